This design comes from an exercise in tuning for small area and few clock cycles on the open sky130 flow, not from production work. The RTL was checked by simulation tests, not by an equivalence proof against the original design. The runs stand in the order in which they began. Some may have run side by side, so a run need not build on the results above it, and the first need not be the original design. Not every run is shown, and edits may drop behaviour that the tests do not exercise. No activity file was given, so power comes from the tool's default toggle rates.

==> flow/design.v <==
package nonogram_pkg;
    localparam int MAX_DIM    = 8;
    localparam int NUM_LINES  = 2 * MAX_DIM;     
    localparam int LINE_IDX_W = 4;
    localparam int DIM_W      = 4;               
    typedef logic [MAX_DIM-1:0] pattern_t;
    typedef logic [LINE_IDX_W-1:0] line_idx_t;
    typedef logic [MAX_DIM*MAX_DIM-1:0] board_t;
    typedef struct packed {
        pattern_t known;
        pattern_t assigned;
    } line_view_t;
    typedef struct packed {
        line_idx_t line;
        pattern_t  ones;     
        pattern_t  zeros;    
    } line_update_t;
endpackage
module board_state (
    input  logic                      clk,
    input  logic                      rst,
    input  logic                      start,
    input  logic [3:0]                num_rows,
    input  logic [3:0]                num_cols,
    input  nonogram_pkg::line_idx_t    view_line,
    input  nonogram_pkg::line_update_t upd,
    input  logic                      upd_valid,
    output nonogram_pkg::line_view_t   view,
    output nonogram_pkg::board_t       known,
    output nonogram_pkg::board_t       assigned,
    output logic                      complete
);
    localparam int MAX_DIM = nonogram_pkg::MAX_DIM;
    localparam int POS_W   = $clog2(MAX_DIM);
    nonogram_pkg::board_t act;         
    nonogram_pkg::board_t set_ones;
    nonogram_pkg::board_t set_zeros;
    logic [MAX_DIM-1:0][MAX_DIM-1:0] known_t;
    logic [MAX_DIM-1:0][MAX_DIM-1:0] assigned_t;
    logic                    view_is_row;
    nonogram_pkg::line_idx_t view_col;
    logic [POS_W-1:0]        view_pos;      
    logic                    upd_is_row;
    nonogram_pkg::line_idx_t upd_col;
    logic [POS_W-1:0]        upd_pos;
    assign view_is_row = view_line < num_rows;
    assign view_col    = view_line - num_rows;
    assign view_pos    = view_is_row ? view_line[POS_W-1:0] : view_col[POS_W-1:0];
    assign upd_is_row  = upd.line < num_rows;
    assign upd_col     = upd.line - num_rows;
    assign upd_pos     = upd_is_row ? upd.line[POS_W-1:0] : upd_col[POS_W-1:0];
    for (genvar r = 0; r < MAX_DIM; r++) begin : g_row
        for (genvar c = 0; c < MAX_DIM; c++) begin : g_col
            assign known_t[c][r]      = known[r*MAX_DIM + c];
            assign assigned_t[c][r]   = assigned[r*MAX_DIM + c];
            assign act[r*MAX_DIM + c] = (num_rows > r) && (num_cols > c);
        end
    end
    always_comb begin
        if (view_is_row) begin
            view.known    = known[view_pos*MAX_DIM +: MAX_DIM];
            view.assigned = assigned[view_pos*MAX_DIM +: MAX_DIM];
        end else begin
            view.known    = known_t[view_pos];
            view.assigned = assigned_t[view_pos];
        end
    end
    always_comb begin
        set_ones  = '0;
        set_zeros = '0;
        for (int i = 0; i < MAX_DIM; i++) begin
            if (upd_is_row) begin
                set_ones[upd_pos*MAX_DIM + i]  = upd.ones[i];
                set_zeros[upd_pos*MAX_DIM + i] = upd.zeros[i];
            end else begin
                set_ones[i*MAX_DIM + upd_pos]  = upd.ones[i];
                set_zeros[i*MAX_DIM + upd_pos] = upd.zeros[i];
            end
        end
        set_ones  = set_ones & act;
        set_zeros = set_zeros & act;
    end
    always_ff @(posedge clk) begin
        if (rst || start) begin
            known    <= '0;
            assigned <= '0;
        end else if (upd_valid) begin
            known    <= known | set_ones | set_zeros;
            assigned <= (assigned | set_ones) & ~set_zeros;
        end
    end
    assign complete = &(known | ~act);
endmodule
module option_filter #(
    parameter int COUNT_W = 7
) (
    input  logic                                          clk,
    input  logic                                          rst,
    input  logic                                          start,
    input  logic [nonogram_pkg::NUM_LINES-1:0][COUNT_W-1:0] counts,
    input  nonogram_pkg::pattern_t                         in_word,
    input  logic                                          in_valid,
    output logic                                          in_ready,
    output nonogram_pkg::pattern_t                         out_word,
    output logic                                          out_valid,
    input  logic                                          out_ready,
    output nonogram_pkg::line_idx_t                        view_line,
    input  nonogram_pkg::line_view_t                       view,
    input  logic                                          complete,
    output nonogram_pkg::line_update_t                     upd,
    output logic                                          upd_valid,
    output logic                                          solved
);
    localparam int NUM_LINES  = nonogram_pkg::NUM_LINES;
    localparam int LINE_IDX_W = nonogram_pkg::LINE_IDX_W;
    localparam logic [1:0] IDLE   = 2'd0;
    localparam logic [1:0] HEADER = 2'd1;
    localparam logic [1:0] FILTER = 2'd2;
    localparam logic [1:0] WRITE  = 2'd3;
    logic [1:0] state;
    logic [NUM_LINES-1:0][COUNT_W-1:0] count_tab;   
    nonogram_pkg::line_idx_t cur_line;
    logic [COUNT_W-1:0]      left;        
    logic [COUNT_W-1:0]      kept;        
    logic                    single;      
    nonogram_pkg::pattern_t  ones_acc;
    nonogram_pkg::pattern_t  zeros_acc;
    nonogram_pkg::line_idx_t hdr_line;
    logic [COUNT_W-1:0]      hdr_count;
    logic                    out_free;
    logic                    in_fire;
    logic                    clash;
    logic                    push;
    assign hdr_line  = in_word[LINE_IDX_W-1:0];
    assign hdr_count = count_tab[hdr_line];
    assign out_free = !out_valid || out_ready;
    assign in_ready = out_free && (state == FILTER || (state == HEADER && !complete));
    assign in_fire  = in_valid && in_ready;
    assign clash = |((in_word ^ view.assigned) & view.known);
    assign push = in_fire &&
                  (state == HEADER || (state == FILTER && !single && !clash));
    assign view_line = cur_line;
    assign upd_valid = (state == WRITE);
    assign upd = {cur_line, ones_acc & ~zeros_acc, zeros_acc & ~ones_acc};
    always_ff @(posedge clk) begin
        if (rst) begin
            state     <= IDLE;
            out_valid <= 1'b0;
            solved    <= 1'b0;
        end else begin
            if (push) begin
                out_valid <= 1'b1;
            end else if (out_ready) begin
                out_valid <= 1'b0;
            end
            case (state)
                IDLE: begin
                    if (start) begin
                        state  <= HEADER;
                        solved <= 1'b0;
                    end
                end
                HEADER: begin
                    if (complete) begin
                        solved <= 1'b1;      
                        state  <= IDLE;
                    end else if (in_fire && hdr_count != '0) begin
                        state <= FILTER;
                    end
                end
                FILTER: begin
                    if (in_fire && left == 1) begin
                        state <= WRITE;
                    end
                end
                WRITE: state <= HEADER;      
                default: state <= IDLE;
            endcase
        end
    end
    always_ff @(posedge clk) begin
        if (push) begin
            out_word <= in_word;
        end
        if (state == IDLE && start) begin
            count_tab <= counts;
        end
        if (state == WRITE) begin
            count_tab[cur_line] <= kept;
        end
        if (state == HEADER && in_fire) begin
            cur_line  <= hdr_line;
            left      <= hdr_count;
            single    <= (hdr_count == 1);
            kept      <= '0;
            ones_acc  <= '1;
            zeros_acc <= '1;
        end
        if (state == FILTER && in_fire) begin
            left <= left - 1'b1;
            if (single || !clash) begin
                ones_acc  <= ones_acc & in_word;
                zeros_acc <= zeros_acc & ~in_word;
            end
            if (push) begin
                kept <= kept + 1'b1;
            end
        end
    end
endmodule
module nonogram_solver (
    input  logic          clk,
    input  logic          rst,
    input  logic          start,
    input  logic [3:0]    num_rows,
    input  logic [3:0]    num_cols,
    input  logic [111:0]  counts,        
    input  logic [7:0]    in_word,
    input  logic          in_valid,
    output logic          in_ready,
    output logic [7:0]    out_word,
    output logic          out_valid,
    input  logic          out_ready,
    output logic [63:0]   known,
    output logic [63:0]   assigned,
    output logic          solved
);
    localparam int COUNT_W = 7;
    nonogram_pkg::line_idx_t    view_line;
    nonogram_pkg::line_view_t   view;
    nonogram_pkg::line_update_t upd;
    logic                       upd_valid;
    logic                       complete;
    option_filter #(
        .COUNT_W(COUNT_W)
    ) u_filter (
        .clk       (clk),
        .rst       (rst),
        .start     (start),
        .counts    (counts),
        .in_word   (in_word),
        .in_valid  (in_valid),
        .in_ready  (in_ready),
        .out_word  (out_word),
        .out_valid (out_valid),
        .out_ready (out_ready),
        .view_line (view_line),
        .view      (view),
        .complete  (complete),
        .upd       (upd),
        .upd_valid (upd_valid),
        .solved    (solved)
    );
    board_state u_board (
        .clk       (clk),
        .rst       (rst),
        .start     (start),
        .num_rows  (num_rows),
        .num_cols  (num_cols),
        .view_line (view_line),
        .upd       (upd),
        .upd_valid (upd_valid),
        .view      (view),
        .known     (known),
        .assigned  (assigned),
        .complete  (complete)
    );
endmodule
==> flow/run.sh <==
#!/bin/bash
# synth_recipe.tcl (not shown) runs the flow's synth.tcl, then flattens the netlist and writes it again
# the make line also repeats each setting of config.mk as NAME=value (left out here)
make -C /OpenROAD-flow-scripts/flow DESIGN_CONFIG=/design/flow/config.mk WORK_HOME=/design/flow/orfs CLKGATE_MAP_FILE= SYNTH_SCRIPT=/design/flow/synth_recipe.tcl finish
==> flow/config.mk <==
export PLATFORM = sky130hd
export DESIGN_NAME = nonogram_solver
export DESIGN_NICKNAME = nonogram_solver
export VERILOG_FILES = /design/flow/design.v
export SDC_FILE = /design/flow/constraint.sdc
export NUM_CORES = 4
export LEC_CHECK = 0
export CAP_MARGIN = 20
export CORE_MARGIN = 2
export CORE_UTILIZATION = 40
export SLEW_MARGIN = 20
==> flow/constraint.sdc <==
create_clock -name core_clock -period 10.0 [get_ports {clk}]
set_input_delay 2.0000 -clock core_clock [delete_from_list [all_inputs] [get_ports {clk}]]
set_output_delay 2.0000 -clock core_clock [all_outputs]
set_load 0.01 [all_outputs]
==> impl_results.md, run 1 <==
- Share of post-route cells with drive strength above 1: under 10%
- Final slew viol count: 0
- Number of setup violations in the final report: 0
- Peak ir drop on the vdd network: between 150 and 200 uV
- Count of nets after finishing: around 2600
- Synthesis-to-finish area growth: 24.1%
- RSZ-0062 raised after global routing: no
- Initial antenna violation count: 3
- Cell-by-cell trace of the critical path: clkdlybuf4s50_1 > nor2_1 > o32ai_1 > o31ai_1 > o2111ai_1 > nor4_1 > nand3_1 > a21o_1 > and2_1 > clkdlybuf4s50_1
- Ratio of total power to cell area: about 200 nW/um^2
- Library cell used as clock root buffer: clkbuf_16
- Crit path top cell by count: clkdlybuf4s50_1
- Most common cell after layout, fill and taps aside: clkdlybuf4s50_1
- Required time of the critical path: 8000 ps
- Number of vias per cell after detailed routing: between 7 and 8
- First-pass GRT wire length: around 150 mm
- Clock slew at reported path FFs: ~60 ps
- Startpoint-to-endpoint class of the critical path: in2out
- Shortest clock period the worst path allows after layout: around 8000 ps
- Number of hold-repair buffers added at the cts stage: 0
- Average cell area after synthesis: around 8.3 um^2
- Number of cells traversed by the worst register-to-register path: 14
- Startpoint Class: input port
- Setup skew after layout: slightly above 40 ps
- Transition at the pin with the smallest max-transition slack: about 1300 ps
- Slowest stage cell on the critical path: nor2_1
- Capture instance of the worst register-to-register path: u_board.known[18]$_SDFFE_PP0P_
- Period utilisation layout: 82.2%
- Highest fanout seen on the critical path: 13
- Final design area excluding fillers: between 20000 and 25000 um^2
- Pin count of the biggest net entering global routing: 80
- Standard-cell row count: slightly below 80
- Vias in the first global route: between 20000 and 25000
- Static leakage power: between 8 and 9 nW
- Number of cells upsized or downsized after cts: 0
- Post-DP HPWL: between 80 and 90 mm
- Die H: between 200 and 250 um
- Io pins: around 270
- Placed cell area: about 22000 um^2
- Placeable core region: between 40000 and 50000 um^2
- Worst EP arrival: 6220 ps
- Utilization after layout: between 50 and 60%
- Port bufs: approximately 270
- Hold-critical path depth: 1
- Initial DRC Count: ~3400
- Post-detailed-route wirelength per cell: 36.2 um
- Buffers from clock root to sink, at most: 3
- Worst hold path startpoint: u_filter.zeros_acc[0]$_DFF_P_
- Number of distinct library cells after synthesis: 95
- Starting utilization of the core area: 40.3%
- Gate Count Post-Synth: around 2300
- Syn Std Cell Area: roughly 19000 um^2
- Worst-Skew Late Latency: roughly 600 ps
- Number of flops mapped to enable cells by yosys: 20
- Worst setup slack for register-to-register paths: around 3600 ps
- Hold Crit Endpoint: u_filter.zeros_acc[0]$_DFF_P_
- Yosys synthesis warning count: 2
- Total Routed Length: 112 mm
- Commonest cells after routing, fill and taps aside: clkdlybuf4s50_1, dfxtp_1, nor2_1
- Startpoint of the worst register-to-register path: u_filter.cur_line[1]$_DFFE_PP_
- Pre-antenna DRT Iters: 7
- Die X: about 220 um
- Kind of end point of the critical path: output port
- Number of buffers inserted by post-CTS setup repair: 0
- Placer congestion estimate: roughly 1.1
- Final Total Pwr: about 0.0047 W
- Post-synthesis sequential element count: 287
- Overflow after GRT: 0
- Post-DRT Antenna Nets: 0
- Top flip-flop cell by instance count after synthesis: dfxtp_1
- TritonCTS clock tree: done
- Maximum clock rate: 122 MHz
- Final-report hold violation count: 0
- GRT Total Usage: a little under half
- Share of the yosys chip area belonging to registers: 31.9%
- CTS buffer count: 34
- Detailed-route DRC error count: 0
- Run status: timing/DRC/antenna clean
- Worst min-delay path class: reg2reg
- CTS HTree Levels: 2
- Final total negative setup slack: 0 ps
- Slew margin rel.: between 10% and 20%
- Clock sink total: roughly 290
- Biggest cell delay along the critical path: ~900 ps
- Max capacitance violation total: 0
- Async set-or-reset flop fraction in the synthesized netlist: 0%
- Via count of the routed design: roughly 22000
- Die outline area: 48400 um^2
## cell families after synthesis
kind of cell	synth area share, %
and+or+nand+nor	19.5
muxes	15.1
AOI/OAI and AO/OA	24.6
buffers and inverters	4.96
DFF	31.9
adders and majority gates	1.58
xor gates and xnor gates	2.49
## how the worst max path moves through the flow
stage / end / from / cells after the start
3_5_place_dp: in_ready / num_cols[3] / 10
4_1_cts: in_ready / num_cols[3] / 10
5_1_grt: in_ready / num_cols[3] / 10
2_1_floorplan: u_board.assigned[39]$_SDFFE_PP0P_ / num_rows[3] / 21
6_report: in_ready / num_cols[3] / 10
3_3_place_gp: in_ready / num_cols[3] / 10
## area by class of cell
cell class              count  area (um^2)
diodes                      3         7.51
clock buffers              46          947
clock inverters            14          170
fillers                  4501        23100
inverters                  45          169
multi-input cells        1745        11900
flip-flops and latches    287         5950
well taps                 607          759
repair buffers            346         3260
## registers in the layout, summed over array words and instances, names as in the netlist
name                cells
u_filter.out_valid      1
u_filter.solved         1
u_filter.state          2
u_filter.count_tab    112
u_filter.zeros_acc      8
u_filter.ones_acc       8
u_board.assigned       64
u_filter.cur_line       4
u_filter.kept           7
u_filter.left           7
u_filter.out_word       8
u_board.known          64
u_filter.single         1
## metrics by stage
step / hold slack [ps] / setup slack, ps / cells
CTS: 478 / 1730 / 3090
detailed placement: 459 / 1760 / 3030
global route: 502 / 1760 / 3091
global placement: 457 / 1820 / 3030
finish: 478 / 1780 / 3093
floorplan: 442 / 3440 / 2250
## critical path: cells and delay by family
| kind | cells | cell delay (ps) |
|---|---|---|
| AOI/OAI and AO/OA | 4 | 1010 |
| buffers and inverters | 2 | 1240 |
| and+or+nand+nor | 4 | 1950 |
## routing by layer
metal  track usage, %  vias to the layer above  share of wire (%)
li1                 -                     8940                  -
met1             58.4                    10600                 38
met2             66.0                     1929                 41
met3             12.0                      480                 13
met4             31.2                        2                8.5
met5                0                        -              0.012
## synthesized netlist by cell type (8+ instances only)
cell type	instances	area, um^2
o22ai_1	106	663
ha_1	22	275
edfxtp_1	20	601
a21oi_1	113	566
inv_1	42	158
a22o_1	20	175
xor2_1	40	350
buf_1	23	86.3
o21ai_0	101	505
mux2i_1	170	1700
a31oi_1	36	225
mux2_2	18	203
nor2_1	247	927
buf_2	26	130
dfxtp_1	267	5350
or3_1	10	62.6
o221ai_1	8	70.1
nand3_1	73	365
or2_2	10	62.6
nand2_1	164	616
nand2b_1	34	213
a21o_1	9	67.6
clkbuf_1	111	417
mux4_2	39	878
a22oi_1	69	518
and3_1	13	81.3
nor3_1	144	721
xnor2_1	13	114
o211a_1	11	110
a311oi_1	9	78.8
a32oi_1	14	123
o31a_1	23	201
o31ai_1	11	82.6
nor4_1	17	106
nor2b_1	12	75.1
a221oi_1	11	96.3
nand3b_1	8	60.1
a211oi_1	29	218
## power breakdown
part	switching, W	total, W	internal (W)
combinational	0.00113	0.00176	0.000635
clock	0.000565	0.00127	0.000706
sequential	0.000178	0.00162	0.00144
total	0.00187	0.00465	0.00278
Testbench counts, summed over its fixed seeds: cycles 109,206.
==> run 2, diff against run 1 <==
==> flow/design.v (replaced) <==
package nonogram_pkg;
    localparam int MAX_DIM    = 8;
    localparam int NUM_LINES  = 2 * MAX_DIM;     
    localparam int LINE_IDX_W = 4;
    localparam int DIM_W      = 4;               
    typedef logic [MAX_DIM-1:0] pattern_t;
    typedef logic [LINE_IDX_W-1:0] line_idx_t;
    typedef logic [MAX_DIM*MAX_DIM-1:0] board_t;
    typedef struct packed {
        pattern_t known;
        pattern_t assigned;
    } line_view_t;
    typedef struct packed {
        line_idx_t line;
        pattern_t  ones;     
        pattern_t  zeros;    
    } line_update_t;
endpackage
module board_state (
    input  logic          clk,
    input  logic          clr,
    input  logic [3:0]    num_rows,
    input  logic [3:0]    num_cols,
    input  logic [3:0]    line,
    input  logic          upd,
    input  logic [7:0]    set1,
    input  logic [7:0]    set0,
    output logic [7:0]    vk,
    output logic [7:0]    va,
    output logic [63:0]   known,
    output logic [63:0]   assigned,
    output logic          complete
);
    logic       is_row;
    logic [3:0] col_idx;
    logic [2:0] pos;
    logic [7:0] row_act;
    logic [7:0] col_act;
    logic [7:0] rsel;        
    logic [7:0] csel;        
    assign is_row  = line < num_rows;
    assign col_idx = line - num_rows;
    assign pos     = is_row ? line[2:0] : col_idx[2:0];
    always_comb begin
        for (int i = 0; i < 8; i++) begin
            row_act[i] = num_rows > i;
            col_act[i] = num_cols > i;
            rsel[i]    = is_row && (pos == i);
            csel[i]    = !is_row && (pos == i);
        end
        for (int i = 0; i < 8; i++) begin
            vk[i] = 1'b0;
            va[i] = 1'b0;
            for (int j = 0; j < 8; j++) begin
                vk[i] = vk[i] | (rsel[j] & known[j*8 + i])    | (csel[j] & known[i*8 + j]);
                va[i] = va[i] | (rsel[j] & assigned[j*8 + i]) | (csel[j] & assigned[i*8 + j]);
            end
        end
    end
    logic [7:0] rs1;     
    logic [7:0] rs0;
    logic [7:0] cs1;     
    logic [7:0] cs0;
    assign rs1 = set1 & col_act;
    assign rs0 = set0 & col_act;
    assign cs1 = set1 & row_act;
    assign cs0 = set0 & row_act;
    always_ff @(posedge clk) begin
        for (int r = 0; r < 8; r++) begin
            for (int c = 0; c < 8; c++) begin
                logic s1;
                logic s0;
                s1 = upd && ((rsel[r] && rs1[c]) || (csel[c] && cs1[r]));
                s0 = upd && ((rsel[r] && rs0[c]) || (csel[c] && cs0[r]));
                if (clr) begin
                    known[r*8 + c]    <= 1'b0;
                    assigned[r*8 + c] <= 1'b0;
                end else begin
                    known[r*8 + c]    <= known[r*8 + c] | s1 | s0;
                    assigned[r*8 + c] <= (assigned[r*8 + c] | s1) & ~s0;
                end
            end
        end
    end
    always_comb begin
        complete = 1'b1;
        for (int r = 0; r < 8; r++) begin
            for (int c = 0; c < 8; c++) begin
                if (row_act[r] && col_act[c] && !known[r*8 + c]) complete = 1'b0;
            end
        end
    end
endmodule
module count_table (
    input  logic          clk,
    input  logic          start,
    input  logic [111:0]  counts,
    input  logic [3:0]    line,
    input  logic          dec,
    output logic [6:0]    count
);
    logic [15:0][6:0] tab;
    logic [6:0]       wd;
    logic [15:0]      en;
    assign count = tab[line];
    assign wd    = count - 1'b1;
    always_comb begin
        for (int i = 0; i < 16; i++) begin
            en[i] = start || (dec && line == i);
        end
    end
    always_ff @(posedge clk) begin
        for (int i = 0; i < 16; i++) begin
            if (en[i]) begin
                tab[i] <= start ? counts[i*7 +: 7] : wd;
            end
        end
    end
endmodule
module nonogram_solver (
    input  logic          clk,
    input  logic          rst,
    input  logic          start,
    input  logic [3:0]    num_rows,
    input  logic [3:0]    num_cols,
    input  logic [111:0]  counts,        
    input  logic [7:0]    in_word,
    input  logic          in_valid,
    output logic          in_ready,
    output logic [7:0]    out_word,
    output logic          out_valid,
    input  logic          out_ready,
    output logic [63:0]   known,
    output logic [63:0]   assigned,
    output logic          solved
);
    logic        run;         
    logic        fresh;       
    logic [6:0]  left;        
    logic [3:0]  cur_line;
    logic [7:0]  ones_acc;
    logic [7:0]  zeros_acc;
    logic [6:0]  ct_rd;
    logic [6:0]  rem;
    logic        is_hdr;
    logic        sgl;
    logic        complete;
    logic        stop;
    logic        in_fire;
    logic        clash;
    logic        fold;
    logic        keep;
    logic        last;
    logic        push;
    logic [7:0]  vk;
    logic [7:0]  va;
    assign rem    = fresh ? ct_rd : left;
    assign is_hdr = (rem == '0);
    assign sgl    = fresh && (ct_rd == 1);
    assign stop     = is_hdr && complete;
    assign solved   = run && stop;
    assign in_ready = run && !start && !stop && (!out_valid || out_ready);
    assign in_fire  = in_valid && in_ready;
    assign clash = |((in_word ^ va) & vk);
    assign fold  = sgl || !clash;
    assign keep  = !sgl && !clash;
    assign last  = in_fire && !is_hdr && (rem == 1);
    assign push  = in_fire && (is_hdr || keep);
    logic [7:0] ones_new;
    logic [7:0] zeros_new;
    logic [7:0] set1;
    logic [7:0] set0;
    assign ones_new  = ones_acc  & (fold ? in_word  : 8'hff);
    assign zeros_new = zeros_acc & (fold ? ~in_word : 8'hff);
    assign set1      = ones_new & ~zeros_new;
    assign set0      = zeros_new & ~ones_new;
    always_ff @(posedge clk) begin
        if (rst) begin
            run       <= 1'b0;
            out_valid <= 1'b0;
        end else begin
            if (start) begin
                run <= 1'b1;
            end
            if (push) begin
                out_valid <= 1'b1;
            end else if (out_ready) begin
                out_valid <= 1'b0;
            end
        end
        if (push) begin
            out_word <= in_word;
        end
        if (start) begin
            fresh <= 1'b0;
            left  <= '0;
        end else if (in_fire) begin
            fresh <= is_hdr;
            if (!is_hdr) begin
                left <= rem - 1'b1;
            end
        end
        if (in_fire) begin
            if (is_hdr) begin
                cur_line  <= in_word[3:0];
                ones_acc  <= '1;
                zeros_acc <= '1;
            end else begin
                ones_acc  <= ones_new;
                zeros_acc <= zeros_new;
            end
        end
    end
    count_table u_counts (
        .clk    (clk),
        .start  (start),
        .counts (counts),
        .line   (cur_line),
        .dec    (in_fire && !is_hdr && !keep),
        .count  (ct_rd)
    );
    board_state u_board (
        .clk      (clk),
        .clr      (rst || start),
        .num_rows (num_rows),
        .num_cols (num_cols),
        .line     (cur_line),
        .upd      (last && !rst),
        .set1     (set1),
        .set0     (set0),
        .vk       (vk),
        .va       (va),
        .known    (known),
        .assigned (assigned),
        .complete (complete)
    );
endmodule
--- a/flow/config.mk
+++ b/flow/config.mk
@@ -10,2 +10,4 @@
 export CORE_UTILIZATION = 40
+export CTS_BUF_LIST = sky130_fd_sc_hd__clkbuf_4
 export SLEW_MARGIN = 20
+export SYNTH_HIERARCHICAL = 1
==> impl_results.md, run 2 <==
- Kind of end point of the critical path: output port
- Port bufs: 271
- Post-detailed-route wirelength per cell: approximately 31 um
- Worst EP arrival: 6350 ps
- Post-synthesis sequential element count: between 200 and 300
- Number of cells upsized or downsized after cts: 0
- Number of vias per cell after detailed routing: ~6.5
- Detailed-route DRC error count: 0
- Total Routed Length: approximately 84 mm
- Largest reg by FF count: u_counts.tab
- Initial DRC Count: roughly 2200
- Worst-Skew Late Latency: ~820 ps
- Static leakage power: 7.30 nW
- Required time of the critical path: 8000 ps
- Gate Count Post-Synth: ~1800
- Final total negative setup slack: 0 ps
- Number of fillers in the final layout: around 3700
- RSZ-0062 raised after global routing: no
- Final slew viol count: 0
- Overflow after GRT: 0
- Shortest clock period the worst path allows after layout: about 8400 ps
- Highest fanout seen on the critical path: 15
- Startpoint-to-endpoint class of the critical path: in2out
- Post-DP HPWL: approximately 62 mm
- Share of the yosys chip area belonging to registers: 42.9%
- CTS buffer count: slightly below 80
- Number of setup violations in the final report: 0
- Clock sink total: between 200 and 300
- Setup skew after layout: between 50 and 60 ps
- Worst min-delay path class: reg2reg
- Share of the synthesized area in the top cell type: between 20 and 30%
- Run status: timing/DRC/antenna clean
- Largest regs: u_counts.tab x112, u_board.assigned x64, u_board.known x64
- Die H: between 200 and 250 um
- Clock slew at reported path FFs: approximately 60 ps
- Buf+Inv Stages, Crit Path: 3
- Number of flip-flops under the largest register name: ~110
- Placer congestion estimate: approximately 1.0
- Starting utilization of the core area: between 40% and 50%
- Top Family by Delay on Critical Path: simple AND/OR/NAND/NOR gates
- Crit path top cell by count: clkdlybuf4s50_1
- Startpoint Class: input port
- Slowest stage cell on the critical path: clkdlybuf4s50_1
- Ranking of synthesized cells by instance count: nor2_1, nand2_1, edfxtp_1
- Place WS: approximately 1400 ps
- Number of hold-repair buffers added at the cts stage: 0
- Biggest cell delay along the critical path: approximately 810 ps
- Ratio of total power to cell area: between 100 and 150 nW/um^2
- Transition at the pin with the smallest max-transition slack: 1200 ps
- Final-report hold violation count: 0
- Peak ir drop on the vdd network: between 90 and 100 uV
- Library cell used as clock root buffer: clkbuf_4
- Number of flops mapped to enable cells by yosys: 140
- Commonest cells after routing, fill and taps aside: clkdlybuf4s50_1, nor2_1, nand2_1
- Placed cell area: roughly 20000 um^2
- Top cells by area in the synthesized netlist: edfxtp_1, dfxtp_1, o22ai_1
- Number of buffers inserted by post-CTS setup repair: 0
- CTS HTree Levels: 3
- Async set-or-reset flop fraction in the synthesized netlist: 0%
- Vias in the first global route: roughly 17000
- Library cell occupying the most area in the post-synthesis netlist: edfxtp_1
- First-pass GRT wire length: roughly 120 mm
- Count of nets after finishing: approximately 2200
- GRT Total Usage: between 30 and 40%
- Number of distinct library cells after synthesis: 88
- Most common cell after layout, fill and taps aside: clkdlybuf4s50_1
- Share of post-route cells with drive strength above 1: 13.1%
- Yosys synthesis warning count: 9
- Pre-antenna DRT Iters: 6
- Io pins: between 200 and 300
- Final design area excluding fillers: 20500 um^2
- Slew margin rel.: ~20%
- Post-DRT Antenna Nets: 0
- Synthesis-to-finish area growth: 26.5%
- Average cell area after synthesis: ~9.0 um^2
- Placeable core region: approximately 40000 um^2
- Max capacitance violation total: 0
- TritonCTS clock tree: done
- Leading cell type by number of instances after synthesis: nor2_1
- Initial antenna violation count: 3
- WHS: roughly 470 ps
- Buffers from clock root to sink, at most: 3
- Syn Std Cell Area: 16200 um^2
- Period utilisation layout: a little over four fifths
- Top flip-flop cell by instance count after synthesis: edfxtp_1
- Die outline area: between 40000 and 50000 um^2
- Cell-by-cell trace of the critical path: clkdlybuf4s50_1 > or2_2 > nor2_1 > a21oi_1 > o31ai_1 > o21ai_0 > nor4_1 > buf_4 > and3_1 > clkdlybuf4s50_1
- Pin count of the biggest net entering global routing: 83
- Standard-cell row count: 73
- Die X: around 210 um
- Maximum clock rate: between 100 and 150 MHz
- Via count of the routed design: 17400
- Final critical-path setup slack: roughly 1600 ps
- Utilization after layout: about half
[run 2: changes by cell type after synthesis, moves of 39 or more]
cell | previous run | this run
a22oi_1 | 69 | 25
dfxtp_1 | 267 | 138
edfxtp_1 | 20 | 140
inv_1 | 42 | 82
mux2i_1 | 170 | 55
nor2_1 | 247 | 192
o21ai_0 | 101 | 62
[run 2: final cells by class]
class                           count  area (um^2)  area share [%]
Clock buffer                      102          766            3.73
Timing Repair Buffer              333         3200            15.6
Antenna cell                        6         15.0          0.0731
Inverter                           86          323            1.57
Clock inverter                     32          223            1.08
Sequential cell                   278         6970            33.9
Multi-Input combinational cell   1309         8400            40.9
Tap cell                          525          657            3.20
[run 2: kinds of logic after synthesis]
| kind of cell | count (synthesis) | synth area share, % |
|---|---|---|
| and+or+nand+nor | 636 | 18.4 |
| AOI/OAI and AO/OA | 555 | 23.0 |
| DFF | 278 | 42.9 |
| buffers and inverters | 216 | 5.72 |
| muxes | 97 | 8.43 |
| xor gates and xnor gates | 12 | 0.763 |
| adders and majority gates | 9 | 0.724 |
[run 2: routing by layer]
metal	track usage, %	up-vias	wire, um
met1	48.3	8367	31500
met3	9.84	298	8300
met2	60.6	1250	37000
li1	-	7448	-
met5	0	-	0
met4	27.8	0	6770
[run 2: tightest hold or removal path: stages (launching register included)]
cell and delay, ps:
dfxtp_1 310, nand2_1 50, a21oi_1 60
[run 2: per-module statistics from Yosys, one instance, submodules excluded]
module,copies in the design,cells inside,cell area [um^2]
board_state,1,1135,8300
count_table,1,445,5740
nonogram_solver,1,223,2200
[run 2: worst paths after layout]
kind / slack (ps) / cells after the start / start / endpoint
worst max-delay path: 1650 / 10 / num_cols[3] / solved
worst min-delay path: 470 / 2 / left[6]$_SDFFE_PP0N_ / left[6]$_SDFFE_PP0N_
worst max register to register: 2540 / 20 / cur_line[0]$_DFFE_PP_ / u_board.known[33]$_SDFF_PP0_
worst min register to register: 470 / 2 / left[6]$_SDFFE_PP0N_ / left[6]$_SDFFE_PP0N_
[run 2: stage by stage]
step                cells  power (W)
detailed placement   2530    0.00179
global route         2669    0.00296
CTS                  2664    0.00286
finish               2671    0.00286
floorplan            1803    0.00159
global placement     2529    0.00179
[run 2: power breakdown]
part | switching [W] | internal [W] | total (W)
sequential | 0.0000168 | 0.00127 | 0.00128
clock | 0.000517 | 0.000556 | 0.00107
combinational | 0.000318 | 0.000182 | 0.000500
total | 0.000852 | 0.00201 | 0.00286
Testbench counts for the RTL of run 2, summed over its fixed seeds: cycles 95,857.
==> run 3, diff against run 2 <==
--- a/flow/config.mk
+++ b/flow/config.mk
@@ -10,3 +10,2 @@
 export CORE_UTILIZATION = 40
-export CTS_BUF_LIST = sky130_fd_sc_hd__clkbuf_4
 export SLEW_MARGIN = 20
==> impl_results.md, run 3 <==
- Pin count of the biggest net entering global routing: 83
- Length of routed met3 wiring: between 8 and 9 mm
- Placer congestion estimate: around 1.0
- Final slew viol count: 0
- Syn Std Cell Area: roughly 16000 um^2
- Crit path top cell by count: clkdlybuf4s50_1
- Worst-Skew Late Latency: approximately 600 ps
- Share of post-route cells with drive strength above 1: 10.7%
- Final-report hold violation count: 0
- Vias in the first global route: ~16000
- Ratio of total power to cell area: 144 nW/um^2
- Final total negative setup slack: 0 ps
- Shortest clock period the worst path allows after layout: about 8500 ps
- Clock sink total: roughly 280
- Top cells by area in the synthesized netlist: edfxtp_1, dfxtp_1, o22ai_1
- Startpoint of the worst register-to-register path: cur_line[0]$_DFFE_PP_
- First-pass GRT wire length: 117 mm
- Library cell used as clock root buffer: clkbuf_16
- Async set-or-reset flop fraction in the synthesized netlist: 0%
- Post-DP HPWL: ~60 mm
- Slowest stage cell on the critical path: clkdlybuf4s50_1
- Top flip-flop cell by instance count after synthesis: edfxtp_1
- Met2 WL: around 37 mm
- Via count of the routed design: approximately 17000
- Die H: 206 um
- Die X: 206 um
- Placed cell area: between 15000 and 20000 um^2
- Biggest cell delay along the critical path: 820 ps
- Number of hold-repair buffers added at the cts stage: 0
- Top Family by Delay on Critical Path: simple AND/OR/NAND/NOR gates
- Total Routed Length: between 80 and 90 mm
- Detailed-route DRC error count: 0
- Number of buffers inserted by post-CTS setup repair: 0
- Multiplexer area fraction after synthesis: under 10%
- Initial antenna violation count: 0
- Portion of total power attributed to the clock network: approximately two fifths
- Largest family of logic cells by synthesized area: compound AO/OA/AOI/OAI gates
- Leading cell type by number of instances after synthesis: nor2_1
- Capture instance of the worst register-to-register path: u_board.known[33]$_SDFF_PP0_
- Io pins: roughly 270
- Worst EP arrival: between 6000 and 7000 ps
- Number of flip-flops under the largest register name: between 100 and 150
- Hold-critical path depth: 2
- Most common cell after layout, fill and taps aside: clkdlybuf4s50_1
- Worst setup slack for register-to-register paths: 2460 ps
- Top routing layer used: met4
- Highest fanout seen on the critical path: 15
- Largest reg by FF count: u_counts.tab
- Portion of total power attributed to sequential cells: a little over two fifths
- Gate Count Post-Synth: around 1800
- Static leakage power: about 7.2 nW
- Maximum clock rate: between 100 and 150 MHz
- Startpoint-to-endpoint class of the critical path: in2out
- Buf+Inv Stages, Crit Path: 3
- Post-detailed-route wirelength per cell: 32.1 um
- Number of fillers in the final layout: around 3700
- Number of setup violations in the final report: 0
- TritonCTS clock tree: done
- Number of vias per cell after detailed routing: 6.53
- Placeable core region: between 30000 and 40000 um^2
- Slew margin rel.: 22.2%
- Required time of the critical path: approximately 8000 ps
- RSZ-0062 raised after global routing: no
- Library cell occupying the most area in the post-synthesis netlist: edfxtp_1
- M1 wire length: between 30 and 40 mm
- Standard-cell row count: 73
- Pre-antenna DRT Iters: 6
- Initial DRC Count: about 2400
- Period utilisation layout: 84.7%
- Cell-by-cell trace of the critical path: clkdlybuf4s50_1 > or2_2 > nor2_1 > a21oi_1 > o31ai_1 > o21ai_0 > nor4_1 > buf_4 > and3_1 > clkdlybuf4s50_1
- Buffers from clock root to sink, at most: 3
- Ranking of synthesized cells by instance count: nor2_1, nand2_1, edfxtp_1
- Number of cells upsized or downsized after cts: 0
- Die outline area: approximately 42000 um^2
- Largest regs: u_counts.tab x112, u_board.assigned x64, u_board.known x64
- Count of nets after finishing: around 2200
- CTS HTree Levels: 1
- Post-DRT Antenna Nets: 0
- Complex-gate fraction of the synthesized area: a little under a quarter
- Hold Crit Endpoint: left[6]$_SDFFE_PP0N_
- Transition at the pin with the smallest max-transition slack: roughly 1200 ps
- Total net switching power: 0.000832 W
- Setup skew after layout: roughly 25 ps
- Number of distinct library cells after synthesis: 88
- Fraction of synthesized cell area in xor and xnor cells: 0.763%
- Yosys synthesis warning count: 9
- Run status: timing/DRC/antenna clean
- Combinational group share of total power: ~17%
- Switching share of power: around 28%
- Footprint of the multi-input gates: 8400 um^2
- Worst hold path startpoint: left[6]$_SDFFE_PP0N_
- Number of flops mapped to enable cells by yosys: 140
- Starting utilization of the core area: between 40 and 50%
- Kind of end point of the critical path: output port
- CTS buffer count: 31
- Number of diodes: 0
- Worst min-delay path class: reg2reg
- Simple-gate area share of the yosys netlist: between 10% and 20%
- Average cell area after synthesis: about 9 um^2
- Port bufs: 271
- Number of stages on the worst setup path: 10
- Internal power: between 0.002 and 0.0025 W
- Commonest cells after routing, fill and taps aside: clkdlybuf4s50_1, nor2_1, nand2_1
- Final design area excluding fillers: 20600 um^2
- Share of the synthesized area in the top cell type: 25.9%
- Max capacitance violation total: 0
- Clock slew at reported path FFs: around 60 ps
- GRT Total Usage: 38.8%
- Overflow after GRT: 0
- Post-synthesis sequential element count: between 200 and 300
- Share of synthesized cell area in full adder, half adder and majority cells: less than 1%
- Peak ir drop on the vdd network: 127 uV
- Sequential cell area: 6970 um^2
- Number of cells traversed by the worst register-to-register path: 20
- Synthesis-to-finish area growth: 26.6%
- Startpoint Class: input port
- Share of the yosys chip area belonging to registers: 42.9%
[run 3: stage by stage]
| stage | instances | power (W) | hold WS, ps | utilization [%] | setup WS [ps] |
|---|---|---|---|---|---|
| floorplan | 1803 | 0.00159 | 436 | - | 3760 |
| global placement | 2529 | 0.00179 | 447 | 48.8 | 1450 |
| detailed placement | 2530 | 0.00179 | 462 | 48.9 | 1360 |
| CTS | 2588 | 0.00295 | 470 | 51.5 | 1840 |
| global route | 2588 | 0.00304 | 498 | 51.5 | 1450 |
| finish | 2588 | 0.00296 | 466 | 51.5 | 1530 |
[run 3: final cells by class]
type                            count  share of cell area (%)
Clock inverter                     14                   0.590
Timing Repair Buffer              332                    15.4
Tap cell                          525                    3.19
Multi-Input combinational cell   1309                    40.8
Sequential cell                   278                    33.9
Clock buffer                       44                    4.54
Inverter                           86                    1.57
[run 3: how the worst max path moves through the flow]
stage,from,endpoint,slack (ps)
floorplan,num_rows[0],u_board.assigned[29]$_SDFF_PP0_,3760
global placement,num_rows[0],u_board.known[25]$_SDFF_PP0_,1450
detailed placement,num_rows[0],u_board.known[9]$_SDFF_PP0_,1360
CTS,num_cols[3],solved,1840
global route,num_rows[0],u_board.known[9]$_SDFF_PP0_,1450
finish,num_cols[3],solved,1530
[run 3: modules after synthesis (local to each module, per instance)]
module	times used	area (um^2)	flops+latches	cells
nonogram_solver	1	2200	38	223
count_table	1	5740	112	445
board_state	1	8300	128	1135
[run 3: routing by layer]
layer / up-vias / global-route usage [%]
met2: 1167 / 60.8
li1: 7297 / -
met3: 280 / 7.74
met4: 0 / 26.2
met1: 8165 / 48.5
met5: - / 0
[run 3: cell families (layout without fill, tap and decap cells)]
kind of cell	count (synthesis)	in the layout
buffers and inverters	216	476
xor gates and xnor gates	12	12
and+or+nand+nor	636	636
DFF	278	278
AOI/OAI and AO/OA	555	555
adders and majority gates	9	9
muxes	97	97
[run 3: worst register-to-register path, stage by stage, from the launching register on]
cell and delay (ps):
edfxtp_1 320, buf_4 340, clkinv_1 580, ha_1 390
inv_1 70, fa_2 600, and2_0 410, buf_4 260
mux2i_1 240, nor2_1 120, a221oi_1 440, nand3_1 350
xor2_1 280, a221oi_2 330, nand3_2 480, and3_1 380
a211oi_1 610, nand3_1 670, o22ai_1 440, nor3_1 80
nor2_1 90
[run 3: power groups by stage]
| stage | logic, W | clock network [W] | registers (W) |
|---|---|---|---|
| final | 0.000499 | 0.00118 | 0.00128 |
| after floorplan | 0.000288 | 0 | 0.00130 |
| after CTS | 0.000487 | 0.00118 | 0.00128 |
| after global routing | 0.000525 | 0.00122 | 0.00129 |
| after detailed placement | 0.000485 | 0 | 0.00131 |
| after global placement | 0.000482 | 0 | 0.00131 |
==> run 4, diff against run 3 <==
==> flow/flow/run.sh (new file) <==
#!/bin/bash
# The standard layout, with the smallest buffer on every input and output port
# in place of the default port buffer.
set -euo pipefail
export BUFFER_PORTS_ARGS="-buffer_cell sky130_fd_sc_hd__buf_1"
bash standard.sh > standard.log 2>&1
==> flow/standard.sh (new file) <==
#!/bin/bash
# synth_recipe.tcl (not shown) runs the flow's synth.tcl, then flattens the netlist and writes it again
# the make line also repeats each setting of config.mk as NAME=value (left out here)
make -C /OpenROAD-flow-scripts/flow DESIGN_CONFIG=/design/flow/config.mk WORK_HOME=/design/flow/orfs CLKGATE_MAP_FILE= SYNTH_SCRIPT=/design/flow/synth_recipe.tcl "${@:-finish}"
--- a/flow/config.mk
+++ b/flow/config.mk
@@ -10,2 +10,3 @@
 export CORE_UTILIZATION = 40
+export CTS_BUF_LIST = sky130_fd_sc_hd__clkbuf_4
 export SLEW_MARGIN = 20
removed: flow/run.sh
==> impl_results.md, run 4 <==
- Run status: timing/DRC/antenna clean
- Biggest cell delay along the critical path: between 900 and 1000 ps
- Largest reg by FF count: u_counts.tab
- Starting utilization of the core area: between 40 and 50%
- Peak ir drop on the vdd network: approximately 95 uV
- Synthesis-to-finish area growth: 15.9%
- Worst hold path startpoint: left[6]$_SDFFE_PP0N_
- Gate Count Post-Synth: 1803
- Overflow after GRT: 0
- Clock slew at reported path FFs: 60 ps
- Sequential cell area: 6970 um^2
- Highest fanout seen on the critical path: 31
- Number of flops mapped to enable cells by yosys: 140
- Largest family of logic cells by synthesized area: compound AO/OA/AOI/OAI gates
- Share of post-route cells with drive strength above 1: a little over an eighth
- Number of setup violations in the final report: 0
- Simple-gate area share of the yosys netlist: 18.4%
- Capture instance of the worst register-to-register path: u_board.assigned[33]$_SDFF_PP0_
- Worst setup slack for register-to-register paths: roughly 2300 ps
- Static leakage power: between 6 and 7 nW
- TritonCTS clock tree: done
- Placeable core region: 39900 um^2
- Die X: a little over 200 um
- Number of flip-flops under the largest register name: ~110
- Standard-cell row count: 73
- Shortest clock period the worst path allows after layout: ~7900 ps
- Detailed-route DRC error count: 0
- Maximum clock rate: about 130 MHz
- First-pass GRT wire length: between 100 and 150 mm
- Buffers from clock root to sink, at most: 3
- Ratio of total power to cell area: roughly 150 nW/um^2
- Post-DP HPWL: 58.0 mm
- Post-synthesis sequential element count: roughly 280
- Async set-or-reset flop fraction in the synthesized netlist: 0%
- Largest regs: u_counts.tab x112, u_board.assigned x64, u_board.known x64
- Average cell area after synthesis: 9.01 um^2
- Post-detailed-route wirelength per cell: about 30 um
- Fraction of synthesized cell area in xor and xnor cells: less than 1%
- Worst min-delay path class: reg2reg
- Pin count of the biggest net entering global routing: 85
- GRT Total Usage: between 30% and 40%
- Hold Crit Endpoint: left[6]$_SDFFE_PP0N_
- Initial DRC Count: approximately 2200
- Syn Std Cell Area: ~16000 um^2
- Port bufs: between 200 and 300
- Number of buffers inserted by post-CTS setup repair: 0
- Top cells by area in the synthesized netlist: edfxtp_1, dfxtp_1, o22ai_1
- Initial antenna violation count: 3
- Startpoint Class: input port
- Library cell occupying the most area in the post-synthesis netlist: edfxtp_1
- Number of cells upsized or downsized after cts: 0
- Io pins: between 200 and 300
- Final total negative setup slack: 0 ps
- Number of fillers in the final layout: around 4000
- Top Family by Delay on Critical Path: compound AO/OA/AOI/OAI gates
- Final design area excluding fillers: 18800 um^2
- Kind of end point of the critical path: register
- Period utilisation layout: around 79%
- Startpoint of the worst register-to-register path: cur_line[0]$_DFFE_PP_
- Placed cell area: about 18000 um^2
- Total Routed Length: 80.0 mm
- Via count of the routed design: 17100
- Pre-antenna DRT Iters: 6
- Slew margin rel.: 27.1%
- Library cell used as clock root buffer: clkbuf_4
- Die outline area: ~42000 um^2
- Placer congestion estimate: ~1.1
- Clock sink total: between 200 and 300
- Final-report hold violation count: 0
- Buf+Inv Stages, Crit Path: 2
- Commonest cells after routing, fill and taps aside: buf_1, nor2_1, nand2_1
- Max capacitance violation total: 0
- Post-DRT Antenna Nets: 0
- Number of cells traversed by the worst register-to-register path: 19
- Startpoint-to-endpoint class of the critical path: in2reg
- Number of vias per cell after detailed routing: 6.38
- CTS HTree Levels: 3
- Multiplexer area fraction after synthesis: approximately 8.4%
- Setup skew after layout: 62.8 ps
- Top flip-flop cell by instance count after synthesis: edfxtp_1
- Number of distinct library cells after synthesis: ~90
- Number of hold-repair buffers added at the cts stage: 0
- Share of the yosys chip area belonging to registers: ~43%
- Share of synthesized cell area in full adder, half adder and majority cells: less than 1%
- Final slew viol count: 0
- RSZ-0062 raised after global routing: no
- Worst-Skew Late Latency: ~840 ps
- Footprint of the multi-input gates: ~8400 um^2
- Slowest stage cell on the critical path: a311oi_1
- Worst EP arrival: just under 9000 ps
- Required time of the critical path: 10740 ps
- CTS buffer count: 78
- Share of the synthesized area in the top cell type: about a quarter
- Hold-critical path depth: 2
- Cell-by-cell trace of the critical path: buf_1 > ha_1 > inv_1 > fa_2 > and2_0 > a222oi_1 > o22ai_1 > a221oi_1 > nand3_1 > xor2_1 > a22o_1 > a221oi_2 > nand3_2 > a311oi_1 > nand3_1 > o22ai_1 > nor2_1 > nor3_1
- Most common cell after layout, fill and taps aside: buf_1
- Transition at the pin with the smallest max-transition slack: between 1000 and 1500 ps
- Complex-gate fraction of the synthesized area: a little under a quarter
- Yosys synthesis warning count: 9
- Die H: 206 um
- Ranking of synthesized cells by instance count: nor2_1, nand2_1, edfxtp_1
- Leading cell type by number of instances after synthesis: nor2_1
- Vias in the first global route: between 15000 and 20000
- Count of nets after finishing: 2225
==> run 4: kinds of logic after synthesis <==
group | Yosys count
adder cells (fa/ha/maj) | 9
buffers and inverters | 216
AND/OR/NAND/NOR | 636
AO/OA/AOI/OAI | 555
XOR/XNOR | 12
flip-flops | 278
multiplexers | 97
==> run 4: worst register-to-register path: cells and delay by family (launching register included) <==
family                     cells  cell delay [ps]
and+or+nand+nor                6             2150
DFF                            1              340
xor gates and xnor gates       1              220
AOI/OAI and AO/OA              7             2860
buffers and inverters          3              930
adders and majority gates      2             1130
==> run 4: layout make-up <==
type,count,area share (%)
well taps,525,3.49
clock buffers,120,4.79
diodes,7,0.0931
inverters,86,1.72
multi-input cells,1309,44.5
clock inverters,17,0.559
repair buffers,331,7.81
flip-flops and latches,278,37.0
==> run 4: worst max path at each step <==
stage	from	endpoint	slack, ps	cells past startpoint
2_1_floorplan	num_rows[0]	u_board.assigned[29]$_SDFF_PP0_	3760	19
3_3_place_gp	num_rows[0]	u_board.assigned[17]$_SDFF_PP0_	1630	18
3_5_place_dp	num_rows[0]	u_board.assigned[9]$_SDFF_PP0_	1640	18
4_1_cts	num_rows[0]	u_board.assigned[9]$_SDFF_PP0_	2450	18
5_1_grt	num_rows[0]	u_board.assigned[9]$_SDFF_PP0_	1990	18
6_report	num_rows[0]	u_board.assigned[33]$_SDFF_PP0_	2080	18
==> run 4: routing by layer <==
metal / GRT usage (%) / vias to the layer above / share of wire (%)
li1: - / 7431 / -
met4: 23.9 / 0 / 7.0
met1: 47.4 / 8219 / 39
met3: 9.14 / 268 / 10
met5: 0 / - / 0
met2: 57.0 / 1133 / 44
==> run 4: modules after synthesis, one instance, submodules excluded <==
module | copies in the design | flip-flops and latches
count_table | 1 | 112
nonogram_solver | 1 | 38
board_state | 1 | 128
==> run 4: metrics by stage <==
step / hold WS, ps / utilization [%] / worst slack [ps] / instances / power (W)
after floorplan: 436 / - / 3760 / 1803 / 0.00159
after global placement: 448 / 44.5 / 1630 / 2528 / 0.00175
after detailed placement: 455 / 44.5 / 1640 / 2528 / 0.00175
after CTS: 464 / 47.1 / 2450 / 2665 / 0.00283
after global routing: 483 / 47.1 / 1990 / 2673 / 0.00294
final: 470 / 47.1 / 2080 / 2673 / 0.00283
==> run 4: report_power, final <==
part	switching [W]	internal (W)	total, W
logic	0.000311	0.000145	0.000457
registers	0.0000170	0.00127	0.00128
clock network	0.000517	0.000570	0.00109
total	0.000845	0.00198	0.00283
==> run 5, diff against run 4 <==
==> flow/flow/run.sh (replaced) <==
#!/bin/bash
# The standard layout with three changes: the smallest buffer on every input
# and output port, a clock tree of small buffers in clusters without dummy
# loads, and downsizing of gates off the critical paths after global routing.
set -euo pipefail
export BUFFER_PORTS_ARGS="-buffer_cell sky130_fd_sc_hd__buf_1"
export CTS_ARGS="-sink_clustering_enable -repair_clock_nets -dont_use_dummy_load -buf_list sky130_fd_sc_hd__clkbuf_4 -sink_clustering_size 12 -sink_clustering_max_diameter 40"
export RECOVER_POWER=100
bash standard.sh > standard.log 2>&1
==> impl_results.md, run 5 <==
- Average cell area after synthesis: between 9 and 10 um^2
- Period utilisation layout: a little under 90%
- Number of buffers inserted by post-CTS setup repair: 0
- Initial DRC Count: around 2200
- Crit path top cell by count: nand3_1
- Clock slew at reported path FFs: ~100 ps
- Worst min-delay path class: reg2reg
- Synthesis-to-finish area growth: 10.7%
- Starting utilization of the core area: 40.7%
- Critical Path Start: num_rows[1]
- Length of routed met3 wiring: roughly 8 mm
- Standard-cell row count: 73
- Startpoint Class: input port
- Pre-antenna DRT Iters: 6
- Total Routed Length: ~79 mm
- GRT Total Usage: approximately 37%
- Port bufs: approximately 270
- Max capacitance violation total: 6
- Static leakage power: roughly 6.1 nW
- Share of the synthesized area in the top cell type: ~26%
- Overflow after GRT: 0
- Highest fanout seen on the critical path: 31
- Top routing layer used: met5
- Peak ir drop on the vdd network: ~84 uV
- Placeable core region: around 40000 um^2
- Number of flip-flops under the largest register name: 112
- Kind of end point of the critical path: register
- Largest regs: u_counts.tab x112, u_board.assigned x64, u_board.known x64
- Syn Std Cell Area: about 16000 um^2
- Startpoint of the worst register-to-register path: cur_line[0]$_DFFE_PP_
- Final total negative setup slack: 0 ps
- Worst-Skew Late Latency: 820 ps
- Transition at the pin with the smallest max-transition slack: around 3300 ps
- Worst EP arrival: around 9400 ps
- M1 wire length: between 30 and 40 mm
- CTS HTree Levels: 2
- WHS: 473 ps
- Detailed-route DRC error count: 0
- Gate Count Post-Synth: 1803
- Share of the yosys chip area belonging to registers: a little over two fifths
- First-pass GRT wire length: between 100 and 150 mm
- Ranking of synthesized cells by instance count: nor2_1, nand2_1, edfxtp_1
- Ratio of total power to cell area: around 130 nW/um^2
- Vias in the first global route: ~16000
- Final Total Pwr: approximately 0.0023 W
- Die H: about 210 um
- Number of fillers in the final layout: roughly 4000
- Post-synthesis sequential element count: 278
- TritonCTS clock tree: done
- Buffers from clock root to sink, at most: 3
- Post-detailed-route wirelength per cell: 30.6 um
- Shortest clock period the worst path allows after layout: 8780 ps
- Post-DP HPWL: about 58 mm
- Final critical-path setup slack: between 1000 and 1500 ps
- Count of nets after finishing: approximately 2200
- Leading cell type by number of instances after synthesis: nor2_1
- Clock sink total: around 280
- Top cells by area in the synthesized netlist: edfxtp_1, dfxtp_1, o22ai_1
- Die outline area: about 42000 um^2
- Failed Checks: capacitance limit, slew limit
- Library cell occupying the most area in the post-synthesis netlist: edfxtp_1
- RSZ-0062 raised after global routing: no
- CTS buffer count: 44
- Most common cell after layout, fill and taps aside: buf_1
- Startpoint-to-endpoint class of the critical path: in2reg
- Number of flops mapped to enable cells by yosys: 140
- Biggest cell delay along the critical path: approximately 1700 ps
- Io pins: roughly 270
- Worst hold path startpoint: left[6]$_SDFFE_PP0N_
- Top flip-flop cell by instance count after synthesis: edfxtp_1
- Number of distinct library cells after synthesis: between 80 and 90
- Final design area excluding fillers: between 15000 and 20000 um^2
- Post-DRT Antenna Nets: 0
- Number of vias per cell after detailed routing: 6.49
- Cell-by-cell trace of the critical path: buf_1 > inv_1 > fa_1 > nor2_1 > a222oi_1 > o22ai_1 > a221oi_1 > nand3_1 > xor2_1 > a22o_1 > a221oi_2 > nand3_1 > nand2_1 > clkbuf_1 > a211oi_1 > nand3_1 > o22ai_1 > nor3_1
- Required time of the critical path: 10600 ps
- Number of cells upsized or downsized after cts: 0
- Async set-or-reset flop fraction in the synthesized netlist: 0%
- Met2 WL: between 30 and 40 mm
- Final slew viol count: between 200 and 250
- Maximum clock rate: roughly 110 MHz
- Share of post-route cells with drive strength above 1: around 8.3%
- Commonest cells after routing, fill and taps aside: buf_1, nor2_1, nand2_1
- Placer congestion estimate: 1.06
- Slowest stage cell on the critical path: fa_1
- Placed cell area: around 18000 um^2
- Die X: 206 um
- Final-report hold violation count: 0
- Initial antenna violation count: 4
- Setup skew after layout: 84.3 ps
- Place WS: approximately 1600 ps
- Run status: complete, but fails checks
- Number of hold-repair buffers added at the cts stage: 0
- Largest reg by FF count: u_counts.tab
- Number of setup violations in the final report: 0
- Pin count of the biggest net entering global routing: 85
- Slew margin rel.: -118%
- Library cell used as clock root buffer: clkbuf_4
- Yosys synthesis warning count: 9
- Via count of the routed design: around 17000
==> run 5: logic make-up (layout without fill, tap and decap cells) <==
group | count (synthesis) | after routing | synth area share (%)
DFF | 278 | 278 | 42.9
buffers and inverters | 216 | 460 | 5.72
and+or+nand+nor | 636 | 636 | 18.4
AOI/OAI and AO/OA | 555 | 555 | 23.0
xor gates and xnor gates | 12 | 12 | 0.763
muxes | 97 | 97 | 8.43
other | 0 | 6 | 0
adders and majority gates | 9 | 9 | 0.724
==> run 5: layout make-up <==
type                            instances  area (um^2)  area share [%]
Multi-Input combinational cell       1309         8310            46.2
Sequential cell                       278         6970            38.7
Timing Repair Buffer                  330         1380            7.66
Tap cell                              525          657            3.65
Clock buffer                           44          330            1.84
Inverter                               86          323            1.80
Antenna cell                            6         15.0          0.0835
==> run 5: per-stage QoR <==
stage | utilization [%] | std cells
2_1_floorplan | - | 1803
3_3_place_gp | 44.5 | 2528
3_5_place_dp | 44.5 | 2528
4_1_cts | 45.4 | 2572
5_1_grt | 45.0 | 2575
6_report | 45.1 | 2578
==> run 5: per-layer routing <==
metal	up-vias	track usage, %
li1	7297	-
met1	8083	47.3
met2	1085	56.1
met3	255	8.30
met4	2	23.6
met5	-	0
==> run 5: critical path, delay by kind of cell <==
kind / cells / cell delay [ps]
adders and majority gates: 1 / 1680
and+or+nand+nor: 6 / 2120
xor gates and xnor gates: 1 / 230
AOI/OAI and AO/OA: 7 / 2460
buffers and inverters: 3 / 870
==> run 5: worst paths after layout <==
| path | cells after the start | slack (ps) | end |
|---|---|---|---|
| worst min-delay path | 2 | 470 | left[6]$_SDFFE_PP0N_ |
| worst max register to register | 20 | 1770 | u_board.assigned[9]$_SDFF_PP0_ |
| worst min register to register | 2 | 470 | left[6]$_SDFFE_PP0N_ |
| worst max-delay path | 18 | 1220 | u_board.assigned[9]$_SDFF_PP0_ |
==> run 5: report_power, final <==
part / switching (W) / total, W / internal (W) / leakage (nW)
clock network: 0.000394 / 0.000595 / 0.000201 / 0.202
logic: 0.000307 / 0.000448 / 0.000141 / 3.48
registers: 0.0000168 / 0.00128 / 0.00127 / 2.46
==> run 5: per-module statistics from Yosys (local to each module, per instance) <==
module / flip-flops and latches / cells inside / cell area, um^2 / times used
count_table: 112 / 445 / 5740 / 1
nonogram_solver: 38 / 223 / 2200 / 1
board_state: 128 / 1135 / 8300 / 1
==> run 6, diff against run 5 <==
--- a/flow/design.v
+++ b/flow/design.v
@@ -18,2 +18,107 @@
 endpackage
+module line_decode (
+    input  logic [3:0] num_rows,
+    input  logic [3:0] num_cols,
+    input  logic [3:0] line,
+    output logic [7:0] rsel,       
+    output logic [7:0] csel,       
+    output logic [7:0] row_act,
+    output logic [7:0] col_act
+);
+    logic       is_row;
+    logic [3:0] col_idx;
+    assign is_row  = line < num_rows;
+    assign col_idx = line - num_rows;
+    always_comb begin
+        for (int i = 0; i < 8; i++) begin
+            row_act[i] = num_rows > i;
+            col_act[i] = num_cols > i;
+            rsel[i]    = is_row && line[2:0] == i;
+            csel[i]    = !is_row && col_idx[2:0] == i;
+        end
+    end
+endmodule
+module board_view (
+    input  logic [7:0]  rsel,
+    input  logic [7:0]  csel,
+    input  logic [63:0] known,
+    input  logic [63:0] assigned,
+    output logic [7:0]  vk,
+    output logic [7:0]  va
+);
+    always_comb begin
+        for (int i = 0; i < 8; i++) begin
+            vk[i] = 1'b0;
+            va[i] = 1'b0;
+            for (int j = 0; j < 8; j++) begin
+                vk[i] = vk[i] | (rsel[j] & known[j*8 + i])    | (csel[j] & known[i*8 + j]);
+                va[i] = va[i] | (rsel[j] & assigned[j*8 + i]) | (csel[j] & assigned[i*8 + j]);
+            end
+        end
+    end
+endmodule
+module board_spread (
+    input  logic       upd,
+    input  logic [7:0] rsel,
+    input  logic [7:0] csel,
+    input  logic [7:0] row_act,
+    input  logic [7:0] col_act,
+    input  logic [7:0] set1,
+    input  logic [7:0] set0,
+    output logic [7:0] ru,
+    output logic [7:0] cu,
+    output logic [7:0] r1,
+    output logic [7:0] r0,
+    output logic [7:0] c1,
+    output logic [7:0] c0
+);
+    assign ru = {8{upd}} & rsel;
+    assign cu = {8{upd}} & csel;
+    assign r1 = set1 & col_act;
+    assign r0 = set0 & col_act;
+    assign c1 = set1 & row_act;
+    assign c0 = set0 & row_act;
+endmodule
+module board_cells (
+    input  logic        clk,
+    input  logic        clr,
+    input  logic [7:0]  ru,
+    input  logic [7:0]  cu,
+    input  logic [7:0]  r1,
+    input  logic [7:0]  r0,
+    input  logic [7:0]  c1,
+    input  logic [7:0]  c0,
+    output logic [63:0] known,
+    output logic [63:0] assigned
+);
+    always_ff @(posedge clk) begin
+        for (int r = 0; r < 8; r++) begin
+            for (int c = 0; c < 8; c++) begin
+                logic s1;
+                logic s0;
+                s1 = (ru[r] & r1[c]) | (cu[c] & c1[r]);
+                s0 = (ru[r] & r0[c]) | (cu[c] & c0[r]);
+                known[r*8 + c]    <= (known[r*8 + c] & !clr) | s1 | s0;
+                assigned[r*8 + c] <= s1 | (assigned[r*8 + c] & !(s0 | clr));
+            end
+        end
+    end
+endmodule
+module board_complete (
+    input  logic [7:0]  row_act,
+    input  logic [7:0]  col_act,
+    input  logic [63:0] known,
+    output logic        complete
+);
+    logic [7:0] row_done;
+    always_comb begin
+        for (int r = 0; r < 8; r++) begin
+            row_done[r] = 1'b1;
+            for (int c = 0; c < 8; c++) begin
+                row_done[r] = row_done[r] & (known[r*8 + c] | !col_act[c]);
+            end
+        end
+    end
+    assign complete = &(row_done | ~row_act);
+endmodule
 module board_state (
@@ -33,61 +138,62 @@
 );
-    logic       is_row;
-    logic [3:0] col_idx;
-    logic [2:0] pos;
+    logic [7:0] rsel;
+    logic [7:0] csel;
     logic [7:0] row_act;
     logic [7:0] col_act;
-    logic [7:0] rsel;        
-    logic [7:0] csel;        
-    assign is_row  = line < num_rows;
-    assign col_idx = line - num_rows;
-    assign pos     = is_row ? line[2:0] : col_idx[2:0];
-    always_comb begin
-        for (int i = 0; i < 8; i++) begin
-            row_act[i] = num_rows > i;
-            col_act[i] = num_cols > i;
-            rsel[i]    = is_row && (pos == i);
-            csel[i]    = !is_row && (pos == i);
-        end
-        for (int i = 0; i < 8; i++) begin
-            vk[i] = 1'b0;
-            va[i] = 1'b0;
-            for (int j = 0; j < 8; j++) begin
-                vk[i] = vk[i] | (rsel[j] & known[j*8 + i])    | (csel[j] & known[i*8 + j]);
-                va[i] = va[i] | (rsel[j] & assigned[j*8 + i]) | (csel[j] & assigned[i*8 + j]);
-            end
-        end
-    end
-    logic [7:0] rs1;     
-    logic [7:0] rs0;
-    logic [7:0] cs1;     
-    logic [7:0] cs0;
-    assign rs1 = set1 & col_act;
-    assign rs0 = set0 & col_act;
-    assign cs1 = set1 & row_act;
-    assign cs0 = set0 & row_act;
-    always_ff @(posedge clk) begin
-        for (int r = 0; r < 8; r++) begin
-            for (int c = 0; c < 8; c++) begin
-                logic s1;
-                logic s0;
-                s1 = upd && ((rsel[r] && rs1[c]) || (csel[c] && cs1[r]));
-                s0 = upd && ((rsel[r] && rs0[c]) || (csel[c] && cs0[r]));
-                if (clr) begin
-                    known[r*8 + c]    <= 1'b0;
-                    assigned[r*8 + c] <= 1'b0;
-                end else begin
-                    known[r*8 + c]    <= known[r*8 + c] | s1 | s0;
-                    assigned[r*8 + c] <= (assigned[r*8 + c] | s1) & ~s0;
-                end
-            end
-        end
-    end
-    always_comb begin
-        complete = 1'b1;
-        for (int r = 0; r < 8; r++) begin
-            for (int c = 0; c < 8; c++) begin
-                if (row_act[r] && col_act[c] && !known[r*8 + c]) complete = 1'b0;
-            end
-        end
-    end
+    logic [7:0] ru;
+    logic [7:0] cu;
+    logic [7:0] r1;
+    logic [7:0] r0;
+    logic [7:0] c1;
+    logic [7:0] c0;
+    line_decode u_decode (
+        .num_rows (num_rows),
+        .num_cols (num_cols),
+        .line     (line),
+        .rsel     (rsel),
+        .csel     (csel),
+        .row_act  (row_act),
+        .col_act  (col_act)
+    );
+    board_view u_view (
+        .rsel     (rsel),
+        .csel     (csel),
+        .known    (known),
+        .assigned (assigned),
+        .vk       (vk),
+        .va       (va)
+    );
+    board_spread u_spread (
+        .upd     (upd),
+        .rsel    (rsel),
+        .csel    (csel),
+        .row_act (row_act),
+        .col_act (col_act),
+        .set1    (set1),
+        .set0    (set0),
+        .ru      (ru),
+        .cu      (cu),
+        .r1      (r1),
+        .r0      (r0),
+        .c1      (c1),
+        .c0      (c0)
+    );
+    board_cells u_cells (
+        .clk      (clk),
+        .clr      (clr),
+        .ru       (ru),
+        .cu       (cu),
+        .r1       (r1),
+        .r0       (r0),
+        .c1       (c1),
+        .c0       (c0),
+        .known    (known),
+        .assigned (assigned)
+    );
+    board_complete u_complete (
+        .row_act  (row_act),
+        .col_act  (col_act),
+        .known    (known),
+        .complete (complete)
+    );
 endmodule
==> impl_results.md, run 6 <==
- Run status: complete, but fails checks
- Failed Checks: capacitance limit, slew limit
- Initial antenna violation count: 3
- Ranking of synthesized cells by instance count: a22oi_1, edfxtp_1, dfxtp_1
- Number of cells upsized or downsized after cts: 0
- Share of post-route cells with drive strength above 1: a little over 10%
- Number of flip-flops under the largest register name: about 110
- Number of flops mapped to enable cells by yosys: 140
- Maximum clock rate: roughly 120 MHz
- Yosys synthesis warning count: 12
- Peak ir drop on the vdd network: just under 70 uV
- CTS HTree Levels: 2
- Met2 demand-to-capacity share in global routing: between 40 and 50%
- Final Total Pwr: approximately 0.0022 W
- Vias in the first global route: 14200
- Worst min-delay path class: reg2reg
- GR Util met3: under 10%
- Routing layer with the top usage in global route: met2
- Io pins: between 200 and 300
- Placeable core region: a little over 40000 um^2
- Met1 GRT Util: 42.0%
- CTS buffer count: 44
- Most common cell after layout, fill and taps aside: buf_1
- Highest fanout seen on the critical path: 27
- Place WS: ~2300 ps
- Die outline area: about 43000 um^2
- Startpoint-to-endpoint class of the critical path: in2reg
- Post-DP HPWL: 50.9 mm
- GRT Total Usage: between 30% and 40%
- Pre-antenna DRT Iters: 6
- Number of buffers inserted by post-CTS setup repair: 0
- Async set-or-reset flop fraction in the synthesized netlist: 0%
- Total Routed Length: about 71 mm
- Starting utilization of the core area: between 40 and 50%
- TritonCTS clock tree: done
- Largest regs: u_counts.tab x112, u_board.u_cells.assigned x64, u_board.u_cells.known x64
- Worst-Skew Late Latency: slightly above 800 ps
- Gate Count Post-Synth: 1608
- Die X: approximately 210 um
- Standard-cell row count: 74
- Shortest clock period the worst path allows after layout: between 8000 and 9000 ps
- Commonest cells after routing, fill and taps aside: buf_1, a22oi_1, edfxtp_1
- Ratio of total power to cell area: 128 nW/um^2
- Post-synthesis sequential element count: between 200 and 300
- Transition at the pin with the smallest max-transition slack: approximately 3500 ps
- Final slew viol count: 149
- Largest reg by FF count: u_counts.tab
- Static leakage power: about 6.6 nW
- Worst EP arrival: approximately 8900 ps
- Post-DRT Antenna Nets: 0
- Count of nets after finishing: roughly 1900
- Syn Std Cell Area: between 15000 and 20000 um^2
- RSZ-0062 raised after global routing: no
- Final-report hold violation count: 0
- Required time of the critical path: approximately 11000 ps
- Post-detailed-route wirelength per cell: between 30 and 40 um
- Kind of end point of the critical path: register
- Buffers from clock root to sink, at most: 3
- Number of setup violations in the final report: 0
- Final total negative setup slack: 0 ps
- Pin count of the biggest net entering global routing: roughly 130
- Via count of the routed design: ~15000
- Number of vias per cell after detailed routing: around 6.5
- Slew margin rel.: -130%
- Initial DRC Count: around 2200
- Library cell used as clock root buffer: clkbuf_4
- Die H: around 210 um
- Number of distinct library cells after synthesis: 79
- Leading cell type by number of instances after synthesis: a22oi_1
- Final design area excluding fillers: ~18000 um^2
- First-pass GRT wire length: 98.9 mm
- Period utilisation layout: between 80% and 90%
- Placed cell area: roughly 17000 um^2
- Share of the synthesized area in the top cell type: roughly a quarter
- Share of the yosys chip area belonging to registers: approximately 43%
- Clock sink total: between 200 and 300
- Port bufs: around 270
- Average cell area after synthesis: approximately 10 um^2
- Top flip-flop cell by instance count after synthesis: edfxtp_1
- Setup skew after layout: approximately 170 ps
- Placer congestion estimate: approximately 0.99
- Number of hold-repair buffers added at the cts stage: 0
- Startpoint Class: input port
- Max capacitance violation total: 4
- WHS: around 480 ps
- Final critical-path setup slack: between 1500 and 2000 ps
- Top cells by area in the synthesized netlist: edfxtp_1, dfxtp_1, a22oi_1
- Clock slew at reported path FFs: ~120 ps
- Synthesis-to-finish area growth: 7.28%
- Detailed-route DRC error count: 0
- Overflow after GRT: 0
- Library cell occupying the most area in the post-synthesis netlist: edfxtp_1
## run 6: cell types whose count changed after synthesis, sizes merged, moves of 51 or more
cell	before	now
a21oi	139	35
nor2b	11	66
nor2	193	56
nand2b	12	71
a21bo	0	64
a22oi	25	214
nor3	117	8
nand2	142	56
mux2i	59	8
o22ai	131	33
## run 6: worst max-delay path, cell delays in order
cell	delay, ps
clkbuf_1	190
ha_1	270
fa_1	410
nand2b_1	170
a21oi_1	890
nor4_2	80
buf_4	260
a22o_1	250
a221oi_1	400
nand4_1	170
xor2_1	210
a221oi_1	100
nand3_1	670
nand2_1	630
a211oi_1	570
and2_0	970
a22oi_1	300
a21bo_2	270
## run 6: power breakdown
part | switching, W | internal [W] | total, W
combinational | 0.000247 | 0.000119 | 0.000367
sequential | 0.0000189 | 0.00127 | 0.00129
clock | 0.000392 | 0.000201 | 0.000592
total | 0.000658 | 0.00159 | 0.00225
## run 6: final cells by class
type | count | area [um^2]
multi-input cells | 1096 | 8100
diodes | 2 | 5.00
clock buffers | 44 | 330
well taps | 532 | 666
repair buffers | 301 | 1220
fillers | 4009 | 23000
flip-flops and latches | 278 | 6970
inverters | 69 | 259
## run 6: final timing paths
path	startpoint	to	slack, ps	cells past startpoint
setup / recovery	num_rows[0]	u_board.u_cells.assigned[20]$_DFF_P_	1820	18
hold / removal	left[6]$_SDFFE_PP0N_	left[6]$_SDFFE_PP0N_	480	2
setup reg to reg	cur_line[1]$_DFFE_PP_	u_board.u_cells.assigned[20]$_DFF_P_	2340	18
hold reg to reg	left[6]$_SDFFE_PP0N_	left[6]$_SDFFE_PP0N_	480	2
## run 6: per-module statistics from Yosys (local to each module, per instance), a selection
module	copies in the design	flops+latches
board_cells	1	128
count_table	1	112
nonogram_solver	1	38
line_decode	1	0
board_view	1	0
board_complete	1	0
## run 6: metrics by stage
step / utilization [%] / instances
2_1_floorplan: - / 1608
3_3_place_gp: 42.7 / 2272
3_5_place_dp: 42.8 / 2276
4_1_cts: 43.6 / 2320
5_1_grt: 43.3 / 2321
6_report: 43.3 / 2322
## run 6: cells by family (layout without fill, tap and decap cells)
kind of cell,after synthesis,in the layout,synth area share (%)
XOR/XNOR,12,12,0.643
AND/OR/NAND/NOR,475,475,16.7
adder cells (fa/ha/maj),8,8,0.658
flip-flops,278,278,42.6
buffers and inverters,234,414,7.68
AO/OA/AOI/OAI,562,562,26.9
multiplexers,39,39,4.76
other,0,2,0
## run 6: per-layer routing
metal	up-vias	part of all wire (%)
met1	7375	39
met4	4	5.6
li1	6479	-
met2	1068	44
met3	208	12
met5	-	0.041
Testbench counts for the RTL of run 6, summed over its fixed seeds: cycles 95,857.
==> run 7, diff against run 6 <==
==> flow/design.v: back to that of run 2 <==
==> flow/flow/run.sh (replaced) <==
#!/bin/bash
# The standard layout with three changes: the smallest buffer on every input
# and output port, and a clock tree of small buffers in clusters without dummy
# loads.
set -euo pipefail
export BUFFER_PORTS_ARGS="-buffer_cell sky130_fd_sc_hd__buf_1"
export CTS_ARGS="-sink_clustering_enable -repair_clock_nets -dont_use_dummy_load -buf_list sky130_fd_sc_hd__clkbuf_4 -sink_clustering_size 12 -sink_clustering_max_diameter 40"
bash standard.sh > standard.log 2>&1
==> impl_results.md, run 7 <==
- Number of fillers in the final layout: 4020
- Number of distinct library cells after synthesis: about 90
- Most common cell after layout, fill and taps aside: buf_1
- Combinational group share of total power: about a fifth
- Async set-or-reset flop fraction in the synthesized netlist: 0%
- Number of flip-flops under the largest register name: between 100 and 150
- Io pins: about 270
- Total net switching power: 0.000722 W
- Top cells by area in the synthesized netlist: edfxtp_1, dfxtp_1, o22ai_1
- M1 wire length: ~31 mm
- Slowest stage cell on the critical path: fa_2
- Met2 WL: approximately 34 mm
- Number of placed instances, taps included: between 2000 and 3000
- Shortest clock period the worst path allows after layout: slightly below 8000 ps
- Yosys synthesis warning count: 9
- Detailed-route DRC error count: 0
- Share of post-route cells with drive strength above 1: about a tenth
- Transition at the pin with the smallest max-transition slack: around 1000 ps
- Number of cells traversed by the worst register-to-register path: 20
- Total Routed Length: just under 80 mm
- Portion of total power attributed to sequential cells: a little under three fifths
- CTS buffer count: 44
- RSZ-0062 raised after global routing: no
- Startpoint of the worst register-to-register path: cur_line[0]$_DFFE_PP_
- Commonest cells after routing, fill and taps aside: buf_1, nor2_1, nand2_1
- Die H: about 200 um
- Maximum clock rate: about 130 MHz
- Length of routed met3 wiring: about 8.2 mm
- Ranking of synthesized cells by instance count: nor2_1, nand2_1, edfxtp_1
- Number of setup violations in the final report: 0
- Syn Std Cell Area: approximately 16000 um^2
- Die X: roughly 200 um
- Share of the yosys chip area belonging to registers: about 43%
- Post-synthesis sequential element count: 278
- Synthesis-to-finish area growth: 11.7%
- Final total negative setup slack: 0 ps
- Static leakage power: 6.23 nW
- Post-DRT Antenna Nets: 0
- Number of vias per cell after detailed routing: roughly 6.5
- Pre-antenna DRT Iters: 6
- Largest regs: u_counts.tab x112, u_board.assigned x64, u_board.known x64
- Biggest cell delay along the critical path: ~1100 ps
- Overflow after GRT: 0
- Run status: timing/DRC/antenna clean
- Buffers from clock root to sink, at most: 3
- Crit path top cell by count: nand3_1
- Internal power: around 0.0016 W
- Standard-cell row count: 73
- Period utilisation layout: 79.5%
- Number of cells upsized or downsized after cts: 0
- TritonCTS clock tree: done
- Top routing layer used: met5
- GRT Total Usage: between 30 and 40%
- Final-report hold violation count: 0
- Number of hold-repair buffers added at the cts stage: 0
- Number of buffers inserted by post-CTS setup repair: 0
- Placer congestion estimate: between 1 and 1.5
- Vias in the first global route: roughly 16000
- Pin count of the biggest net entering global routing: 85
- Ratio of total power to cell area: 129 nW/um^2
- Clock slew at reported path FFs: approximately 60 ps
- Via count of the routed design: around 17000
- Sequential cell area: 6970 um^2
- Startpoint Class: input port
- Critical Path Start: num_rows[0]
- Destination of the critical timing path: u_board.assigned[9]$_SDFF_PP0_
- Port bufs: approximately 270
- Setup skew after layout: around 76 ps
- Leading cell type by number of instances after synthesis: nor2_1
- Worst-Skew Late Latency: roughly 800 ps
- Average cell area after synthesis: approximately 9 um^2
- Die outline area: 42200 um^2
- Portion of total power attributed to the clock network: roughly a quarter
- Peak ir drop on the vdd network: ~83 uV
- Clock sink total: around 280
- Count of nets after finishing: approximately 2200
- Highest fanout seen on the critical path: 31
- Required time of the critical path: approximately 11000 ps
- Slew margin rel.: around 30%
- Share of the synthesized area in the top cell type: between 20% and 30%
- Number of flops mapped to enable cells by yosys: 140
- Top flip-flop cell by instance count after synthesis: edfxtp_1
- Gate Count Post-Synth: roughly 1800
- Startpoint-to-endpoint class of the critical path: in2reg
- Final slew viol count: 0
- Max capacitance violation total: 0
- CTS HTree Levels: 2
- Placeable core region: 39900 um^2
- Initial DRC Count: ~2100
- Library cell occupying the most area in the post-synthesis netlist: edfxtp_1
- Switching share of power: between 30% and 40%
- Worst EP arrival: 8540 ps
- Worst setup slack for register-to-register paths: approximately 2400 ps
- First-pass GRT wire length: ~110 mm
- Initial antenna violation count: 4
- Starting utilization of the core area: 40.7%
- Kind of end point of the critical path: register
- Library cell used as clock root buffer: clkbuf_4
- Worst min-delay path class: reg2reg
- Post-detailed-route wirelength per cell: slightly above 30 um
- Footprint of the multi-input gates: between 8000 and 9000 um^2
- Largest reg by FF count: u_counts.tab
- Cell-by-cell trace of the critical path: buf_1 > ha_1 > inv_1 > fa_2 > and2_0 > mux2i_1 > nor2_1 > a221oi_1 > nand3_1 > xor2_1 > a221oi_2 > nand3_2 > nand2_1 > buf_4 > a211oi_1 > nand3_1 > o22ai_1 > nor3_1
- Count of placed standard cells in the final layout, fillers left out: roughly 2600
- Capture instance of the worst register-to-register path: u_board.assigned[9]$_SDFF_PP0_
- Post-DP HPWL: a little under 60 mm
==> run 7: worst min-delay path by stage <==
stage,slack [ps],cells after the start,start,to
CTS,470,2,left[6]$_SDFFE_PP0N_,left[6]$_SDFFE_PP0N_
global placement,450,2,left[6]$_SDFFE_PP0N_,left[6]$_SDFFE_PP0N_
global route,490,2,left[0]$_SDFFE_PP0N_,left[0]$_SDFFE_PP0N_
finish,480,2,left[5]$_SDFFE_PP0N_,left[5]$_SDFFE_PP0N_
floorplan,440,2,left[6]$_SDFFE_PP0N_,left[6]$_SDFFE_PP0N_
detailed placement,450,2,left[6]$_SDFFE_PP0N_,left[6]$_SDFFE_PP0N_
==> run 7: routing by layer <==
metal / vias up / global-route usage, %
li1: 7298 / -
met1: 8013 / 47.3
met2: 1108 / 56.1
met3: 263 / 8.30
met4: 2 / 23.6
met5: - / 0
==> run 7: per-module statistics from Yosys, one instance, submodules excluded <==
module,times used,area (um^2)
board_state,1,8300
count_table,1,5740
nonogram_solver,1,2200
==> run 7: kinds of logic after synthesis <==
group           after synthesis  synth area share, %
simple gates                636                 18.4
mux                          97                 8.43
compound gates              555                 23.0
buf+inv                     216                 5.72
xor+xnor                     12                0.763
fa+ha+maj                     9                0.724
flops                       278                 42.9
==> run 7: worst max-delay path, delay by kind of cell <==
| family | cells | cell delay (ps) |
|---|---|---|
| AOI/OAI and AO/OA | 4 | 1390 |
| and+or+nand+nor | 7 | 2560 |
| xor gates and xnor gates | 1 | 240 |
| adders and majority gates | 2 | 1370 |
| buffers and inverters | 3 | 710 |
| muxes | 1 | 210 |
==> run 7: layout make-up <==
class / count / share of cell area [%]
Antenna cell: 7 / 0.0965
Multi-Input combinational cell: 1309 / 46.2
Timing Repair Buffer: 330 / 8.07
Tap cell: 525 / 3.62
Sequential cell: 278 / 38.4
Inverter: 86 / 1.78
Clock buffer: 44 / 1.82
==> run 7: per-stage QoR <==
step	instance area (um^2)	power (W)	worst slack, ps	hold WS [ps]	utilization (%)
3_3_place_gp	17800	0.00175	1630	448	44.5
3_5_place_dp	17800	0.00175	1640	455	44.5
5_1_grt	18100	0.00242	1910	487	45.4
2_1_floorplan	16200	0.00159	3760	436	-
6_report	18100	0.00234	2050	476	45.5
4_1_cts	18100	0.00234	2400	472	45.4
==> run 7: power by group through the flow <==
stage / registers [W] / clock network, W / logic (W)
after CTS: 0.00128 / 0.000606 / 0.000447
after global placement: 0.00131 / 0 / 0.000443
final: 0.00128 / 0.000595 / 0.000457
after detailed placement: 0.00131 / 0 / 0.000445
after global routing: 0.00129 / 0.000649 / 0.000486
after floorplan: 0.00130 / 0 / 0.000288
Testbench counts for the RTL of run 7, summed over its fixed seeds: cycles 95,857.
==> run 8, diff against run 7 <==
==> flow/design.v: back to that of run 6 <==
==> impl_results.md, run 8 <==
- Number of hold-repair buffers added at the cts stage: 0
- Footprint of the multi-input gates: a little over 8000 um^2
- Number of buffers inserted by post-CTS setup repair: 0
- Number of fillers in the final layout: 3985
- WHS: about 470 ps
- Share of post-route cells with drive strength above 1: roughly 12%
- First-pass GRT wire length: 98.9 mm
- Number of distinct library cells after synthesis: 79
- Largest reg by FF count: u_counts.tab
- CTS buffer count: 44
- Number of placed instances, taps included: roughly 2300
- Number of flops mapped to enable cells by yosys: 140
- Setup skew after layout: between 150 and 200 ps
- Peak ir drop on the vdd network: approximately 68 uV
- Required time of the critical path: 8000 ps
- Die X: around 210 um
- Detailed-route DRC error count: 0
- Final design area excluding fillers: roughly 18000 um^2
- Post-DRT Antenna Nets: 0
- Share of the synthesized area in the top cell type: about a quarter
- Synthesis-to-finish area growth: 8.18%
- Commonest cells after routing, fill and taps aside: buf_1, a22oi_1, edfxtp_1
- Most common cell after layout, fill and taps aside: buf_1
- GRT Total Usage: 32.5%
- Count of placed standard cells in the final layout, fillers left out: between 2000 and 2500
- Top flip-flop cell by instance count after synthesis: edfxtp_1
- Placeable core region: 40600 um^2
- Hold-critical path depth: 2
- Maximum clock rate: between 100 and 150 MHz
- Overflow after GRT: 0
- Via count of the routed design: roughly 15000
- Post-synthesis sequential element count: 278
- Shortest clock period the worst path allows after layout: between 7000 and 8000 ps
- Number of cells traversed by the worst register-to-register path: 19
- Pin count of the biggest net entering global routing: between 100 and 150
- Worst EP arrival: 5440 ps
- Run status: timing/DRC/antenna clean
- Startpoint Class: input port
- Ratio of total power to cell area: 127 nW/um^2
- Final-report hold violation count: 0
- Total Routed Length: roughly 70 mm
- Period utilisation layout: between 70% and 80%
- Async set-or-reset flop fraction in the synthesized netlist: 0%
- Vias in the first global route: between 10000 and 15000
- Number of setup violations in the final report: 0
- Worst-Skew Late Latency: between 800 and 900 ps
- Leading cell type by number of instances after synthesis: a22oi_1
- Final slew viol count: 0
- Max capacitance violation total: 0
- Slew margin rel.: roughly a quarter
- Final Total Pwr: between 0.002 and 0.0025 W
- Buffers from clock root to sink, at most: 3
- Placed cell area: between 15000 and 20000 um^2
- Final total negative setup slack: 0 ps
- Starting utilization of the core area: just over 40%
- Static leakage power: around 6.7 nW
- Startpoint-to-endpoint class of the critical path: in2out
- Transition at the pin with the smallest max-transition slack: between 1000 and 1500 ps
- Post-detailed-route wirelength per cell: between 30 and 40 um
- Sequential cell area: 6970 um^2
- Kind of end point of the critical path: output port
- Number of vias per cell after detailed routing: roughly 6.6
- Standard-cell row count: 74
- Largest regs: u_counts.tab x112, u_board.u_cells.assigned x64, u_board.u_cells.known x64
- Syn Std Cell Area: around 16000 um^2
- Placer congestion estimate: just under 1
- Die H: ~200 um
- Gate Count Post-Synth: approximately 1600
- Worst min-delay path class: reg2reg
- Port bufs: ~270
- CTS HTree Levels: 2
- Top cells by area in the synthesized netlist: edfxtp_1, dfxtp_1, a22oi_1
- Clock slew at reported path FFs: 70 ps
- Number of flip-flops under the largest register name: about 110
- Library cell occupying the most area in the post-synthesis netlist: edfxtp_1
- Average cell area after synthesis: between 10 and 15 um^2
- Highest fanout seen on the critical path: 8
- TritonCTS clock tree: done
- Library cell used as clock root buffer: clkbuf_4
- Post-DP HPWL: about 51 mm
- Initial DRC Count: around 2100
- Initial antenna violation count: 3
- Number of cells upsized or downsized after cts: 0
- Ranking of synthesized cells by instance count: a22oi_1, edfxtp_1, dfxtp_1
- Die outline area: between 40000 and 50000 um^2
- Share of the yosys chip area belonging to registers: between 40 and 50%
- Io pins: around 270
- Yosys synthesis warning count: 12
- Clock sink total: about 280
- Count of nets after finishing: roughly 1900
- Pre-antenna DRT Iters: 8
- RSZ-0062 raised after global routing: no
run 8: final timing paths:
path | startpoint | to | slack, ps
setup / recovery | num_cols[3] | solved | 2560
hold / removal | left[5]$_SDFFE_PP0N_ | left[5]$_SDFFE_PP0N_ | 470
setup reg to reg | cur_line[1]$_DFFE_PP_ | u_board.u_cells.assigned[17]$_DFF_P_ | 3400
hold reg to reg | left[5]$_SDFFE_PP0N_ | left[5]$_SDFFE_PP0N_ | 470
run 8: cell families (layout without fill, tap and decap cells):
group	after synthesis	in the layout	synth area share, %
AOI/OAI and AO/OA	562	562	26.9
buffers and inverters	234	414	7.68
adders and majority gates	8	8	0.658
xor gates and xnor gates	12	12	0.643
DFF	278	278	42.6
other	0	1	0
and+or+nand+nor	475	475	16.7
muxes	39	39	4.76
run 8: modules after synthesis, one instance, submodules excluded, excerpt:
module | flip-flops and latches | times used | cells
line_decode | 0 | 1 | 56
board_view | 0 | 1 | 188
board_cells | 128 | 1 | 590
count_table | 112 | 1 | 451
board_complete | 0 | 1 | 51
nonogram_solver | 38 | 1 | 223
run 8: area by class of cell:
class                   count  area share [%]
well taps                 532            3.76
repair buffers            301            7.07
diodes                      1          0.0141
flip-flops and latches    278            39.4
inverters                  69            1.46
clock buffers              44            1.87
multi-input cells        1096            46.4
run 8: through the flow:
step	setup WS, ps	utilization [%]
2_1_floorplan	4090	-
3_3_place_gp	2330	42.7
3_5_place_dp	2260	42.8
4_1_cts	2680	43.6
5_1_grt	2460	43.6
6_report	2560	43.6
run 8: where the power goes:
part	total [W]	internal, W	switching [W]
Combinational	0.000373	0.000122	0.000251
Clock	0.000592	0.000201	0.000392
Sequential	0.00129	0.00127	0.0000188
run 8: critical path, stage by stage:
cell and delay, ps:
buf_1 170, or3_4 460, or2_1 290, inv_2 220
o22ai_1 130, o41ai_1 990, nand4_1 170, nor2_1 590
and3_1 270, buf_1 150
run 8: routing by layer:
metal	global-route usage, %	wire, um	vias to the layer above
li1	-	-	6465
met1	42.0	27200	7386
met2	49.9	31100	1145
met3	8.59	8470	209
met4	17.2	3890	4
met5	0.476	29	-
Testbench counts for the RTL of run 8, summed over its fixed seeds: cycles 95,857.
==> run 9, diff against run 8 <==
==> flow/flow/run.sh (replaced) <==
#!/bin/bash
# The standard layout with two changes: the smallest buffer on every input
# and output port, and a clock tree of small buffers in clusters without dummy
# loads.
set -euo pipefail
export BUFFER_PORTS_ARGS="-buffer_cell sky130_fd_sc_hd__buf_1"
export CTS_ARGS="-sink_clustering_enable -repair_clock_nets -dont_use_dummy_load -buf_list sky130_fd_sc_hd__clkbuf_4 -sink_clustering_size 10 -sink_clustering_max_diameter 30"
bash standard.sh > standard.log 2>&1
--- a/flow/config.mk
+++ b/flow/config.mk
@@ -9,4 +9,4 @@
 export CORE_MARGIN = 2
-export CORE_UTILIZATION = 40
-export CTS_BUF_LIST = sky130_fd_sc_hd__clkbuf_4
+export CORE_UTILIZATION = 60
+export GPL_TIMING_DRIVEN = 0
 export SLEW_MARGIN = 20
==> impl_results.md, run 9 <==
- Kind of end point of the critical path: register
- Starting utilization of the core area: around three fifths
- Peak ir drop on the vdd network: between 100 and 150 uV
- Setup skew after layout: between 100 and 150 ps
- Period utilisation layout: between 80% and 90%
- CTS HTree Levels: 2
- Final slew viol count: 0
- Top flip-flop cell by instance count after synthesis: edfxtp_1
- Synthesis-to-finish area growth: 12.2%
- Number of cells upsized or downsized after cts: 0
- Io pins: around 270
- Average cell area after synthesis: between 10 and 15 um^2
- TritonCTS clock tree: done
- RSZ-0062 raised after global routing: no
- Static leakage power: a little over 7 nW
- Number of hold-repair buffers added at the cts stage: 0
- Number of vias per cell after detailed routing: ~7.3
- Maximum clock rate: roughly 120 MHz
- Worst EP arrival: 8610 ps
- Detailed-route DRC error count: 0
- Startpoint Class: input port
- Standard-cell row count: 60
- Initial antenna violation count: 2
- Final total negative setup slack: 0 ps
- Gate Count Post-Synth: roughly 1600
- Final-report hold violation count: 0
- Library cell occupying the most area in the post-synthesis netlist: edfxtp_1
- Top routing layer used: met5
- Via count of the routed design: between 15000 and 20000
- Initial DRC Count: between 2000 and 3000
- Pin count of the biggest net entering global routing: 18
- Required time of the critical path: between 10000 and 15000 ps
- Largest reg by FF count: u_counts.tab
- Die H: around 170 um
- Highest fanout seen on the critical path: 9
- Shortest clock period the worst path allows after layout: 8050 ps
- Number of distinct library cells after synthesis: 79
- Slew margin rel.: between 15 and 20%
- Startpoint-to-endpoint class of the critical path: in2reg
- Number of flops mapped to enable cells by yosys: 140
- Yosys synthesis warning count: 12
- Post-DRT Antenna Nets: 0
- Final Total Pwr: approximately 0.0023 W
- Top cells by area in the synthesized netlist: edfxtp_1, dfxtp_1, a22oi_1
- Number of setup violations in the final report: 0
- Library cell used as clock root buffer: clkbuf_4
- Count of nets after finishing: 2089
- Leading cell type by number of instances after synthesis: a22oi_1
- Worst min-delay path class: reg2reg
- CTS buffer count: 56
- Post-detailed-route wirelength per cell: roughly 32 um
- Number of fillers in the final layout: approximately 2100
- Number of flip-flops under the largest register name: about 110
- Die outline area: about 29000 um^2
- Most common cell after layout, fill and taps aside: buf_1
- Length of routed met3 wiring: 10.3 mm
- Syn Std Cell Area: 16400 um^2
- Ranking of synthesized cells by instance count: a22oi_1, edfxtp_1, dfxtp_1
- Commonest cells after routing, fill and taps aside: buf_1, a22oi_1, edfxtp_1
- Pre-antenna DRT Iters: 7
- Number of buffers inserted by post-CTS setup repair: 0
- Share of the yosys chip area belonging to registers: 42.6%
- Utilization after layout: between 60 and 70%
- Share of the synthesized area in the top cell type: 25.7%
- Clock sink total: 278
- Total Routed Length: 73.8 mm
- Met2 WL: 31.3 mm
- Die X: 169 um
- Worst-Skew Late Latency: about 790 ps
- First-pass GRT wire length: 106 mm
- Post-synthesis sequential element count: 278
- M1 wire length: 24.8 mm
- Async set-or-reset flop fraction in the synthesized netlist: 0%
- Buffers from clock root to sink, at most: 3
- Run status: timing/DRC/antenna clean
- Transition at the pin with the smallest max-transition slack: 1230 ps
- Max capacitance violation total: 0
- Ratio of total power to cell area: about 130 nW/um^2
- Post-DP HPWL: 53.7 mm
- Vias in the first global route: about 16000
- Clock slew at reported path FFs: ~70 ps
- Port bufs: roughly 270
- Placeable core region: approximately 27000 um^2
- GRT Total Usage: 51.0%
- Placer congestion estimate: between 1 and 1.5
- Share of post-route cells with drive strength above 1: around 15%
- Largest regs: u_counts.tab x112, u_board.u_cells.assigned x64, u_board.u_cells.known x64
- Overflow after GRT: 0
## run 9: layout make-up
class                           instances  area, um^2  share of cell area [%]
Multi-Input combinational cell       1096        8160                    44.5
Sequential cell                       278        6970                    38.0
Timing Repair Buffer                  282        1100                    6.02
Buffer                                165         997                    5.44
Tap cell                              341         427                    2.33
Clock buffer                           56         420                    2.29
Inverter                               69         259                    1.41
Antenna cell                            2        5.00                  0.0273
## run 9: power breakdown
group	total (W)	switching, W	internal (W)
Sequential	0.00129	0.0000182	0.00127
Combinational	0.000387	0.000256	0.000132
Clock	0.000662	0.000409	0.000253
Total	0.00234	0.000683	0.00165
## run 9: critical path, stage by stage
cell      delay [ps]
buf_1            190
ha_1             270
fa_1             440
nand2b_1         190
a21oi_2          440
nor4_1           170
clkbuf_2         250
a22oi_1          500
and4_1           270
nand4_1          310
xor2_1           290
a22o_1           260
a221oi_2         190
nand3_2          210
and3_1           230
a211oi_1         660
and2_1           250
buf_1            910
a22oi_1          280
a21bo_2          270
## run 9: final timing paths
check | startpoint | to | slack [ps] | cells after the start
worst max-delay path | num_rows[0] | u_board.u_cells.assigned[20]$_DFF_P_ | 1950 | 20
worst min-delay path | left[6]$_SDFFE_PP0N_ | left[6]$_SDFFE_PP0N_ | 470 | 2
worst max register to register | cur_line[0]$_DFFE_PP_ | u_board.u_cells.assigned[20]$_DFF_P_ | 2730 | 20
worst min register to register | left[6]$_SDFFE_PP0N_ | left[6]$_SDFFE_PP0N_ | 470 | 2
## run 9: kinds of logic (layout without fill, tap and decap cells)
| logic type | after synthesis | after routing | synth area share [%] |
|---|---|---|---|
| AOI/OAI and AO/OA | 562 | 562 | 26.9 |
| DFF | 278 | 278 | 42.6 |
| and+or+nand+nor | 475 | 475 | 16.7 |
| adders and majority gates | 8 | 8 | 0.658 |
| buffers and inverters | 234 | 572 | 7.68 |
| xor gates and xnor gates | 12 | 12 | 0.643 |
| muxes | 39 | 39 | 4.76 |
| other | 0 | 2 | 0 |
## run 9: per-module statistics from Yosys, one instance, submodules excluded, excerpt
module / cells inside / copies in the design / area [um^2] / flops+latches
board_cells: 590 / 1 / 5900 / 128
board_complete: 51 / 1 / 317 / 0
board_spread: 49 / 1 / 327 / 0
board_view: 188 / 1 / 1390 / 0
count_table: 451 / 1 / 5850 / 112
line_decode: 56 / 1 / 370 / 0
nonogram_solver: 223 / 1 / 2200 / 38
## run 9: per-stage QoR
| stage | setup slack (ps) | instances | instance area (um^2) | hold slack [ps] |
|---|---|---|---|---|
| 6_report | 1950 | 2289 | 18300 | 472 |
| 5_1_grt | 1980 | 2289 | 18300 | 508 |
| 4_1_cts | 2760 | 2286 | 18300 | 470 |
| 3_5_place_dp | 2060 | 2230 | 17900 | 460 |
| 3_3_place_gp | 1300 | 2220 | 17800 | 445 |
| 2_1_floorplan | 4090 | 1608 | 16400 | 436 |
## run 9: routing by layer
metal | GRT usage, % | up-vias
met5 | 0 | -
li1 | - | 6805
met4 | 39.7 | 2
met2 | 76.6 | 1617
met3 | 17.9 | 480
met1 | 59.8 | 7883
==> run 10, diff against run 9 <==
--- a/flow/config.mk
+++ b/flow/config.mk
@@ -9,3 +9,3 @@
 export CORE_MARGIN = 2
-export CORE_UTILIZATION = 60
+export CORE_UTILIZATION = 40
 export GPL_TIMING_DRIVEN = 0
==> impl_results.md, run 10 <==
- Count of nets after finishing: between 2000 and 2500
- Share of the synthesized area in the top cell type: between 20% and 30%
- Die X: between 200 and 250 um
- Commonest cells after routing, fill and taps aside: buf_1, a22oi_1, edfxtp_1
- Die H: 206 um
- Post-DP HPWL: 59.0 mm
- Crit path top cell by count: a22oi_1
- Transition at the pin with the smallest max-transition slack: 1140 ps
- Startpoint Class: input port
- Startpoint-to-endpoint class of the critical path: in2reg
- Number of placed instances, taps included: 2425
- Number of distinct library cells after synthesis: 79
- CTS HTree Levels: 3
- Number of stages on the worst setup path: 19
- Worst EP arrival: 8360 ps
- Run status: timing/DRC/antenna clean
- Largest reg by FF count: u_counts.tab
- Library cell occupying the most area in the post-synthesis netlist: edfxtp_1
- Worst min-delay path class: reg2reg
- Max capacitance violation total: 0
- Average cell area after synthesis: ~10 um^2
- Ranking of synthesized cells by instance count: a22oi_1, edfxtp_1, dfxtp_1
- Final total negative setup slack: 0 ps
- Clock slew at reported path FFs: about 80 ps
- Number of cells traversed by the worst register-to-register path: 19
- Top Family by Delay on Critical Path: buffers and inverters
- Post-DRT Antenna Nets: 0
- Combinational group share of total power: between 15 and 20%
- Overflow after GRT: 0
- Initial antenna violation count: 3
- Standard-cell row count: between 70 and 80
- Starting utilization of the core area: roughly 40%
- Ratio of total power to cell area: 129 nW/um^2
- Required time of the critical path: approximately 11000 ps
- Place WS: around 1900 ps
- Number of vias per cell after detailed routing: between 6 and 7
- Total net switching power: a little under 0.0007 W
- Highest fanout seen on the critical path: 10
- Utilization after layout: about 46%
- Clock sink total: approximately 280
- Number of setup violations in the final report: 0
- Portion of total power attributed to sequential cells: a little over half
- Cell-by-cell trace of the critical path: buf_1 > ha_1 > fa_1 > xor2_1 > or2_1 > nor3_2 > clkbuf_1 > a22oi_1 > nand4_1 > xor2_1 > a22oi_1 > nand3_2 > buf_2 > a21oi_1 > a311oi_1 > and2_1 > clkbuf_1 > a22oi_1 > a21bo_2
- Post-detailed-route wirelength per cell: 31.4 um
- Synthesis-to-finish area growth: 14.3%
- Shortest clock period the worst path allows after layout: a little under 8000 ps
- Library cell used as clock root buffer: clkbuf_4
- GRT Total Usage: 36.7%
- Final-report hold violation count: 0
- Vias in the first global route: between 15000 and 20000
- Footprint of the multi-input gates: roughly 8200 um^2
- TritonCTS clock tree: done
- Share of the yosys chip area belonging to registers: a little over two fifths
- Static leakage power: 7.21 nW
- Most common cell after layout, fill and taps aside: buf_1
- Yosys synthesis warning count: 12
- Count of placed standard cells in the final layout, fillers left out: approximately 2500
- Largest regs: u_counts.tab x112, u_board.u_cells.assigned x64, u_board.u_cells.known x64
- Peak ir drop on the vdd network: around 73 uV
- Initial DRC Count: slightly above 2000
- Number of hold-repair buffers added at the cts stage: 0
- Gate Count Post-Synth: between 1500 and 2000
- Biggest cell delay along the critical path: 800 ps
- Kind of end point of the critical path: register
- Slew margin rel.: about a quarter
- Period utilisation layout: 77.0%
- Buffers from clock root to sink, at most: 3
- Hold-critical path depth: 2
- Slowest stage cell on the critical path: a311oi_1
- Syn Std Cell Area: 16400 um^2
- Sequential cell area: between 6000 and 7000 um^2
- Switching share of power: 28.9%
- Buf+Inv Stages, Crit Path: 4
- Number of flops mapped to enable cells by yosys: 140
- CTS buffer count: between 60 and 70
- Pin count of the biggest net entering global routing: 11
- First-pass GRT wire length: 110 mm
- Final Total Pwr: roughly 0.0024 W
- Number of flip-flops under the largest register name: about 110
- RSZ-0062 raised after global routing: no
- Post-synthesis sequential element count: 278
- Port bufs: about 270
- Number of cells upsized or downsized after cts: 0
- Top cells by area in the synthesized netlist: edfxtp_1, dfxtp_1, a22oi_1
- Worst-Skew Late Latency: between 700 and 800 ps
- Leading cell type by number of instances after synthesis: a22oi_1
- Final critical-path setup slack: between 2000 and 2500 ps
- Number of fillers in the final layout: 4001
- Total Routed Length: ~78 mm
- Io pins: between 200 and 300
- Detailed-route DRC error count: 0
- Number of buffers inserted by post-CTS setup repair: 0
- Placeable core region: ~41000 um^2
- Via count of the routed design: about 16000
- Async set-or-reset flop fraction in the synthesized netlist: 0%
- Maximum clock rate: 130 MHz
- Final slew viol count: 0
- Pre-antenna DRT Iters: 7
- Share of post-route cells with drive strength above 1: about 15%
- Top flip-flop cell by instance count after synthesis: edfxtp_1
- Internal power: ~0.0017 W
- Portion of total power attributed to the clock network: around 30%
- Placer congestion estimate: 1.04
- Setup skew after layout: roughly 110 ps
- Die outline area: 42500 um^2
==> run 10: cell count changes in the layout (fill, tap and decap cells not counted) <==
cell | before | now
nor3_2 | 2 | 3
clkbuf_4 | 56 | 68
buf_6 | 38 | 37
nor3_1 | 6 | 5
diode_2 | 2 | 1
buf_4 | 18 | 22
==> run 10: cell type report <==
type	instances	area share [%]
multi-input cells	1096	43.7
flip-flops and latches	278	37.3
repair buffers	285	6.01
plain buffers	165	5.34
well taps	532	3.56
clock buffers	68	2.73
inverters	69	1.39
diodes	1	0.0134
==> run 10: through the flow <==
stage	area (um^2)	hold slack [ps]
after floorplan	16400	436
after global placement	18000	446
after detailed placement	18200	451
after CTS	18700	461
after global routing	18700	483
final	18700	462
==> run 10: power by group through the flow <==
stage          Combinational (W)  Sequential, W  Clock (W)
2_1_floorplan           0.000233        0.00130          0
3_3_place_gp            0.000372        0.00131          0
3_5_place_dp            0.000380        0.00131          0
4_1_cts                 0.000382        0.00129   0.000737
5_1_grt                 0.000418        0.00129   0.000795
6_report                0.000392        0.00129   0.000728
==> run 10: layer usage <==
| layer | GRT usage, % | up-vias | routed length (um) | share of wire, % |
|---|---|---|---|---|
| met2 | 55.4 | 1231 | 34000 | 43 |
| met4 | 20.0 | 4 | 4520 | 5.8 |
| met1 | 47.6 | 7808 | 30500 | 39 |
| met3 | 10.3 | 262 | 9370 | 12 |
| met5 | 0 | - | 23 | 0.029 |
| li1 | - | 6827 | - | - |
==> run 10: worst min-delay path: cells and delay by family, from the launching register on <==
kind	cells	cell delay [ps]
compound gates	1	50
flops	1	310
simple gates	1	50
==> run 10: path summary, 6_finish.rpt <==
path,startpoint,endpoint,slack (ps)
setup / recovery,num_rows[0],u_board.u_cells.assigned[23]$_DFF_P_,2300
hold / removal,left[6]$_SDFFE_PP0N_,left[6]$_SDFFE_PP0N_,460
setup reg to reg,cur_line[0]$_DFFE_PP_,u_board.u_cells.assigned[23]$_DFF_P_,3060
hold reg to reg,left[6]$_SDFFE_PP0N_,left[6]$_SDFFE_PP0N_,460
==> run 10: per-module statistics from Yosys (local to each module, per instance), a selection <==
module           cell area [um^2]  times used
count_table                  5850           1
board_spread                  327           1
board_cells                  5900           1
board_complete                317           1
board_view                   1390           1
line_decode                   370           1
nonogram_solver              2200           1
==> run 10: cell families after synthesis <==
| group | count (synthesis) | share of synthesized area, % |
|---|---|---|
| AND/OR/NAND/NOR | 475 | 16.7 |
| multiplexers | 39 | 4.76 |
| flip-flops | 278 | 42.6 |
| buffers and inverters | 234 | 7.68 |
| XOR/XNOR | 12 | 0.643 |
| adder cells (fa/ha/maj) | 8 | 0.658 |
| AO/OA/AOI/OAI | 562 | 26.9 |
==> run 11, diff against run 10 <==
==> flow/flow/run.sh (replaced) <==
#!/bin/bash
# The standard layout with three changes: the smallest buffer on every input
# and output port, a clock tree of small buffers in clusters without dummy
# loads, and the buffers from synthesis removed before placement rather than
# sized up.
set -euo pipefail
export BUFFER_PORTS_ARGS="-buffer_cell sky130_fd_sc_hd__buf_1"
export REMOVE_ABC_BUFFERS=1
export CTS_ARGS="-sink_clustering_enable -repair_clock_nets -dont_use_dummy_load -buf_list sky130_fd_sc_hd__clkbuf_4 -sink_clustering_size 12 -sink_clustering_max_diameter 40"
bash standard.sh > standard.log 2>&1
--- a/flow/config.mk
+++ b/flow/config.mk
@@ -9,4 +9,3 @@
 export CORE_MARGIN = 2
-export CORE_UTILIZATION = 40
-export GPL_TIMING_DRIVEN = 0
+export CORE_UTILIZATION = 60
 export SLEW_MARGIN = 20
==> impl_results.md, run 11 <==
- Number of cells upsized or downsized after cts: 0
- Worst setup slack for register-to-register paths: 4080 ps
- Synthesis-to-finish area growth: 6.62%
- Die X: 169 um
- Starting utilization of the core area: around three fifths
- Library cell occupying the most area in the post-synthesis netlist: edfxtp_1
- Number of buffers inserted by post-CTS setup repair: 0
- Ratio of total power to cell area: roughly 130 nW/um^2
- Pre-antenna DRT Iters: 9
- Total Routed Length: ~63 mm
- Standard-cell row count: 60
- Largest reg by FF count: u_counts.tab
- Final slew viol count: 0
- Crit path top cell by count: buf_1
- Startpoint Class: input port
- Buffers from clock root to sink, at most: 3
- Period utilisation layout: ~72%
- Number of vias per cell after detailed routing: just over 7
- Initial antenna violation count: 1
- CTS HTree Levels: 2
- Number of setup violations in the final report: 0
- Kind of end point of the critical path: output port
- Maximum clock rate: ~140 MHz
- Yosys synthesis warning count: 12
- Biggest cell delay along the critical path: ~580 ps
- Setup skew after layout: between 90 and 100 ps
- Share of the yosys chip area belonging to registers: 42.6%
- Leading cell type by number of instances after synthesis: a22oi_1
- Initial DRC Count: roughly 2200
- Share of post-route cells with drive strength above 1: 11.9%
- Vias in the first global route: 14500
- Clock sink total: roughly 280
- Number of hold-repair buffers added at the cts stage: 0
- Transition at the pin with the smallest max-transition slack: roughly 1100 ps
- Startpoint-to-endpoint class of the critical path: in2out
- Most common cell after layout, fill and taps aside: buf_1
- Count of nets after finishing: 1931
- Max capacitance violation total: 0
- Post-DP HPWL: roughly 44 mm
- Top cells by area in the synthesized netlist: edfxtp_1, dfxtp_1, a22oi_1
- Run status: timing/DRC/antenna clean
- Ranking of synthesized cells by instance count: a22oi_1, edfxtp_1, dfxtp_1
- Port bufs: 271
- Worst min-delay path class: reg2reg
- Async set-or-reset flop fraction in the synthesized netlist: 0%
- Number of distinct library cells after synthesis: 79
- Via count of the routed design: 15300
- Slowest stage cell on the critical path: o41ai_1
- Worst-Skew Late Latency: 690 ps
- Highest fanout seen on the critical path: 8
- Overflow after GRT: 0
- Syn Std Cell Area: approximately 16000 um^2
- Pin count of the biggest net entering global routing: 85
- Shortest clock period the worst path allows after layout: between 7000 and 8000 ps
- Largest regs: u_counts.tab x112, u_board.u_cells.assigned x64, u_board.u_cells.known x64
- Post-synthesis sequential element count: approximately 280
- Io pins: 272
- Static leakage power: about 6.7 nW
- Number of fillers in the final layout: 2236
- CTS buffer count: 40
- Clock slew at reported path FFs: ~110 ps
- Placeable core region: about 27000 um^2
- Die outline area: around 29000 um^2
- Die H: about 170 um
- Share of the synthesized area in the top cell type: around 26%
- Top flip-flop cell by instance count after synthesis: edfxtp_1
- Worst EP arrival: about 5200 ps
- Gate Count Post-Synth: around 1600
- Detailed-route DRC error count: 0
- GRT Total Usage: a little over two fifths
- Commonest cells after routing, fill and taps aside: buf_1, a22oi_1, edfxtp_1
- WHS: about 470 ps
- Peak ir drop on the vdd network: just under 100 uV
- TritonCTS clock tree: done
- Slew margin rel.: 25.9%
- Final total negative setup slack: 0 ps
- Number of flip-flops under the largest register name: between 100 and 150
- Final-report hold violation count: 0
- Library cell used as clock root buffer: clkbuf_4
- First-pass GRT wire length: between 90 and 100 mm
- Cell-by-cell trace of the critical path: buf_1 > or3_4 > or2_1 > inv_2 > o22ai_1 > o41ai_1 > nand4_1 > nor2_1 > and3_1 > buf_1
- Average cell area after synthesis: 10.2 um^2
- Placer congestion estimate: ~1.0
- Post-detailed-route wirelength per cell: just under 30 um
- Required time of the critical path: roughly 8000 ps
- Number of flops mapped to enable cells by yosys: 140
- Post-DRT Antenna Nets: 0
- RSZ-0062 raised after global routing: no
## run 11: cell count changes in the layout (fill, tap and decap cells not counted), sizes merged
cell,before,now
buf,379,304
clkbuf,139,41
## run 11: cells by family after synthesis
family                     Yosys count  synth area share, %
buffers and inverters              234                 7.68
xor gates and xnor gates            12                0.643
adders and majority gates            8                0.658
muxes                               39                 4.76
DFF                                278                 42.6
AOI/OAI and AO/OA                  562                 26.9
and+or+nand+nor                    475                 16.7
## run 11: path summary, 6_finish.rpt
check | startpoint | to | depth (start not counted)
worst max-delay path | num_cols[3] | solved | 10
worst min-delay path | left[6]$_SDFFE_PP0N_ | left[6]$_SDFFE_PP0N_ | 2
worst max register to register | cur_line[0]$_DFFE_PP_ | u_board.u_cells.known[52]$_DFF_P_ | 19
worst min register to register | left[6]$_SDFFE_PP0N_ | left[6]$_SDFFE_PP0N_ | 2
## run 11: worst max-delay path, delay by kind of cell
| kind | cells | cell delay [ps] |
|---|---|---|
| AO/OA/AOI/OAI | 2 | 710 |
| buffers and inverters | 3 | 550 |
| AND/OR/NAND/NOR | 5 | 1970 |
## run 11: Yosys stat by module, one instance, submodules excluded, excerpt
module,copies in the design,cells inside,flops+latches,area [um^2]
board_view,1,188,0,1390
board_spread,1,49,0,327
board_cells,1,590,128,5900
count_table,1,451,112,5850
line_decode,1,56,0,370
nonogram_solver,1,223,38,2200
board_complete,1,51,0,317
## run 11: where the power goes
part | switching (W) | leakage (nW) | internal, W | total, W
registers | 0.0000183 | 2.46 | 0.00127 | 0.00129
logic | 0.000237 | 4.01 | 0.000123 | 0.000360
clock network | 0.000371 | 0.184 | 0.000183 | 0.000554
total | 0.000626 | 6.66 | 0.00157 | 0.00220
## run 11: cell type report
type	instances	area [um^2]	share of cell area, %
multi-input cells	1096	8200	47.1
flip-flops and latches	278	6970	40.0
repair buffers	305	1280	7.32
well taps	341	427	2.45
clock buffers	40	300	1.72
inverters	69	259	1.49
diodes	1	2.50	0.0144
## run 11: metrics by stage
stage          cells  power, W  utilization (%)  cell area [um^2]  setup WS, ps
2_1_floorplan   1443   0.00151                -             15400          3610
3_3_place_gp    2088   0.00165             63.6             17100          2670
3_5_place_dp    2089   0.00166             63.7             17100          2580
4_1_cts         2129   0.00219             64.9             17400          3090
5_1_grt         2130   0.00227             64.9             17400          2670
6_report        2130   0.00220             64.9             17400          2780
## run 11: per-layer routing
metal	global-route usage (%)	wire [um]
met1	52.4	22100
met2	68.5	28100
met3	10.6	7780
met4	29.3	5220
met5	0	0
==> run 12, diff against run 11 <==
==> flow/flow/run.sh (replaced) <==
#!/bin/bash
# The standard layout with three changes: the smallest buffer on every input
# and output port; logic gates that synthesis sized up swapped back to their
# smallest size before placement (downsize.tcl), leaving placement's repair to
# size up what the layout needs; and a clock tree of small buffers in small
# clusters without dummy loads.
set -euo pipefail
export BUFFER_PORTS_ARGS="-buffer_cell sky130_fd_sc_hd__buf_1"
export CTS_ARGS="-sink_clustering_enable -repair_clock_nets -dont_use_dummy_load -buf_list sky130_fd_sc_hd__clkbuf_4 -sink_clustering_size 10 -sink_clustering_max_diameter 25"
bash standard.sh floorplan > standard_floorplan.log 2>&1
RES=orfs/results/$FLOW_PLATFORM/nonogram_solver/base PLATFORM_DIR=$FLOW_HOME/platforms/$FLOW_PLATFORM \
    openroad -no_init -exit flow/downsize.tcl > downsize.log 2>&1
bash standard.sh finish > standard.log 2>&1
==> flow/flow/downsize.tcl (new file) <==
# Swap every logic gate that synthesis sized up for the weakest cell with the
# same function and pins, where that cell is smaller; placement's repair then
# sizes up only what the layout needs. Flip-flops, buffers and inverters are
# left alone.
set res $::env(RES)
read_liberty $::env(PLATFORM_DIR)/lib/sky130_fd_sc_hd__tt_025C_1v80.lib
read_db $res/2_floorplan.odb
set n 0
foreach inst [get_cells *] {
  set m [get_property $inst ref_name]
  if {![regexp {^(sky130_fd_sc_hd__([a-z0-9]+))_([0-9]+)$} $m -> base func drive]} { continue }
  if {$drive <= 1} { continue }
  if {[regexp {^(buf|clkbuf|inv|clkinv|bufinv|dfxtp|edfxtp|dfrtp|dfstp|dfbbp|dfxbp|sdf|sedf|dlx|dlclkp|conb|tap|fill|decap|diode|clkdly|dlygate|dlymetal)} $func]} { continue }
  foreach d {1 0} {
    set cand [get_lib_cells -quiet ${base}_$d]
    if {[llength $cand] && [get_property $cand area] < [get_property [get_lib_cells $m] area]} {
      replace_cell $inst $cand
      incr n
      break
    }
  }
}
puts "downsized $n gates"
write_db $res/2_floorplan.odb
==> impl_results.md, run 12 <==
- Number of buffers inserted by post-CTS setup repair: 0
- Buffers from clock root to sink, at most: 3
- First-pass GRT wire length: 93.0 mm
- Utilization after layout: between 60% and 70%
- Synthesis-to-finish area growth: 6.68%
- Startpoint Class: input port
- Setup skew after layout: roughly 120 ps
- Count of placed standard cells in the final layout, fillers left out: between 2000 and 2500
- Number of setup violations in the final report: 0
- Largest reg by FF count: u_counts.tab
- Number of distinct library cells after synthesis: 79
- Starting utilization of the core area: ~61%
- Share of the synthesized area in the top cell type: 25.7%
- Library cell occupying the most area in the post-synthesis netlist: edfxtp_1
- Initial antenna violation count: 3
- Number of vias per cell after detailed routing: 7.20
- Peak ir drop on the vdd network: slightly above 100 uV
- Capture instance of the worst register-to-register path: u_board.u_cells.assigned[35]$_DFF_P_
- Average cell area after synthesis: approximately 10 um^2
- Highest fanout seen on the critical path: 27
- Detailed-route DRC error count: 0
- Total Routed Length: 63.6 mm
- Io pins: about 270
- Placeable core region: 26900 um^2
- Number of hold-repair buffers added at the cts stage: 0
- Overflow after GRT: 0
- Ratio of total power to cell area: 136 nW/um^2
- Kind of end point of the critical path: register
- Startpoint-to-endpoint class of the critical path: in2reg
- Hold Crit Endpoint: left[6]$_SDFFE_PP0N_
- Startpoint of the worst register-to-register path: cur_line[0]$_DFFE_PP_
- Post-synthesis sequential element count: 278
- Share of the yosys chip area belonging to registers: 42.6%
- Final Total Pwr: around 0.0024 W
- Gate Count Post-Synth: approximately 1600
- Worst EP arrival: ~8400 ps
- Number of flops mapped to enable cells by yosys: 140
- Post-DRT Antenna Nets: 0
- Async set-or-reset flop fraction in the synthesized netlist: 0%
- Vias in the first global route: approximately 15000
- Via count of the routed design: ~16000
- CTS HTree Levels: 3
- Top cells by area in the synthesized netlist: edfxtp_1, dfxtp_1, a22oi_1
- Largest regs: u_counts.tab x112, u_board.u_cells.assigned x64, u_board.u_cells.known x64
- Number of cells upsized or downsized after cts: 0
- Period utilisation layout: between 70% and 80%
- Die outline area: approximately 29000 um^2
- Run status: timing/DRC/antenna clean
- Ranking of synthesized cells by instance count: a22oi_1, edfxtp_1, dfxtp_1
- Die X: approximately 170 um
- Die H: roughly 170 um
- Yosys synthesis warning count: 12
- Required time of the critical path: around 10000 ps
- Count of nets after finishing: just under 2000
- Worst setup slack for register-to-register paths: around 2300 ps
- Transition at the pin with the smallest max-transition slack: between 1000 and 1500 ps
- Static leakage power: 6.78 nW
- Worst min-delay path class: reg2reg
- TritonCTS clock tree: done
- Port bufs: between 200 and 300
- Clock slew at reported path FFs: approximately 60 ps
- Syn Std Cell Area: roughly 16000 um^2
- Slew margin rel.: a little under a third
- Number of cells traversed by the worst register-to-register path: 19
- Pin count of the biggest net entering global routing: ~110
- Commonest cells after routing, fill and taps aside: buf_1, a22oi_1, edfxtp_1
- Number of flip-flops under the largest register name: between 100 and 150
- Standard-cell row count: 60
- Initial DRC Count: between 2000 and 2500
- Clock sink total: 278
- Post-DP HPWL: 44.8 mm
- GRT Total Usage: about 44%
- Final total negative setup slack: 0 ps
- Shortest clock period the worst path allows after layout: 7930 ps
- Maximum clock rate: 126 MHz
- Final slew viol count: 0
- Worst-Skew Late Latency: 720 ps
- Number of placed instances, taps included: 2092
- Library cell used as clock root buffer: clkbuf_4
- Final-report hold violation count: 0
- Placer congestion estimate: ~1.1
- Worst hold path startpoint: left[6]$_SDFFE_PP0N_
- Post-detailed-route wirelength per cell: just under 30 um
- Top flip-flop cell by instance count after synthesis: edfxtp_1
- Most common cell after layout, fill and taps aside: buf_1
- Pre-antenna DRT Iters: 6
- Share of post-route cells with drive strength above 1: between 10 and 15%
- Max capacitance violation total: 0
- Leading cell type by number of instances after synthesis: a22oi_1
- RSZ-0062 raised after global routing: no
- Hold-critical path depth: 2
- CTS buffer count: 74
## run 12: cell counts after synthesis
No cell type changed its count.
## run 12: report_power, final
group | switching, W | internal (W)
combinational | 0.000228 | 0.000119
clock | 0.000406 | 0.000334
sequential | 0.0000177 | 0.00127
total | 0.000652 | 0.00172
## run 12: modules after synthesis, one instance, submodules excluded, a selection
module / cells inside / flops+latches
nonogram_solver: 223 / 38
board_cells: 590 / 128
count_table: 451 / 112
board_spread: 49 / 0
board_view: 188 / 0
board_complete: 51 / 0
line_decode: 56 / 0
## run 12: metrics by stage
stage	setup WS (ps)	cell area (um^2)	hold slack, ps
final	2070	17400	458
after global routing	1840	17400	472
after CTS	2530	17400	454
after detailed placement	1880	16900	446
after global placement	1810	16900	442
after floorplan	4090	16400	436
## run 12: kinds of logic (layout without fill, tap and decap cells)
logic type / after synthesis / after routing / share of synthesized area [%]
AND/OR/NAND/NOR: 475 / 475 / 16.7
XOR/XNOR: 12 / 12 / 0.643
buffers and inverters: 234 / 452 / 7.68
multiplexers: 39 / 39 / 4.76
adder cells (fa/ha/maj): 8 / 8 / 0.658
other: 0 / 3 / 0
AO/OA/AOI/OAI: 562 / 562 / 26.9
flip-flops: 278 / 278 / 42.6
## run 12: final cells by class
type | count | area, um^2
well taps | 341 | 427
flip-flops and latches | 278 | 6970
diodes | 3 | 7.51
repair buffers | 309 | 1310
inverters | 69 | 259
multi-input cells | 1096 | 7920
fillers | 2238 | 9430
clock buffers | 74 | 556
## run 12: metal layers
layer / track usage, % / share of wire [%] / up-vias
li1: - / - / 6565
met1: 54.2 / 35 / 7328
met2: 66.2 / 43 / 1342
met3: 14.6 / 13 / 385
met4: 31.1 / 8.3 / 4
met5: 0 / 0.042 / -
## run 12: worst max-delay path by stage
stage                startpoint                              endpoint  cells after the start
floorplan           num_rows[0]            u_counts.tab[56]$_DFFE_PP_                     18
global route        num_rows[0]  u_board.u_cells.assigned[35]$_DFF_P_                     18
finish              num_rows[0]  u_board.u_cells.assigned[35]$_DFF_P_                     18
detailed placement  num_rows[0]     u_board.u_cells.known[33]$_DFF_P_                     19
CTS                 num_rows[0]  u_board.u_cells.assigned[35]$_DFF_P_                     19
global placement    num_rows[0]            u_counts.tab[36]$_DFFE_PP_                     18
## run 12: worst max-delay path: stages
cell and delay, ps:
buf_1 150, ha_1 240, fa_1 390, nand2b_1 160, a21oi_1 710, nor3_2 80, buf_4 250, a22oi_1 580
and4_1 280, nand4_1 190, xor2_1 260, a22oi_1 100, nand3_1 700, nand2_1 690, a211oi_1 430, and2_1 740
a22oi_1 200, a21bo_1 230
==> run 13, diff against run 12 <==
--- a/flow/flow/run.sh
+++ b/flow/flow/run.sh
@@ -8,3 +8,3 @@
 export BUFFER_PORTS_ARGS="-buffer_cell sky130_fd_sc_hd__buf_1"
-export CTS_ARGS="-sink_clustering_enable -repair_clock_nets -dont_use_dummy_load -buf_list sky130_fd_sc_hd__clkbuf_4 -sink_clustering_size 10 -sink_clustering_max_diameter 25"
+export CTS_ARGS="-sink_clustering_enable -repair_clock_nets -dont_use_dummy_load -buf_list sky130_fd_sc_hd__clkbuf_8 -sink_clustering_size 16 -sink_clustering_max_diameter 35"
 bash standard.sh floorplan > standard_floorplan.log 2>&1
==> impl_results.md, run 13 <==
- Run status: timing/DRC/antenna clean
- Worst min-delay path class: reg2reg
- Die H: roughly 170 um
- Ranking of synthesized cells by instance count: a22oi_1, edfxtp_1, dfxtp_1
- Synthesis-to-finish area growth: 7.33%
- Detailed-route DRC error count: 0
- Initial DRC Count: about 2400
- Kind of end point of the critical path: register
- Top Family by Delay on Critical Path: simple AND/OR/NAND/NOR gates
- Slew margin rel.: a little under a third
- Total Routed Length: between 60 and 70 mm
- Placeable core region: 26900 um^2
- TritonCTS clock tree: done
- Startpoint-to-endpoint class of the critical path: in2reg
- Overflow after GRT: 0
- Highest fanout seen on the critical path: 27
- Die outline area: ~29000 um^2
- Top flip-flop cell by instance count after synthesis: edfxtp_1
- Footprint of the multi-input gates: about 7900 um^2
- Share of post-route cells with drive strength above 1: under 10%
- CTS HTree Levels: 2
- Most common cell after layout, fill and taps aside: buf_1
- Placer congestion estimate: 1.05
- Number of hold-repair buffers added at the cts stage: 0
- Commonest cells after routing, fill and taps aside: buf_1, a22oi_1, edfxtp_1
- Worst setup slack for register-to-register paths: between 2000 and 2500 ps
- Gate Count Post-Synth: between 1500 and 2000
- Standard-cell row count: 60
- Final critical-path setup slack: between 2000 and 2500 ps
- Largest regs: u_counts.tab x112, u_board.u_cells.assigned x64, u_board.u_cells.known x64
- Final slew viol count: 0
- Pin count of the biggest net entering global routing: 107
- Post-detailed-route wirelength per cell: 29.5 um
- Buf+Inv Stages, Crit Path: 2
- Vias in the first global route: 14500
- Static leakage power: around 6.8 nW
- Die X: about 170 um
- Post-DRT Antenna Nets: 0
- Number of fillers in the final layout: 2193
- Average cell area after synthesis: slightly above 10 um^2
- Async set-or-reset flop fraction in the synthesized netlist: 0%
- Cell-by-cell trace of the critical path: buf_1 > ha_1 > fa_1 > nand2b_1 > a21oi_1 > nor4b_2 > buf_4 > a22o_1 > a221oi_1 > nand4_1 > xor2_1 > a22o_1 > a221oi_1 > nand3_1 > nand2_1 > a211oi_1 > and2_1 > a22oi_1 > a21bo_1
- Number of cells upsized or downsized after cts: 0
- Period utilisation layout: between 70 and 80%
- Worst-Skew Late Latency: about 590 ps
- Maximum clock rate: ~130 MHz
- Number of vias per cell after detailed routing: a little over 7
- Transition at the pin with the smallest max-transition slack: roughly 1000 ps
- Starting utilization of the core area: between 60% and 70%
- First-pass GRT wire length: between 90 and 100 mm
- Worst EP arrival: 8360 ps
- Via count of the routed design: 15500
- Library cell used as clock root buffer: clkbuf_8
- Post-DP HPWL: 44.8 mm
- Number of flops mapped to enable cells by yosys: 140
- Share of the synthesized area in the top cell type: between 20% and 30%
- Required time of the critical path: 10440 ps
- Port bufs: around 270
- Number of placed instances, taps included: about 2100
- Count of placed standard cells in the final layout, fillers left out: between 2000 and 2500
- Number of flip-flops under the largest register name: approximately 110
- Ratio of total power to cell area: approximately 140 nW/um^2
- Clock slew at reported path FFs: 50 ps
- GRT Total Usage: a little over two fifths
- Setup skew after layout: about 70 ps
- Sequential cell area: between 6000 and 7000 um^2
- Final-report hold violation count: 0
- Startpoint Class: input port
- Library cell occupying the most area in the post-synthesis netlist: edfxtp_1
- Number of setup violations in the final report: 0
- Place WS: approximately 1900 ps
- Slowest stage cell on the critical path: a21oi_1
- Post-synthesis sequential element count: between 200 and 300
- Buffers from clock root to sink, at most: 3
- Peak ir drop on the vdd network: between 100 and 150 uV
- Pre-antenna DRT Iters: 9
- Share of the yosys chip area belonging to registers: a little over two fifths
- Clock sink total: around 280
- Yosys synthesis warning count: 12
- Final total negative setup slack: 0 ps
- Syn Std Cell Area: ~16000 um^2
- Number of buffers inserted by post-CTS setup repair: 0
- Biggest cell delay along the critical path: about 730 ps
- Max capacitance violation total: 0
- Leading cell type by number of instances after synthesis: a22oi_1
- Shortest clock period the worst path allows after layout: 7920 ps
- CTS buffer count: 49
- Count of nets after finishing: 1944
- Top cells by area in the synthesized netlist: edfxtp_1, dfxtp_1, a22oi_1
- Largest reg by FF count: u_counts.tab
- Number of distinct library cells after synthesis: 79
- Io pins: between 200 and 300
- RSZ-0062 raised after global routing: no
- Initial antenna violation count: 2
-- run 13: cell counts after synthesis --
Identical to the previous run, type by type.
-- run 13: worst reg2reg max path, cell delays in order (launching register included) --
cell,delay (ps)
edfxtp_1,330
buf_4,560
inv_1,360
ha_1,280
fa_1,390
nand2b_1,160
a21oi_1,730
nor4b_2,110
buf_4,260
a22o_1,270
a221oi_1,290
nand4_1,170
xor2_1,340
a22o_1,180
a221oi_1,50
nand3_1,720
nand2_1,690
a211oi_1,450
and2_1,710
a22oi_1,230
a21bo_1,220
-- run 13: layer usage --
layer | GRT usage, % | vias to the layer above | wire length, um
met1 | 54.8 | 7274 | 22500
li1 | - | 6502 | -
met4 | 28.2 | 0 | 4970
met2 | 66.8 | 1346 | 27400
met5 | 0 | - | 0
met3 | 12.6 | 369 | 8410
-- run 13: logic make-up after synthesis --
family	share of synthesized area, %
buf+inv	7.68
mux	4.76
flops	42.6
simple gates	16.7
compound gates	26.9
fa+ha+maj	0.658
xor+xnor	0.643
-- run 13: final timing paths --
| path | to | startpoint | depth (start not counted) |
|---|---|---|---|
| setup reg to reg | u_board.u_cells.assigned[33]$_DFF_P_ | cur_line[0]$_DFFE_PP_ | 20 |
| setup / recovery | u_board.u_cells.assigned[33]$_DFF_P_ | num_rows[0] | 19 |
| hold reg to reg | left[6]$_SDFFE_PP0N_ | left[6]$_SDFFE_PP0N_ | 2 |
| hold / removal | left[6]$_SDFFE_PP0N_ | left[6]$_SDFFE_PP0N_ | 2 |
-- run 13: where the power goes --
group | leakage [nW] | total [W] | internal (W) | switching [W]
clock network | 0.352 | 0.000842 | 0.000428 | 0.000414
registers | 2.46 | 0.00129 | 0.00127 | 0.0000178
logic | 3.98 | 0.000346 | 0.000118 | 0.000227
total | 6.79 | 0.00248 | 0.00182 | 0.000660
-- run 13: layout make-up --
| cell class | instances | share of cell area, % |
|---|---|---|
| Inverter | 69 | 1.48 |
| Sequential cell | 278 | 39.7 |
| Antenna cell | 1 | 0.0143 |
| Timing Repair Buffer | 309 | 7.44 |
| Multi-Input combinational cell | 1096 | 45.1 |
| Tap cell | 341 | 2.43 |
| Clock buffer | 49 | 3.84 |
-- run 13: modules after synthesis, one instance, submodules excluded, a selection --
module	flip-flops and latches	copies in the design	cell area, um^2	cells
board_spread	0	1	327	49
board_view	0	1	1390	188
count_table	112	1	5850	451
board_complete	0	1	317	51
board_cells	128	1	5900	590
line_decode	0	1	370	56
nonogram_solver	38	1	2200	223
-- run 13: stage by stage --
step | total power (W) | util [%] | hold WS [ps] | cell area, um^2
floorplan | 0.00154 | - | 436 | 16400
global placement | 0.00163 | 62.7 | 442 | 16900
detailed placement | 0.00164 | 62.7 | 446 | 16900
CTS | 0.00247 | 65.2 | 453 | 17500
global route | 0.00255 | 65.3 | 471 | 17500
finish | 0.00248 | 65.3 | 456 | 17600
==> run 14, diff against run 13 <==
--- a/flow/flow/run.sh
+++ b/flow/flow/run.sh
@@ -8,3 +8,3 @@
 export BUFFER_PORTS_ARGS="-buffer_cell sky130_fd_sc_hd__buf_1"
-export CTS_ARGS="-sink_clustering_enable -repair_clock_nets -dont_use_dummy_load -buf_list sky130_fd_sc_hd__clkbuf_8 -sink_clustering_size 16 -sink_clustering_max_diameter 35"
+export CTS_ARGS="-sink_clustering_enable -repair_clock_nets -dont_use_dummy_load -buf_list sky130_fd_sc_hd__clkbuf_4 -sink_clustering_size 12 -sink_clustering_max_diameter 35"
 bash standard.sh floorplan > standard_floorplan.log 2>&1
==> impl_results.md, run 14 <==
- Run status: timing/DRC/antenna clean
- Startpoint-to-endpoint class of the critical path: in2reg
- Footprint of the multi-input gates: around 8000 um^2
- Vias in the first global route: 14500
- Initial DRC Count: approximately 2500
- Hold Crit Endpoint: left[6]$_SDFFE_PP0N_
- Internal power: ~0.0016 W
- Initial antenna violation count: 4
- Most common cell after layout, fill and taps aside: buf_1
- Library cell occupying the most area in the post-synthesis netlist: edfxtp_1
- Combinational group share of total power: about 16%
- Setup skew after layout: 71.9 ps
- Via count of the routed design: 15500
- Ratio of total power to cell area: roughly 130 nW/um^2
- Slew margin rel.: between 30% and 40%
- Io pins: 272
- Startpoint Class: input port
- CTS HTree Levels: 2
- Clock sink total: ~280
- Placeable core region: roughly 27000 um^2
- Final-report hold violation count: 0
- Overflow after GRT: 0
- Starting utilization of the core area: 60.8%
- Worst min-delay path class: reg2reg
- Library cell used as clock root buffer: clkbuf_4
- Worst setup slack for register-to-register paths: around 2300 ps
- Max capacitance violation total: 0
- Die outline area: between 20000 and 30000 um^2
- Post-DRT Antenna Nets: 0
- Number of hold-repair buffers added at the cts stage: 0
- Syn Std Cell Area: around 16000 um^2
- Post-DP HPWL: roughly 45 mm
- Number of cells upsized or downsized after cts: 0
- Static leakage power: 6.67 nW
- Top flip-flop cell by instance count after synthesis: edfxtp_1
- Ranking of synthesized cells by instance count: a22oi_1, edfxtp_1, dfxtp_1
- Hold-critical path depth: 2
- Biggest cell delay along the critical path: between 800 and 900 ps
- Average cell area after synthesis: roughly 10 um^2
- Top Family by Delay on Critical Path: simple AND/OR/NAND/NOR gates
- GRT Total Usage: between 40 and 50%
- Required time of the critical path: roughly 11000 ps
- Number of buffers inserted by post-CTS setup repair: 0
- Number of distinct library cells after synthesis: 79
- CTS buffer count: roughly 50
- Number of placed instances, taps included: about 2100
- Count of nets after finishing: a little under 2000
- Switching share of power: 28.2%
- Synthesis-to-finish area growth: 5.53%
- Slowest stage cell on the critical path: nand2_1
- First-pass GRT wire length: a little over 90 mm
- Detailed-route DRC error count: 0
- Leading cell type by number of instances after synthesis: a22oi_1
- Die H: about 170 um
- Period utilisation layout: around four fifths
- Number of setup violations in the final report: 0
- Largest regs: u_counts.tab x112, u_board.u_cells.assigned x64, u_board.u_cells.known x64
- RSZ-0062 raised after global routing: no
- Port bufs: ~270
- Commonest cells after routing, fill and taps aside: buf_1, a22oi_1, edfxtp_1
- TritonCTS clock tree: done
- Count of placed standard cells in the final layout, fillers left out: 2145
- Gate Count Post-Synth: 1608
- Cell-by-cell trace of the critical path: buf_1 > ha_1 > fa_1 > nand2b_1 > a21oi_1 > nor3_2 > buf_4 > a22oi_1 > and4_1 > nand4_1 > xor2_1 > a22o_1 > a221oi_1 > nand3_1 > nand2_1 > a211oi_1 > and2_1 > a22oi_1 > nand3_1
- Async set-or-reset flop fraction in the synthesized netlist: 0%
- Buf+Inv Stages, Crit Path: 2
- Final critical-path setup slack: 2110 ps
- Share of the yosys chip area belonging to registers: between 40% and 50%
- Pin count of the biggest net entering global routing: 107
- Clock slew at reported path FFs: ~80 ps
- Maximum clock rate: between 100 and 150 MHz
- Number of cells traversed by the worst register-to-register path: 20
- Final total negative setup slack: 0 ps
- Pre-antenna DRT Iters: 7
- Final Total Pwr: 0.00224 W
- Placer congestion estimate: 1.05
- Portion of total power attributed to the clock network: between 20% and 30%
- Largest reg by FF count: u_counts.tab
- Kind of end point of the critical path: register
- Capture instance of the worst register-to-register path: u_board.u_cells.known[33]$_DFF_P_
- Share of the synthesized area in the top cell type: around a quarter
- Worst EP arrival: ~8500 ps
- Total Routed Length: ~63 mm
- Portion of total power attributed to sequential cells: a little under three fifths
- Number of flip-flops under the largest register name: between 100 and 150
- Share of post-route cells with drive strength above 1: under 10%
- Worst hold path startpoint: left[6]$_SDFFE_PP0N_
- Highest fanout seen on the critical path: 27
- Number of fillers in the final layout: about 2200
- Sequential cell area: roughly 7000 um^2
- Shortest clock period the worst path allows after layout: around 7900 ps
- Post-synthesis sequential element count: 278
- Startpoint of the worst register-to-register path: cur_line[0]$_DFFE_PP_
- Peak ir drop on the vdd network: 106 uV
- Number of flops mapped to enable cells by yosys: 140
- Place WS: 1880 ps
- Total net switching power: around 0.00063 W
- Yosys synthesis warning count: 12
- Final slew viol count: 0
- Post-detailed-route wirelength per cell: approximately 30 um
- Top cells by area in the synthesized netlist: edfxtp_1, dfxtp_1, a22oi_1
- Number of vias per cell after detailed routing: 7.22
- Standard-cell row count: 60
- Buffers from clock root to sink, at most: 3
- Die X: 169 um
- Transition at the pin with the smallest max-transition slack: between 1000 and 1500 ps
- Worst-Skew Late Latency: between 700 and 800 ps
## run 14: stage by stage
step                cell area (um^2)  hold slack [ps]  util [%]
floorplan                      16400              436         -
CTS                            17200              456      64.1
global placement               16900              442      62.7
global route                   17300              474      64.2
finish                         17300              455      64.2
detailed placement             16900              446      62.7
## run 14: modules after synthesis (local to each module, per instance), a selection
| module | cells | times used |
|---|---|---|
| nonogram_solver | 223 | 1 |
| board_cells | 590 | 1 |
| board_spread | 49 | 1 |
| line_decode | 56 | 1 |
| board_complete | 51 | 1 |
| count_table | 451 | 1 |
| board_view | 188 | 1 |
## run 14: worst max-delay path by stage
stage,startpoint,to,cells after the start
6_report,num_rows[0],u_board.u_cells.known[33]$_DFF_P_,19
5_1_grt,num_rows[0],u_board.u_cells.known[34]$_DFF_P_,19
4_1_cts,num_rows[0],u_board.u_cells.assigned[33]$_DFF_P_,19
3_5_place_dp,num_rows[0],u_board.u_cells.known[33]$_DFF_P_,19
3_3_place_gp,num_rows[0],u_counts.tab[36]$_DFFE_PP_,18
2_1_floorplan,num_rows[0],u_counts.tab[56]$_DFFE_PP_,18
## run 14: layout make-up
type / count / share of cell area, %
diodes: 3 / 0.0435
clock buffers: 49 / 2.13
inverters: 69 / 1.50
multi-input cells: 1096 / 45.9
flip-flops and latches: 278 / 40.4
well taps: 341 / 2.47
repair buffers: 309 / 7.57
## run 14: power groups by stage
stage	logic (W)	registers [W]	clock network [W]
detailed placement	0.000333	0.00131	0
floorplan	0.000233	0.00130	0
global placement	0.000325	0.00131	0
finish	0.000346	0.00129	0.000607
CTS	0.000334	0.00128	0.000612
global route	0.000369	0.00129	0.000658
## run 14: metal layers
metal | vias up | track usage [%] | share of wire [%] | wire [um]
li1 | 6509 | - | - | -
met1 | 7303 | 54.6 | 35 | 22200
met2 | 1320 | 67.1 | 44 | 27800
met3 | 348 | 14.0 | 14 | 8580
met4 | 0 | 27.6 | 7.4 | 4690
met5 | - | 0 | 0 | 0
## run 14: worst reg2reg max path: stages (launching register included)
cell and delay [ps]:
edfxtp_1 330, buf_4 560, inv_1 370, ha_1 280, fa_1 390, nand2b_1 160
a21oi_1 730, nor3_2 90, buf_4 250, a22oi_1 560, and4_1 310, nand4_1 150
xor2_1 200, a22o_1 250, a221oi_1 220, nand3_1 760, nand2_1 890, a211oi_1 200
and2_1 470, a22oi_1 340, nand3_1 120
## run 14: logic make-up (layout without fill, tap and decap cells)
group	count (synthesis)	count (layout)	share of synthesized area, %
AND/OR/NAND/NOR	475	475	16.7
adder cells (fa/ha/maj)	8	8	0.658
buffers and inverters	234	427	7.68
multiplexers	39	39	4.76
XOR/XNOR	12	12	0.643
other	0	3	0
flip-flops	278	278	42.6
AO/OA/AOI/OAI	562	562	26.9
==> run 15, diff against run 14 <==
--- a/flow/design.v
+++ b/flow/design.v
@@ -22,2 +22,3 @@
     input  logic [3:0] line,
+    output logic       is_row,
     output logic [7:0] rsel,       
@@ -27,3 +28,2 @@
 );
-    logic       is_row;
     logic [3:0] col_idx;
@@ -59,24 +59,2 @@
 endmodule
-module board_spread (
-    input  logic       upd,
-    input  logic [7:0] rsel,
-    input  logic [7:0] csel,
-    input  logic [7:0] row_act,
-    input  logic [7:0] col_act,
-    input  logic [7:0] set1,
-    input  logic [7:0] set0,
-    output logic [7:0] ru,
-    output logic [7:0] cu,
-    output logic [7:0] r1,
-    output logic [7:0] r0,
-    output logic [7:0] c1,
-    output logic [7:0] c0
-);
-    assign ru = {8{upd}} & rsel;
-    assign cu = {8{upd}} & csel;
-    assign r1 = set1 & col_act;
-    assign r0 = set0 & col_act;
-    assign c1 = set1 & row_act;
-    assign c0 = set0 & row_act;
-endmodule
 module board_cells (
@@ -84,8 +62,6 @@
     input  logic        clr,
-    input  logic [7:0]  ru,
-    input  logic [7:0]  cu,
-    input  logic [7:0]  r1,
-    input  logic [7:0]  r0,
-    input  logic [7:0]  c1,
-    input  logic [7:0]  c0,
+    input  logic [7:0]  rsel,
+    input  logic [7:0]  csel,
+    input  logic [7:0]  det,
+    input  logic [7:0]  one,
     output logic [63:0] known,
@@ -96,8 +72,8 @@
             for (int c = 0; c < 8; c++) begin
-                logic s1;
-                logic s0;
-                s1 = (ru[r] & r1[c]) | (cu[c] & c1[r]);
-                s0 = (ru[r] & r0[c]) | (cu[c] & c0[r]);
-                known[r*8 + c]    <= (known[r*8 + c] & !clr) | s1 | s0;
-                assigned[r*8 + c] <= s1 | (assigned[r*8 + c] & !(s0 | clr));
+                logic hit;
+                logic v;
+                hit = (rsel[r] & det[c]) | (csel[c] & det[r]);
+                v   = (rsel[r] & one[c]) | (csel[c] & one[r]);
+                known[r*8 + c]    <= !clr & (known[r*8 + c] | hit);
+                assigned[r*8 + c] <= !clr & (hit ? v : assigned[r*8 + c]);
             end
@@ -129,5 +105,7 @@
     input  logic [3:0]    line,
-    input  logic          upd,
-    input  logic [7:0]    set1,
-    input  logic [7:0]    set0,
+    input  logic [7:0]    det,
+    input  logic [7:0]    one,
+    output logic          is_row,
+    output logic [7:0]    row_act,
+    output logic [7:0]    col_act,
     output logic [7:0]    vk,
@@ -140,10 +118,2 @@
     logic [7:0] csel;
-    logic [7:0] row_act;
-    logic [7:0] col_act;
-    logic [7:0] ru;
-    logic [7:0] cu;
-    logic [7:0] r1;
-    logic [7:0] r0;
-    logic [7:0] c1;
-    logic [7:0] c0;
     line_decode u_decode (
@@ -152,2 +122,3 @@
         .line     (line),
+        .is_row   (is_row),
         .rsel     (rsel),
@@ -165,17 +136,2 @@
     );
-    board_spread u_spread (
-        .upd     (upd),
-        .rsel    (rsel),
-        .csel    (csel),
-        .row_act (row_act),
-        .col_act (col_act),
-        .set1    (set1),
-        .set0    (set0),
-        .ru      (ru),
-        .cu      (cu),
-        .r1      (r1),
-        .r0      (r0),
-        .c1      (c1),
-        .c0      (c0)
-    );
     board_cells u_cells (
@@ -183,8 +139,6 @@
         .clr      (clr),
-        .ru       (ru),
-        .cu       (cu),
-        .r1       (r1),
-        .r0       (r0),
-        .c1       (c1),
-        .c0       (c0),
+        .rsel     (rsel),
+        .csel     (csel),
+        .det      (det),
+        .one      (one),
         .known    (known),
@@ -278,2 +232,8 @@
     logic [7:0] set0;
+    logic       is_row;
+    logic [7:0] row_act;
+    logic [7:0] col_act;
+    logic [7:0] len_mask;    
+    logic [7:0] det;
+    logic [7:0] one;
     assign ones_new  = ones_acc  & (fold ? in_word  : 8'hff);
@@ -282,2 +242,5 @@
     assign set0      = zeros_new & ~ones_new;
+    assign len_mask  = {8{last && !rst}} & (is_row ? col_act : row_act);
+    assign det       = (set1 | set0) & len_mask;
+    assign one       = set1 & len_mask;
     always_ff @(posedge clk) begin
@@ -333,5 +296,7 @@
         .line     (cur_line),
-        .upd      (last && !rst),
-        .set1     (set1),
-        .set0     (set0),
+        .det      (det),
+        .one      (one),
+        .is_row   (is_row),
+        .row_act  (row_act),
+        .col_act  (col_act),
         .vk       (vk),
==> impl_results.md, run 15 <==
- Average cell area after synthesis: ~10 um^2
- Startpoint-to-endpoint class of the critical path: in2reg
- Final-report hold violation count: 0
- Post-DRT Antenna Nets: 0
- Number of hold-repair buffers added at the cts stage: 0
- Final total negative setup slack: 0 ps
- Startpoint Class: input port
- Buffers from clock root to sink, at most: 3
- Period utilisation layout: about four fifths
- Sequential cell area: 6970 um^2
- CTS HTree Levels: 2
- Yosys synthesis warning count: 12
- Library cell used as clock root buffer: clkbuf_4
- Async set-or-reset flop fraction in the synthesized netlist: 0%
- Worst-Skew Late Latency: between 700 and 800 ps
- Port bufs: 271
- Number of flip-flops under the largest register name: around 110
- Die H: between 150 and 200 um
- Pin count of the biggest net entering global routing: between 100 and 150
- Number of flops mapped to enable cells by yosys: 140
- Largest reg by FF count: u_counts.tab
- CTS buffer count: 44
- Initial DRC Count: ~2300
- Cell-by-cell trace of the critical path: buf_1 > ha_1 > fa_1 > nand2b_1 > a21oi_1 > inv_2 > and4_1 > buf_4 > o21ai_0 > and4_1 > nand4_1 > xor2_1 > a22oi_1 > nand4_1 > nand2_1 > buf_4 > a21boi_0 > ha_1 > nor3b_4 > a22oi_1 > a221oi_1 > a211oi_1
- Number of buffers inserted by post-CTS setup repair: 0
- Number of distinct library cells after synthesis: 75
- Count of placed standard cells in the final layout, fillers left out: 2095
- Commonest cells after routing, fill and taps aside: buf_1, inv_1, a22oi_1
- Slowest stage cell on the critical path: nor3b_4
- Leading cell type by number of instances after synthesis: inv_1
- Ranking of synthesized cells by instance count: inv_1, a22oi_1, edfxtp_1
- Synthesis-to-finish area growth: 8.94%
- Number of cells upsized or downsized after cts: 0
- Complex-gate fraction of the synthesized area: between 20% and 30%
- Transition at the pin with the smallest max-transition slack: about 1100 ps
- Die outline area: between 20000 and 30000 um^2
- Share of synthesized cell area in full adder, half adder and majority cells: around 1.3%
- Slew margin rel.: around a quarter
- Post-synthesis sequential element count: approximately 280
- Highest fanout seen on the critical path: 24
- Worst min-delay path class: reg2reg
- Number of fillers in the final layout: a little over 2000
- Footprint of the multi-input gates: 7040 um^2
- Fraction of synthesized cell area in xor and xnor cells: less than 1%
- Worst EP arrival: 8440 ps
- Simple-gate area share of the yosys netlist: approximately 9.1%
- Number of setup violations in the final report: 0
- Peak ir drop on the vdd network: 110 uV
- Post-DP HPWL: 39.8 mm
- GRT Total Usage: 41.8%
- Clock slew at reported path FFs: approximately 110 ps
- Required time of the critical path: 10480 ps
- Share of the synthesized area in the top cell type: 27.2%
- Overflow after GRT: 0
- Placer congestion estimate: 1.02
- Detailed-route DRC error count: 0
- Run status: timing/DRC/antenna clean
- Syn Std Cell Area: approximately 15000 um^2
- Starting utilization of the core area: ~61%
- Ratio of total power to cell area: 131 nW/um^2
- Setup skew after layout: 83.9 ps
- Utilization after layout: between 60% and 70%
- Number of vias per cell after detailed routing: 7.10
- Total Routed Length: 57.4 mm
- Biggest cell delay along the critical path: between 600 and 700 ps
- Largest family of logic cells by synthesized area: compound AO/OA/AOI/OAI gates
- Final design area excluding fillers: 16800 um^2
- Max capacitance violation total: 0
- Final slew viol count: 0
- Pre-antenna DRT Iters: 7
- Most common cell after layout, fill and taps aside: buf_1
- Initial antenna violation count: 1
- Standard-cell row count: slightly below 60
- Placed cell area: between 15000 and 20000 um^2
- Share of post-route cells with drive strength above 1: about a tenth
- Io pins: approximately 270
- Die X: approximately 160 um
- Top flip-flop cell by instance count after synthesis: edfxtp_1
- Gate Count Post-Synth: 1537
- Kind of end point of the critical path: register
- First-pass GRT wire length: ~85 mm
- Vias in the first global route: approximately 14000
- Number of placed instances, taps included: around 2000
- Static leakage power: 5.63 nW
- RSZ-0062 raised after global routing: no
- Clock sink total: ~280
- Via count of the routed design: ~15000
- Multiplexer area fraction after synthesis: 6.01%
- TritonCTS clock tree: done
- Placeable core region: 25200 um^2
- Share of the yosys chip area belonging to registers: 45.1%
- Count of nets after finishing: about 1900
- Top cells by area in the synthesized netlist: edfxtp_1, dfxtp_1, a22oi_1
- Post-detailed-route wirelength per cell: roughly 27 um
- Largest regs: u_counts.tab x112, u_board.u_cells.assigned x64, u_board.u_cells.known x64
- Final Total Pwr: about 0.0022 W
- Library cell occupying the most area in the post-synthesis netlist: edfxtp_1
- Shortest clock period the worst path allows after layout: 7960 ps
- Maximum clock rate: about 130 MHz
-- run 15: cell types whose count changed after synthesis, moves of 18 or more --
cell / previous run / this run
a211oi_1: 10 / 59
a21bo_1: 46 / 0
a21bo_2: 18 / 0
a21oi_1: 34 / 87
a221oi_1: 31 / 89
a22oi_1: 198 / 144
and2_1: 39 / 3
buf_6: 36 / 18
inv_1: 61 / 175
nand2b_1: 71 / 5
nand3_1: 86 / 21
nor2b_1: 66 / 3
-- run 15: critical path: cells and delay by family --
family	cells	cell delay [ps]
AO/OA/AOI/OAI	7	1770
buffers and inverters	4	1100
adder cells (fa/ha/maj)	3	1000
AND/OR/NAND/NOR	7	2360
XOR/XNOR	1	190
-- run 15: layout make-up --
class / count / area share, %
Multi-Input combinational cell: 942 / 41.9
Sequential cell: 278 / 41.4
Timing Repair Buffer: 316 / 8.14
Inverter: 184 / 4.11
Tap cell: 330 / 2.46
Clock buffer: 44 / 1.97
Antenna cell: 1 / 0.0149
-- run 15: kinds of logic after synthesis --
| logic type | Yosys count |
|---|---|
| AO/OA/AOI/OAI | 606 |
| XOR/XNOR | 12 |
| adder cells (fa/ha/maj) | 16 |
| buffers and inverters | 317 |
| flip-flops | 278 |
| multiplexers | 53 |
| AND/OR/NAND/NOR | 255 |
-- run 15: final timing paths --
path	start	endpoint	slack (ps)	cells past startpoint
setup / recovery	num_rows[0]	u_board.u_cells.assigned[51]$_DFF_P_	2040	22
hold / removal	run$_SDFFE_PP0P_	run$_SDFFE_PP0P_	510	2
setup reg to reg	cur_line[0]$_DFFE_PP_	u_board.u_cells.assigned[51]$_DFF_P_	3040	22
hold reg to reg	run$_SDFFE_PP0P_	run$_SDFFE_PP0P_	510	2
-- run 15: metal layers --
layer	share of wire [%]	GRT usage, %	up-vias
met4	7.0	25.3	0
met3	13	12.1	293
met5	0	0	-
met1	36	52.9	6982
met2	44	63.5	1211
li1	-	-	6394
-- run 15: stage by stage --
stage | hold slack [ps] | worst slack [ps]
2_1_floorplan | 457 | 2830
3_3_place_gp | 476 | 1750
3_5_place_dp | 489 | 1620
4_1_cts | 503 | 2270
5_1_grt | 529 | 1720
6_report | 506 | 2040
-- run 15: report_power, final --
part           leakage (nW)  switching, W  internal (W)
logic                  2.97      0.000219      0.000122
registers              2.46     0.0000181       0.00127
clock network         0.202      0.000376      0.000201
total                  5.63      0.000613       0.00159
-- run 15: per-module statistics from Yosys (local to each module, per instance), a selection --
module,copies in the design,flip-flops and latches,cell area (um^2),cells
board_view,1,0,1390,188
line_decode,1,0,382,53
board_cells,1,128,5110,550
count_table,1,112,5850,451
nonogram_solver,1,38,2380,244
board_complete,1,0,317,51
Testbench counts for the RTL of run 15, summed over its fixed seeds: cycles 95,857.
==> run 16, diff against run 15 <==
--- a/flow/design.v
+++ b/flow/design.v
@@ -179,2 +179,38 @@
 endmodule
+module line_fold (
+    input  logic       clk,
+    input  logic       rst,
+    input  logic       take,       
+    input  logic       is_hdr,     
+    input  logic       fold,       
+    input  logic       last,       
+    input  logic [7:0] word,
+    input  logic       is_row,
+    input  logic [7:0] row_act,
+    input  logic [7:0] col_act,
+    output logic [7:0] det,        
+    output logic [7:0] one         
+);
+    logic [7:0] ones_acc;
+    logic [7:0] zeros_acc;
+    logic [7:0] ones_new;
+    logic [7:0] zeros_new;
+    logic [7:0] len_mask;
+    assign ones_new  = ones_acc  & (fold ? word  : 8'hff);
+    assign zeros_new = zeros_acc & (fold ? ~word : 8'hff);
+    assign len_mask  = {8{last && !rst}} & (is_row ? col_act : row_act);
+    assign det       = (ones_new ^ zeros_new) & len_mask;
+    assign one       = ones_new & ~zeros_new & len_mask;
+    always_ff @(posedge clk) begin
+        if (take) begin
+            if (is_hdr) begin
+                ones_acc  <= '1;
+                zeros_acc <= '1;
+            end else begin
+                ones_acc  <= ones_new;
+                zeros_acc <= zeros_new;
+            end
+        end
+    end
+endmodule
 module nonogram_solver (
@@ -200,4 +236,2 @@
     logic [3:0]  cur_line;
-    logic [7:0]  ones_acc;
-    logic [7:0]  zeros_acc;
     logic [6:0]  ct_rd;
@@ -228,6 +262,2 @@
     assign push  = in_fire && (is_hdr || keep);
-    logic [7:0] ones_new;
-    logic [7:0] zeros_new;
-    logic [7:0] set1;
-    logic [7:0] set0;
     logic       is_row;
@@ -235,12 +265,18 @@
     logic [7:0] col_act;
-    logic [7:0] len_mask;    
     logic [7:0] det;
     logic [7:0] one;
-    assign ones_new  = ones_acc  & (fold ? in_word  : 8'hff);
-    assign zeros_new = zeros_acc & (fold ? ~in_word : 8'hff);
-    assign set1      = ones_new & ~zeros_new;
-    assign set0      = zeros_new & ~ones_new;
-    assign len_mask  = {8{last && !rst}} & (is_row ? col_act : row_act);
-    assign det       = (set1 | set0) & len_mask;
-    assign one       = set1 & len_mask;
+    line_fold u_fold (
+        .clk     (clk),
+        .rst     (rst),
+        .take    (in_fire),
+        .is_hdr  (is_hdr),
+        .fold    (fold),
+        .last    (last),
+        .word    (in_word),
+        .is_row  (is_row),
+        .row_act (row_act),
+        .col_act (col_act),
+        .det     (det),
+        .one     (one)
+    );
     always_ff @(posedge clk) begin
@@ -274,7 +310,2 @@
                 cur_line  <= in_word[3:0];
-                ones_acc  <= '1;
-                zeros_acc <= '1;
-            end else begin
-                ones_acc  <= ones_new;
-                zeros_acc <= zeros_new;
             end
==> impl_results.md, run 16 <==
- CTS HTree Levels: 2
- Startpoint Class: input port
- Final Total Pwr: 0.00218 W
- Ratio of total power to cell area: 130 nW/um^2
- Share of post-route cells with drive strength above 1: around a tenth
- Count of placed standard cells in the final layout, fillers left out: between 2000 and 2500
- Portion of total power attributed to sequential cells: between 50% and 60%
- Worst EP arrival: a little over 8000 ps
- Number of vias per cell after detailed routing: 7.08
- Number of hold-repair buffers added at the cts stage: 0
- Worst hold path startpoint: left[4]$_SDFFE_PP0P_
- Run status: timing/DRC/antenna clean
- Starting utilization of the core area: between 60 and 70%
- Number of flops mapped to enable cells by yosys: 140
- Final slew viol count: 0
- Most common cell after layout, fill and taps aside: buf_1
- Total net switching power: 0.000595 W
- Top Family by Delay on Critical Path: simple AND/OR/NAND/NOR gates
- Biggest cell delay along the critical path: around 600 ps
- Number of setup violations in the final report: 0
- Number of placed instances, taps included: 2036
- Port bufs: 271
- Cell-by-cell trace of the critical path: buf_1 > ha_1 > fa_1 > nand2b_1 > a21oi_1 > inv_2 > nor4b_2 > buf_4 > a22oi_1 > and4_1 > nand4_1 > xor2_1 > a22oi_1 > and4_1 > nand2b_1 > nand2b_1 > and2_1 > ha_1 > nor3_1 > buf_4 > a22oi_1 > a221oi_1 > a211oi_1
- RSZ-0062 raised after global routing: no
- Worst setup slack for register-to-register paths: 2520 ps
- Worst-Skew Late Latency: between 600 and 700 ps
- WHS: around 490 ps
- Async set-or-reset flop fraction in the synthesized netlist: 0%
- CTS buffer count: 44
- Largest reg by FF count: u_counts.tab
- Capture instance of the worst register-to-register path: u_board.u_cells.assigned[17]$_DFF_P_
- Period utilisation layout: 77.9%
- Number of buffers inserted by post-CTS setup repair: 0
- Pre-antenna DRT Iters: 9
- Average cell area after synthesis: 10.1 um^2
- Share of the yosys chip area belonging to registers: a little under half
- Top cells by area in the synthesized netlist: edfxtp_1, dfxtp_1, a22oi_1
- Startpoint of the worst register-to-register path: cur_line[0]$_DFFE_PP_
- Count of nets after finishing: around 1900
- Vias in the first global route: between 10000 and 15000
- Transition at the pin with the smallest max-transition slack: roughly 1200 ps
- Placer congestion estimate: 1.01
- Library cell used as clock root buffer: clkbuf_4
- Shortest clock period the worst path allows after layout: approximately 7800 ps
- Maximum clock rate: approximately 130 MHz
- Placeable core region: about 25000 um^2
- Yosys synthesis warning count: 13
- TritonCTS clock tree: done
- Peak ir drop on the vdd network: about 130 uV
- Ranking of synthesized cells by instance count: inv_1, a22oi_1, edfxtp_1
- Commonest cells after routing, fill and taps aside: buf_1, inv_1, a22oi_1
- Buf+Inv Stages, Crit Path: 4
- Detailed-route DRC error count: 0
- Synthesis-to-finish area growth: 8.64%
- Post-synthesis sequential element count: 278
- Total Routed Length: between 50 and 60 mm
- Number of cells traversed by the worst register-to-register path: 24
- Hold-critical path depth: 2
- Number of cells upsized or downsized after cts: 0
- Highest fanout seen on the critical path: 31
- Post-DRT Antenna Nets: 0
- Switching share of power: between 20% and 30%
- Pin count of the biggest net entering global routing: about 110
- Buffers from clock root to sink, at most: 3
- GRT Total Usage: 41.4%
- Via count of the routed design: about 15000
- Clock slew at reported path FFs: about 90 ps
- Initial antenna violation count: 1
- Required time of the critical path: ~11000 ps
- Number of flip-flops under the largest register name: roughly 110
- Combinational group share of total power: between 10% and 20%
- Internal power: 0.00158 W
- Largest regs: u_counts.tab x112, u_board.u_cells.assigned x64, u_board.u_cells.known x64
- Die H: about 160 um
- Gate Count Post-Synth: about 1500
- Post-detailed-route wirelength per cell: ~27 um
- Io pins: between 200 and 300
- Leading cell type by number of instances after synthesis: inv_1
- Standard-cell row count: 58
- Initial DRC Count: ~2500
- Top flip-flop cell by instance count after synthesis: edfxtp_1
- First-pass GRT wire length: between 80 and 90 mm
- Library cell occupying the most area in the post-synthesis netlist: edfxtp_1
- Syn Std Cell Area: approximately 15000 um^2
- Number of distinct library cells after synthesis: between 60 and 70
- Die X: 164 um
- Die outline area: between 20000 and 30000 um^2
- Share of the synthesized area in the top cell type: between 20% and 30%
- Slowest stage cell on the critical path: a21oi_1
- Number of fillers in the final layout: between 2000 and 2500
- Kind of end point of the critical path: register
- Slew margin rel.: roughly 18%
- Worst min-delay path class: reg2reg
- Final-report hold violation count: 0
- Post-DP HPWL: approximately 40 mm
- Overflow after GRT: 0
- Portion of total power attributed to the clock network: 26.6%
- Final total negative setup slack: 0 ps
- Clock sink total: 278
- Hold Crit Endpoint: left[4]$_SDFFE_PP0P_
- Max capacitance violation total: 0
- Setup skew after layout: 72.7 ps
- Startpoint-to-endpoint class of the critical path: in2reg
- Static leakage power: 5.65 nW
-- run 16: cell count changes after synthesis, sizes merged, moves of 7 or more --
cell,delta
inv,-12
mux2,-7
a31oi,-17
nor2,-14
and2,+8
o21ai,-10
nand2b,+8
nand2,+21
a21o,+16
clkbuf,-7
a21boi,-8
mux2i,+9
-- run 16: how the worst max path moves through the flow --
stage                start                                   end  slack [ps]  depth (start not counted)
2_1_floorplan  num_rows[0]  u_board.u_cells.assigned[20]$_DFF_P_        2750                         23
3_3_place_gp   num_rows[0]  u_board.u_cells.assigned[29]$_DFF_P_        1880                         21
3_5_place_dp   num_rows[0]  u_board.u_cells.assigned[59]$_DFF_P_        1730                         21
4_1_cts        num_rows[0]   u_board.u_cells.assigned[3]$_DFF_P_        2340                         21
5_1_grt        num_rows[0]  u_board.u_cells.assigned[42]$_DFF_P_        1940                         23
6_report       num_rows[0]  u_board.u_cells.assigned[17]$_DFF_P_        2210                         23
-- run 16: kinds of logic (layout without fill, tap and decap cells) --
kind of cell | count (synthesis) | count (layout) | synth area share (%)
and+or+nand+nor | 274 | 274 | 9.69
muxes | 55 | 55 | 6.09
other | 0 | 1 | 0
buffers and inverters | 303 | 534 | 9.22
DFF | 278 | 278 | 45.2
adders and majority gates | 16 | 16 | 1.35
xor gates and xnor gates | 14 | 14 | 0.796
AOI/OAI and AO/OA | 581 | 581 | 27.6
-- run 16: power by group through the flow --
stage / combinational (W) / sequential (W) / clock (W)
global route: 0.000341 / 0.00128 / 0.000623
floorplan: 0.000228 / 0.00130 / 0
CTS: 0.000310 / 0.00128 / 0.000582
detailed placement: 0.000308 / 0.00131 / 0
finish: 0.000316 / 0.00128 / 0.000580
global placement: 0.000302 / 0.00130 / 0
-- run 16: area by class of cell --
type	instances	area, um^2	area share, %
antenna	1	2.50	0.0149
clock buffer	44	330	1.97
timing repair buffer	318	1370	8.21
sequential	278	6970	41.6
inverter	172	646	3.86
multi-input combinational	940	7010	41.9
tap	330	413	2.47
-- run 16: worst reg2reg max path, stage by stage (launching register included) --
cell	delay [ps]
edfxtp_1	320
buf_4	550
inv_1	270
ha_1	270
fa_1	420
nand2b_1	170
a21oi_1	600
inv_2	390
nor4b_2	390
buf_4	460
a22oi_1	260
and4_1	240
nand4_1	110
xor2_1	80
a22oi_1	200
and4_1	340
nand2b_1	510
nand2b_1	150
and2_1	190
ha_1	290
nor3_1	230
buf_4	380
a22oi_1	200
a221oi_1	250
a211oi_1	90
-- run 16: layer usage --
metal,part of all wire [%],vias up,global-route usage (%),routed length (um)
li1,-,6301,-,-
met4,6.9,0,26.3,3960
met2,45,1279,64.5,25500
met3,12,285,8.51,7090
met1,36,6875,52.7,20400
met5,0,-,0,0
-- run 16: metrics by stage --
stage	utilization [%]	setup slack (ps)	area, um^2
3_5_place_dp	65.0	1730	16400
4_1_cts	66.3	2340	16700
5_1_grt	66.5	1940	16700
2_1_floorplan	-	2750	15400
6_report	66.5	2210	16700
3_3_place_gp	65.0	1880	16400
-- run 16: modules after synthesis, one instance, submodules excluded, a selection --
module,flip-flops and latches,times used,area [um^2]
nonogram_solver,22,1,1250
line_fold,16,1,1110
board_complete,0,1,317
count_table,112,1,5850
board_cells,128,1,5110
line_decode,0,1,382
board_view,0,1,1390
Testbench counts for the RTL of run 16, summed over its fixed seeds: cycles 95,857.
==> run 17, diff against run 16 <==
--- a/flow/design.v
+++ b/flow/design.v
@@ -36,3 +36,3 @@
             rsel[i]    = is_row && line[2:0] == i;
-            csel[i]    = !is_row && col_idx[2:0] == i;
+            csel[i]    = !is_row && col_act[i] && col_idx == i;
         end
--- a/flow/flow/run.sh
+++ b/flow/flow/run.sh
@@ -8,3 +8,3 @@
 export BUFFER_PORTS_ARGS="-buffer_cell sky130_fd_sc_hd__buf_1"
-export CTS_ARGS="-sink_clustering_enable -repair_clock_nets -dont_use_dummy_load -buf_list sky130_fd_sc_hd__clkbuf_4 -sink_clustering_size 12 -sink_clustering_max_diameter 35"
+export CTS_ARGS="-sink_clustering_enable -repair_clock_nets -dont_use_dummy_load -buf_list sky130_fd_sc_hd__clkbuf_4 -sink_clustering_size 12 -sink_clustering_max_diameter 30"
 bash standard.sh floorplan > standard_floorplan.log 2>&1
--- a/flow/config.mk
+++ b/flow/config.mk
@@ -7,6 +7,6 @@
 export LEC_CHECK = 0
-export CAP_MARGIN = 20
+export CAP_MARGIN = 0
 export CORE_MARGIN = 2
 export CORE_UTILIZATION = 60
-export SLEW_MARGIN = 20
+export SLEW_MARGIN = 0
 export SYNTH_HIERARCHICAL = 1
==> impl_results.md, run 17 <==
- Initial antenna violation count: 1
- Standard-cell row count: 58
- Number of buffers inserted by post-CTS setup repair: 0
- Final-report hold violation count: 0
- Met2 demand-to-capacity share in global routing: about two thirds
- Post-detailed-route wirelength per cell: 27.5 um
- Post-synthesis sequential element count: roughly 280
- Run status: timing/DRC/antenna clean
- Async set-or-reset flop fraction in the synthesized netlist: 0%
- Library cell occupying the most area in the post-synthesis netlist: edfxtp_1
- Transition at the pin with the smallest max-transition slack: 1330 ps
- Worst min-delay path class: reg2reg
- TritonCTS clock tree: done
- Count of placed standard cells in the final layout, fillers left out: around 2100
- Sequential cell area: between 6000 and 7000 um^2
- Max capacitance violation total: 0
- Most common cell after layout, fill and taps aside: buf_1
- Final total negative setup slack: 0 ps
- CTS HTree Levels: 2
- Startpoint Class: input port
- Detailed-route DRC error count: 0
- Placer congestion estimate: 1.03
- Leading cell type by number of instances after synthesis: inv_1
- CTS buffer count: between 50 and 60
- Required time of the critical path: 10590 ps
- First-pass GRT wire length: roughly 85 mm
- Pre-antenna DRT Iters: 8
- Die H: ~160 um
- Final slew viol count: 0
- Hold-critical path depth: 2
- Top cells by area in the synthesized netlist: edfxtp_1, dfxtp_1, a22oi_1
- Largest reg by FF count: u_counts.tab
- Peak ir drop on the vdd network: around 110 uV
- Worst EP arrival: ~8600 ps
- Count of nets after finishing: roughly 1900
- GR Util met3: 9.19%
- Clock sink total: 278
- Met1 GRT Util: ~53%
- Number of hold-repair buffers added at the cts stage: 0
- Gate Count Post-Synth: about 1500
- Shortest clock period the worst path allows after layout: 7980 ps
- Maximum clock rate: approximately 130 MHz
- Post-DRT Antenna Nets: 0
- Overflow after GRT: 0
- Number of cells traversed by the worst register-to-register path: 23
- Highest fanout seen on the critical path: 20
- GRT Total Usage: between 40% and 50%
- Port bufs: approximately 270
- Static leakage power: 5.74 nW
- Largest regs: u_counts.tab x112, u_board.u_cells.assigned x64, u_board.u_cells.known x64
- Via count of the routed design: approximately 15000
- Startpoint-to-endpoint class of the critical path: in2reg
- Kind of end point of the critical path: register
- Average cell area after synthesis: 10.1 um^2
- Share of post-route cells with drive strength above 1: between 9 and 10%
- Synthesis-to-finish area growth: 8.90%
- Share of the yosys chip area belonging to registers: approximately 45%
- Clock slew at reported path FFs: ~90 ps
- Buffers from clock root to sink, at most: 3
- Io pins: between 200 and 300
- Top flip-flop cell by instance count after synthesis: edfxtp_1
- Initial DRC Count: around 2500
- Number of flip-flops under the largest register name: between 100 and 150
- Period utilisation layout: around four fifths
- Number of fillers in the final layout: between 2000 and 2500
- Ratio of total power to cell area: 132 nW/um^2
- Commonest cells after routing, fill and taps aside: buf_1, inv_1, a22oi_1
- Routing layer with the top usage in global route: met2
- Number of vias per cell after detailed routing: 7.08
- Slew margin rel.: ~11%
- Number of flops mapped to enable cells by yosys: 140
- Number of setup violations in the final report: 0
- Yosys synthesis warning count: 13
- RSZ-0062 raised after global routing: no
- Placeable core region: 25300 um^2
- Library cell used as clock root buffer: clkbuf_4
- Number of placed instances, taps included: a little over 2000
- Pin count of the biggest net entering global routing: 94
- Vias in the first global route: roughly 14000
- Syn Std Cell Area: about 15000 um^2
- Die X: 165 um
- Ranking of synthesized cells by instance count: inv_1, a22oi_1, edfxtp_1
- Share of the synthesized area in the top cell type: between 20% and 30%
- Setup skew after layout: between 100 and 150 ps
- Footprint of the multi-input gates: ~7000 um^2
- Post-DP HPWL: between 40 and 50 mm
- Number of distinct library cells after synthesis: 71
- Number of cells upsized or downsized after cts: 0
- Die outline area: ~27000 um^2
- Starting utilization of the core area: between 60% and 70%
- Worst-Skew Late Latency: ~750 ps
- Total Routed Length: 57.9 mm
run 17: cell count changes in the layout (fill, tap and decap cells not counted), sizes merged, moves of 2 or more:
cell / previous run / this run
clkbuf: 45 / 54
and4: 19 / 17
nor3: 16 / 20
nor2: 45 / 48
nand2: 76 / 80
inv: 172 / 175
nor4: 7 / 2
o21ai: 41 / 43
run 17: final timing paths:
check | start | endpoint | slack, ps
min | left[6]$_SDFFE_PP0P_ | left[6]$_SDFFE_PP0P_ | 470
min reg2reg | left[6]$_SDFFE_PP0P_ | left[6]$_SDFFE_PP0P_ | 470
max reg2reg | cur_line[0]$_DFFE_PP_ | u_board.u_cells.assigned[2]$_DFF_P_ | 2550
max | num_rows[0] | u_board.u_cells.assigned[2]$_DFF_P_ | 2020
run 17: kinds of logic after synthesis:
family,Yosys count,share of synthesized area [%]
buffers and inverters,305,9.17
adder cells (fa/ha/maj),17,1.42
AND/OR/NAND/NOR,282,9.82
multiplexers,55,6.06
AO/OA/AOI/OAI,587,27.7
flip-flops,278,45.0
XOR/XNOR,14,0.840
run 17: layer usage:
| metal | vias to the layer above | wire length (um) |
|---|---|---|
| met5 | - | 0 |
| met4 | 0 | 4320 |
| met3 | 301 | 6730 |
| met2 | 1271 | 26000 |
| met1 | 6993 | 20900 |
| li1 | 6375 | - |
run 17: where the power goes:
group,total [W],internal (W),switching [W]
registers,0.00128,0.00126,0.0000162
logic,0.000311,0.000115,0.000196
clock network,0.000629,0.000240,0.000389
run 17: cell type report:
type / instances / share of cell area, %
multi-input cells: 955 / 41.8
flip-flops and latches: 278 / 41.3
repair buffers: 318 / 8.14
inverters: 175 / 3.89
well taps: 330 / 2.45
clock buffers: 53 / 2.36
diodes: 1 / 0.0148
run 17: worst max-delay path, stage by stage:
cell and delay (ps):
buf_1 190, ha_1 180, inv_1 60, fa_1 440
a21o_1 200, a21oi_1 130, buf_4 230, nand2b_1 190
nor2_2 800, o21ai_0 390, and4_1 280, nand4_1 200
xor2_1 100, a22oi_1 200, and4_1 360, nand2b_1 590
nand2_1 150, nand2_1 110, ha_1 130, nor3b_2 1030
a221oi_1 260, a211oi_1 290
run 17: per-stage QoR:
| stage | total power, W | util, % | worst slack, ps | instance area (um^2) | hold slack, ps |
|---|---|---|---|---|---|
| CTS | 0.00221 | 66.8 | 2390 | 16900 | 472 |
| global route | 0.00230 | 66.8 | 1810 | 16900 | 505 |
| floorplan | 0.00152 | - | 2930 | 15500 | 447 |
| detailed placement | 0.00161 | 65.2 | 1710 | 16500 | 462 |
| finish | 0.00222 | 66.8 | 2020 | 16900 | 475 |
| global placement | 0.00160 | 65.2 | 1890 | 16500 | 459 |
run 17: Yosys stat by module, one instance, submodules excluded, a selection:
module,cells inside,times used
board_view,188,1
line_fold,103,1
line_decode,70,1
board_cells,550,1
count_table,451,1
nonogram_solver,125,1
board_complete,51,1
Testbench counts for the RTL of run 17, summed over its fixed seeds: cycles 95,857.
==> run 18, diff against run 17 <==
--- a/flow/flow/run.sh
+++ b/flow/flow/run.sh
@@ -5,5 +5,7 @@
 # size up what the layout needs; and a clock tree of small buffers in small
-# clusters without dummy loads.
+# clusters without dummy loads. The buffers from synthesis are removed before
+# placement.
 set -euo pipefail
 export BUFFER_PORTS_ARGS="-buffer_cell sky130_fd_sc_hd__buf_1"
+export REMOVE_ABC_BUFFERS=1
 export CTS_ARGS="-sink_clustering_enable -repair_clock_nets -dont_use_dummy_load -buf_list sky130_fd_sc_hd__clkbuf_4 -sink_clustering_size 12 -sink_clustering_max_diameter 30"
--- a/flow/config.mk
+++ b/flow/config.mk
@@ -7,6 +7,7 @@
 export LEC_CHECK = 0
-export CAP_MARGIN = 0
+export CAP_MARGIN = 20
 export CORE_MARGIN = 2
 export CORE_UTILIZATION = 60
-export SLEW_MARGIN = 0
+export GPL_TIMING_DRIVEN = 0
+export SLEW_MARGIN = 20
 export SYNTH_HIERARCHICAL = 1
==> impl_results.md, run 18 <==
- Final-report hold violation count: 0
- Number of distinct library cells after synthesis: 71
- Share of post-route cells with drive strength above 1: between 10% and 20%
- Largest reg by FF count: u_counts.tab
- Number of flops mapped to enable cells by yosys: 140
- Ranking of synthesized cells by instance count: inv_1, a22oi_1, edfxtp_1
- Number of cells upsized or downsized after cts: 0
- Max capacitance violation total: 0
- Static leakage power: between 6 and 7 nW
- Largest regs: u_counts.tab x112, u_board.u_cells.assigned x64, u_board.u_cells.known x64
- Buf+Inv Stages, Crit Path: 5
- Io pins: ~270
- Average cell area after synthesis: between 10 and 15 um^2
- Pre-antenna DRT Iters: 6
- Port bufs: 271
- Total net switching power: between 0.0006 and 0.0007 W
- CTS buffer count: 59
- Clock slew at reported path FFs: roughly 80 ps
- Die H: between 150 and 200 um
- Top flip-flop cell by instance count after synthesis: edfxtp_1
- Post-synthesis sequential element count: 278
- Slowest stage cell on the critical path: nor3_2
- Most common cell after layout, fill and taps aside: buf_1
- Die X: approximately 160 um
- Vias in the first global route: ~14000
- First-pass GRT wire length: 79.9 mm
- Run status: timing/DRC/antenna clean
- Hold-critical path depth: 2
- Placeable core region: between 20000 and 30000 um^2
- Number of stages on the worst setup path: 25
- Leading cell type by number of instances after synthesis: inv_1
- Utilization after layout: 69.1%
- Number of cells traversed by the worst register-to-register path: 25
- Library cell used as clock root buffer: clkbuf_4
- Library cell occupying the most area in the post-synthesis netlist: edfxtp_1
- Number of buffers inserted by post-CTS setup repair: 0
- Final design area excluding fillers: between 15000 and 20000 um^2
- Startpoint-to-endpoint class of the critical path: in2reg
- Kind of end point of the critical path: register
- Total Routed Length: 53.5 mm
- Number of hold-repair buffers added at the cts stage: 0
- Setup skew after layout: between 80 and 90 ps
- Number of setup violations in the final report: 0
- Commonest cells after routing, fill and taps aside: buf_1, inv_1, a22oi_1
- Maximum clock rate: ~120 MHz
- Startpoint Class: input port
- Highest fanout seen on the critical path: 16
- Clock sink total: 278
- Number of flip-flops under the largest register name: ~110
- GRT Total Usage: about two fifths
- Post-DRT Antenna Nets: 0
- Internal power: around 0.0017 W
- Ratio of total power to cell area: 130 nW/um^2
- Syn Std Cell Area: between 15000 and 20000 um^2
- Worst-Skew Late Latency: about 730 ps
- Detailed-route DRC error count: 0
- Combinational group share of total power: ~14%
- Switching share of power: between 20% and 30%
- Required time of the critical path: approximately 11000 ps
- Peak ir drop on the vdd network: 99.8 uV
- Count of placed standard cells in the final layout, fillers left out: between 2000 and 2500
- Slew margin rel.: about a quarter
- Standard-cell row count: 58
- Synthesis-to-finish area growth: 12.7%
- RSZ-0062 raised after global routing: no
- Share of the yosys chip area belonging to registers: ~45%
- Yosys synthesis warning count: 13
- Die outline area: about 27000 um^2
- Portion of total power attributed to the clock network: between 20% and 30%
- Final slew viol count: 0
- Placed cell area: 17000 um^2
- Post-DP HPWL: a little under 40 mm
- CTS HTree Levels: 2
- Portion of total power attributed to sequential cells: between 50% and 60%
- Number of vias per cell after detailed routing: 6.85
- Biggest cell delay along the critical path: between 700 and 800 ps
- Transition at the pin with the smallest max-transition slack: 1110 ps
- Shortest clock period the worst path allows after layout: between 8000 and 9000 ps
- Post-detailed-route wirelength per cell: 24.8 um
- Initial antenna violation count: 1
- Period utilisation layout: between 80% and 90%
- Via count of the routed design: about 15000
- Gate Count Post-Synth: around 1500
- Placer congestion estimate: ~1
- Share of the synthesized area in the top cell type: a little over a quarter
- Buffers from clock root to sink, at most: 3
- Count of nets after finishing: ~2000
- Number of placed instances, taps included: 2096
- Worst EP arrival: approximately 9100 ps
- Top Family by Delay on Critical Path: simple AND/OR/NAND/NOR gates
- Pin count of the biggest net entering global routing: between 60 and 70
- Initial DRC Count: 2306
- Async set-or-reset flop fraction in the synthesized netlist: 0%
- TritonCTS clock tree: done
- Worst min-delay path class: reg2reg
- Top cells by area in the synthesized netlist: edfxtp_1, dfxtp_1, a22oi_1
- Starting utilization of the core area: ~61%
- Overflow after GRT: 0
==> run 18: changes by cell type in the layout (fill, tap and decap cells not counted), sizes merged <==
cell,before,now
buf,317,360
clkbuf,54,59
==> run 18: per-stage QoR <==
step	setup WS (ps)	TNS, ps	total power [W]	hold WS (ps)
after floorplan	901	0	0.00150	444
after CTS	1300	0	0.00227	483
after global routing	1270	0	0.00235	513
after global placement	-4330	-735780	0.00159	462
final	1460	0	0.00227	486
after detailed placement	606	0	0.00162	474
==> run 18: cell families after synthesis <==
logic type,count (synthesis),synth area share [%]
compound gates,587,27.7
xor+xnor,14,0.840
fa+ha+maj,17,1.42
buf+inv,305,9.17
flops,278,45.0
mux,55,6.06
simple gates,282,9.82
==> run 18: worst paths after layout <==
check	slack [ps]	from	end
hold / removal	490	run$_SDFFE_PP0P_	run$_SDFFE_PP0P_
setup reg to reg	2050	cur_line[0]$_DFFE_PP_	u_board.u_cells.assigned[35]$_DFF_P_
hold reg to reg	490	run$_SDFFE_PP0P_	run$_SDFFE_PP0P_
setup / recovery	1460	num_rows[0]	u_board.u_cells.assigned[35]$_DFF_P_
==> run 18: power groups by stage <==
stage / registers (W) / clock network, W / logic, W
CTS: 0.00128 / 0.000673 / 0.000317
global route: 0.00129 / 0.000718 / 0.000348
global placement: 0.00131 / 0 / 0.000285
finish: 0.00128 / 0.000663 / 0.000321
detailed placement: 0.00131 / 0 / 0.000315
floorplan: 0.00130 / 0 / 0.000198
==> run 18: cell type report <==
type / count / area, um^2
tap: 330 / 413
fill: 2070 / 7790
antenna: 1 / 2.50
inverter: 175 / 657
multi-input combinational: 955 / 7140
clock buffer: 59 / 443
sequential: 278 / 6970
timing repair buffer: 360 / 1840
==> run 18: worst min-delay path, delay by kind of cell (launching register included) <==
kind          cells  cell delay, ps
simple gates      2             120
flops             1             340
==> run 18: per-module statistics from Yosys (local to each module, per instance), excerpt <==
| module | flip-flops and latches | copies in the design | cells inside |
|---|---|---|---|
| count_table | 112 | 1 | 451 |
| board_view | 0 | 1 | 188 |
| board_complete | 0 | 1 | 51 |
| line_fold | 16 | 1 | 103 |
| board_cells | 128 | 1 | 550 |
| line_decode | 0 | 1 | 70 |
| nonogram_solver | 22 | 1 | 125 |
==> run 18: routing by layer <==
layer,global-route usage (%),vias to the layer above,part of all wire (%),routed length (um)
met5,0,-,0,0
met4,22.2,0,6.3,3390
met3,7.06,239,11,5640
met2,62.6,1086,46,24600
met1,49.2,6965,37,19800
li1,-,6489,-,-
==> run 19, diff against run 18 <==
--- a/flow/design.v
+++ b/flow/design.v
@@ -76,4 +76,4 @@
                 v   = (rsel[r] & one[c]) | (csel[c] & one[r]);
-                known[r*8 + c]    <= !clr & (known[r*8 + c] | hit);
-                assigned[r*8 + c] <= !clr & (hit ? v : assigned[r*8 + c]);
+                known[r*8 + c]    <= (known[r*8 + c] & !clr) | hit;
+                assigned[r*8 + c] <= v | (assigned[r*8 + c] & !clr & !hit);
             end
--- a/flow/flow/run.sh
+++ b/flow/flow/run.sh
@@ -5,7 +5,5 @@
 # size up what the layout needs; and a clock tree of small buffers in small
-# clusters without dummy loads. The buffers from synthesis are removed before
-# placement.
+# clusters without dummy loads.
 set -euo pipefail
 export BUFFER_PORTS_ARGS="-buffer_cell sky130_fd_sc_hd__buf_1"
-export REMOVE_ABC_BUFFERS=1
 export CTS_ARGS="-sink_clustering_enable -repair_clock_nets -dont_use_dummy_load -buf_list sky130_fd_sc_hd__clkbuf_4 -sink_clustering_size 12 -sink_clustering_max_diameter 30"
--- a/flow/config.mk
+++ b/flow/config.mk
@@ -10,3 +10,2 @@
 export CORE_UTILIZATION = 60
-export GPL_TIMING_DRIVEN = 0
 export SLEW_MARGIN = 20
==> impl_results.md, run 19 <==
- Number of flops mapped to enable cells by yosys: between 100 and 150
- Run status: timing/DRC/antenna clean
- Detailed-route DRC error count: 0
- Peak ir drop on the vdd network: around 99 uV
- Largest regs: u_counts.tab x112, u_board.u_cells.assigned x64, u_board.u_cells.known x64
- Final critical-path setup slack: around 2600 ps
- RSZ-0062 raised after global routing: no
- Io pins: about 270
- Shortest clock period the worst path allows after layout: 7360 ps
- Placeable core region: 25200 um^2
- Number of buffers inserted by post-CTS setup repair: 0
- Die X: roughly 160 um
- TritonCTS clock tree: done
- CTS HTree Levels: 2
- Number of placed instances, taps included: 2001
- Final Total Pwr: 0.00224 W
- Initial antenna violation count: 2
- Clock slew at reported path FFs: approximately 50 ps
- GRT Total Usage: 42.2%
- Average cell area after synthesis: a little over 10 um^2
- CTS buffer count: 55
- Port bufs: between 200 and 300
- Cell-by-cell trace of the critical path: buf_1 > inv_1 > ha_1 > a21o_1 > a31oi_1 > xnor2_1 > nor3_2 > buf_4 > a22oi_1 > and4_1 > nand4_1 > xor2_1 > a22oi_1 > and4_1 > nand2b_1 > nand2b_1 > and2_1 > ha_1 > nor3_2 > buf_4 > a22oi_1 > a31o_1
- Final slew viol count: 0
- Final total negative setup slack: 0 ps
- Post-detailed-route wirelength per cell: 28.1 um
- Library cell occupying the most area in the post-synthesis netlist: edfxtp_1
- Share of the synthesized area in the top cell type: 27.3%
- Count of placed standard cells in the final layout, fillers left out: between 2000 and 2500
- Startpoint-to-endpoint class of the critical path: in2reg
- Setup skew after layout: about 110 ps
- Post-synthesis sequential element count: 278
- Crit path top cell by count: a22oi_1
- Top flip-flop cell by instance count after synthesis: edfxtp_1
- Final-report hold violation count: 0
- Starting utilization of the core area: about three fifths
- Number of setup violations in the final report: 0
- Buf+Inv Stages, Crit Path: 4
- Static leakage power: between 5 and 6 nW
- Number of distinct library cells after synthesis: 71
- Slowest stage cell on the critical path: xnor2_1
- Slew margin rel.: 22.5%
- Worst min-delay path class: reg2reg
- Number of hold-repair buffers added at the cts stage: 0
- Most common cell after layout, fill and taps aside: buf_1
- Biggest cell delay along the critical path: 900 ps
- Top cells by area in the synthesized netlist: edfxtp_1, dfxtp_1, a22oi_1
- Ratio of total power to cell area: around 130 nW/um^2
- Syn Std Cell Area: between 15000 and 20000 um^2
- Transition at the pin with the smallest max-transition slack: roughly 1200 ps
- Post-DP HPWL: a little under 40 mm
- Pin count of the biggest net entering global routing: around 110
- Leading cell type by number of instances after synthesis: a22oi_1
- Max capacitance violation total: 0
- Count of nets after finishing: roughly 1900
- Clock sink total: between 200 and 300
- Die H: about 160 um
- Number of cells upsized or downsized after cts: 0
- Share of post-route cells with drive strength above 1: approximately 11%
- Worst-Skew Late Latency: about 740 ps
- Pre-antenna DRT Iters: 7
- Kind of end point of the critical path: register
- Maximum clock rate: around 140 MHz
- First-pass GRT wire length: 84.4 mm
- Number of vias per cell after detailed routing: 7.12
- Commonest cells after routing, fill and taps aside: buf_1, a22oi_1, edfxtp_1
- Place WS: 1860 ps
- Number of flip-flops under the largest register name: about 110
- Required time of the critical path: 10520 ps
- Highest fanout seen on the critical path: 32
- Initial DRC Count: roughly 2200
- Async set-or-reset flop fraction in the synthesized netlist: 0%
- Placer congestion estimate: just over 1
- Synthesis-to-finish area growth: 9.22%
- Worst EP arrival: between 7000 and 8000 ps
- Share of the yosys chip area belonging to registers: between 40% and 50%
- WHS: 480 ps
- Number of fillers in the final layout: approximately 2100
- Yosys synthesis warning count: 13
- Die outline area: approximately 27000 um^2
- Library cell used as clock root buffer: clkbuf_4
- Gate Count Post-Synth: 1485
- Total Routed Length: ~58 mm
- Buffers from clock root to sink, at most: 3
- Post-DRT Antenna Nets: 0
- Ranking of synthesized cells by instance count: a22oi_1, edfxtp_1, dfxtp_1
- Standard-cell row count: a little under 60
- Overflow after GRT: 0
- Largest reg by FF count: u_counts.tab
- Period utilisation layout: around 74%
- Via count of the routed design: 14700
- Top Family by Delay on Critical Path: simple AND/OR/NAND/NOR gates
- Startpoint Class: input port
- Vias in the first global route: about 14000
run 19: cell types whose count changed after synthesis, moves of 55 or more:
cell / change
o21ai_0: +61
inv_1: -56
a221oi_1: -56
a211oi_1: -56
a31o_1: +55
a21oi_1: -64
a22o_1: +56
run 19: kinds of logic (layout without fill, tap and decap cells):
group / count (synthesis) / after routing / synth area share [%]
buffers and inverters: 252 / 495 / 8.19
AOI/OAI and AO/OA: 603 / 603 / 29.1
DFF: 278 / 278 / 45.2
adders and majority gates: 17 / 17 / 1.43
other: 0 / 2 / 0
and+or+nand+nor: 274 / 274 / 9.67
muxes: 47 / 47 / 5.57
xor gates and xnor gates: 14 / 14 / 0.844
run 19: cell type report:
| type | instances | area [um^2] | share of cell area [%] |
|---|---|---|---|
| inverter | 120 | 450 | 2.67 |
| antenna | 2 | 5.00 | 0.0297 |
| sequential | 278 | 6970 | 41.4 |
| tap | 330 | 413 | 2.45 |
| multi-input combinational | 955 | 7210 | 42.8 |
| clock buffer | 55 | 413 | 2.45 |
| timing repair buffer | 320 | 1390 | 8.25 |
run 19: report_power, final:
part	internal (W)	leakage, nW	switching, W	total [W]
clock network	0.000248	0.253	0.000389	0.000637
logic	0.000118	3.20	0.000200	0.000318
registers	0.00126	2.46	0.0000158	0.00128
total	0.00163	5.91	0.000605	0.00224
run 19: through the flow:
| step | utilization [%] | instance area (um^2) |
|---|---|---|
| 2_1_floorplan | - | 15400 |
| 3_3_place_gp | 65.0 | 16400 |
| 3_5_place_dp | 65.1 | 16400 |
| 4_1_cts | 66.7 | 16800 |
| 5_1_grt | 66.9 | 16800 |
| 6_report | 66.9 | 16800 |
run 19: per-module statistics from Yosys, one instance, submodules excluded, a selection:
module / cells inside / flops+latches / area [um^2] / times used
board_cells: 497 / 128 / 5050 / 1
board_complete: 51 / 0 / 317 / 1
board_view: 188 / 0 / 1390 / 1
count_table: 451 / 112 / 5850 / 1
line_decode: 70 / 0 / 462 / 1
line_fold: 103 / 16 / 1110 / 1
nonogram_solver: 125 / 22 / 1250 / 1
run 19: tightest hold or removal path, stage by stage, from the launching register on:
cell and delay, ps:
dfxtp_1 330, nor2_1 50, nor2_1 70
run 19: final timing paths:
kind                                       startpoint                                    to  slack [ps]  cells after the start
worst max-delay path                      num_rows[2]  u_board.u_cells.assigned[20]$_DFF_P_        2640                     22
worst min register to register       run$_SDFFE_PP0P_                      run$_SDFFE_PP0P_         480                      2
worst max register to register  cur_line[1]$_DFFE_PP_  u_board.u_cells.assigned[20]$_DFF_P_        3330                     21
worst min-delay path                 run$_SDFFE_PP0P_                      run$_SDFFE_PP0P_         480                      2
run 19: metal layers:
layer | global-route usage, % | up-vias | share of wire (%)
met1 | 54.0 | 6915 | 36
met4 | 24.8 | 0 | 7.1
met2 | 64.9 | 1197 | 44
met3 | 10.6 | 310 | 13
met5 | 0 | - | 0
li1 | - | 6242 | -
Testbench counts for the RTL of run 19, summed over its fixed seeds: cycles 95,857.
==> run 20, diff against run 19 <==
--- a/flow/flow/run.sh
+++ b/flow/flow/run.sh
@@ -8,3 +8,3 @@
 export BUFFER_PORTS_ARGS="-buffer_cell sky130_fd_sc_hd__buf_1"
-export CTS_ARGS="-sink_clustering_enable -repair_clock_nets -dont_use_dummy_load -buf_list sky130_fd_sc_hd__clkbuf_4 -sink_clustering_size 12 -sink_clustering_max_diameter 30"
+export CTS_ARGS="-sink_clustering_enable -repair_clock_nets -dont_use_dummy_load -buf_list sky130_fd_sc_hd__clkbuf_4 -sink_clustering_size 9 -sink_clustering_max_diameter 45"
 bash standard.sh floorplan > standard_floorplan.log 2>&1
==> impl_results.md, run 20 <==
- Count of nets after finishing: ~1900
- Count of placed standard cells in the final layout, fillers left out: between 2000 and 2500
- Setup skew after layout: 79.6 ps
- Number of hold-repair buffers added at the cts stage: 0
- Maximum clock rate: roughly 140 MHz
- Buf+Inv Stages, Crit Path: 3
- Detailed-route DRC error count: 0
- Worst EP arrival: roughly 8000 ps
- Shortest clock period the worst path allows after layout: about 7400 ps
- Final Total Pwr: ~0.0022 W
- Largest reg by FF count: u_counts.tab
- Vias in the first global route: 13500
- Top flip-flop cell by instance count after synthesis: edfxtp_1
- Final-report hold violation count: 0
- Share of the synthesized area in the top cell type: a little over a quarter
- Number of flops mapped to enable cells by yosys: 140
- Total Routed Length: 57.8 mm
- Share of post-route cells with drive strength above 1: 10.2%
- Biggest cell delay along the critical path: about 950 ps
- TritonCTS clock tree: done
- Sequential cell area: ~7000 um^2
- Startpoint-to-endpoint class of the critical path: in2reg
- Post-DP HPWL: approximately 40 mm
- Placer congestion estimate: 1.02
- Synthesis-to-finish area growth: 8.44%
- Port bufs: ~270
- GRT Total Usage: between 40% and 50%
- Share of the yosys chip area belonging to registers: 45.2%
- Post-detailed-route wirelength per cell: ~28 um
- Gate Count Post-Synth: 1485
- Cell-by-cell trace of the critical path: buf_1 > inv_1 > ha_1 > a21o_1 > a31oi_1 > xnor2_1 > nor3_2 > buf_4 > a22oi_1 > and4_1 > nand4_1 > xor2_1 > a22oi_1 > and4_1 > nand2b_1 > nand2_1 > nand2_1 > ha_1 > nor3b_4 > a22o_1 > a31o_1
- Die outline area: approximately 27000 um^2
- Number of setup violations in the final report: 0
- Max capacitance violation total: 0
- Ratio of total power to cell area: between 100 and 150 nW/um^2
- Leading cell type by number of instances after synthesis: a22oi_1
- Period utilisation layout: 73.9%
- Via count of the routed design: 14500
- WHS: slightly below 500 ps
- Placeable core region: ~25000 um^2
- Final slew viol count: 0
- Die H: roughly 160 um
- Number of fillers in the final layout: approximately 2100
- Static leakage power: 5.84 nW
- Worst min-delay path class: reg2reg
- Transition at the pin with the smallest max-transition slack: 1190 ps
- RSZ-0062 raised after global routing: no
- Largest regs: u_counts.tab x112, u_board.u_cells.assigned x64, u_board.u_cells.known x64
- Die X: about 160 um
- Initial antenna violation count: 2
- Kind of end point of the critical path: register
- Run status: timing/DRC/antenna clean
- Highest fanout seen on the critical path: 32
- Number of placed instances, taps included: around 2000
- Slowest stage cell on the critical path: nor3b_4
- Library cell used as clock root buffer: clkbuf_4
- Initial DRC Count: 2257
- Startpoint Class: input port
- Standard-cell row count: between 50 and 60
- CTS HTree Levels: 2
- Final total negative setup slack: 0 ps
- Number of distinct library cells after synthesis: 71
- Syn Std Cell Area: 15400 um^2
- Io pins: 272
- Utilization after layout: between 60% and 70%
- Top cells by area in the synthesized netlist: edfxtp_1, dfxtp_1, a22oi_1
- Most common cell after layout, fill and taps aside: buf_1
- Number of flip-flops under the largest register name: around 110
- Yosys synthesis warning count: 13
- Average cell area after synthesis: between 10 and 15 um^2
- Required time of the critical path: approximately 11000 ps
- Worst-Skew Late Latency: roughly 700 ps
- Top Family by Delay on Critical Path: simple AND/OR/NAND/NOR gates
- Peak ir drop on the vdd network: roughly 120 uV
- Commonest cells after routing, fill and taps aside: buf_1, a22oi_1, edfxtp_1
- First-pass GRT wire length: 84.7 mm
- CTS buffer count: 40
- Ranking of synthesized cells by instance count: a22oi_1, edfxtp_1, dfxtp_1
- Clock sink total: around 280
- Number of vias per cell after detailed routing: 7.12
- Starting utilization of the core area: between 60% and 70%
- Overflow after GRT: 0
- Pin count of the biggest net entering global routing: between 100 and 150
- Post-synthesis sequential element count: around 280
- Buffers from clock root to sink, at most: 3
- Footprint of the multi-input gates: slightly above 7000 um^2
- Async set-or-reset flop fraction in the synthesized netlist: 0%
- Library cell occupying the most area in the post-synthesis netlist: edfxtp_1
- Pre-antenna DRT Iters: 6
- Number of cells upsized or downsized after cts: 0
- Number of buffers inserted by post-CTS setup repair: 0
- Slew margin rel.: between 20% and 30%
- Clock slew at reported path FFs: approximately 70 ps
- Post-DRT Antenna Nets: 0
==> run 20: layer usage <==
metal | track usage [%] | routed length (um) | up-vias
met5 | 0 | 0 | -
met2 | 65.5 | 25700 | 1198
met1 | 54.5 | 20800 | 6848
met3 | 10.8 | 7460 | 301
li1 | - | - | 6200
met4 | 23.4 | 3830 | 0
==> run 20: report_power, final <==
| part | internal, W | switching [W] | total [W] | leakage, nW |
|---|---|---|---|---|
| sequential | 0.00126 | 0.0000156 | 0.00128 | 2.46 |
| combinational | 0.000117 | 0.000200 | 0.000317 | 3.20 |
| clock | 0.000184 | 0.000380 | 0.000564 | 0.184 |
==> run 20: kinds of logic (layout without fill, tap and decap cells) <==
| group | count (synthesis) | after routing | synth area share (%) |
|---|---|---|---|
| AOI/OAI and AO/OA | 603 | 603 | 29.1 |
| DFF | 278 | 278 | 45.2 |
| and+or+nand+nor | 274 | 274 | 9.67 |
| buffers and inverters | 252 | 479 | 8.19 |
| muxes | 47 | 47 | 5.57 |
| adders and majority gates | 17 | 17 | 1.43 |
| xor gates and xnor gates | 14 | 14 | 0.844 |
| other | 0 | 2 | 0 |
==> run 20: modules after synthesis, one instance, submodules excluded, a selection <==
module	flops+latches	copies in the design	cells	area, um^2
board_view	0	1	188	1390
nonogram_solver	22	1	125	1250
count_table	112	1	451	5850
board_complete	0	1	51	317
line_decode	0	1	70	462
board_cells	128	1	497	5050
line_fold	16	1	103	1110
==> run 20: area by class of cell <==
| cell class | instances | area share (%) |
|---|---|---|
| multi-input combinational | 955 | 43.1 |
| tap | 330 | 2.47 |
| antenna | 2 | 0.0299 |
| inverter | 120 | 2.69 |
| sequential | 278 | 41.7 |
| clock buffer | 40 | 1.80 |
| timing repair buffer | 319 | 8.26 |
==> run 20: path summary, 6_finish.rpt <==
path | start | to | slack [ps] | depth (start not counted)
max | num_rows[2] | u_board.u_cells.assigned[61]$_DFF_P_ | 2610 | 21
min | run$_SDFFE_PP0P_ | run$_SDFFE_PP0P_ | 480 | 2
max reg2reg | cur_line[1]$_DFFE_PP_ | u_board.u_cells.assigned[61]$_DFF_P_ | 3350 | 20
min reg2reg | run$_SDFFE_PP0P_ | run$_SDFFE_PP0P_ | 480 | 2
==> run 20: worst reg2reg max path, stage by stage, from the launching register on <==
cell      delay [ps]
edfxtp_1         340
buf_4            560
ha_1             290
a21o_1           130
a31oi_1           50
xnor2_1          870
nor3_2           110
buf_4            290
a22oi_1          580
and4_1           290
nand4_1          100
xor2_1           180
a22oi_1          180
and4_1           310
nand2b_1         530
nand2_1          150
nand2_1          110
ha_1             140
nor3b_4          950
a22o_1           310
a31o_1           110
==> run 20: stage by stage <==
stage	cell area, um^2	setup WS [ps]
2_1_floorplan	15400	2980
3_3_place_gp	16400	1980
3_5_place_dp	16400	1860
4_1_cts	16700	2520
5_1_grt	16700	2430
6_report	16700	2610
==> run 21, diff against run 20 <==
--- a/flow/flow/run.sh
+++ b/flow/flow/run.sh
@@ -12,2 +12,4 @@
     openroad -no_init -exit flow/downsize.tcl > downsize.log 2>&1
+# From placement on, repair buffers nets with small buffers only.
+export DONT_USE_CELLS="sky130_fd_sc_hd__buf_4 sky130_fd_sc_hd__buf_6 sky130_fd_sc_hd__buf_8 sky130_fd_sc_hd__buf_12 sky130_fd_sc_hd__buf_16"
 bash standard.sh finish > standard.log 2>&1
==> impl_results.md, run 21 <==
- Run status: timing/DRC/antenna clean
- Buffers from clock root to sink, at most: 3
- Worst-Skew Late Latency: 700 ps
- Startpoint Class: input port
- Top flip-flop cell by instance count after synthesis: edfxtp_1
- Placer congestion estimate: slightly above 1
- Worst EP arrival: 7980 ps
- Via count of the routed design: ~15000
- Static leakage power: roughly 5.8 nW
- Syn Std Cell Area: 15400 um^2
- Commonest cells after routing, fill and taps aside: buf_1, a22oi_1, edfxtp_1
- Die H: about 160 um
- Die X: about 160 um
- Highest fanout seen on the critical path: 32
- Total Routed Length: between 50 and 60 mm
- Shortest clock period the worst path allows after layout: between 7000 and 8000 ps
- Final-report hold violation count: 0
- Number of flip-flops under the largest register name: approximately 110
- CTS buffer count: 40
- Transition at the pin with the smallest max-transition slack: between 1000 and 1500 ps
- Io pins: 272
- Pre-antenna DRT Iters: 6
- Peak ir drop on the vdd network: around 120 uV
- Number of distinct library cells after synthesis: 71
- Clock sink total: around 280
- Vias in the first global route: between 10000 and 15000
- Most common cell after layout, fill and taps aside: buf_1
- Routing layer with the top usage in global route: met2
- Number of vias per cell after detailed routing: roughly 7
- Placeable core region: 25200 um^2
- Largest regs: u_counts.tab x112, u_board.u_cells.assigned x64, u_board.u_cells.known x64
- Number of setup violations in the final report: 0
- Gate Count Post-Synth: 1485
- Final slew viol count: 0
- Initial DRC Count: 2257
- Kind of end point of the critical path: register
- Standard-cell row count: 58
- Cell-by-cell trace of the critical path: buf_1 > inv_1 > ha_1 > a21o_1 > a31oi_1 > xnor2_1 > nor3_2 > buf_4 > a22oi_1 > and4_1 > nand4_1 > xor2_1 > a22oi_1 > and4_1 > nand2b_1 > nand2_1 > nand2_1 > ha_1 > nor3b_4 > a22o_1 > a31o_1
- Share of the synthesized area in the top cell type: about 27%
- Required time of the critical path: between 10000 and 15000 ps
- Maximum clock rate: 135 MHz
- TritonCTS clock tree: done
- Final design area excluding fillers: 16700 um^2
- Pin count of the biggest net entering global routing: around 110
- Count of nets after finishing: 1864
- Post-DP HPWL: between 30 and 40 mm
- Post-synthesis sequential element count: 278
- Worst setup slack for register-to-register paths: around 3400 ps
- Largest reg by FF count: u_counts.tab
- Share of the yosys chip area belonging to registers: a little under half
- Initial antenna violation count: 2
- Library cell used as clock root buffer: clkbuf_4
- Met2 demand-to-capacity share in global routing: between 60 and 70%
- Max capacitance violation total: 0
- Number of hold-repair buffers added at the cts stage: 0
- First-pass GRT wire length: between 80 and 90 mm
- Biggest cell delay along the critical path: 950 ps
- GR Util met3: 10.8%
- Met1 GRT Util: ~54%
- Die outline area: 27000 um^2
- Ranking of synthesized cells by instance count: a22oi_1, edfxtp_1, dfxtp_1
- Ratio of total power to cell area: 129 nW/um^2
- Clock slew at reported path FFs: about 70 ps
- Number of flops mapped to enable cells by yosys: 140
- Number of buffers inserted by post-CTS setup repair: 0
- GRT Total Usage: 42.4%
- Average cell area after synthesis: just over 10 um^2
- CTS HTree Levels: 2
- Startpoint-to-endpoint class of the critical path: in2reg
- Slowest stage cell on the critical path: nor3b_4
- Library cell occupying the most area in the post-synthesis netlist: edfxtp_1
- Setup skew after layout: between 70 and 80 ps
- Post-detailed-route wirelength per cell: roughly 28 um
- Number of cells upsized or downsized after cts: 0
- Detailed-route DRC error count: 0
- Top cells by area in the synthesized netlist: edfxtp_1, dfxtp_1, a22oi_1
- Share of post-route cells with drive strength above 1: 10.2%
- Async set-or-reset flop fraction in the synthesized netlist: 0%
- Overflow after GRT: 0
- Worst min-delay path class: reg2reg
- Period utilisation layout: between 70% and 80%
- Placed cell area: ~16000 um^2
- Final total negative setup slack: 0 ps
- Slew margin rel.: between 20% and 30%
- Port bufs: roughly 270
- Leading cell type by number of instances after synthesis: a22oi_1
- Synthesis-to-finish area growth: 8.44%
- Yosys synthesis warning count: 13
- Starting utilization of the core area: approximately 61%
- Post-DRT Antenna Nets: 0
- RSZ-0062 raised after global routing: no
run 21: cell counts in the layout (fill, tap and decap cells not counted):
Identical to the previous run, type by type.
run 21: metal layers:
| layer | routed length [um] | vias to the layer above |
|---|---|---|
| met2 | 25700 | 1198 |
| met1 | 20800 | 6848 |
| li1 | - | 6200 |
| met3 | 7460 | 301 |
| met5 | 0 | - |
| met4 | 3830 | 0 |
run 21: final timing paths:
kind / start / to / cells past startpoint
max reg2reg: cur_line[1]$_DFFE_PP_ / u_board.u_cells.assigned[61]$_DFF_P_ / 20
min reg2reg: run$_SDFFE_PP0P_ / run$_SDFFE_PP0P_ / 2
max: num_rows[2] / u_board.u_cells.assigned[61]$_DFF_P_ / 21
min: run$_SDFFE_PP0P_ / run$_SDFFE_PP0P_ / 2
run 21: final cells by class:
type	instances	area, um^2
timing repair buffer	319	1380
clock buffer	40	300
fill	2102	8460
tap	330	413
inverter	120	450
multi-input combinational	955	7210
antenna	2	5.00
sequential	278	6970
run 21: metrics by stage:
| step | cells | total power, W | hold slack, ps | worst slack, ps | utilization, % |
|---|---|---|---|---|---|
| final | 2044 | 0.00216 | 481 | 2610 | 66.4 |
| after CTS | 2041 | 0.00216 | 482 | 2520 | 66.3 |
| after floorplan | 1485 | 0.00152 | 447 | 2980 | - |
| after global routing | 2044 | 0.00224 | 492 | 2430 | 66.4 |
| after global placement | 2000 | 0.00161 | 463 | 1980 | 65.0 |
| after detailed placement | 2001 | 0.00161 | 474 | 1860 | 65.1 |
run 21: critical path, delay by kind of cell:
kind,cells,cell delay [ps]
simple gates,8,2530
buf+inv,3,470
fa+ha+maj,2,520
xor+xnor,2,1050
compound gates,6,1330
run 21: kinds of logic (layout without fill, tap and decap cells):
family	count (synthesis)	count (layout)	synth area share (%)
adder cells (fa/ha/maj)	17	17	1.43
other	0	2	0
XOR/XNOR	14	14	0.844
flip-flops	278	278	45.2
AO/OA/AOI/OAI	603	603	29.1
AND/OR/NAND/NOR	274	274	9.67
buffers and inverters	252	479	8.19
multiplexers	47	47	5.57
run 21: per-module statistics from Yosys (local to each module, per instance), excerpt:
module	area [um^2]	flops+latches	cells inside	times used
board_cells	5050	128	497	1
board_complete	317	0	51	1
board_view	1390	0	188	1
count_table	5850	112	451	1
line_decode	462	0	70	1
line_fold	1110	16	103	1
nonogram_solver	1250	22	125	1
run 21: power breakdown:
| part | switching, W | internal [W] | total, W |
|---|---|---|---|
| Clock | 0.000380 | 0.000184 | 0.000564 |
| Combinational | 0.000200 | 0.000117 | 0.000317 |
| Sequential | 0.0000156 | 0.00126 | 0.00128 |
| Total | 0.000595 | 0.00157 | 0.00216 |
==> run 22, diff against run 21 <==
--- a/flow/flow/run.sh
+++ b/flow/flow/run.sh
@@ -8,3 +8,3 @@
 export BUFFER_PORTS_ARGS="-buffer_cell sky130_fd_sc_hd__buf_1"
-export CTS_ARGS="-sink_clustering_enable -repair_clock_nets -dont_use_dummy_load -buf_list sky130_fd_sc_hd__clkbuf_4 -sink_clustering_size 9 -sink_clustering_max_diameter 45"
+export CTS_ARGS="-sink_clustering_enable -repair_clock_nets -dont_use_dummy_load -buf_list sky130_fd_sc_hd__clkbuf_4 -sink_clustering_size 10 -sink_clustering_max_diameter 50"
 bash standard.sh floorplan > standard_floorplan.log 2>&1
@@ -12,4 +12,2 @@
     openroad -no_init -exit flow/downsize.tcl > downsize.log 2>&1
-# From placement on, repair buffers nets with small buffers only.
-export DONT_USE_CELLS="sky130_fd_sc_hd__buf_4 sky130_fd_sc_hd__buf_6 sky130_fd_sc_hd__buf_8 sky130_fd_sc_hd__buf_12 sky130_fd_sc_hd__buf_16"
 bash standard.sh finish > standard.log 2>&1
==> impl_results.md, run 22 <==
- Largest regs: u_counts.tab x112, u_board.u_cells.assigned x64, u_board.u_cells.known x64
- Worst EP arrival: just over 8000 ps
- Vias in the first global route: 13500
- Period utilisation layout: between 70 and 80%
- Slew margin rel.: between 20 and 25%
- Buffers from clock root to sink, at most: 3
- CTS buffer count: 36
- Pin count of the biggest net entering global routing: 108
- Library cell occupying the most area in the post-synthesis netlist: edfxtp_1
- Total Routed Length: just under 60 mm
- Top routing layer used: met4
- Average cell area after synthesis: approximately 10 um^2
- Length of routed met3 wiring: 7.46 mm
- Highest fanout seen on the critical path: 32
- Share of the yosys chip area belonging to registers: between 40% and 50%
- Detailed-route DRC error count: 0
- WHS: about 500 ps
- Shortest clock period the worst path allows after layout: between 7000 and 8000 ps
- Top cells by area in the synthesized netlist: edfxtp_1, dfxtp_1, a22oi_1
- Clock slew at reported path FFs: 110 ps
- Syn Std Cell Area: between 15000 and 20000 um^2
- Placeable core region: around 25000 um^2
- Startpoint-to-endpoint class of the critical path: in2reg
- Max capacitance violation total: 0
- RSZ-0062 raised after global routing: no
- Initial antenna violation count: 2
- Portion of total power attributed to sequential cells: 59.8%
- Leading cell type by number of instances after synthesis: a22oi_1
- M1 wire length: just over 20 mm
- First-pass GRT wire length: around 84 mm
- Final critical-path setup slack: between 2000 and 2500 ps
- Combinational group share of total power: 14.9%
- Number of hold-repair buffers added at the cts stage: 0
- Number of buffers inserted by post-CTS setup repair: 0
- Ranking of synthesized cells by instance count: a22oi_1, edfxtp_1, dfxtp_1
- Overflow after GRT: 0
- Standard-cell row count: between 50 and 60
- Commonest cells after routing, fill and taps aside: buf_1, a22oi_1, edfxtp_1
- Crit path top cell by count: a22oi_1
- Post-synthesis sequential element count: 278
- Post-DP HPWL: 39.6 mm
- Most common cell after layout, fill and taps aside: buf_1
- Die X: roughly 160 um
- Share of post-route cells with drive strength above 1: roughly 10%
- Number of flops mapped to enable cells by yosys: between 100 and 150
- Die H: 164 um
- Hold-critical path depth: 2
- Number of stages on the worst setup path: 21
- Startpoint Class: input port
- Count of nets after finishing: about 1900
- Final slew viol count: 0
- Place WS: between 1500 and 2000 ps
- Buf+Inv Stages, Crit Path: 3
- Number of setup violations in the final report: 0
- Io pins: ~270
- Yosys synthesis warning count: 13
- Ratio of total power to cell area: ~130 nW/um^2
- Top Family by Delay on Critical Path: simple AND/OR/NAND/NOR gates
- Number of cells traversed by the worst register-to-register path: 19
- Clock sink total: ~280
- Internal power: ~0.0015 W
- Starting utilization of the core area: a little over 60%
- Placer congestion estimate: 1.02
- Async set-or-reset flop fraction in the synthesized netlist: 0%
- Share of the synthesized area in the top cell type: 27.3%
- Kind of end point of the critical path: register
- Number of fillers in the final layout: between 2000 and 2500
- Worst min-delay path class: reg2reg
- Transition at the pin with the smallest max-transition slack: about 1200 ps
- Top flip-flop cell by instance count after synthesis: edfxtp_1
- Largest reg by FF count: u_counts.tab
- Number of distinct library cells after synthesis: a little over 70
- Final-report hold violation count: 0
- Post-detailed-route wirelength per cell: about 28 um
- Port bufs: 271
- Worst-Skew Late Latency: about 690 ps
- Run status: timing/DRC/antenna clean
- Final total negative setup slack: 0 ps
- Required time of the critical path: 10560 ps
- Peak ir drop on the vdd network: between 100 and 150 uV
- Gate Count Post-Synth: between 1000 and 1500
- Setup skew after layout: about 80 ps
- Via count of the routed design: roughly 15000
- Number of vias per cell after detailed routing: just over 7
- Synthesis-to-finish area growth: 8.27%
- Biggest cell delay along the critical path: slightly below 900 ps
- Post-DRT Antenna Nets: 0
- Switching share of power: between 20% and 30%
- GRT Total Usage: between 40% and 50%
- Portion of total power attributed to the clock network: around 25%
- Pre-antenna DRT Iters: 6
- Static leakage power: between 5 and 6 nW
- Met2 WL: 25.8 mm
- Total net switching power: 0.000592 W
- CTS HTree Levels: 2
- Die outline area: 27000 um^2
- Library cell used as clock root buffer: clkbuf_4
- Cell-by-cell trace of the critical path: buf_1 > inv_1 > ha_1 > a21o_1 > a31oi_1 > xnor2_1 > nor3_2 > buf_4 > a22oi_1 > and4_1 > nand4_1 > xor2_1 > a22oi_1 > and4_1 > nand2b_1 > nand2b_1 > and2_1 > ha_1 > nor3_4 > a22oi_1 > a31o_1
- Number of cells upsized or downsized after cts: 0
- Maximum clock rate: between 100 and 150 MHz
- Number of flip-flops under the largest register name: roughly 110
- Slowest stage cell on the critical path: xnor2_1
- Initial DRC Count: about 2100
- TritonCTS clock tree: done
run 22: tightest hold or removal path: stages, from the launching register on:
cell	delay (ps)
dfxtp_1	350
nor2_1	50
nor2_1	70
run 22: cell families after synthesis:
family | synth area share, %
muxes | 5.57
AOI/OAI and AO/OA | 29.1
xor gates and xnor gates | 0.844
and+or+nand+nor | 9.67
adders and majority gates | 1.43
DFF | 45.2
buffers and inverters | 8.19
run 22: power groups by stage:
stage          combinational, W  clock [W]  sequential (W)
6_report               0.000319   0.000542         0.00128
4_1_cts                0.000310   0.000540         0.00128
3_5_place_dp           0.000308          0         0.00131
5_1_grt                0.000342   0.000586         0.00128
3_3_place_gp           0.000304          0         0.00130
2_1_floorplan          0.000225          0         0.00130
run 22: per-layer routing:
metal / track usage, % / vias to the layer above
met2: 65.2 / 1189
li1: - / 6190
met1: 54.4 / 6895
met3: 10.5 / 280
met4: 23.4 / 0
met5: 0 / -
run 22: final timing paths:
kind	startpoint	to	slack (ps)
max	num_rows[2]	u_board.u_cells.assigned[4]$_DFF_P_	2470
min	run$_SDFFE_PP0P_	run$_SDFFE_PP0P_	490
max reg2reg	cur_line[2]$_DFFE_PP_	u_board.u_cells.assigned[4]$_DFF_P_	3240
min reg2reg	run$_SDFFE_PP0P_	run$_SDFFE_PP0P_	490
run 22: cell type report:
class	count	area, um^2	area share, %
tap	330	413	2.47
antenna	1	2.50	0.0150
multi-input combinational	955	7210	43.2
clock buffer	36	270	1.62
sequential	278	6970	41.7
timing repair buffer	319	1380	8.27
inverter	120	450	2.70
run 22: modules after synthesis, one instance, submodules excluded, a selection:
module	area, um^2	cells inside
board_complete	317	51
board_cells	5050	497
board_view	1390	188
count_table	5850	451
line_fold	1110	103
line_decode	462	70
nonogram_solver	1250	125
run 22: per-stage QoR:
step           cells  power (W)  cell area, um^2  utilization, %
6_report        2039    0.00214            16700            66.3
5_1_grt         2039    0.00221            16700            66.3
4_1_cts         2037    0.00213            16700            66.1
3_5_place_dp    2001    0.00161            16400            65.1
3_3_place_gp    2000    0.00161            16400            65.0
2_1_floorplan   1485    0.00152            15400               -
==> run 23, diff against run 22 <==
--- a/flow/flow/run.sh
+++ b/flow/flow/run.sh
@@ -8,3 +8,3 @@
 export BUFFER_PORTS_ARGS="-buffer_cell sky130_fd_sc_hd__buf_1"
-export CTS_ARGS="-sink_clustering_enable -repair_clock_nets -dont_use_dummy_load -buf_list sky130_fd_sc_hd__clkbuf_4 -sink_clustering_size 10 -sink_clustering_max_diameter 50"
+export CTS_ARGS="-sink_clustering_enable -repair_clock_nets -dont_use_dummy_load -buf_list sky130_fd_sc_hd__clkbuf_4 -sink_clustering_size 9 -sink_clustering_max_diameter 45"
 bash standard.sh floorplan > standard_floorplan.log 2>&1
--- a/flow/config.mk
+++ b/flow/config.mk
@@ -9,3 +9,3 @@
 export CORE_MARGIN = 2
-export CORE_UTILIZATION = 60
+export CORE_UTILIZATION = 75
 export SLEW_MARGIN = 20
==> impl_results.md, run 23 <==
- Number of flip-flops under the largest register name: 112
- Number of cells upsized or downsized after cts: 0
- Die H: roughly 150 um
- Portion of total power attributed to sequential cells: between 50 and 60%
- Via count of the routed design: around 16000
- CTS buffer count: 38
- Top flip-flop cell by instance count after synthesis: edfxtp_1
- Total net switching power: ~0.00065 W
- Biggest cell delay along the critical path: 870 ps
- Placeable core region: just over 20000 um^2
- Run status: timing/DRC/antenna clean
- Number of placed instances, taps included: approximately 1900
- Number of buffers inserted by post-CTS setup repair: 0
- Clock slew at reported path FFs: 100 ps
- WHS: 493 ps
- Combinational group share of total power: between 10% and 20%
- Initial DRC Count: 3263
- Setup skew after layout: approximately 140 ps
- Number of distinct library cells after synthesis: 71
- Pin count of the biggest net entering global routing: just over 90
- Length of routed met3 wiring: ~12 mm
- Io pins: between 200 and 300
- TritonCTS clock tree: done
- Post-DP HPWL: ~40 mm
- Worst-Skew Late Latency: 740 ps
- Final-report hold violation count: 0
- Number of setup violations in the final report: 0
- RSZ-0062 raised after global routing: no
- Utilization after layout: 81.9%
- Period utilisation layout: between 70 and 80%
- Starting utilization of the core area: 76.2%
- Average cell area after synthesis: about 10 um^2
- Async set-or-reset flop fraction in the synthesized netlist: 0%
- Worst EP arrival: 8210 ps
- Library cell occupying the most area in the post-synthesis netlist: edfxtp_1
- Leading cell type by number of instances after synthesis: a22oi_1
- Share of the yosys chip area belonging to registers: a little under half
- Worst min-delay path class: reg2reg
- Count of nets after finishing: around 1900
- Met2 WL: ~27 mm
- Startpoint-to-endpoint class of the critical path: in2reg
- Post-synthesis sequential element count: approximately 280
- Ranking of synthesized cells by instance count: a22oi_1, edfxtp_1, dfxtp_1
- Number of flops mapped to enable cells by yosys: between 100 and 150
- Share of the synthesized area in the top cell type: 27.3%
- First-pass GRT wire length: approximately 92 mm
- Switching share of power: 29.3%
- Share of post-route cells with drive strength above 1: between 10% and 20%
- Buffers from clock root to sink, at most: 3
- Required time of the critical path: 10490 ps
- Gate Count Post-Synth: about 1500
- Count of placed standard cells in the final layout, fillers left out: 1979
- Port bufs: between 200 and 300
- Synthesis-to-finish area growth: 7.43%
- Final total negative setup slack: 0 ps
- Buf+Inv Stages, Crit Path: 3
- Largest reg by FF count: u_counts.tab
- Placer congestion estimate: 1.10
- Ratio of total power to cell area: ~130 nW/um^2
- Most common cell after layout, fill and taps aside: buf_1
- Commonest cells after routing, fill and taps aside: buf_1, a22oi_1, edfxtp_1
- Maximum clock rate: roughly 130 MHz
- CTS HTree Levels: 2
- Top Family by Delay on Critical Path: simple AND/OR/NAND/NOR gates
- Max capacitance violation total: 0
- Startpoint Class: input port
- Internal power: around 0.0016 W
- Detailed-route DRC error count: 0
- Overflow after GRT: 0
- Syn Std Cell Area: between 15000 and 20000 um^2
- Pre-antenna DRT Iters: 13
- Kind of end point of the critical path: register
- Yosys synthesis warning count: 13
- Transition at the pin with the smallest max-transition slack: ~1400 ps
- Portion of total power attributed to the clock network: between 20% and 30%
- Highest fanout seen on the critical path: 32
- Initial antenna violation count: 7
- Slew margin rel.: 6.21%
- Vias in the first global route: ~15000
- GRT Total Usage: 56.7%
- Largest regs: u_counts.tab x112, u_board.u_cells.assigned x64, u_board.u_cells.known x64
- Die X: between 100 and 150 um
- Top routing layer used: met5
- Number of hold-repair buffers added at the cts stage: 0
- Die outline area: around 22000 um^2
- Total Routed Length: about 65 mm
- Post-detailed-route wirelength per cell: approximately 33 um
- Worst setup slack for register-to-register paths: 2740 ps
- M1 wire length: 18.8 mm
- Standard-cell row count: 52
- Library cell used as clock root buffer: clkbuf_4
- Shortest clock period the worst path allows after layout: slightly below 8000 ps
- Static leakage power: between 5 and 6 nW
- Peak ir drop on the vdd network: approximately 110 uV
- Top cells by area in the synthesized netlist: edfxtp_1, dfxtp_1, a22oi_1
- Final slew viol count: 0
- Number of vias per cell after detailed routing: between 8 and 9
- Slowest stage cell on the critical path: xnor2_1
- Final Total Pwr: 0.00220 W
- Cell-by-cell trace of the critical path: buf_1 > inv_1 > ha_1 > a21o_1 > a31oi_1 > xnor2_1 > nor4b_2 > buf_4 > a22o_1 > a221oi_1 > nand4_1 > xor2_1 > a22oi_1 > and4_1 > nand2b_1 > nand2b_1 > and2_1 > ha_1 > nor3_2 > a22oi_1 > a31o_1
- Post-DRT Antenna Nets: 0
- Clock sink total: around 280
[run 23: power by group through the flow]
| stage | combinational (W) | sequential, W | clock (W) |
|---|---|---|---|
| after global placement | 0.000292 | 0.00130 | 0 |
| after global routing | 0.000353 | 0.00130 | 0.000587 |
| final | 0.000341 | 0.00130 | 0.000565 |
| after CTS | 0.000315 | 0.00129 | 0.000540 |
| after detailed placement | 0.000306 | 0.00131 | 0 |
| after floorplan | 0.000225 | 0.00130 | 0 |
[run 23: per-layer routing]
metal	up-vias	track usage, %
li1	6177	-
met1	7113	65.9
met2	2109	82.5
met3	722	22.5
met4	8	47.5
met5	-	0
[run 23: final timing paths]
kind                                            start  depth (start not counted)                                   end
worst max-delay path                      num_rows[2]                         21  u_board.u_cells.assigned[47]$_DFF_P_
worst max register to register  cur_line[0]$_DFFE_PP_                         21  u_board.u_cells.assigned[47]$_DFF_P_
worst min-delay path             left[6]$_SDFFE_PP0P_                          2                  left[6]$_SDFFE_PP0P_
worst min register to register   left[6]$_SDFFE_PP0P_                          2                  left[6]$_SDFFE_PP0P_
[run 23: cell families after synthesis]
family | Yosys count | share of synthesized area (%)
compound gates | 603 | 29.1
fa+ha+maj | 17 | 1.43
mux | 47 | 5.57
simple gates | 274 | 9.67
buf+inv | 252 | 8.19
flops | 278 | 45.2
xor+xnor | 14 | 0.844
[run 23: layout make-up]
class	instances	area, um^2
fillers	1127	3670
repair buffers	316	1360
flip-flops and latches	278	6970
well taps	270	338
inverters	120	450
multi-input cells	955	7160
diodes	2	5.00
clock buffers	38	285
[run 23: modules after synthesis, one instance, submodules excluded, excerpt]
module,flip-flops and latches,copies in the design,cells,cell area (um^2)
count_table,112,1,451,5850
line_fold,16,1,103,1110
line_decode,0,1,70,462
board_view,0,1,188,1390
board_complete,0,1,51,317
nonogram_solver,22,1,125,1250
board_cells,128,1,497,5050
[run 23: worst reg2reg max path, stage by stage (launching register included)]
cell	delay, ps
edfxtp_1	350
buf_4	610
inv_1	300
ha_1	270
inv_1	90
a31oi_1	130
xnor2_1	870
nor4b_2	100
buf_4	310
a22o_1	290
a221oi_1	290
nand4_1	160
xor2_1	180
a22oi_1	340
and4_1	350
nand2b_1	530
nand2b_1	150
and2_1	200
ha_1	320
nor3_2	830
a22oi_1	220
a31o_1	270
[run 23: per-stage QoR]
step,setup slack [ps],area (um^2)
final,2280,16600
after global routing,2020,16600
after global placement,2120,16200
after floorplan,2980,15400
after CTS,2490,16500
after detailed placement,1870,16300
==> run 24, diff against run 23 <==
--- a/flow/config.mk
+++ b/flow/config.mk
@@ -9,3 +9,3 @@
 export CORE_MARGIN = 2
-export CORE_UTILIZATION = 75
+export CORE_UTILIZATION = 67
 export SLEW_MARGIN = 20
==> impl_results.md, run 24 <==
- Share of post-route cells with drive strength above 1: approximately 10%
- Worst-Skew Late Latency: approximately 700 ps
- Largest regs: u_counts.tab x112, u_board.u_cells.assigned x64, u_board.u_cells.known x64
- Final slew viol count: 0
- Complex-gate fraction of the synthesized area: 29.1%
- Placeable core region: ~23000 um^2
- Kind of end point of the critical path: register
- Startpoint of the worst register-to-register path: cur_line[0]$_DFFE_PP_
- Ratio of total power to cell area: 129 nW/um^2
- Clock slew at reported path FFs: about 100 ps
- Commonest cells after routing, fill and taps aside: buf_1, a22oi_1, edfxtp_1
- Final critical-path setup slack: ~2200 ps
- Highest fanout seen on the critical path: 20
- Share of synthesized cell area in full adder, half adder and majority cells: under 10%
- Peak ir drop on the vdd network: 129 uV
- Port bufs: about 270
- Count of placed standard cells in the final layout, fillers left out: about 2000
- Top flip-flop cell by instance count after synthesis: edfxtp_1
- Number of buffers inserted by post-CTS setup repair: 0
- Number of placed instances, taps included: between 1500 and 2000
- Largest reg by FF count: u_counts.tab
- Share of the synthesized area in the top cell type: 27.3%
- Post-synthesis sequential element count: between 200 and 300
- Buffers from clock root to sink, at most: 3
- Count of nets after finishing: approximately 1900
- Simple-gate area share of the yosys netlist: approximately 9.7%
- Setup skew after layout: 106 ps
- Die outline area: around 24000 um^2
- Pre-antenna DRT Iters: 6
- Die X: between 150 and 200 um
- Number of cells upsized or downsized after cts: 0
- Die H: around 160 um
- Run status: timing/DRC/antenna clean
- Initial DRC Count: approximately 2000
- Transition at the pin with the smallest max-transition slack: approximately 1300 ps
- Fraction of synthesized cell area in xor and xnor cells: less than 1%
- Most common cell after layout, fill and taps aside: buf_1
- Slew margin rel.: 15.4%
- Yosys synthesis warning count: 13
- Critical Path Start: num_rows[0]
- Vias in the first global route: between 10000 and 15000
- Io pins: approximately 270
- CTS HTree Levels: 2
- Overflow after GRT: 0
- Static leakage power: between 5 and 6 nW
- Synthesis-to-finish area growth: 7.83%
- Number of distinct library cells after synthesis: between 70 and 80
- Via count of the routed design: 14700
- Multiplexer area fraction after synthesis: 5.57%
- Worst min-delay path class: reg2reg
- GRT Total Usage: around 46%
- Async set-or-reset flop fraction in the synthesized netlist: 0%
- Number of flip-flops under the largest register name: approximately 110
- Post-DRT Antenna Nets: 0
- CTS buffer count: 40
- Pin count of the biggest net entering global routing: approximately 120
- Average cell area after synthesis: ~10 um^2
- Place WS: around 1800 ps
- Number of vias per cell after detailed routing: approximately 7.4
- Starting utilization of the core area: 68.1%
- Leading cell type by number of instances after synthesis: a22oi_1
- TritonCTS clock tree: done
- Startpoint Class: input port
- Top cells by area in the synthesized netlist: edfxtp_1, dfxtp_1, a22oi_1
- Total Routed Length: about 57 mm
- Post-DP HPWL: approximately 39 mm
- Max capacitance violation total: 0
- Library cell occupying the most area in the post-synthesis netlist: edfxtp_1
- Worst EP arrival: 8410 ps
- Worst hold path startpoint: run$_SDFFE_PP0P_
- Number of flops mapped to enable cells by yosys: 140
- Utilization after layout: 73.5%
- Startpoint-to-endpoint class of the critical path: in2reg
- Number of hold-repair buffers added at the cts stage: 0
- RSZ-0062 raised after global routing: no
- Number of setup violations in the final report: 0
- Required time of the critical path: 10570 ps
- Placer congestion estimate: 1.05
- Maximum clock rate: between 100 and 150 MHz
- Initial antenna violation count: 2
- Largest family of logic cells by synthesized area: compound AO/OA/AOI/OAI gates
- Post-detailed-route wirelength per cell: 28.5 um
- Clock sink total: around 280
- Standard-cell row count: 55
- Detailed-route DRC error count: 0
- Period utilisation layout: between 70% and 80%
- Gate Count Post-Synth: roughly 1500
- Final total negative setup slack: 0 ps
- Share of the yosys chip area belonging to registers: a little under half
- First-pass GRT wire length: roughly 85 mm
- Ranking of synthesized cells by instance count: a22oi_1, edfxtp_1, dfxtp_1
- Library cell used as clock root buffer: clkbuf_4
- Syn Std Cell Area: 15400 um^2
- Shortest clock period the worst path allows after layout: between 7000 and 8000 ps
- Final-report hold violation count: 0
## run 24: cell types whose count changed in the layout (fill, tap and decap cells not counted), sizes merged
cell    delta
clkbuf     +1
## run 24: layer usage
| layer | share of wire, % | GRT usage, % |
|---|---|---|
| met1 | 34 | 57.0 |
| met2 | 44 | 71.5 |
| met3 | 14 | 13.9 |
| met4 | 7.9 | 30.4 |
| met5 | 0.023 | 0 |
## run 24: critical path, cell delays in order
cell,delay [ps]
buf_1,180
ha_1,200
inv_1,70
fa_1,430
a21o_1,200
a21oi_1,160
buf_4,230
nand2_1,190
nor2_2,640
buf_4,390
a22oi_1,100
and4_1,210
nand4_1,80
xor2_1,80
a22oi_1,240
and4_1,420
nand2b_1,530
nand2b_1,140
and2_1,180
ha_1,290
nor3_2,860
o21ai_0,270
a31o_1,290
## run 24: final timing paths
path | endpoint | cells after the start | slack, ps
setup reg to reg | u_board.u_cells.assigned[54]$_DFF_P_ | 24 | 2620
hold / removal | run$_SDFFE_PP0P_ | 2 | 500
setup / recovery | u_board.u_cells.assigned[54]$_DFF_P_ | 23 | 2160
hold reg to reg | run$_SDFFE_PP0P_ | 2 | 500
## run 24: kinds of logic after synthesis
logic type / Yosys count
AOI/OAI and AO/OA: 603
xor gates and xnor gates: 14
adders and majority gates: 17
buffers and inverters: 252
DFF: 278
muxes: 47
and+or+nand+nor: 274
## run 24: area by class of cell
type                            instances  area (um^2)
Multi-Input combinational cell        955         7180
Sequential cell                       278         6970
Fill cell                            1664         6010
Timing Repair Buffer                  315         1370
Inverter                              120          450
Tap cell                              285          357
Clock buffer                           40          300
Antenna cell                            2         5.00
## run 24: per-module statistics from Yosys, one instance, submodules excluded, excerpt
module | cells | cell area [um^2]
board_complete | 51 | 317
line_decode | 70 | 462
count_table | 451 | 5850
board_cells | 497 | 5050
nonogram_solver | 125 | 1250
board_view | 188 | 1390
line_fold | 103 | 1110
## run 24: metrics by stage
step           cell area, um^2  total power, W  hold WS [ps]
6_report                 16600         0.00215           499
5_1_grt                  16600         0.00222           532
4_1_cts                  16600         0.00214           500
3_5_place_dp             16300         0.00161           481
3_3_place_gp             16300         0.00160           461
2_1_floorplan            15400         0.00152           447
## run 24: report_power, final
group          internal, W  total (W)  switching [W]
combinational     0.000117   0.000318       0.000200
clock             0.000184   0.000554       0.000371
sequential         0.00126    0.00128      0.0000171

## what the ideal ports hide
The flow's constraints put no driver on any port. The routed layouts listed below were extracted and timed again, unchanged, in two steps. Step 1 assumes that a clkbuf_16 drives the clock port and a buf_2 every other input. Step 2, shift: input delay + t, output delay - t, t = (earliest + latest rising clock arrival at the registers) / 2. This alone moves slack from input paths to output paths. Slacks: ideal / step 1 / step 2; pairs: ideal / step 1.
| run | t, ns | slack for setup (ns) | cell pins on the clock port's net |
|---|---|---|---|
| run 1 | 0.645 | 1.779 / 1.754 / 1.476 | 1 |
| run 2 | 0.850 | 1.650 / 1.626 / 1.079 | 1 |
| run 3 | 0.641 | 1.530 / 1.506 / 1.084 | 1 |
| run 4 | 0.865 | 2.076 / 2.100 / 1.234 | 1 |
| run 5 | 0.830 | 1.219 / 1.247 / 0.417 | 1 |
| run 6 | 0.790 | 1.822 / 1.847 / 1.057 | 1 |
| run 7 | 0.817 | 2.049 / 2.073 / 1.256 | 1 |
| run 8 | 0.788 | 2.556 / 2.520 / 2.116 | 1 |
| run 9 | 0.769 | 1.948 / 1.977 / 1.207 | 1 |
| run 10 | 0.786 | 2.304 / 2.339 / 1.553 | 1 |
| run 11 | 0.692 | 2.781 / 2.759 / 2.325 | 1 |
| run 12 | 0.706 | 2.067 / 2.075 / 1.369 | 1 |
| run 13 | 0.601 | 2.077 / 2.082 / 1.480 | 1 |
| run 14 | 0.734 | 2.110 / 2.115 / 1.381 | 1 |
| run 15 | 0.709 | 2.043 / 2.057 / 1.348 | 1 |
| run 16 | 0.701 | 2.214 / 2.233 / 1.532 | 1 |
| run 17 | 0.739 | 2.020 / 2.035 / 1.296 | 1 |
| run 18 | 0.732 | 1.460 / 1.477 / 0.745 | 1 |
| run 19 | 0.731 | 2.641 / 2.667 / 1.936 | 1 |
| run 20 | 0.704 | 2.607 / 2.632 / 1.928 | 1 |
| run 21 | 0.704 | 2.607 / 2.632 / 1.928 | 1 |
| run 22 | 0.702 | 2.471 / 2.495 / 1.793 | 1 |
| run 23 | 0.720 | 2.282 / 2.307 / 1.587 | 1 |
| run 24 | 0.701 | 2.156 / 2.177 / 1.477 | 1 |
For run 4, which loses most, drivers alone change the setup slack by +0.024 ns; drivers and shift together by -0.842 ns.
